What follows belongs to an exercise in optimizing a design on an open flow for small area and a short achievable clock period; a production flow would make more cautious choices. The RTL was checked by simulation tests, not by an equivalence proof against the original design. Order is by start time. A run may have started before the one above it ended, and the first run may already hold edits. Some runs may be left out. An edit can pass the tests and still lose a function that they never use. Power is estimated from default activity; no workload was simulated.

==> flow/design.v <==
package wave_capture_pkg;
   typedef enum logic [1:0] {
      IDLE    = 2'd0,
      ARMED   = 2'd1,
      CAPTURE = 2'd2,
      FULL    = 2'd3
   } cap_state_e;
   localparam logic [7:0] OFFSET_XOR = 8'h80;
   localparam int         SAMPLE_MSB = 15;
   localparam int         BYTE_W     = 8;
   function automatic logic [BYTE_W-1:0] to_offset(
      input logic [SAMPLE_MSB:0] s
   );
      to_offset = s[SAMPLE_MSB -: BYTE_W] ^ OFFSET_XOR;
   endfunction
   function automatic logic rising_zc(
      input logic [SAMPLE_MSB:0] prev,
      input logic [SAMPLE_MSB:0] cur
   );
      rising_zc = prev[SAMPLE_MSB] & ~cur[SAMPLE_MSB];
   endfunction
endpackage
module wave_capture_ram
#(
   parameter int ADDR_WIDTH = 8
) (
   input  logic                clk_i,
   input  logic                rst_ni,
   input  logic                we_i,
   input  logic [ADDR_WIDTH:0] waddr_i,
   input  logic [wave_capture_pkg::BYTE_W-1:0]   wdata_i,
   input  logic [ADDR_WIDTH:0] raddr_i,
   output logic [wave_capture_pkg::BYTE_W-1:0]   rdata_o
);
   localparam int DEPTH = 1 << (ADDR_WIDTH + 1);
   logic [wave_capture_pkg::BYTE_W-1:0] mem_q [0:DEPTH-1];
   logic [wave_capture_pkg::BYTE_W-1:0] rdata_q;
   always_ff @(posedge clk_i) begin
      if (we_i) begin
         mem_q[waddr_i] <= wdata_i;
      end
   end
   always_ff @(posedge clk_i or negedge rst_ni) begin
      if (!rst_ni) begin
         rdata_q <= '0;
      end else begin
         rdata_q <= mem_q[raddr_i];
      end
   end
   assign rdata_o = rdata_q;
endmodule
module wave_capture
#(
   parameter int ADDR_WIDTH = 8
) (
   input  logic                  clk,
   input  logic                  reset,
   input  logic                  new_sample,
   input  logic [15:0]           sample_in,
   input  logic                  enable,
   input  logic                  frame_sync,
   input  logic [ADDR_WIDTH-1:0] read_addr,
   output logic [7:0]            read_data,
   output logic                  new_wave,
   output logic [1:0]            capture_state
);
   wave_capture_pkg::cap_state_e            state_q;
   logic [15:0]           prev_q;
   logic [ADDR_WIDTH-1:0] wr_addr_q;
   logic [ADDR_WIDTH-1:0] timeout_q;
   logic                  read_bank_q;
   logic                  new_wave_q;
   logic                  zc;
   logic                  tmo;
   logic                  trig;
   logic                  we;
   logic [ADDR_WIDTH-1:0] waddr;
   assign zc   = wave_capture_pkg::rising_zc(prev_q, sample_in);
   assign tmo  = &timeout_q;
   assign trig = new_sample & (zc | tmo);
   always_comb begin
      we    = 1'b0;
      waddr = wr_addr_q;
      if (enable) begin
         unique case (state_q)
            wave_capture_pkg::ARMED: begin
               we    = trig;
               waddr = '0;
            end
            wave_capture_pkg::CAPTURE: we = new_sample;
            default: we = 1'b0;
         endcase
      end
   end
   always_ff @(posedge clk or negedge reset) begin
      if (!reset) begin
         state_q     <= wave_capture_pkg::IDLE;
         prev_q      <= '0;
         wr_addr_q   <= '0;
         timeout_q   <= '0;
         read_bank_q <= 1'b0;
         new_wave_q  <= 1'b0;
      end else begin
         new_wave_q <= 1'b0;
         if (new_sample) begin
            prev_q <= sample_in;
         end
         if (!enable) begin
            state_q <= wave_capture_pkg::IDLE;
         end else begin
            unique case (state_q)
               wave_capture_pkg::IDLE: begin
                  state_q   <= wave_capture_pkg::ARMED;
                  timeout_q <= '0;
               end
               wave_capture_pkg::ARMED: begin
                  if (new_sample) begin
                     timeout_q <= timeout_q + ADDR_WIDTH'(1);
                  end
                  if (trig) begin
                     wr_addr_q <= ADDR_WIDTH'(1);
                     state_q   <= wave_capture_pkg::CAPTURE;
                  end
               end
               wave_capture_pkg::CAPTURE: begin
                  if (new_sample) begin
                     wr_addr_q <= wr_addr_q + ADDR_WIDTH'(1);
                     if (&wr_addr_q) begin
                        state_q <= wave_capture_pkg::FULL;
                     end
                  end
               end
               wave_capture_pkg::FULL: begin
                  if (frame_sync) begin
                     read_bank_q <= ~read_bank_q;
                     new_wave_q  <= 1'b1;
                     timeout_q   <= '0;
                     state_q     <= wave_capture_pkg::ARMED;
                  end
               end
               default: state_q <= wave_capture_pkg::IDLE;
            endcase
         end
      end
   end
   wave_capture_ram #(
      .ADDR_WIDTH(ADDR_WIDTH)
   ) u_ram (
      .clk_i  (clk),
      .rst_ni (reset),
      .we_i   (we),
      .waddr_i({~read_bank_q, waddr}),
      .wdata_i(wave_capture_pkg::to_offset(sample_in)),
      .raddr_i({read_bank_q, read_addr}),
      .rdata_o(read_data)
   );
   assign new_wave      = new_wave_q;
   assign capture_state = state_q;
endmodule
==> flow/run.sh <==
#!/bin/bash
# synth_recipe.tcl (not shown) runs the flow's synth.tcl, then flattens the netlist and writes it again
# the make line also repeats each setting of config.mk as NAME=value (left out here)
make -C /OpenROAD-flow-scripts/flow DESIGN_CONFIG=/design/flow/config.mk WORK_HOME=/design/flow/orfs CLKGATE_MAP_FILE= SYNTH_SCRIPT=/design/flow/synth_recipe.tcl finish
==> flow/config.mk <==
export PLATFORM = sky130hd
export DESIGN_NAME = wave_capture
export DESIGN_NICKNAME = wave_capture
export VERILOG_FILES = /design/flow/design.v
export SDC_FILE = /design/flow/constraint.sdc
export NUM_CORES = 4
export LEC_CHECK = 0
export CAP_MARGIN = 20
export CORE_MARGIN = 2
export CORE_UTILIZATION = 40
export SLEW_MARGIN = 20
==> flow/constraint.sdc <==
create_clock -name core_clock -period 5.0 [get_ports {clk}]
set_input_delay 1.0000 -clock core_clock [delete_from_list [all_inputs] [get_ports {clk}]]
set_output_delay 1.0000 -clock core_clock [all_outputs]
set_load 0.01 [all_outputs]
==> results of run 1 <==
-- power groups by stage --
stage	clock network [mW]	registers, mW	logic (mW)
after detailed placement	0	39.0	4.51
after global placement	0	39.0	4.44
after floorplan	0	38.9	2.21
after global routing	32.5	38.2	4.72
after CTS	31.1	38.3	4.52
final	30.7	38.3	4.53
-- cells in the final DEF, fill, tap and decap left out, types with 19 or more instances in the layout --
| cell type | count |
|---|---|
| a211oi_1 | 31 |
| a21oi_1 | 126 |
| and3_1 | 19 |
| buf_12 | 73 |
| buf_4 | 610 |
| bufinv_16 | 48 |
| clkbuf_1 | 71 |
| clkbuf_16 | 410 |
| clkinv_1 | 107 |
| clkinv_2 | 71 |
| dfrtp_1 | 29 |
| edfxtp_1 | 4096 |
| mux2i_1 | 780 |
| mux4_2 | 681 |
| nand2_1 | 164 |
| nand3_1 | 34 |
| nand4_1 | 36 |
| nor2_1 | 575 |
| nor2_2 | 32 |
| nor3_1 | 198 |
| nor4_1 | 51 |
| o21ai_0 | 137 |
| o221ai_1 | 252 |
| o22ai_1 | 226 |
-- kinds of logic after synthesis --
family | Yosys count
buffers and inverters | 528
AND/OR/NAND/NOR | 1216
XOR/XNOR | 9
flip-flops | 4125
AO/OA/AOI/OAI | 878
multiplexers | 1462
adder cells (fa/ha/maj) | 6
-- metrics by stage --
stage | util | TNS, ns | area (um^2) | std cells
3_3_place_gp | 0.428 | -0.305 | 172000 | 13700
6_report | 0.461 | 0 | 185000 | 14500
5_1_grt | 0.461 | 0 | 185000 | 14500
4_1_cts | 0.461 | 0 | 185000 | 14500
2_1_floorplan | - | -1225.53 | 162000 | 8224
3_5_place_dp | 0.428 | -0.362 | 172000 | 13700
-- per-layer routing --
metal,vias to the layer above,wire length (um)
met5,-,74
met4,10,14500
li1,35200,-
met3,735,37300
met1,44500,176000
met2,3908,207000
-- synthesized netlist by cell type (3+ instances only) --
master,number,area (um^2)
o211ai_1,5,37.5
nor2b_1,5,31.3
nand3_1,34,170
and3_1,19,119
o32a_1,6,60.1
nand2_1,180,676
buf_6,40,450
nand4_1,36,225
a211oi_1,32,240
mux4_2,681,15300
a2111oi_0,16,140
o221ai_1,252,2210
nor4b_1,3,26.3
and4_1,3,26.3
a22oi_1,5,37.5
or2_2,5,31.3
o31ai_1,15,113
nor3b_1,7,52.6
nand2b_1,9,56.3
nor3_1,199,996
a21oi_1,126,631
a31o_2,5,43.8
o32ai_1,8,70.1
a211o_1,5,43.8
nor2_1,616,2310
buf_1,56,210
or4_1,12,90.1
or3_1,14,87.6
ha_1,6,75.1
xor2_1,7,61.3
mux2i_1,780,7810
a311oi_1,3,26.3
nor4_1,54,338
a31oi_1,17,106
clkbuf_1,237,890
edfxtp_1,4096,123000
dfrtp_1,29,726
o21ai_0,137,686
o22ai_1,226,1410
buf_4,114,856
and2_1,14,87.6
buf_2,66,330
inv_1,12,45.0
o2111ai_1,8,70.1
-- layout make-up --
| cell class | count | area, um^2 |
|---|---|---|
| fill | 33200 | 217000 |
| antenna | 5 | 12.5 |
| clock inverter | 265 | 2800 |
| clock buffer | 483 | 10600 |
| tap | 5287 | 6620 |
| sequential | 4125 | 124000 |
| multi-input combinational | 3571 | 35100 |
| timing repair buffer | 715 | 6430 |
| inverter | 12 | 58.8 |
-- flip-flops by register name, indices dropped and copies added (netlist names) --
register       flops
read_bank_q        1
state_q            2
new_wave_q         1
wr_addr_q          8
timeout_q          8
prev_q             1
u_ram.rdata_q      8
u_ram.mem_q     4096
-- worst paths after layout --
path	startpoint	to	slack [ns]	depth (start not counted)
min in group core_clock	sample_in[11]	u_ram.mem_q[324][3]	0.48	1
hold / removal	reset	prev_q[15]	0.07	1
setup / recovery	read_bank_q	u_ram.rdata_q[7]	0.38	10
max in group asynchronous	reset	u_ram.rdata_q[5]	4.36	2
setup reg to reg	read_bank_q	u_ram.rdata_q[7]	0.38	10
hold reg to reg	prev_q[15]	prev_q[15]	0.51	1
==> summary.md, run 1 <==
| Metric | Value |
|---|---|
| Net Count, Synth | ~8,300 |
| Drt via density | approximately 6 |
| Crit share post-route | 0.924 |
| Combinational share of power | 0.062 |
| Register area share after synthesis | 0.767 |
| Cell family with the largest share of critical-path delay | simple AND/OR/NAND/NOR gates |
| Initial antenna violation count | 17 |
| Worst-path clk slew | approximately 0.07 ns |
| Port Buffers | 31 |
| Top Usage Layer GRT | met2 |
| Hold Path Class | input pin to asynchronous set/reset pin |
| Synthesized netlist cell count | roughly 8,200 |
| Status | complete, no violations |
| Adder-Cell Fraction of Synth Area | 0.000465 |
| CTS Hold Buffers Added | 0 |
| Initial core utilization | 0.401 |
| Fin. Hold Viols | 0 |
| Met2 Use GR | 0.337 |
| Num CTS Buffers | between 400 and 500 |
| Synth Area per Inst | between 15 and 20 um^2 |
| Fraction of layout cells with a size suffix above 1 | 0.222 |
| Post-route DRC | 0 |
| Pre-CTS setup slack | -0.362 ns |
| Die Y | about 640 um |
| FP Rows | around 230 |
| Reg power frac | 0.521 |
| Final Skew | around 0.067 ns |
| Worst Setup Start Kind | register |
| Die Width | around 640 um |
| Simple logic cell fraction of the synthesized area | 0.0334 |
| Pins Over Slew Limit | 0 |
| CTS tree | done |
| Placer congestion estimate | a little over 0.9 |
| M3 GR Usage | 0.0417 |
| Critical-path top delay cell | nor4_2 |
| Worst-skew pair later-pin latency | ~0.97 ns |
| Fmax | roughly 220 MHz |
| Worst hold slack | 0.0720 ns |
| Worst Path Arrival | between 5 and 6 ns |
| Clock sink count | ~4,100 |
| Detailed placement HPWL | 271,000 um |
| Synth Cell Area | ~160,000 um^2 |
| Post-synthesis xor/xnor area fraction | 0.000489 |
| Asr flop ratio synth | 0.00703 |
| Tmin final | about 4.6 ns |
| Vias in the first global route | roughly 84,000 |
| Required time of the worst setup path | a little under 6 ns |
| Internal | about 57 mW |
| Routed len/inst | about 30 um |
| Routed WL | ~430,000 um |
| CP Cell Sequence | nor2b_2 > buf_4 > nand3_1 > nor3_1 > or4_4 > a2111oi_4 > o2111ai_1 > nor4_2 > buf_4 > a21boi_1 |
| Unrepaired setup endpoints after global routing | false |
| Core area | approximately 400,000 um^2 |
| Boundary pin count | 40 |
| Crit path capture type | register |
| Die area | between 400,000 and 500,000 um^2 |
| Switching pwr | 16.3 mW |
| Slowest cell delay on critical path | just over 0.9 ns |
| Gr ovfl total | 0 |
| DR pass1 iterations | 6 |
| Largest family of logic cells by synthesized area | multiplexers |
| Worst path buffer plus inverter count | 2 |
| Worst Path Max Fanout | 16 |
| Worst vdd ir | 308 uV |
| Nets | 8,866 |
| #FFs+latches synth | between 4,000 and 5,000 |
| Post-CTS setup buffer count | 0 |
| Tot Pwr | 73.5 mW |
| Post-synthesis compound-gate area fraction | 0.0375 |
| Met1 usage | 0.287 |
| Synth warn | 2 |
| Leak | around 60 nW |
| Slew @ Worst Pin | 1.30 ns |
| CTS Buffer Depth | 4 |
| Clock power frac | 0.417 |
| Detailed Route Iter0 Violations | ~11,000 |
| Crit path top cell by count | buf_4 |
| Post-cts resize count | 0 |
| Top_reg_cell synth | edfxtp_1 |
| Largest net degree at the start of global routing | between 150 and 200 |
| Vias | about 84,000 |
| Area Overhead vs Synth | 14.9% |
| Global-route wire length before repair | 618,000 um |
| Global Route Usage Sum | 0.209 |
| Pwr per Cell Area | a little under 400 nW/um^2 |
| Mux share of post-synthesis cell area | 0.144 |
| # Max-Cap Violations | 0 |
| Root buffer cell | clkbuf_16 |
| Slew HR | 0.130 |
| Final antenna-violating net count | 0 |
| Distinct cells, synth | 64 |
| Switch share | 0.222 |
| # H-tree levels | 5 |
| Worst Slack Setup Final | about 0.38 ns |
| Post-synth EDFFs | just over 4,000 |
| Kind of critical path | register to register |
| Final setup vio count | 0 |
==> run 2, diff against run 1 <==
==> flow/design.v (replaced) <==
package wave_capture_pkg;
   typedef enum logic [1:0] {
      IDLE    = 2'd0,
      ARMED   = 2'd1,
      CAPTURE = 2'd2,
      FULL    = 2'd3
   } cap_state_e;
   localparam logic [7:0] OFFSET_XOR = 8'h80;
   localparam int         SAMPLE_MSB = 15;
   localparam int         BYTE_W     = 8;
   function automatic logic [BYTE_W-1:0] to_offset(
      input logic [SAMPLE_MSB:0] s
   );
      to_offset = s[SAMPLE_MSB -: BYTE_W] ^ OFFSET_XOR;
   endfunction
   function automatic logic rising_zc(
      input logic [SAMPLE_MSB:0] prev,
      input logic [SAMPLE_MSB:0] cur
   );
      rising_zc = prev[SAMPLE_MSB] & ~cur[SAMPLE_MSB];
   endfunction
endpackage
module wave_capture_ram
#(
   parameter int ADDR_WIDTH = 8
) (
   input  logic                clk_i,
   input  logic                rst_ni,
   input  logic                we_i,       
   input  logic                last_i,     
   input  logic [wave_capture_pkg::BYTE_W-1:0] wdata_i,
   input  logic                publish_i,  
   input  logic [ADDR_WIDTH-1:0] raddr_i,
   output logic [wave_capture_pkg::BYTE_W-1:0] rdata_o
);
   localparam int BW    = wave_capture_pkg::BYTE_W;
   localparam int DEPTH = 1 << ADDR_WIDTH;
   logic [BW-1:0]          hold_q;
   logic                   shift_q;
   logic [BW*(DEPTH-1)-1:0] chain_q;    
   logic [BW*DEPTH-1:0]    disp_q;      
   logic [BW-1:0]          rdata_q;
   always_ff @(posedge clk_i) begin
      if (we_i) hold_q <= wdata_i;
   end
   always_ff @(posedge clk_i or negedge rst_ni) begin
      if (!rst_ni) shift_q <= 1'b0;
      else         shift_q <= we_i & ~last_i;
   end
   always_ff @(posedge clk_i) begin
      if (shift_q) chain_q <= {hold_q, chain_q[BW*(DEPTH-1)-1:BW]};
   end
   always_ff @(posedge clk_i) begin
      if (publish_i) disp_q <= {hold_q, chain_q};
   end
   always_ff @(posedge clk_i) begin
      rdata_q <= disp_q[BW*raddr_i +: BW];
   end
   assign rdata_o = rdata_q;
endmodule
module wave_capture
#(
   parameter int ADDR_WIDTH = 8
) (
   input  logic                  clk,
   input  logic                  reset,
   input  logic                  new_sample,
   input  logic [15:0]           sample_in,
   input  logic                  enable,
   input  logic                  frame_sync,
   input  logic [ADDR_WIDTH-1:0] read_addr,
   output logic [7:0]            read_data,
   output logic                  new_wave,
   output logic [1:0]            capture_state
);
   wave_capture_pkg::cap_state_e state_q;
   logic                  prev_neg_q;   
   logic [ADDR_WIDTH-1:0] cnt_q;
   logic                  new_wave_q;
   logic                  zc;
   logic                  tmo;
   logic                  trig;
   logic                  we;
   logic                  last;
   logic                  publish;
   assign zc   = prev_neg_q & ~sample_in[15];
   assign tmo  = &cnt_q;
   assign trig = new_sample & (zc | tmo);
   assign we      = enable & ((state_q == wave_capture_pkg::ARMED) ? trig :
                               (state_q == wave_capture_pkg::CAPTURE) & new_sample);
   assign publish = enable & (state_q == wave_capture_pkg::FULL) & frame_sync;
   assign last = (state_q == wave_capture_pkg::CAPTURE) & tmo;
   always_ff @(posedge clk or negedge reset) begin
      if (!reset) begin
         state_q    <= wave_capture_pkg::IDLE;
         prev_neg_q <= 1'b0;
         new_wave_q <= 1'b0;
      end else begin
         new_wave_q <= publish;
         if (new_sample) begin
            prev_neg_q <= sample_in[15];
         end
         if (!enable) begin
            state_q <= wave_capture_pkg::IDLE;
         end else begin
            unique case (state_q)
               wave_capture_pkg::IDLE:    state_q <= wave_capture_pkg::ARMED;
               wave_capture_pkg::ARMED:   if (trig) state_q <= wave_capture_pkg::CAPTURE;
               wave_capture_pkg::CAPTURE: if (new_sample & tmo) state_q <= wave_capture_pkg::FULL;
               wave_capture_pkg::FULL:    if (frame_sync) state_q <= wave_capture_pkg::ARMED;
               default: state_q <= wave_capture_pkg::IDLE;
            endcase
         end
      end
   end
   always_ff @(posedge clk) begin
      if (enable) begin
         unique case (state_q)
            wave_capture_pkg::IDLE: cnt_q <= '0;
            wave_capture_pkg::ARMED: begin
               if (trig)            cnt_q <= ADDR_WIDTH'(1);
               else if (new_sample) cnt_q <= cnt_q + ADDR_WIDTH'(1);
            end
            wave_capture_pkg::CAPTURE: if (new_sample) cnt_q <= cnt_q + ADDR_WIDTH'(1);
            wave_capture_pkg::FULL:    if (frame_sync) cnt_q <= '0;
            default: begin end
         endcase
      end
   end
   wave_capture_ram #(
      .ADDR_WIDTH(ADDR_WIDTH)
   ) u_ram (
      .clk_i    (clk),
      .rst_ni   (reset),
      .we_i     (we),
      .last_i   (last),
      .wdata_i  (wave_capture_pkg::to_offset(sample_in)),
      .publish_i(publish),
      .raddr_i  (read_addr),
      .rdata_o  (read_data)
   );
   assign new_wave      = new_wave_q;
   assign capture_state = state_q;
endmodule
==> summary.md, run 2 <==
| Metric | Value |
|---|---|
| CTS Hold Buffers Added | 0 |
| Final setup vio count | 0 |
| Tmin final | ~3.6 ns |
| Worst Path Max Fanout | 15 |
| Crit share post-route | 0.712 |
| Post-synth top cells | edfxtp_1 (4,104), mux4_2 (426), mux2i_1 (165) |
| Post-synth EDFFs | 4,104 |
| Area Overhead vs Synth | 14.8% |
| Fraction of layout cells with a size suffix above 1 | 0.205 |
| Worst vdd ir | around 320 uV |
| Most flops, register | u_ram.disp_q |
| Final Skew | about 0.077 ns |
| Kind of critical path | input pin to register |
| Drt via density | roughly 5 |
| FP Rows | ~220 |
| CTS Buffer Depth | 4 |
| Die Width | between 500 and 600 um |
| Detailed placement HPWL | 143,000 um |
| Initial core utilization | 0.402 |
| Die area | between 300,000 and 400,000 um^2 |
| Distinct cells, synth | between 60 and 70 |
| Routed len/inst | roughly 23 um |
| Nets | ~6,100 |
| FF/Latch Area | about 120,000 um^2 |
| Net Count, Synth | about 5,600 |
| #FFs+latches synth | between 4,000 and 5,000 |
| Post-cts resize count | 0 |
| Placer congestion estimate | between 0.7 and 0.8 |
| Pins Over Slew Limit | 0 |
| Fmax | 281 MHz |
| Required time of the worst setup path | 5.75 ns |
| Final std cells w/o fill | 11,000 |
| Worst-path clk slew | 0.06 ns |
| Unrepaired setup endpoints after global routing | false |
| Design Area, Final | roughly 160,000 um^2 |
| Max reg flops | between 2,000 and 2,500 |
| Port Buffers | 31 |
| Clock sink count | between 4,000 and 5,000 |
| Area of the multi-input gates | around 16,000 um^2 |
| Synth top area share | 0.877 |
| Largest net degree at the start of global routing | 140 |
| Post-DP Area | 148,000 um^2 |
| Setup TNS | 0 ns |
| Synth Cell Area | ~140,000 um^2 |
| Detailed Route Iter0 Violations | 6,417 |
| Initial antenna violation count | 12 |
| Post-route DRC | 0 |
| Leading cell type in the layout, fill and taps excluded | edfxtp_1 |
| Gr ovfl total | 0 |
| Synth warn | 2 |
| Pwr per Cell Area | around 440 nW/um^2 |
| Crit path capture type | register |
| Die Y | a little under 600 um |
| Placed cells | a little over 10,000 |
| Asr flop ratio synth | 0.00121 |
| Area leader, netlist | edfxtp_1 |
| Worst hold slack | just under 0.3 ns |
| Status | complete, no violations |
| Fillers | 28,000 |
| Slew @ Worst Pin | 1.03 ns |
| Slew HR | 0.305 |
| Root buffer cell | clkbuf_16 |
| Vias in the first global route | between 50,000 and 60,000 |
| Global Route Usage Sum | 0.137 |
| Global-route wire length before repair | around 370,000 um |
| Routed WL | roughly 250,000 um |
| Fin. Hold Viols | 0 |
| Vias | 56,400 |
| Post-CTS setup buffer count | 0 |
| Final antenna-violating net count | 0 |
| Register area share after synthesis | 0.879 |
| Post-route core utilization | 0.461 |
| # Max-Cap Violations | 0 |
| Synthesized netlist cell count | 5,551 |
| Worst Setup Start Kind | input pin |
| Commonest non-fill, non-tap cells in the layout | edfxtp_1 (4,104), mux4_2 (426), clkbuf_16 (399) |
| Worst Path Arrival | roughly 4.3 ns |
| Top-count cell post-synth | edfxtp_1 |
| Num CTS Buffers | between 300 and 400 |
| Main area contributors after synthesis | edfxtp_1 (88%), mux4_2 (6.8%), mux2i_1 (1.2%), a22oi_1 (0.86%), a21oi_1 (0.38%) |
| Top_reg_cell synth | edfxtp_1 |
| # H-tree levels | 5 |
| Core area | ~350,000 um^2 |
| Hold Path Class | input pin to asynchronous set/reset pin |
| Worst-skew pair later-pin latency | 0.96 ns |
| DR pass1 iterations | 7 |
| Synth Area per Inst | 25.3 um^2 |
| Leak | approximately 38 nW |
| CTS tree | done |
| Biggest regs | u_ram.disp_q (2048), u_ram.chain_q (2040) |
| Boundary pin count | 40 |
-- run 2: cell families after synthesis --
logic type                 after synthesis  share of synthesized area
xor gates and xnor gates                 7                   0.000436
adders and majority gates                5                   0.000445
buffers and inverters                  202                    0.00996
DFF                                   4117                      0.879
and+or+nand+nor                        196                    0.00767
muxes                                  597                     0.0810
AOI/OAI and AO/OA                      427                     0.0212
-- run 2: power breakdown --
part / internal, mW / switching [mW] / leakage (nW) / total, mW
Sequential: 38.4 / 0.178 / 25.9 / 38.6
Clock: 17.4 / 12.7 / 6.48 / 30.1
Combinational: 0.651 / 1.72 / 5.98 / 2.37
-- run 2: path summary, 6_finish.rpt --
kind	startpoint	to	slack, ns	cells past startpoint
worst min-delay path	reset	new_wave_q	0.30	1
min in group core_clock	u_ram.chain_q[1634]	u_ram.disp_q[1634]	0.39	0
worst min register to register	u_ram.chain_q[1634]	u_ram.disp_q[1634]	0.39	0
worst max-delay path	read_addr[5]	u_ram.rdata_q[0]	1.44	7
worst max register to register	u_ram.disp_q[1707]	u_ram.rdata_q[3]	2.36	7
max in group asynchronous	reset	u_ram.shift_q	4.48	1
-- run 2: worst max-delay path, cell delays in order --
cell,delay [ns]
clkdlybuf4s50_1,0.87
buf_4,0.43
nand2b_1,0.48
buf_4,0.43
a21oi_1,0.18
nor4_1,0.75
nor4_1,0.11
-- run 2: layer usage --
metal  vias up  routed length [um]  GRT usage  share of wire
met5         -                   0          0              0
met4         0                6210     0.0411          0.025
met3       398               12000     0.0207          0.048
met2      1348              118000      0.217           0.47
met1     30200              113000      0.197           0.45
li1      24500                   -          -              -
-- run 2: area by class of cell --
class	count	area share
Antenna cell	2	0.0000310
Clock buffer	463	0.0637
Clock inverter	270	0.0190
Inverter	5	0.000116
Multi-Input combinational cell	1232	0.0970
Sequential cell	4117	0.766
Tap cell	4599	0.0357
Timing Repair Buffer	289	0.0184
-- run 2: per-stage QoR --
step | power [mW] | worst slack [ns]
6_report | 71.1 | 1.44
5_1_grt | 73.4 | 1.41
4_1_cts | 71.9 | 1.48
3_5_place_dp | 41.8 | 0.443
3_3_place_gp | 41.7 | 0.115
2_1_floorplan | 41.8 | -11.33
==> run 3, diff against run 2 <==
--- a/flow/design.v
+++ b/flow/design.v
@@ -53,8 +53,26 @@
    always_ff @(posedge clk_i) begin
       if (publish_i) disp_q <= {hold_q, chain_q};
    end
+   localparam int LO  = ADDR_WIDTH / 2;
+   localparam int NLO = 1 << LO;
+   localparam int NHI = DEPTH / NLO;
+   logic [NLO-1:0] sel_lo;
+   logic [NHI-1:0] sel_hi;
+   logic [BW-1:0]  grp [NHI];
+   logic [BW-1:0]  rdata_d;
+   always_comb begin
+      for (int i = 0; i < NLO; i++) sel_lo[i] = (raddr_i[LO-1:0] == LO'(i));
+      for (int g = 0; g < NHI; g++) sel_hi[g] = (raddr_i[ADDR_WIDTH-1:LO] == (ADDR_WIDTH-LO)'(g));
+      rdata_d = '0;
+      for (int g = 0; g < NHI; g++) begin
+         grp[g] = '0;
+         for (int i = 0; i < NLO; i++)
+            grp[g] = grp[g] | ({BW{sel_lo[i]}} & disp_q[BW*(NLO*g+i) +: BW]);
+         rdata_d = rdata_d | ({BW{sel_hi[g]}} & grp[g]);
+      end
+   end
    always_ff @(posedge clk_i) begin
-      rdata_q <= disp_q[BW*raddr_i +: BW];
+      rdata_q <= rdata_d;
    end
    assign rdata_o = rdata_q;
 endmodule
--- a/flow/config.mk
+++ b/flow/config.mk
@@ -8,4 +8,5 @@
 export CAP_MARGIN = 20
 export CORE_MARGIN = 2
 export CORE_UTILIZATION = 40
+export SETUP_SLACK_MARGIN = 2.5
 export SLEW_MARGIN = 20
==> summary.md, run 3 <==
| Metric | Value |
|---|---|
| Internal | ~56 mW |
| Initial core utilization | 0.402 |
| Fin. Hold Viols | 0 |
| Worst Slack Setup Final | approximately 2.2 ns |
| Area leader, netlist | edfxtp_1 |
| Distinct cells, synth | roughly 70 |
| Synthesized netlist cell count | slightly above 6,000 |
| Setup TNS | 0 ns |
| Asr flop ratio synth | 0.00121 |
| Root buffer cell | clkbuf_16 |
| Status | complete, no violations |
| Most flops, register | u_ram.disp_q |
| Pwr per Cell Area | 436 nW/um^2 |
| Synth top area share | 0.894 |
| Placed cells | roughly 11,000 |
| Post-route DRC | 0 |
| # Max-Cap Violations | 0 |
| Die area | around 350,000 um^2 |
| Clock sink count | ~4,000 |
| CP Cell Sequence | buf_16 > buf_16 > buf_12 > nand2_4 > buf_12 > o22ai_1 > o31ai_4 > o21ai_0 > nor4_4 > buf_4 > nand3_2 |
| Switching pwr | about 15 mW |
| Final setup vio count | 0 |
| Net Count, Synth | 6,171 |
| Crit share post-route | 0.567 |
| Vias in the first global route | between 60,000 and 70,000 |
| Area Overhead vs Synth | 18.1% |
| Drt via density | around 5.6 |
| Largest net degree at the start of global routing | about 150 |
| Area of the multi-input gates | 14,500 um^2 |
| Die Width | 591 um |
| Critical-path top delay cell | o31ai_4 |
| Cell family with the largest share of critical-path delay | buffers and inverters |
| Worst-path clk slew | 0.06 ns |
| Worst Path Max Fanout | 31 |
| Placer congestion estimate | 0.803 |
| Slew HR | 0.321 |
| Switch share | 0.211 |
| Pre-CTS setup slack | around 0.28 ns |
| Post-DP Area | between 100,000 and 150,000 um^2 |
| Routed len/inst | roughly 29 um |
| Slowest cell delay on critical path | about 0.4 ns |
| Final antenna-violating net count | 0 |
| Fmax | 353 MHz |
| Commonest non-fill, non-tap cells in the layout | edfxtp_1 (4,104), a22oi_1 (460), clkbuf_16 (408) |
| Clock power frac | 0.410 |
| Global Route Usage Sum | 0.186 |
| Boundary pin count | 40 |
| Vias | ~66,000 |
| Synth warn | 3 |
| Die Y | approximately 590 um |
| Num CTS Buffers | ~390 |
| Reg power frac | 0.543 |
| FF/Latch Area | ~120,000 um^2 |
| Post-route core utilization | 0.475 |
| CTS Buffer Depth | 4 |
| Hold Path Class | input pin to asynchronous set/reset pin |
| Leading cell type in the layout, fill and taps excluded | edfxtp_1 |
| Main area contributors after synthesis | edfxtp_1 (89%), a22oi_1 (2.6%), a22o_1 (0.84%), a222oi_1 (0.82%), mux2i_1 (0.75%) |
| Routed WL | around 340,000 um |
| FP Rows | between 200 and 250 |
| Unrepaired setup endpoints after global routing | true |
| Fraction of layout cells with a size suffix above 1 | 0.189 |
| Gr ovfl total | 0 |
| Detailed Route Iter0 Violations | between 8,000 and 9,000 |
| Synth Cell Area | 138,000 um^2 |
| Leak | between 40 and 50 nW |
| Max reg flops | 2,048 |
| Core area | approximately 340,000 um^2 |
| Global-route wire length before repair | roughly 470,000 um |
| DR pass1 iterations | 9 |
| # H-tree levels | 5 |
| Worst-skew pair later-pin latency | 0.91 ns |
| Combinational share of power | 0.047 |
| Crit path capture type | register |
| Detailed placement HPWL | roughly 190,000 um |
| Design Area, Final | between 150,000 and 200,000 um^2 |
| Top-count cell post-synth | edfxtp_1 |
| Final std cells w/o fill | around 12,000 |
| Tot Pwr | just over 70 mW |
| Post-synth top cells | edfxtp_1 (4,104), a22oi_1 (472), clkbuf_1 (156) |
| Worst Path Arrival | ~3.6 ns |
| Worst vdd ir | roughly 300 uV |
| Port Buffers | 31 |
| Top_reg_cell synth | edfxtp_1 |
| Worst hold slack | between 0.3 and 0.4 ns |
| Biggest regs | u_ram.disp_q (2048), u_ram.chain_q (2040) |
| Worst path buffer plus inverter count | 5 |
| Required time of the worst setup path | between 5 and 6 ns |
| CTS tree | done |
| Post-synth EDFFs | about 4,100 |
| #FFs+latches synth | 4,117 |
| Slew @ Worst Pin | around 1.0 ns |
| Kind of critical path | input pin to register |
| Tmin final | 2.83 ns |
| Fillers | 27,500 |
| Pins Over Slew Limit | 0 |
| Nets | roughly 6,800 |
| Final Skew | 0.0508 ns |
| Worst Setup Start Kind | input pin |
| Initial antenna violation count | 15 |
| Register area share after synthesis | 0.896 |
| Synth Area per Inst | between 20 and 25 um^2 |
[run 3: changes by cell type after synthesis, sizes merged, moves of 42 or more]
| cell | before | now |
|---|---|---|
| mux2 | 2 | 89 |
| clkbuf | 82 | 156 |
| o21ai | 9 | 107 |
| mux2i | 165 | 103 |
| a222oi | 0 | 113 |
| nand2 | 29 | 111 |
| a22o | 5 | 133 |
| nor2 | 32 | 74 |
| a21oi | 107 | 35 |
| a22oi | 160 | 472 |
| a221oi | 8 | 83 |
| mux4 | 430 | 0 |
[run 3: path summary, 6_finish.rpt]
path                       cells after the start  slack (ns)                to         startpoint
max                                           11        2.17  u_ram.rdata_q[5]       read_addr[1]
min                                            1        0.37        new_wave_q              reset
max reg2reg                                    9        2.58  u_ram.rdata_q[2]  u_ram.disp_q[906]
min reg2reg                                    0        0.42   u_ram.disp_q[2]   u_ram.chain_q[2]
max in group asynchronous                      1        4.40     u_ram.shift_q              reset
min in group core_clock                        0        0.42   u_ram.disp_q[2]   u_ram.chain_q[2]
[run 3: timing repair]
item | 4_1_cts | 5_1_grt
cloned | 18 | 11
setup buffers | 94 | 31
gates resized for setup | 294 | 133
setup endpoints to repair | 579 | 592
pin swaps | 65 | 82
hold buffers | 0 | 0
[run 3: power groups by stage]
stage | logic, mW | clock network (mW) | registers (mW)
3_3_place_gp | 2.91 | 0 | 39.3
2_1_floorplan | 1.09 | 0 | 41.0
6_report | 3.32 | 29.2 | 38.6
5_1_grt | 3.52 | 30.9 | 38.6
3_5_place_dp | 2.97 | 0 | 39.3
4_1_cts | 3.24 | 29.6 | 38.6
[run 3: cell type report]
cell class	instances	share of cell area
Antenna cell	7	0.000108
Clock inverter	227	0.0139
Tap cell	4557	0.0350
Sequential cell	4117	0.759
Inverter	6	0.000138
Multi-Input combinational cell	1751	0.0888
Clock buffer	474	0.0628
Timing Repair Buffer	543	0.0405
[run 3: logic make-up (layout without fill, tap and decap cells)]
group,count (synthesis),in the layout,share of synthesized area
flip-flops,4117,4117,0.896
AO/OA/AOI/OAI,1182,1182,0.0666
AND/OR/NAND/NOR,362,365,0.0132
buffers and inverters,272,1250,0.00879
multiplexers,192,192,0.0147
XOR/XNOR,7,7,0.000445
adder cells (fa/ha/maj),5,5,0.000454
other,0,7,0
[run 3: per-layer routing]
| metal | part of all wire | vias to the layer above | GRT usage |
|---|---|---|---|
| met5 | 0.00011 | - | 0 |
| met4 | 0.025 | 6 | 0.0488 |
| met3 | 0.088 | 502 | 0.0326 |
| met2 | 0.47 | 3242 | 0.297 |
| met1 | 0.41 | 34600 | 0.265 |
| li1 | - | 27200 | - |
[run 3: worst reg2reg max path, delay by kind of cell (launching register included)]
kind	cells	cell delay [ns]
muxes	1	0.29
and+or+nand+nor	2	0.22
AOI/OAI and AO/OA	4	1.04
DFF	1	0.37
buffers and inverters	2	0.37
==> run 4, diff against run 3 <==
--- a/flow/config.mk
+++ b/flow/config.mk
@@ -7,6 +7,9 @@
 export LEC_CHECK = 0
 export CAP_MARGIN = 20
 export CORE_MARGIN = 2
-export CORE_UTILIZATION = 40
-export SETUP_SLACK_MARGIN = 2.5
+export CORE_UTILIZATION = 75
+export CTS_BUF_LIST = sky130_fd_sc_hd__clkbuf_16
+export CTS_CLUSTER_DIAMETER = 100
+export CTS_CLUSTER_SIZE = 25
+export SETUP_SLACK_MARGIN = 2.6
 export SLEW_MARGIN = 20
==> summary.md, run 4 <==
| Metric | Value |
|---|---|
| Status | complete, no violations |
| Num CTS Buffers | ~180 |
| CTS tree | done |
| FF/Latch Area | between 100,000 and 150,000 um^2 |
| Largest family of logic cells by synthesized area | compound AO/OA/AOI/OAI gates |
| Pins Over Slew Limit | 0 |
| Hold Path Class | input pin to asynchronous set/reset pin |
| Area Overhead vs Synth | 10.6% |
| Unrepaired setup endpoints after global routing | true |
| Most flops, register | u_ram.disp_q |
| Boundary pin count | 40 |
| # Max-Cap Violations | 0 |
| Final setup vio count | 0 |
| FP Rows | about 160 |
| Synth Cell Area | approximately 140,000 um^2 |
| Switching pwr | roughly 12 mW |
| Clock sink count | 4,117 |
| Final std cells w/o fill | 9,094 |
| Synth Area per Inst | between 20 and 25 um^2 |
| CTS Hold Buffers Added | 0 |
| Combinational share of power | 0.056 |
| Post-synth top cells | edfxtp_1 (4,104), a22oi_1 (472), clkbuf_1 (156) |
| Reg2reg setup slack | between 2 and 3 ns |
| Fin. Hold Viols | 0 |
| Largest net degree at the start of global routing | ~140 |
| Reg power frac | 0.661 |
| DR pass1 iterations | 6 |
| Global Route Usage Sum | 0.336 |
| Final antenna-violating net count | 0 |
| Cell family with the largest share of critical-path delay | compound AO/OA/AOI/OAI gates |
| Worst Slack Setup Final | roughly 2.1 ns |
| Crit path capture type | register |
| Worst-skew pair later-pin latency | slightly below 0.9 ns |
| Post-synthesis xor/xnor area fraction | 0.000445 |
| Register area share after synthesis | 0.896 |
| Simple logic cell fraction of the synthesized area | 0.0132 |
| Crit share post-route | 0.572 |
| Worst Setup Start Kind | input pin |
| Post-synth EDFFs | between 4,000 and 5,000 |
| Tmin final | roughly 2.9 ns |
| Clock power frac | 0.283 |
| Pre-CTS setup slack | 0.527 ns |
| Detailed Route Iter0 Violations | around 11,000 |
| Core area | ~180,000 um^2 |
| Fraction of layout cells with a size suffix above 1 | 0.145 |
| # H-tree levels | 4 |
| Post-synthesis compound-gate area fraction | 0.0666 |
| Mux share of post-synthesis cell area | 0.0147 |
| Top-count cell post-synth | edfxtp_1 |
| Nets | between 6,000 and 7,000 |
| Net Count, Synth | 6,171 |
| Leak | about 37 nW |
| Pwr per Cell Area | about 380 nW/um^2 |
| Post-route DRC | 0 |
| Drt via density | 7.19 |
| Kind of critical path | input pin to register |
| Die Width | between 400 and 500 um |
| Distinct cells, synth | between 60 and 70 |
| Slew HR | 0.390 |
| Asr flop ratio synth | 0.00121 |
| Global-route wire length before repair | roughly 440,000 um |
| Slowest cell delay on critical path | around 0.64 ns |
| Fmax | 350 MHz |
| Routed WL | between 300,000 and 400,000 um |
| Routed len/inst | roughly 35 um |
| Adder-Cell Fraction of Synth Area | 0.000454 |
| Die area | roughly 190,000 um^2 |
| Max reg flops | slightly above 2,000 |
| Root buffer cell | clkbuf_16 |
| Placed cells | 8,667 |
| Internal | roughly 46 mW |
| Area leader, netlist | edfxtp_1 |
| Slew @ Worst Pin | roughly 0.9 ns |
| CP Cell Sequence | buf_16 > buf_16 > nor4_4 > buf_4 > buf_12 > buf_8 > a22oi_2 > o211ai_1 > nor4_4 > o41ai_4 > a2111oi_4 > nand3_1 |
| Main area contributors after synthesis | edfxtp_1 (89%), a22oi_1 (2.6%), a22o_1 (0.84%), a222oi_1 (0.82%), mux2i_1 (0.75%) |
| Fillers | around 8,000 |
| Required time of the worst setup path | about 5.7 ns |
| Final Skew | between 0.03 and 0.04 ns |
| CTS Buffer Depth | 3 |
| Placer congestion estimate | approximately 0.87 |
| #FFs+latches synth | 4,117 |
| Setup TNS | 0 ns |
| Biggest regs | u_ram.disp_q (2048), u_ram.chain_q (2040) |
| Synth top area share | 0.894 |
| Worst-path clk slew | 0.10 ns |
| Leading cell type in the layout, fill and taps excluded | edfxtp_1 |
| Gr ovfl total | 0 |
| Die Y | around 430 um |
| Worst Path Max Fanout | 6 |
| Vias | approximately 65,000 |
| Initial core utilization | 0.754 |
| Synthesized netlist cell count | 6,137 |
| Vias in the first global route | approximately 62,000 |
| Synth warn | 3 |
| Commonest non-fill, non-tap cells in the layout | edfxtp_1 (4,104), a22oi_1 (466), buf_4 (291) |
| Initial antenna violation count | 15 |
| Port Buffers | 31 |
| Worst Path Arrival | 3.60 ns |
| Worst path buffer plus inverter count | 5 |
| Critical-path top delay cell | nor4_4 |
| Worst vdd ir | between 400 and 500 uV |
| Detailed placement HPWL | 174,000 um |
| Area of the multi-input gates | ~14,000 um^2 |
| Top_reg_cell synth | edfxtp_1 |
| Switch share | 0.208 |
run 4: final timing paths:
check / cells after the start / from / endpoint
max: 12 / read_addr[0] / u_ram.rdata_q[2]
min: 1 / reset / u_ram.shift_q
max reg2reg: 7 / u_ram.disp_q[922] / u_ram.rdata_q[2]
min reg2reg: 0 / u_ram.chain_q[1] / u_ram.disp_q[1]
max in group asynchronous: 1 / reset / state_q[0]
min in group core_clock: 0 / u_ram.chain_q[1] / u_ram.disp_q[1]
run 4: logic make-up (layout without fill, tap and decap cells):
family	after synthesis	in the layout
AO/OA/AOI/OAI	1182	1182
XOR/XNOR	7	7
adder cells (fa/ha/maj)	5	5
buffers and inverters	272	753
flip-flops	4117	4117
multiplexers	192	192
other	0	7
AND/OR/NAND/NOR	362	367
run 4: through the flow:
stage	instance area (um^2)	util	hold WS, ns	power [mW]
detailed placement	143000	0.784	0.407	42.1
finish	153000	0.834	0.347	58.2
global route	153000	0.834	0.326	59.6
floorplan	138000	-	0.400	42.0
CTS	151000	0.826	0.291	58.1
global placement	143000	0.784	0.401	42.0
run 4: worst reg2reg max path, cell delays in order, from the launching register on:
cell	delay, ns
edfxtp_1	0.40
mux2_1	0.33
a222oi_1	0.36
nand3_1	0.19
o31ai_4	0.32
o41ai_4	0.17
a2111oi_4	0.45
nand3_1	0.14
run 4: power by group through the flow:
stage               Clock [mW]  Sequential, mW  Combinational, mW
floorplan                    0            41.0               1.09
global placement             0            39.3               2.72
detailed placement           0            39.3               2.78
CTS                       16.5            38.5               3.08
global route              17.6            38.5               3.42
finish                    16.5            38.5               3.25
run 4: routing by layer:
layer,track usage,share of wire,wire (um),up-vias
li1,-,-,-,26400
met1,0.501,0.37,118000,33600
met2,0.520,0.47,151000,4652
met3,0.0586,0.12,38000,631
met4,0.117,0.039,12400,14
met5,0,0.00029,94,-
run 4: cell type report:
| type | count | area share |
|---|---|---|
| Clock inverter | 47 | 0.00126 |
| Timing Repair Buffer | 511 | 0.0423 |
| Sequential cell | 4117 | 0.810 |
| Antenna cell | 7 | 0.000115 |
| Multi-Input combinational cell | 1753 | 0.0948 |
| Inverter | 6 | 0.000148 |
| Tap cell | 2464 | 0.0202 |
| Clock buffer | 189 | 0.0310 |
run 4: what timing repair did:
| action | 4_1_cts | 5_1_grt |
|---|---|---|
| gates cloned | 30 | 17 |
| setup buffers | 87 | 50 |
| endpoints found under the setup margin | 1268 | 914 |
| gates resized for setup | 299 | 139 |
| pin swaps | 43 | 82 |
==> run 5, diff against run 4 <==
--- a/flow/config.mk
+++ b/flow/config.mk
@@ -11,5 +11,5 @@
 export CTS_BUF_LIST = sky130_fd_sc_hd__clkbuf_16
 export CTS_CLUSTER_DIAMETER = 100
 export CTS_CLUSTER_SIZE = 25
-export SETUP_SLACK_MARGIN = 2.6
+export SETUP_SLACK_MARGIN = 3.0
 export SLEW_MARGIN = 20
==> summary.md, run 5 <==
| Metric | Value |
|---|---|
| R2r startpoint | u_ram.disp_q[922] |
| Boundary pin count | 40 |
| Worst Path Max Fanout | 16 |
| Area Overhead vs Synth | 15.7% |
| Worst Path Arrival | around 3.7 ns |
| CTS tree | done |
| Final antenna-violating net count | 0 |
| Top_reg_cell synth | edfxtp_1 |
| Core area | around 180,000 um^2 |
| Root buffer cell | clkbuf_16 |
| Synth warn | 3 |
| Vias | just over 70,000 |
| Routed WL | 371,000 um |
| #FFs+latches synth | ~4,100 |
| Nets | between 6,000 and 7,000 |
| Main area contributors after synthesis | edfxtp_1 (89%), a22oi_1 (2.6%), a22o_1 (0.84%), a222oi_1 (0.82%), mux2i_1 (0.75%) |
| Post-route core utilization | 0.873 |
| Global Route Usage Sum | 0.354 |
| Final Skew | around 0.035 ns |
| Initial core utilization | 0.754 |
| Synthesized netlist cell count | 6,137 |
| Post-route DRC | 0 |
| Adder-Cell Fraction of Synth Area | 0.000454 |
| Gr ovfl total | 0 |
| Net Count, Synth | roughly 6,200 |
| Fin. Hold Viols | 0 |
| Mux share of post-synthesis cell area | 0.0147 |
| Detailed placement HPWL | ~170,000 um |
| Die area | 187,000 um^2 |
| Post-synthesis xor/xnor area fraction | 0.000445 |
| R2R depth | 7 |
| Setup TNS | 0 ns |
| Largest family of logic cells by synthesized area | compound AO/OA/AOI/OAI gates |
| Register area share after synthesis | 0.896 |
| Initial antenna violation count | 9 |
| Final setup vio count | 0 |
| Leading cell type in the layout, fill and taps excluded | edfxtp_1 |
| Reg power frac | 0.645 |
| Unrepaired setup endpoints after global routing | true |
| Biggest regs | u_ram.disp_q (2048), u_ram.chain_q (2040) |
| Routed len/inst | 39.5 um |
| Vias in the first global route | ~64,000 |
| # H-tree levels | 4 |
| Fmax | 342 MHz |
| Synth Area per Inst | 22.5 um^2 |
| Slowest cell delay on critical path | ~0.46 ns |
| Hold Path Class | input pin to asynchronous set/reset pin |
| Simple logic cell fraction of the synthesized area | 0.0132 |
| Distinct cells, synth | 69 |
| Area of the multi-input gates | 14,600 um^2 |
| Reg2reg setup slack | roughly 2.5 ns |
| Detailed Route Iter0 Violations | 13,200 |
| Clock power frac | 0.283 |
| Clock sink count | roughly 4,000 |
| Kind of critical path | input pin to register |
| Critical-path top delay cell | nand4_1 |
| Most flops, register | u_ram.disp_q |
| Cell family with the largest share of critical-path delay | simple AND/OR/NAND/NOR gates |
| Synth Cell Area | 138,000 um^2 |
| Num CTS Buffers | roughly 180 |
| Combinational share of power | 0.072 |
| Port Buffers | 31 |
| Post-synthesis compound-gate area fraction | 0.0666 |
| Largest net degree at the start of global routing | about 140 |
| Asr flop ratio synth | 0.00121 |
| Fraction of layout cells with a size suffix above 1 | 0.185 |
| Required time of the worst setup path | between 5 and 6 ns |
| Leak | between 30 and 40 nW |
| Slew HR | 0.363 |
| Top-count cell post-synth | edfxtp_1 |
| Tot Pwr | between 50 and 60 mW |
| Crit path top cell by count | buf_12 |
| Synth top area share | 0.894 |
| Status | complete, no violations |
| Fillers | ~6,600 |
| # Max-Cap Violations | 0 |
| Global-route wire length before repair | approximately 460,000 um |
| CP Cell Sequence | buf_16 > buf_12 > nor4b_4 > buf_4 > buf_12 > buf_12 > buf_4 > a221oi_1 > nand4_1 > a22o_1 > nor4_4 > nand3_2 |
| Pins Over Slew Limit | 0 |
| Worst path buffer plus inverter count | 6 |
| Die Y | around 430 um |
| Internal | 46.8 mW |
| FP Rows | 157 |
| R2R Path End | u_ram.rdata_q[2] |
| Slew @ Worst Pin | about 0.94 ns |
| Crit share post-route | 0.585 |
| CTS Buffer Depth | 3 |
| Pwr per Cell Area | around 370 nW/um^2 |
| Die Width | between 400 and 500 um |
| Crit path capture type | register |
| Placer congestion estimate | just under 0.9 |
| Worst-skew pair later-pin latency | about 0.9 ns |
| Post-synth EDFFs | 4,104 |
| FF/Latch Area | ~120,000 um^2 |
| Commonest non-fill, non-tap cells in the layout | edfxtp_1 (4,104), a22oi_1 (464), clkbuf_16 (300) |
| Worst-path clk slew | about 0.10 ns |
| Worst vdd ir | between 400 and 500 uV |
| Switching pwr | 12.9 mW |
| Switch share | 0.217 |
| Drt via density | between 7 and 8 |
| Max reg flops | ~2,000 |
| Tmin final | roughly 2.9 ns |
| Post-synth top cells | edfxtp_1 (4,104), a22oi_1 (472), clkbuf_1 (156) |
| DR pass1 iterations | 12 |
| Area leader, netlist | edfxtp_1 |
| Worst Setup Start Kind | input pin |
| CTS Hold Buffers Added | 0 |
[run 5: timing repair]
action                                   CTS  global route
resized for setup                        478           315
endpoints found under the setup margin  3745          1527
gates cloned                              88           153
pin swaps                                 43           128
setup buffers                            157            93
[run 5: worst reg2reg max path: stages (launching register included)]
cell	delay, ns
edfxtp_1	0.40
mux2_1	0.32
a222oi_1	0.35
nand3_1	0.21
o31ai_4	0.34
o41ai_1	0.24
a2111oi_4	0.41
nand3_1	0.13
[run 5: layer usage]
layer	part of all wire	up-vias	wire length (um)	global-route usage
met5	0.000073	-	27	0
li1	-	27100	-	-
met3	0.14	1087	50600	0.0643
met1	0.34	35800	125000	0.521
met4	0.057	4	21300	0.129
met2	0.47	6698	175000	0.550
[run 5: kinds of logic after synthesis]
kind of cell / after synthesis
and+or+nand+nor: 362
DFF: 4117
AOI/OAI and AO/OA: 1182
xor gates and xnor gates: 7
adders and majority gates: 5
buffers and inverters: 272
muxes: 192
[run 5: area by class of cell]
type | count | share of cell area
inverter | 6 | 0.000141
tap | 2464 | 0.0193
timing repair buffer | 818 | 0.0839
antenna | 5 | 0.0000784
multi-input combinational | 1753 | 0.0915
sequential | 4117 | 0.774
clock inverter | 47 | 0.00120
clock buffer | 189 | 0.0296
[run 5: stage by stage]
| step | worst slack, ns | instance area [um^2] | hold slack [ns] | std cells |
|---|---|---|---|---|
| 6_report | 2.07 | 160000 | 0.343 | 9399 |
| 5_1_grt | 2.02 | 160000 | 0.336 | 9395 |
| 4_1_cts | 2.30 | 154000 | 0.291 | 9148 |
| 3_5_place_dp | 0.527 | 143000 | 0.407 | 8667 |
| 3_3_place_gp | 0.562 | 143000 | 0.401 | 8667 |
| 2_1_floorplan | -11.33 | 138000 | 0.400 | 6137 |
[run 5: power by group through the flow]
| stage | Clock, mW | Sequential [mW] | Combinational (mW) |
|---|---|---|---|
| floorplan | 0 | 41.0 | 1.09 |
| global placement | 0 | 39.3 | 2.72 |
| detailed placement | 0 | 39.3 | 2.78 |
| CTS | 16.5 | 38.5 | 3.51 |
| global route | 17.8 | 38.5 | 4.44 |
| finish | 16.9 | 38.5 | 4.31 |
[run 5: worst max-delay path by stage]
stage	start	endpoint	slack, ns	cells after the start
CTS	read_addr[1]	u_ram.rdata_q[4]	2.30	13
global placement	read_addr[1]	u_ram.rdata_q[2]	0.56	9
detailed placement	read_addr[0]	u_ram.rdata_q[2]	0.53	9
floorplan	frame_sync	new_wave_q	-11.33	1
finish	read_addr[1]	u_ram.rdata_q[4]	2.07	12
global route	read_addr[1]	u_ram.rdata_q[4]	2.02	12
==> run 6, diff against run 5 <==
--- a/flow/design.v
+++ b/flow/design.v
@@ -53,26 +53,8 @@
    always_ff @(posedge clk_i) begin
       if (publish_i) disp_q <= {hold_q, chain_q};
    end
-   localparam int LO  = ADDR_WIDTH / 2;
-   localparam int NLO = 1 << LO;
-   localparam int NHI = DEPTH / NLO;
-   logic [NLO-1:0] sel_lo;
-   logic [NHI-1:0] sel_hi;
-   logic [BW-1:0]  grp [NHI];
-   logic [BW-1:0]  rdata_d;
-   always_comb begin
-      for (int i = 0; i < NLO; i++) sel_lo[i] = (raddr_i[LO-1:0] == LO'(i));
-      for (int g = 0; g < NHI; g++) sel_hi[g] = (raddr_i[ADDR_WIDTH-1:LO] == (ADDR_WIDTH-LO)'(g));
-      rdata_d = '0;
-      for (int g = 0; g < NHI; g++) begin
-         grp[g] = '0;
-         for (int i = 0; i < NLO; i++)
-            grp[g] = grp[g] | ({BW{sel_lo[i]}} & disp_q[BW*(NLO*g+i) +: BW]);
-         rdata_d = rdata_d | ({BW{sel_hi[g]}} & grp[g]);
-      end
-   end
    always_ff @(posedge clk_i) begin
-      rdata_q <= rdata_d;
+      rdata_q <= disp_q[BW*raddr_i +: BW];
    end
    assign rdata_o = rdata_q;
 endmodule
--- a/flow/config.mk
+++ b/flow/config.mk
@@ -11,5 +11,5 @@
 export CTS_BUF_LIST = sky130_fd_sc_hd__clkbuf_16
 export CTS_CLUSTER_DIAMETER = 100
 export CTS_CLUSTER_SIZE = 25
-export SETUP_SLACK_MARGIN = 3.0
+export SETUP_SLACK_MARGIN = 2.6
 export SLEW_MARGIN = 20
==> summary.md, run 6 <==
| Metric | Value |
|---|---|
| Worst Path Max Fanout | 29 |
| CTS Hold Buffers Added | 0 |
| Placer congestion estimate | about 0.76 |
| Synth top area share | 0.877 |
| Pins Over Slew Limit | 0 |
| Largest net degree at the start of global routing | 163 |
| # Max-Cap Violations | 0 |
| Biggest regs | u_ram.disp_q (2048), u_ram.chain_q (2040) |
| Final setup vio count | 0 |
| Post-route DRC | 0 |
| Post-synth top cells | edfxtp_1 (4,104), mux4_2 (426), mux2i_1 (165) |
| Clock sink count | 4,117 |
| Gr ovfl total | 0 |
| DR pass1 iterations | 11 |
| Routed WL | approximately 260,000 um |
| Pwr per Cell Area | 377 nW/um^2 |
| Global Route Usage Sum | 0.272 |
| Tot Pwr | ~58 mW |
| Leak | 35.4 nW |
| # H-tree levels | 4 |
| Nets | between 5,000 and 6,000 |
| Crit path capture type | register |
| Root buffer cell | clkbuf_16 |
| Die area | approximately 190,000 um^2 |
| Hold Path Class | input pin to asynchronous set/reset pin |
| Worst Setup Start Kind | input pin |
| Die Width | 437 um |
| Main area contributors after synthesis | edfxtp_1 (88%), mux4_2 (6.8%), mux2i_1 (1.2%), a22oi_1 (0.86%), a21oi_1 (0.38%) |
| Register area share after synthesis | 0.879 |
| Synth Cell Area | 140,000 um^2 |
| Slew HR | 0.323 |
| Fin. Hold Viols | 0 |
| Vias | about 57,000 |
| Final Skew | between 0.02 and 0.03 ns |
| Synthesized netlist cell count | ~5,600 |
| Top_reg_cell synth | edfxtp_1 |
| Kind of critical path | input pin to register |
| Initial core utilization | 0.756 |
| Crit share post-route | 0.501 |
| #FFs+latches synth | between 4,000 and 5,000 |
| Unrepaired setup endpoints after global routing | true |
| Boundary pin count | 40 |
| Worst-path clk slew | about 0.090 ns |
| Worst-skew pair later-pin latency | between 0.8 and 0.9 ns |
| Commonest non-fill, non-tap cells in the layout | edfxtp_1 (4,104), mux4_2 (426), clkbuf_16 (196) |
| CTS Buffer Depth | 3 |
| Tmin final | between 2 and 3 ns |
| Synth warn | 2 |
| Fraction of layout cells with a size suffix above 1 | 0.182 |
| Final antenna-violating net count | 0 |
| Core area | approximately 190,000 um^2 |
| Max reg flops | slightly above 2,000 |
| Distinct cells, synth | 64 |
| FP Rows | 158 |
| Worst hold slack | 0.381 ns |
| Detailed Route Iter0 Violations | 7,344 |
| Post-synth EDFFs | approximately 4,100 |
| Synth Area per Inst | between 20 and 30 um^2 |
| Most flops, register | u_ram.disp_q |
| Slew @ Worst Pin | 1.02 ns |
| Area Overhead vs Synth | 8.54% |
| Status | complete, no violations |
| Leading cell type in the layout, fill and taps excluded | edfxtp_1 |
| Vias in the first global route | 56,900 |
| Num CTS Buffers | 182 |
| Top-count cell post-synth | edfxtp_1 |
| Drt via density | 6.78 |
| Required time of the worst setup path | about 5.8 ns |
| Worst vdd ir | ~390 uV |
| Net Count, Synth | between 5,000 and 6,000 |
| Port Buffers | 31 |
| Global-route wire length before repair | approximately 370,000 um |
| Routed len/inst | ~31 um |
| Area leader, netlist | edfxtp_1 |
| Detailed placement HPWL | approximately 140,000 um |
| Fillers | about 8,000 |
| CTS tree | done |
| Initial antenna violation count | 9 |
| Fmax | 399 MHz |
| Worst Path Arrival | about 3.3 ns |
| Die Y | around 440 um |
| Asr flop ratio synth | 0.00121 |
| Setup TNS | 0 ns |
run 6: cell types whose count changed in the layout (fill, tap and decap cells not counted), moves of 55 or more:
| cell | delta |
|---|---|
| mux4_2 | +426 |
| a22oi_1 | -313 |
| a22o_1 | -128 |
| a222oi_1 | -113 |
| clkbuf_16 | -104 |
| buf_4 | -94 |
| buf_16 | -84 |
| mux2_2 | -82 |
| buf_12 | -81 |
| nand2_1 | -75 |
| o21ai_0 | -69 |
| mux2i_1 | +62 |
| a21oi_1 | +57 |
| buf_8 | -55 |
run 6: cells by family (layout without fill, tap and decap cells):
group	after synthesis	in the layout	synth area share
adder cells (fa/ha/maj)	5	5	0.000445
AND/OR/NAND/NOR	196	197	0.00767
multiplexers	597	597	0.0810
XOR/XNOR	7	7	0.000436
buffers and inverters	202	587	0.00996
AO/OA/AOI/OAI	427	427	0.0212
other	0	3	0
flip-flops	4117	4117	0.879
run 6: worst max-delay path, cell delays in order:
cell and delay (ns):
buf_6 0.22, buf_8 0.26, and2_2 0.23, buf_12 0.27, a22oi_1 0.15, a21oi_1 0.42
nor4_4 0.13, buf_4 0.19, nor4b_2 0.27
run 6: report_power, final:
| group | internal, mW | switching, mW | total, mW |
|---|---|---|---|
| registers | 38.3 | 0.184 | 38.5 |
| logic | 0.825 | 1.81 | 2.64 |
| clock network | 6.86 | 9.51 | 16.4 |
run 6: per-layer routing:
metal | track usage | wire, um | vias to the layer above
met5 | 0 | 27 | -
met4 | 0.0748 | 7430 | 4
met3 | 0.0447 | 20000 | 375
met2 | 0.448 | 134000 | 2557
met1 | 0.392 | 101000 | 30300
li1 | - | - | 23900
run 6: cell type report:
class	instances	area [um^2]	share of cell area
sequential	4117	124000	0.810
multi-input combinational	1233	16200	0.107
clock buffer	191	4780	0.0313
timing repair buffer	346	4590	0.0301
tap	2480	3100	0.0204
clock inverter	45	179	0.00117
inverter	5	18.8	0.000123
antenna	3	7.51	0.0000492
run 6: final timing paths:
kind,slack [ns],from,depth (start not counted),end
setup / recovery,2.49,read_addr[4],9,u_ram.rdata_q[2]
hold / removal,0.38,reset,1,new_wave_q
setup reg to reg,2.60,u_ram.shift_q,2,u_ram.chain_q[1346]
hold reg to reg,0.43,u_ram.chain_q[6],0,u_ram.disp_q[6]
max in group asynchronous,4.38,reset,1,u_ram.shift_q
min in group core_clock,0.43,u_ram.chain_q[6],0,u_ram.disp_q[6]
run 6: what timing repair did:
action / CTS / global route
resized for setup: 193 / 78
cloned: 19 / 6
pin swaps: 19 / 21
endpoints found under the setup margin: 1587 / 188
setup buffers: 57 / 15
run 6: per-stage QoR:
step | utilization | area [um^2] | instances | setup slack [ns]
after floorplan | - | 140000 | 5551 | -11.33
after global placement | 0.781 | 145000 | 8084 | 0.266
after detailed placement | 0.781 | 145000 | 8084 | 0.332
after CTS | 0.817 | 152000 | 8396 | 2.50
after global routing | 0.821 | 152000 | 8420 | 2.49
final | 0.821 | 152000 | 8420 | 2.49
==> run 7, diff against run 6 <==
--- a/flow/design.v
+++ b/flow/design.v
@@ -39,7 +39,6 @@
    logic                   shift_q;
    logic [BW*(DEPTH-1)-1:0] chain_q;    
    logic [BW*DEPTH-1:0]    disp_q;      
-   logic [BW-1:0]          rdata_q;
    always_ff @(posedge clk_i) begin
       if (we_i) hold_q <= wdata_i;
    end
@@ -53,10 +52,18 @@
    always_ff @(posedge clk_i) begin
       if (publish_i) disp_q <= {hold_q, chain_q};
    end
+   localparam int HALF = BW * DEPTH / 2;
+   logic [ADDR_WIDTH-2:0] raddr_lo;
+   logic [BW-1:0]         rd0_d, rd1_d;
+   logic [BW-1:0]         rd0_nq, rd1_nq;
+   assign raddr_lo = raddr_i[ADDR_WIDTH-2:0];
+   assign rd0_d    = disp_q[BW*raddr_lo +: BW]        & {BW{~raddr_i[ADDR_WIDTH-1]}};
+   assign rd1_d    = disp_q[HALF + BW*raddr_lo +: BW] & {BW{ raddr_i[ADDR_WIDTH-1]}};
    always_ff @(posedge clk_i) begin
-      rdata_q <= disp_q[BW*raddr_i +: BW];
+      rd0_nq <= ~rd0_d;
+      rd1_nq <= ~rd1_d;
    end
-   assign rdata_o = rdata_q;
+   assign rdata_o = ~(rd0_nq & rd1_nq);
 endmodule
 module wave_capture
 #(
==> summary.md, run 7 <==
| Metric | Value |
|---|---|
| Status | complete, no violations |
| Slew HR | 0.403 |
| Initial core utilization | 0.755 |
| Fin. Hold Viols | 0 |
| Nets | 6,021 |
| Die Y | roughly 440 um |
| Final Skew | roughly 0.034 ns |
| Top-count cell post-synth | edfxtp_1 |
| Synth Cell Area | about 140,000 um^2 |
| Top Usage Layer GRT | met2 |
| Asr flop ratio synth | 0.00121 |
| Post-synth top cells | edfxtp_1 (4,104), mux2i_1 (385), a22oi_1 (332) |
| Core area | 186,000 um^2 |
| Largest net degree at the start of global routing | between 100 and 150 |
| Synthesized netlist cell count | around 5,700 |
| Most flops, register | u_ram.disp_q |
| Combinational share of power | 0.041 |
| Detailed placement HPWL | around 150,000 um |
| Switch share | 0.200 |
| Slowest cell delay on critical path | around 0.43 ns |
| Gr ovfl total | 0 |
| Worst-path clk slew | ~0.090 ns |
| Reg power frac | 0.672 |
| Post-route DRC | 0 |
| Post-synth EDFFs | around 4,100 |
| Final antenna-violating net count | 0 |
| Worst path buffer plus inverter count | 1 |
| Hold Path Class | input pin to asynchronous set/reset pin |
| Vias in the first global route | between 50,000 and 60,000 |
| Vias | ~58,000 |
| CTS tree | done |
| Fraction of layout cells with a size suffix above 1 | 0.150 |
| Pins Over Slew Limit | 0 |
| Leak | 36.1 nW |
| Drt via density | between 6 and 7 |
| Distinct cells, synth | 50 |
| Clock sink count | 4,125 |
| Synth Area per Inst | approximately 25 um^2 |
| Global Route Usage Sum | 0.283 |
| Die Width | ~440 um |
| Routed WL | ~270,000 um |
| Pwr per Cell Area | approximately 380 nW/um^2 |
| Pre-CTS setup slack | 0.826 ns |
| CTS Buffer Depth | 3 |
| Synth warn | 2 |
| Max reg flops | about 2,000 |
| Routed len/inst | just over 30 um |
| Setup TNS | 0 ns |
| Worst Path Arrival | 1.53 ns |
| Worst Setup Start Kind | register |
| Cell family with the largest share of critical-path delay | flip-flops |
| FP Rows | about 160 |
| Net Count, Synth | approximately 5,700 |
| Port Buffers | 31 |
| Required time of the worst setup path | roughly 4 ns |
| Unrepaired setup endpoints after global routing | true |
| Initial antenna violation count | 12 |
| Top_reg_cell synth | edfxtp_1 |
| Worst Slack Setup Final | approximately 2.5 ns |
| Kind of critical path | register to output port |
| Commonest non-fill, non-tap cells in the layout | edfxtp_1 (4,104), mux2i_1 (385), a22oi_1 (329) |
| Met1 usage | 0.424 |
| Placer congestion estimate | a little under 0.8 |
| Die area | 190,000 um^2 |
| Detailed Route Iter0 Violations | approximately 8,000 |
| Slew @ Worst Pin | ~0.90 ns |
| Global-route wire length before repair | around 380,000 um |
| Fmax | between 300 and 400 MHz |
| Critical-path top delay cell | dfxtp_4 |
| Area leader, netlist | edfxtp_1 |
| Worst vdd ir | approximately 430 uV |
| Root buffer cell | clkbuf_16 |
| Num CTS Buffers | around 180 |
| Boundary pin count | 40 |
| Met2 Use GR | 0.451 |
| Area Overhead vs Synth | 8.48% |
| Register area share after synthesis | 0.882 |
| Worst-skew pair later-pin latency | between 0.8 and 0.9 ns |
| DR pass1 iterations | 6 |
| Worst Path Max Fanout | 1 |
| M3 GR Usage | 0.0390 |
| Leading cell type in the layout, fill and taps excluded | edfxtp_1 |
| Tmin final | between 2 and 3 ns |
| Main area contributors after synthesis | edfxtp_1 (88%), mux4_2 (5.1%), mux2i_1 (2.7%), a22oi_1 (1.8%), buf_2 (0.39%) |
| Switching pwr | roughly 11 mW |
| CP Cell Sequence | nand2_8 > buf_6 |
| Crit share post-route | 0.506 |
| # H-tree levels | 4 |
| #FFs+latches synth | 4,125 |
| Clock power frac | 0.288 |
| # Max-Cap Violations | 0 |
| Internal | roughly 46 mW |
| Biggest regs | u_ram.disp_q (2048), u_ram.chain_q (2040) |
| Fillers | between 8,000 and 9,000 |
| Final setup vio count | 0 |
| Crit path capture type | output port |
| Synth top area share | 0.879 |
==> run 7: metrics by stage <==
step	power, mW	cell area (um^2)	std cells	hold slack (ns)	util
4_1_cts	57.7	152000	8558	0.305	0.817
3_5_place_dp	41.6	146000	8220	0.408	0.784
5_1_grt	58.9	152000	8583	0.348	0.819
3_3_place_gp	41.5	146000	8220	0.403	0.784
6_report	57.4	152000	8588	0.370	0.819
2_1_floorplan	41.7	140000	5668	0.400	-
==> run 7: cell families after synthesis <==
| group | after synthesis | share of synthesized area |
|---|---|---|
| AO/OA/AOI/OAI | 405 | 0.0221 |
| AND/OR/NAND/NOR | 223 | 0.00868 |
| XOR/XNOR | 7 | 0.000437 |
| flip-flops | 4125 | 0.882 |
| buffers and inverters | 197 | 0.00704 |
| adder cells (fa/ha/maj) | 5 | 0.000446 |
| multiplexers | 706 | 0.0790 |
==> run 7: what timing repair did <==
action | in CTS | in global routing
pin swaps | 18 | 5
resized for setup | 155 | 34
hold buffers | 0 | 0
setup endpoints to repair | 1803 | 264
hold endpoints to repair | 0 | 0
cloned | 7 | 1
setup buffers | 33 | 22
==> run 7: worst paths after layout <==
path / cells past startpoint / start / endpoint / slack, ns
max: 2 / u_ram.rd1_nq[3] / read_data[3] / 2.47
min: 1 / reset / prev_neg_q / 0.37
max reg2reg: 5 / u_ram.disp_q[1588] / u_ram.rd1_nq[4] / 2.64
min reg2reg: 0 / u_ram.chain_q[490] / u_ram.chain_q[482] / 0.43
max in group asynchronous: 1 / reset / u_ram.shift_q / 4.39
min in group core_clock: 0 / u_ram.chain_q[490] / u_ram.chain_q[482] / 0.43
==> run 7: power groups by stage <==
stage                     Clock (mW)  Sequential (mW)  Combinational [mW]
final                           16.5             38.6                2.33
after global routing            17.8             38.6                2.50
after CTS                       16.8             38.6                2.34
after detailed placement           0             39.3                2.23
after global placement             0             39.3                2.17
after floorplan                    0             40.8               0.908
==> run 7: cell type report <==
type	count	area (um^2)	area share
Sequential cell	4125	124000	0.814
Timing Repair Buffer	326	4080	0.0268
Multi-Input combinational cell	1347	15900	0.105
Antenna cell	7	17.5	0.000115
Tap cell	2480	3100	0.0204
Clock buffer	191	4780	0.0314
Clock inverter	107	407	0.00267
Inverter	5	18.8	0.000123
==> run 7: layer usage <==
| layer | share of wire | vias up |
|---|---|---|
| met3 | 0.071 | 372 |
| met2 | 0.50 | 2483 |
| met5 | 0.000045 | - |
| li1 | - | 24200 |
| met1 | 0.40 | 30800 |
| met4 | 0.029 | 2 |
==> run 8, diff against run 7 <==
--- a/flow/config.mk
+++ b/flow/config.mk
@@ -11,5 +11,5 @@
 export CTS_BUF_LIST = sky130_fd_sc_hd__clkbuf_16
 export CTS_CLUSTER_DIAMETER = 100
 export CTS_CLUSTER_SIZE = 25
-export SETUP_SLACK_MARGIN = 2.6
+export SETUP_SLACK_MARGIN = 2.8
 export SLEW_MARGIN = 20
==> summary.md, run 8 <==
| Metric | Value |
|---|---|
| Status | complete, no violations |
| Distinct cells, synth | 50 |
| FP Rows | 158 |
| Area leader, netlist | edfxtp_1 |
| Gr ovfl total | 0 |
| Crit share post-route | 0.507 |
| Leak | around 37 nW |
| Switching pwr | about 12 mW |
| Vias | just under 60,000 |
| Global Route Usage Sum | 0.295 |
| Area of the multi-input gates | about 16,000 um^2 |
| Fin. Hold Viols | 0 |
| Main area contributors after synthesis | edfxtp_1 (88%), mux4_2 (5.1%), mux2i_1 (2.7%), a22oi_1 (1.8%), buf_2 (0.39%) |
| Post-synth EDFFs | 4,104 |
| Commonest non-fill, non-tap cells in the layout | edfxtp_1 (4,104), mux2i_1 (385), mux4_2 (320) |
| Post-synthesis compound-gate area fraction | 0.0221 |
| Die Y | ~440 um |
| Root buffer cell | clkbuf_16 |
| Reg power frac | 0.667 |
| Most flops, register | u_ram.disp_q |
| Simple logic cell fraction of the synthesized area | 0.00868 |
| Kind of critical path | register to output port |
| Num CTS Buffers | 182 |
| Post-synth top cells | edfxtp_1 (4,104), mux2i_1 (385), a22oi_1 (332) |
| Biggest regs | u_ram.disp_q (2048), u_ram.chain_q (2040) |
| Synthesized netlist cell count | 5,668 |
| Adder-Cell Fraction of Synth Area | 0.000446 |
| Port Buffers | 31 |
| Required time of the worst setup path | about 4 ns |
| Hold Path Class | input pin to asynchronous set/reset pin |
| # H-tree levels | 4 |
| Tot Pwr | around 58 mW |
| #FFs+latches synth | ~4,100 |
| FF/Latch Area | around 120,000 um^2 |
| Largest net degree at the start of global routing | between 100 and 150 |
| Post-route DRC | 0 |
| Detailed Route Iter0 Violations | about 8,500 |
| Drt via density | between 6 and 7 |
| Setup TNS | 0 ns |
| Final setup vio count | 0 |
| Post-synthesis xor/xnor area fraction | 0.000437 |
| CTS tree | done |
| Pins Over Slew Limit | 0 |
| Nets | roughly 6,100 |
| Max reg flops | between 2,000 and 2,500 |
| Switch share | 0.202 |
| Fraction of layout cells with a size suffix above 1 | 0.166 |
| Asr flop ratio synth | 0.00121 |
| Initial antenna violation count | 14 |
| Top_reg_cell synth | edfxtp_1 |
| Routed len/inst | between 30 and 40 um |
| Register area share after synthesis | 0.882 |
| Clock power frac | 0.288 |
| Global-route wire length before repair | 397,000 um |
| Worst-skew pair later-pin latency | between 0.8 and 0.9 ns |
| Detailed placement HPWL | between 150,000 and 200,000 um |
| # Max-Cap Violations | 0 |
| Worst vdd ir | between 400 and 500 uV |
| Die Width | 436 um |
| Boundary pin count | 40 |
| Post-route core utilization | 0.830 |
| Slew HR | 0.429 |
| DR pass1 iterations | 6 |
| Placer congestion estimate | 0.785 |
| Synth warn | 2 |
| Crit path capture type | output port |
| Worst Setup Start Kind | register |
| Synth top area share | 0.879 |
| Core area | around 190,000 um^2 |
| Slew @ Worst Pin | 0.857 ns |
| Largest family of logic cells by synthesized area | multiplexers |
| Worst Path Max Fanout | 1 |
| Mux share of post-synthesis cell area | 0.0790 |
| Pwr per Cell Area | 375 nW/um^2 |
| Synth Cell Area | between 100,000 and 150,000 um^2 |
| Final Skew | about 0.04 ns |
| Worst Path Arrival | around 1.5 ns |
| Tmin final | approximately 2.5 ns |
| Unrepaired setup endpoints after global routing | true |
| Routed WL | between 200,000 and 300,000 um |
| Die area | around 190,000 um^2 |
| Synth Area per Inst | 24.7 um^2 |
| Combinational share of power | 0.045 |
| Final antenna-violating net count | 0 |
| Worst-path clk slew | 0.09 ns |
| Fillers | about 7,800 |
| Initial core utilization | 0.755 |
| CTS Buffer Depth | 3 |
| Internal | 46.1 mW |
| Leading cell type in the layout, fill and taps excluded | edfxtp_1 |
| Area Overhead vs Synth | 9.85% |
| Top-count cell post-synth | edfxtp_1 |
| Net Count, Synth | 5,702 |
| Clock sink count | 4,125 |
| Fmax | approximately 390 MHz |
| Vias in the first global route | between 50,000 and 60,000 |
## run 8: critical path, cell delays in order, from the launching register on
cell	delay, ns
dfxtp_4	0.43
nand2_8	0.10
buf_6	0.14
## run 8: through the flow
stage               std cells  hold WS, ns  cell area, um^2  setup WS (ns)
floorplan                5668        0.400           140000         -11.33
global placement         8220        0.403           146000          0.863
detailed placement       8220        0.408           146000          0.826
CTS                      8612        0.305           153000           2.39
global route             8668        0.343           154000           2.41
finish                   8670        0.374           154000           2.46
## run 8: path summary, 6_finish.rpt
check	from	end	slack [ns]	cells after the start
min in group core_clock	u_ram.chain_q[3]	u_ram.disp_q[3]	0.44	0
hold reg to reg	u_ram.chain_q[3]	u_ram.disp_q[3]	0.44	0
setup / recovery	u_ram.rd1_nq[3]	read_data[3]	2.46	2
hold / removal	reset	prev_neg_q	0.37	1
max in group asynchronous	reset	u_ram.shift_q	4.38	1
setup reg to reg	state_q[1]	u_ram.disp_q[545]	2.74	7
## run 8: kinds of logic (layout without fill, tap and decap cells)
kind of cell | count (synthesis) | in the layout
fa+ha+maj | 5 | 5
simple gates | 223 | 224
compound gates | 405 | 405
xor+xnor | 7 | 7
mux | 706 | 706
other cells | 0 | 5
flops | 4125 | 4125
buf+inv | 197 | 713
## run 8: power by group through the flow
stage / combinational [mW] / sequential [mW] / clock (mW)
detailed placement: 2.23 / 39.3 / 0
finish: 2.61 / 38.6 / 16.6
global placement: 2.17 / 39.3 / 0
floorplan: 0.908 / 40.8 / 0
CTS: 2.50 / 38.5 / 16.8
global route: 2.77 / 38.6 / 17.9
## run 8: repair_timing
action / in CTS / in global routing
hold buffers: 0 / 0
pin swaps: 28 / 21
endpoints found under the hold margin: 0 / 0
gates cloned: 21 / 21
endpoints found under the setup margin: 3470 / 586
gates resized for setup: 228 / 85
setup buffers: 73 / 32
## run 8: cell type report
type	count	share of cell area
well taps	2480	0.0202
diodes	5	0.0000812
repair buffers	410	0.0379
flip-flops and latches	4125	0.803
clock buffers	191	0.0310
multi-input cells	1347	0.105
inverters	5	0.000122
clock inverters	107	0.00264
## run 8: routing by layer
metal | vias to the layer above | track usage | part of all wire
met5 | - | 0 | 0.000069
li1 | 24400 | - | -
met1 | 31200 | 0.435 | 0.38
met2 | 3237 | 0.476 | 0.50
met3 | 454 | 0.0421 | 0.085
met4 | 4 | 0.0925 | 0.035
==> run 9, diff against run 8 <==
--- a/flow/design.v
+++ b/flow/design.v
@@ -52,18 +52,20 @@
    always_ff @(posedge clk_i) begin
       if (publish_i) disp_q <= {hold_q, chain_q};
    end
-   localparam int HALF = BW * DEPTH / 2;
-   logic [ADDR_WIDTH-2:0] raddr_lo;
-   logic [BW-1:0]         rd0_d, rd1_d;
-   logic [BW-1:0]         rd0_nq, rd1_nq;
-   assign raddr_lo = raddr_i[ADDR_WIDTH-2:0];
-   assign rd0_d    = disp_q[BW*raddr_lo +: BW]        & {BW{~raddr_i[ADDR_WIDTH-1]}};
-   assign rd1_d    = disp_q[HALF + BW*raddr_lo +: BW] & {BW{ raddr_i[ADDR_WIDTH-1]}};
-   always_ff @(posedge clk_i) begin
-      rd0_nq <= ~rd0_d;
-      rd1_nq <= ~rd1_d;
+   localparam int NQ = 4;
+   localparam int QW = BW * DEPTH / NQ;
+   logic [ADDR_WIDTH-3:0] raddr_lo;
+   logic [BW-1:0]         rdq_d  [NQ];
+   logic [BW-1:0]         rdq_nq [NQ];
+   assign raddr_lo = raddr_i[ADDR_WIDTH-3:0];
+   for (genvar k = 0; k < NQ; k++) begin : g_q
+      assign rdq_d[k] = disp_q[QW*k + BW*raddr_lo +: BW]
+                        & {BW{raddr_i[ADDR_WIDTH-1:ADDR_WIDTH-2] == 2'(k)}};
+      always_ff @(posedge clk_i) begin
+         rdq_nq[k] <= ~rdq_d[k];
+      end
    end
-   assign rdata_o = ~(rd0_nq & rd1_nq);
+   assign rdata_o = ~(rdq_nq[0] & rdq_nq[1] & rdq_nq[2] & rdq_nq[3]);
 endmodule
 module wave_capture
 #(
--- a/flow/config.mk
+++ b/flow/config.mk
@@ -11,5 +11,5 @@
 export CTS_BUF_LIST = sky130_fd_sc_hd__clkbuf_16
 export CTS_CLUSTER_DIAMETER = 100
 export CTS_CLUSTER_SIZE = 25
-export SETUP_SLACK_MARGIN = 2.8
+export SETUP_SLACK_MARGIN = 2.6
 export SLEW_MARGIN = 20
==> summary.md, run 9 <==
| Metric | Value |
|---|---|
| Fraction of layout cells with a size suffix above 1 | 0.193 |
| Fmax | roughly 350 MHz |
| Distinct cells, synth | 55 |
| Tmin final | 2.86 ns |
| Combinational share of power | 0.065 |
| Cell family with the largest share of critical-path delay | flip-flops |
| Crit share post-route | 0.572 |
| Initial antenna violation count | 10 |
| Global Route Usage Sum | 0.280 |
| Num CTS Buffers | 183 |
| CTS Hold Buffers Added | 0 |
| Synth top area share | 0.874 |
| Synth Cell Area | around 140,000 um^2 |
| CTS tree | done |
| Worst Setup Start Kind | register |
| # H-tree levels | 4 |
| Final setup vio count | 0 |
| Die Width | roughly 440 um |
| Critical-path top delay cell | dfxtp_4 |
| Drt via density | roughly 6.8 |
| Global-route wire length before repair | roughly 380,000 um |
| Routed len/inst | between 30 and 40 um |
| CP Cell Sequence | nand4_1 > buf_2 |
| Hold Path Class | input pin to asynchronous set/reset pin |
| Root buffer cell | clkbuf_16 |
| Net Count, Synth | 5,376 |
| Most flops, register | u_ram.disp_q |
| Status | complete, no violations |
| Final Skew | between 0.02 and 0.03 ns |
| Detailed Route Iter0 Violations | roughly 6,900 |
| Reg power frac | 0.661 |
| Pwr per Cell Area | approximately 400 nW/um^2 |
| Top-count cell post-synth | edfxtp_1 |
| # Max-Cap Violations | 0 |
| Slew @ Worst Pin | 0.952 ns |
| Top_reg_cell synth | edfxtp_1 |
| Leak | about 36 nW |
| Switching pwr | 13.3 mW |
| Met2 Use GR | 0.476 |
| Max reg flops | 2,048 |
| Slew HR | 0.366 |
| Area Overhead vs Synth | 8.18% |
| Placer congestion estimate | between 0.7 and 0.8 |
| Worst Path Arrival | roughly 1.9 ns |
| Die Y | approximately 440 um |
| Synthesized netlist cell count | ~5,300 |
| Slowest cell delay on critical path | 0.43 ns |
| Worst Path Max Fanout | 1 |
| Main area contributors after synthesis | edfxtp_1 (87%), mux4_2 (9.0%), mux2i_1 (0.75%), dfxtp_1 (0.45%), buf_2 (0.24%) |
| Top Usage Layer GRT | met2 |
| Port Buffers | 31 |
| Core area | 187,000 um^2 |
| Post-synth top cells | edfxtp_1 (4,104), mux4_2 (562), mux2i_1 (105) |
| Gr ovfl total | 0 |
| Worst vdd ir | between 600 and 700 uV |
| Worst-path clk slew | ~0.11 ns |
| Leading cell type in the layout, fill and taps excluded | edfxtp_1 |
| #FFs+latches synth | between 4,000 and 5,000 |
| Tot Pwr | 61.2 mW |
| Detailed placement HPWL | 135,000 um |
| Post-synth EDFFs | approximately 4,100 |
| Crit path capture type | output port |
| Setup TNS | 0 ns |
| Final antenna-violating net count | 0 |
| Clock power frac | 0.274 |
| Worst path buffer plus inverter count | 1 |
| Die area | 191,000 um^2 |
| Vias | 56,000 |
| DR pass1 iterations | 5 |
| Register area share after synthesis | 0.879 |
| Met1 usage | 0.401 |
| Switch share | 0.217 |
| M3 GR Usage | 0.0360 |
| Commonest non-fill, non-tap cells in the layout | edfxtp_1 (4,104), mux4_2 (562), clkbuf_16 (196) |
| Boundary pin count | 40 |
| Vias in the first global route | roughly 57,000 |
| Unrepaired setup endpoints after global routing | true |
| Internal | approximately 48 mW |
| Worst-skew pair later-pin latency | a little under 0.9 ns |
| Pins Over Slew Limit | 0 |
| Kind of critical path | register to output port |
| Fin. Hold Viols | 0 |
| Required time of the worst setup path | approximately 4.0 ns |
| CTS Buffer Depth | 3 |
| Asr flop ratio synth | 0.00121 |
| Biggest regs | u_ram.disp_q (2048), u_ram.chain_q (2040), u_ram.rdq_nq (32) |
| Area leader, netlist | edfxtp_1 |
| FP Rows | 159 |
| Nets | 5,696 |
| Synth warn | 4 |
| Initial core utilization | 0.753 |
| Clock sink count | 4,141 |
| Largest net degree at the start of global routing | 150 |
| Synth Area per Inst | ~26 um^2 |
| Routed WL | roughly 270,000 um |
| Post-route DRC | 0 |
-- run 9: changes by cell type in the layout (fill, tap and decap cells not counted), sizes merged, moves of 26 or more --
cell,before,now
inv,112,138
nand3,60,14
mux4,320,562
mux2i,385,105
buf,370,280
a22oi,332,13
nand4,44,13
-- run 9: worst register-to-register path: stages, from the launching register on --
cell and delay, ns:
dfrtp_1 0.37, buf_4 0.14, ha_2 0.28, and3_4 0.22, buf_12 0.17, buf_12 0.25
buf_12 0.25, buf_16 0.32
-- run 9: cells by family after synthesis --
group,share of synthesized area
AND/OR/NAND/NOR,0.00545
AO/OA/AOI/OAI,0.00832
XOR/XNOR,0.000373
flip-flops,0.879
adder cells (fa/ha/maj),0.000444
multiplexers,0.0991
buffers and inverters,0.00692
-- run 9: routing by layer --
layer / vias to the layer above / routed length (um)
met2: 2571 / 141000
met5: - / 13
li1: 23100 / -
met3: 307 / 17600
met1: 30100 / 103000
met4: 2 / 6000
-- run 9: path summary, 6_finish.rpt --
path                       cells after the start  slack, ns                from                  to
hold / removal                                 1       0.38               reset          state_q[1]
setup reg to reg                               7       2.65          state_q[1]  u_ram.disp_q[1680]
max in group asynchronous                      1       4.39               reset       u_ram.shift_q
setup / recovery                               2       2.14  u_ram.rdq_nq[3][5]        read_data[5]
hold reg to reg                                0       0.42    u_ram.chain_q[2]     u_ram.disp_q[2]
min in group core_clock                        0       0.42    u_ram.chain_q[2]     u_ram.disp_q[2]
-- run 9: layout make-up --
cell class / instances / area [um^2]
diodes: 3 / 7.51
clock buffers: 193 / 4830
clock inverters: 130 / 495
fillers: 7965 / 34700
inverters: 8 / 40.0
multi-input cells: 1020 / 16100
flip-flops and latches: 4141 / 124000
well taps: 2495 / 3120
repair buffers: 308 / 3860
-- run 9: repair_timing --
action / 4_1_cts / 5_1_grt
gates resized for setup: 111 / 38
endpoints found under the hold margin: 0 / 0
setup endpoints to repair: 1236 / 266
pin swaps: 9 / 7
setup buffers: 18 / 5
cloned: 14 / 3
-- run 9: power by group through the flow --
stage | combinational, mW | clock, mW | sequential, mW
2_1_floorplan | 0.855 | 0 | 42.9
3_3_place_gp | 3.73 | 0 | 41.2
3_5_place_dp | 3.86 | 0 | 41.2
4_1_cts | 3.98 | 17.0 | 40.4
5_1_grt | 4.30 | 18.0 | 40.5
6_report | 3.97 | 16.8 | 40.5
-- run 9: per-stage QoR --
stage / hold WS [ns] / utilization / area [um^2] / setup slack, ns / cells
floorplan: 0.400 / - / 141000 / -11.33 / 5342
global placement: 0.402 / 0.781 / 146000 / 1.16 / 7932
detailed placement: 0.406 / 0.781 / 146000 / 1.10 / 7932
CTS: 0.317 / 0.813 / 152000 / 2.05 / 8287
global route: 0.366 / 0.815 / 153000 / 2.10 / 8296
finish: 0.378 / 0.815 / 153000 / 2.14 / 8298
==> run 10, diff against run 9 <==
--- a/flow/design.v
+++ b/flow/design.v
@@ -52,20 +52,32 @@
    always_ff @(posedge clk_i) begin
       if (publish_i) disp_q <= {hold_q, chain_q};
    end
-   localparam int NQ = 4;
-   localparam int QW = BW * DEPTH / NQ;
-   logic [ADDR_WIDTH-3:0] raddr_lo;
-   logic [BW-1:0]         rdq_d  [NQ];
-   logic [BW-1:0]         rdq_nq [NQ];
-   assign raddr_lo = raddr_i[ADDR_WIDTH-3:0];
-   for (genvar k = 0; k < NQ; k++) begin : g_q
-      assign rdq_d[k] = disp_q[QW*k + BW*raddr_lo +: BW]
-                        & {BW{raddr_i[ADDR_WIDTH-1:ADDR_WIDTH-2] == 2'(k)}};
-      always_ff @(posedge clk_i) begin
-         rdq_nq[k] <= ~rdq_d[k];
+   localparam int LO  = ADDR_WIDTH / 2;
+   localparam int NLO = 1 << LO;
+   localparam int NHI = DEPTH / NLO;
+   logic [NLO-1:0] sel_lo;
+   logic [NHI-1:0] sel_hi;
+   logic [BW-1:0]  grp [NHI];
+   logic [BW-1:0]  rd0_d, rd1_d;
+   logic [BW-1:0]  rd0_nq, rd1_nq;
+   always_comb begin
+      for (int i = 0; i < NLO; i++) sel_lo[i] = (raddr_i[LO-1:0] == LO'(i));
+      for (int g = 0; g < NHI; g++) sel_hi[g] = (raddr_i[ADDR_WIDTH-1:LO] == (ADDR_WIDTH-LO)'(g));
+      rd0_d = '0;
+      rd1_d = '0;
+      for (int g = 0; g < NHI; g++) begin
+         grp[g] = '0;
+         for (int i = 0; i < NLO; i++)
+            grp[g] = grp[g] | ({BW{sel_lo[i]}} & disp_q[BW*(NLO*g+i) +: BW]);
+         if (g < NHI / 2) rd0_d = rd0_d | ({BW{sel_hi[g]}} & grp[g]);
+         else             rd1_d = rd1_d | ({BW{sel_hi[g]}} & grp[g]);
       end
    end
-   assign rdata_o = ~(rdq_nq[0] & rdq_nq[1] & rdq_nq[2] & rdq_nq[3]);
+   always_ff @(posedge clk_i) begin
+      rd0_nq <= ~rd0_d;
+      rd1_nq <= ~rd1_d;
+   end
+   assign rdata_o = ~(rd0_nq & rd1_nq);
 endmodule
 module wave_capture
 #(
==> summary.md, run 10 <==
| Metric | Value |
|---|---|
| Max reg flops | roughly 2,000 |
| Initial antenna violation count | 9 |
| Detailed Route Iter0 Violations | just under 10,000 |
| Final setup vio count | 0 |
| Global-route wire length before repair | 430,000 um |
| Synth Cell Area | around 140,000 um^2 |
| Switching pwr | roughly 14 mW |
| Crit share post-route | 0.519 |
| Reg power frac | 0.672 |
| Synthesized netlist cell count | about 6,400 |
| Tmin final | about 2.6 ns |
| Num CTS Buffers | about 180 |
| Post-route DRC | 0 |
| Crit path capture type | register |
| Setup TNS | 0 ns |
| Boundary pin count | 40 |
| Synth Area per Inst | between 20 and 25 um^2 |
| Nets | 6,800 |
| Design Area, Final | about 150,000 um^2 |
| Fillers | between 8,000 and 9,000 |
| #FFs+latches synth | around 4,100 |
| Biggest regs | u_ram.disp_q (2048), u_ram.chain_q (2040) |
| Switch share | 0.218 |
| # Max-Cap Violations | 0 |
| Combinational share of power | 0.064 |
| Fin. Hold Viols | 0 |
| Leak | approximately 50 nW |
| Pwr per Cell Area | 405 nW/um^2 |
| Register area share after synthesis | 0.887 |
| CTS Buffer Depth | 3 |
| Asr flop ratio synth | 0.00121 |
| # H-tree levels | 4 |
| Kind of critical path | input pin to register |
| CTS Hold Buffers Added | 0 |
| Status | complete, no violations |
| Post-DP Area | around 150,000 um^2 |
| Gr ovfl total | 0 |
| Top_reg_cell synth | edfxtp_1 |
| R2r startpoint | state_q[0] |
| Worst-path clk slew | roughly 0.10 ns |
| Core area | between 150,000 and 200,000 um^2 |
| Worst Path Max Fanout | between 50 and 60 |
| Synth top area share | 0.884 |
| Internal | ~49 mW |
| Port Buffers | 31 |
| Critical Path End | u_ram.rd0_nq[0] |
| Net Count, Synth | 6,407 |
| Reg2reg setup slack | roughly 2.7 ns |
| Largest net degree at the start of global routing | 149 |
| Post-synth top cells | edfxtp_1 (4,104), a22oi_1 (543), mux2i_1 (258) |
| Global Route Usage Sum | 0.316 |
| Slew @ Worst Pin | ~0.9 ns |
| Pins Over Slew Limit | 0 |
| Vias in the first global route | around 63,000 |
| Worst-skew pair later-pin latency | between 0.8 and 0.9 ns |
| Hold Path Class | input pin to asynchronous set/reset pin |
| Die area | about 190,000 um^2 |
| Die Width | between 400 and 500 um |
| Routed len/inst | between 30 and 40 um |
| Crit path from | read_addr[1] |
| Main area contributors after synthesis | edfxtp_1 (88%), a22oi_1 (2.9%), mux2i_1 (1.9%), a22o_1 (1.4%), o22ai_1 (1.2%) |
| Clock power frac | 0.264 |
| Fmax | 385 MHz |
| FP Rows | about 160 |
| Top-count cell post-synth | edfxtp_1 |
| Worst Path Arrival | ~3.4 ns |
| Leading cell type in the layout, fill and taps excluded | edfxtp_1 |
| Synth warn | 3 |
| Routed WL | ~310,000 um |
| Worst vdd ir | between 400 and 500 uV |
| Fraction of layout cells with a size suffix above 1 | 0.128 |
| Worst Setup Start Kind | input pin |
| Die Y | approximately 440 um |
| Area Overhead vs Synth | 10.7% |
| Placer congestion estimate | between 0.8 and 0.9 |
| Required time of the worst setup path | 5.77 ns |
| R2R Path End | u_ram.disp_q[95] |
| Post-synth EDFFs | ~4,100 |
| Most flops, register | u_ram.disp_q |
| Area leader, netlist | edfxtp_1 |
| CTS tree | done |
| R2R depth | 6 |
| Vias | approximately 66,000 |
| Detailed placement HPWL | approximately 160,000 um |
| Clock sink count | approximately 4,100 |
| Unrepaired setup endpoints after global routing | true |
| Drt via density | between 7 and 8 |
| Commonest non-fill, non-tap cells in the layout | edfxtp_1 (4,104), a22oi_1 (519), buf_4 (265) |
| Distinct cells, synth | 48 |
| Final Skew | approximately 0.028 ns |
| Final antenna-violating net count | 0 |
| Initial core utilization | 0.754 |
| Slew HR | 0.403 |
| Root buffer cell | clkbuf_16 |
| DR pass1 iterations | 8 |
[run 10: cell type report]
type / count / area (um^2) / area share
clock inverters: 120 / 510 / 0.00331
multi-input cells: 1933 / 15400 / 0.0999
repair buffers: 518 / 6940 / 0.0449
flip-flops and latches: 4125 / 124000 / 0.802
clock buffers: 185 / 4630 / 0.0300
inverters: 6 / 22.5 / 0.000146
well taps: 2480 / 3100 / 0.0201
diodes: 7 / 17.5 / 0.000113
[run 10: metrics by stage]
stage | std cells | utilization | power (mW) | worst slack [ns] | hold WS [ns]
detailed placement | 8881 | 0.786 | 46.2 | 0.243 | 0.405
CTS | 9299 | 0.825 | 62.4 | 2.36 | 0.304
finish | 9374 | 0.834 | 62.5 | 2.41 | 0.361
global route | 9369 | 0.834 | 64.1 | 2.40 | 0.352
floorplan | 6373 | - | 46.0 | -11.33 | 0.400
global placement | 8880 | 0.786 | 46.0 | 0.348 | 0.407
[run 10: what timing repair did]
| item | 4_1_cts | 5_1_grt |
|---|---|---|
| endpoints found under the hold margin | 0 | 0 |
| setup buffers | 94 | 46 |
| gates resized for setup | 225 | 149 |
| pin swaps | 39 | 88 |
| endpoints found under the setup margin | 1179 | 204 |
| gates cloned | 19 | 22 |
[run 10: worst min path at each step]
stage | from | end | slack, ns | cells past startpoint
floorplan | u_ram.chain_q[0] | u_ram.disp_q[0] | 0.40 | 0
detailed placement | u_ram.chain_q[7] | u_ram.disp_q[7] | 0.40 | 0
global placement | u_ram.chain_q[3] | u_ram.disp_q[3] | 0.41 | 0
CTS | reset | state_q[1] | 0.30 | 1
global route | reset | state_q[1] | 0.35 | 1
finish | reset | state_q[1] | 0.36 | 1
[run 10: layer usage]
layer  vias to the layer above  wire [um]  track usage
li1                      27200          -            -
met1                     34300     115000        0.451
met2                      4127     157000        0.521
met3                       496      30200       0.0480
met4                         0      10600       0.0984
met5                         -          0            0
[run 10: power by group through the flow]
stage / combinational, mW / clock [mW] / sequential, mW
2_1_floorplan: 1.11 / 0 / 44.9
3_3_place_gp: 3.43 / 0 / 42.6
3_5_place_dp: 3.52 / 0 / 42.7
4_1_cts: 3.79 / 16.6 / 41.9
5_1_grt: 4.23 / 17.7 / 42.2
6_report: 4.01 / 16.5 / 42.0
[run 10: cell families after synthesis]
family                   count (synthesis)  share of synthesized area
multiplexers                           259                     0.0186
XOR/XNOR                                 6                   0.000377
buffers and inverters                  320                    0.00949
AO/OA/AOI/OAI                         1405                     0.0747
flip-flops                            4125                      0.887
AND/OR/NAND/NOR                        253                    0.00934
adder cells (fa/ha/maj)                  5                   0.000449
[run 10: critical path, stage by stage]
cell      delay (ns)
buf_16          0.14
nor2b_4         0.17
buf_12          0.18
a22o_1          0.33
a222oi_1        0.51
a31oi_2         0.28
a2111o_1        0.42
nor4_2          0.15
==> run 11, diff against run 10 <==
--- a/flow/design.v
+++ b/flow/design.v
@@ -52,32 +52,57 @@
    always_ff @(posedge clk_i) begin
       if (publish_i) disp_q <= {hold_q, chain_q};
    end
-   localparam int LO  = ADDR_WIDTH / 2;
-   localparam int NLO = 1 << LO;
-   localparam int NHI = DEPTH / NLO;
-   logic [NLO-1:0] sel_lo;
-   logic [NHI-1:0] sel_hi;
-   logic [BW-1:0]  grp [NHI];
-   logic [BW-1:0]  rd0_d, rd1_d;
-   logic [BW-1:0]  rd0_nq, rd1_nq;
-   always_comb begin
-      for (int i = 0; i < NLO; i++) sel_lo[i] = (raddr_i[LO-1:0] == LO'(i));
-      for (int g = 0; g < NHI; g++) sel_hi[g] = (raddr_i[ADDR_WIDTH-1:LO] == (ADDR_WIDTH-LO)'(g));
-      rd0_d = '0;
-      rd1_d = '0;
-      for (int g = 0; g < NHI; g++) begin
-         grp[g] = '0;
-         for (int i = 0; i < NLO; i++)
-            grp[g] = grp[g] | ({BW{sel_lo[i]}} & disp_q[BW*(NLO*g+i) +: BW]);
-         if (g < NHI / 2) rd0_d = rd0_d | ({BW{sel_hi[g]}} & grp[g]);
-         else             rd1_d = rd1_d | ({BW{sel_hi[g]}} & grp[g]);
+   localparam int HALF = DEPTH / 2;
+   logic [3:0]    q [4];       
+   logic [BW-1:0] rd0_nq, rd1_nq;
+   logic [BW-1:0] rdn_d [2];
+   for (genvar k = 0; k < 4; k++) begin : g_pre
+      wc_dec2 u_dec (.a(raddr_i[2*k +: 2]), .y(q[k]));
+   end
+   for (genvar h = 0; h < 2; h++) begin : g_half
+      for (genvar b = 0; b < BW; b++) begin : g_bit
+         logic [31:0] m1;
+         logic [7:0]  m2;
+         logic [1:0]  m3;
+         for (genvar j = 0; j < 32; j++) begin : g_m1
+            wc_mux4oh u (.q(q[0]),
+                         .d({disp_q[BW*(HALF*h + 4*j+3) + b], disp_q[BW*(HALF*h + 4*j+2) + b],
+                             disp_q[BW*(HALF*h + 4*j+1) + b], disp_q[BW*(HALF*h + 4*j)   + b]}),
+                         .y(m1[j]));
+         end
+         for (genvar j = 0; j < 8; j++) begin : g_m2
+            wc_mux4oh u (.q(q[1]), .d(m1[4*j +: 4]), .y(m2[j]));
+         end
+         for (genvar j = 0; j < 2; j++) begin : g_m3
+            wc_mux4oh u (.q(q[2]), .d(m2[4*j +: 4]), .y(m3[j]));
+         end
+         wc_a22oi u_last (.a1(q[3][2*h]), .a2(m3[0]), .b1(q[3][2*h+1]), .b2(m3[1]),
+                          .y(rdn_d[h][b]));
       end
    end
    always_ff @(posedge clk_i) begin
-      rd0_nq <= ~rd0_d;
-      rd1_nq <= ~rd1_d;
+      rd0_nq <= rdn_d[0];
+      rd1_nq <= rdn_d[1];
    end
    assign rdata_o = ~(rd0_nq & rd1_nq);
+endmodule
+module wc_mux4oh (input logic [3:0] q, input logic [3:0] d, output logic y);
+   logic n01, n23;
+   wc_a22oi u_a (.a1(q[0]), .a2(d[0]), .b1(q[1]), .b2(d[1]), .y(n01));
+   wc_a22oi u_b (.a1(q[2]), .a2(d[2]), .b1(q[3]), .b2(d[3]), .y(n23));
+   wc_nand2 u_n (.a(n01), .b(n23), .y(y));
+endmodule
+module wc_dec2 (input logic [1:0] a, output logic [3:0] y);
+   assign y[0] = ~a[1] & ~a[0];
+   assign y[1] = ~a[1] &  a[0];
+   assign y[2] =  a[1] & ~a[0];
+   assign y[3] =  a[1] &  a[0];
+endmodule
+module wc_nand2 (input logic a, b, output logic y);
+   assign y = ~(a & b);
+endmodule
+module wc_a22oi (input logic a1, a2, b1, b2, output logic y);
+   assign y = ~((a1 & a2) | (b1 & b2));
 endmodule
 module wave_capture
 #(
--- a/flow/config.mk
+++ b/flow/config.mk
@@ -13,3 +13,5 @@
 export CTS_CLUSTER_SIZE = 25
 export SETUP_SLACK_MARGIN = 2.6
 export SLEW_MARGIN = 20
+export SYNTH_HIERARCHICAL = 1
+export SYNTH_MINIMUM_KEEP_SIZE = 0
==> summary.md, run 11 <==
| Metric | Value |
|---|---|
| Register area share after synthesis | 0.860 |
| CP Depth | 11 |
| Slowest cell delay on critical path | between 0.5 and 0.6 ns |
| Cell family with the largest share of critical-path delay | buffers and inverters |
| Detailed placement HPWL | between 100,000 and 150,000 um |
| Pre-CTS setup slack | 1.11 ns |
| Worst vdd ir | about 440 uV |
| Max reg flops | 2,048 |
| Tmin final | 2.49 ns |
| Critical-path top delay cell | bufbuf_16 |
| Slew HR | 0.210 |
| Worst-path clk slew | about 0.1 ns |
| Leading cell type in the layout, fill and taps excluded | edfxtp_1 |
| Crit share post-route | 0.498 |
| Commonest non-fill, non-tap cells in the layout | edfxtp_1 (4,104), a22oi_2 (1,360), nand2_1 (673) |
| CTS Hold Buffers Added | 0 |
| Core area | between 150,000 and 200,000 um^2 |
| Leak | about 37 nW |
| Num CTS Buffers | 182 |
| R2R Path End | u_ram.disp_q[138] |
| Post-synthesis compound-gate area fraction | 0.119 |
| Initial antenna violation count | 2 |
| Setup TNS | 0 ns |
| Global Route Usage Sum | 0.250 |
| Die area | about 200,000 um^2 |
| Pwr per Cell Area | approximately 380 nW/um^2 |
| Global-route wire length before repair | 371,000 um |
| Most flops, register | u_ram.disp_q |
| Adder-Cell Fraction of Synth Area | 0.000435 |
| Final setup vio count | 0 |
| Worst path buffer plus inverter count | 3 |
| Area Overhead vs Synth | 8.98% |
| Top_reg_cell synth | edfxtp_1 |
| Initial core utilization | 0.755 |
| # H-tree levels | 4 |
| Detailed Route Iter0 Violations | 6,286 |
| Nets | slightly below 7,000 |
| Post-route core utilization | 0.823 |
| Boundary pin count | 40 |
| Worst-skew pair later-pin latency | 0.85 ns |
| Drt via density | 6.57 |
| Unrepaired setup endpoints after global routing | true |
| Required time of the worst setup path | approximately 5.7 ns |
| Root buffer cell | clkbuf_16 |
| Post-route DRC | 0 |
| Simple logic cell fraction of the synthesized area | 0.0199 |
| Routed len/inst | ~27 um |
| Status | complete, no violations |
| Fmax | 402 MHz |
| Main area contributors after synthesis | edfxtp_1 (86%), a22oi_2 (12%), nand2_1 (1.8%), dfxtp_1 (0.22%), dfrtp_1 (0.087%) |
| Area leader, netlist | edfxtp_1 |
| Final antenna-violating net count | 0 |
| Asr flop ratio synth | 0.00121 |
| Reg2reg setup slack | around 2.6 ns |
| R2R depth | 7 |
| Die Width | between 400 and 500 um |
| Worst Path Arrival | approximately 3.2 ns |
| Placer congestion estimate | between 0.7 and 0.8 |
| Final Skew | 0.0254 ns |
| Distinct cells, synth | 33 |
| Clock sink count | between 4,000 and 5,000 |
| CTS Buffer Depth | 3 |
| Vias | 61,400 |
| Largest family of logic cells by synthesized area | compound AO/OA/AOI/OAI gates |
| Synthesized netlist cell count | approximately 6,200 |
| Gr ovfl total | 0 |
| Worst Path Max Fanout | 40 |
| CTS tree | done |
| Post-synth EDFFs | just over 4,000 |
| Port Buffers | 31 |
| Slew @ Worst Pin | 1.19 ns |
| Net Count, Synth | around 6,300 |
| Fraction of layout cells with a size suffix above 1 | 0.279 |
| Hold Path Class | input pin to asynchronous set/reset pin |
| Synth Area per Inst | ~23 um^2 |
| Mux share of post-synthesis cell area | 0.000148 |
| Largest net degree at the start of global routing | roughly 180 |
| CP Cell Sequence | clkdlybuf4s15_2 > nor2b_4 > buf_12 > bufbuf_16 > a22oi_2 > nand2_1 > a22oi_2 > nand2_1 > a22oi_2 > nand2_1 > a22oi_2 |
| Routed WL | 248,000 um |
| Fin. Hold Viols | 0 |
| Kind of critical path | input pin to register |
| Worst Setup Start Kind | input pin |
| DR pass1 iterations | 5 |
| Synth Cell Area | 144,000 um^2 |
| FP Rows | 160 |
| Die Y | 442 um |
| Synth warn | 10 |
| R2r startpoint | state_q[0] |
| #FFs+latches synth | 4,125 |
| Worst Slack Setup Final | 2.51 ns |
| Biggest regs | u_ram.disp_q (2048), u_ram.chain_q (2040) |
| Pins Over Slew Limit | 0 |
| Post-synth top cells | edfxtp_1 (4,104), a22oi_2 (1,360), nand2_1 (685) |
| Post-synthesis xor/xnor area fraction | 0.000426 |
| # Max-Cap Violations | 0 |
| Crit path top cell by count | a22oi_2 |
| Crit path capture type | register |
| Synth top area share | 0.857 |
| Top-count cell post-synth | edfxtp_1 |
| Vias in the first global route | roughly 62,000 |
[run 11: per-layer routing]
| layer | GRT usage | share of wire | wire length, um | vias up |
|---|---|---|---|---|
| met3 | 0.0312 | 0.054 | 13400 | 249 |
| met4 | 0.0486 | 0.015 | 3780 | 0 |
| met1 | 0.372 | 0.43 | 106000 | 32500 |
| met5 | 0 | 0 | 0 | - |
| li1 | - | - | - | 26900 |
| met2 | 0.416 | 0.50 | 125000 | 1775 |
[run 11: kinds of logic after synthesis]
family	count (synthesis)
adder cells (fa/ha/maj)	5
flip-flops	4125
XOR/XNOR	7
multiplexers	2
AO/OA/AOI/OAI	1370
buffers and inverters	6
AND/OR/NAND/NOR	728
[run 11: report_power, final]
part           total (mW)  internal (mW)  switching [mW]  leakage [nW]
combinational        3.90           1.31            2.59          8.32
clock                16.4           6.90            9.51          2.83
sequential           38.7           38.5           0.194          26.0
[run 11: modules after synthesis (local to each module, per instance), a selection]
| module | cells | flops+latches | area, um^2 |
|---|---|---|---|
| wave_capture | 73 | 12 | 777 |
| wc_dec2 | 4 | 0 | 26.3 |
| wc_nand2 | 1 | 0 | 3.75 |
| wc_a22oi | 1 | 0 | 12.5 |
[run 11: stage by stage]
| step | std cells | hold slack [ns] | power [mW] | instance area (um^2) |
|---|---|---|---|---|
| floorplan | 6243 | 0.400 | 43.6 | 144000 |
| global placement | 9010 | 0.401 | 43.1 | 150000 |
| detailed placement | 9010 | 0.406 | 43.2 | 150000 |
| CTS | 9329 | 0.299 | 59.3 | 156000 |
| global route | 9354 | 0.349 | 60.7 | 157000 |
| finish | 9354 | 0.368 | 59.0 | 157000 |
[run 11: timing repair]
action                                  in CTS  in global routing
pin swaps                                   11                  8
endpoints found under the setup margin    1565                400
gates cloned                                 9                 12
setup buffers                               29                 11
resized for setup                          128                 25
[run 11: worst max path at each step]
stage | from | to
after floorplan | frame_sync | new_wave_q
after global placement | read_addr[0] | u_ram.rd1_nq[2]
after detailed placement | read_addr[0] | u_ram.rd1_nq[2]
after CTS | u_ram.rd1_nq[4] | read_data[4]
after global routing | u_ram.rd0_nq[0] | read_data[0]
final | read_addr[1] | u_ram.rd0_nq[2]
[run 11: cell type report]
cell class                 instances  area (um^2)
multi-input combinational       2115        20300
sequential                      4125       124000
fill                            8352        33700
timing repair buffer             315         4430
tap                             2511         3140
inverter                           5         18.8
clock inverter                    90          343
clock buffer                     191         4780
antenna                            2         5.00
==> run 12, diff against run 11 <==
==> flow/design.v: back to that of run 7 <==
--- a/flow/config.mk
+++ b/flow/config.mk
@@ -10,8 +10,6 @@
 export CORE_UTILIZATION = 75
 export CTS_BUF_LIST = sky130_fd_sc_hd__clkbuf_16
 export CTS_CLUSTER_DIAMETER = 100
-export CTS_CLUSTER_SIZE = 25
-export SETUP_SLACK_MARGIN = 2.6
+export CTS_CLUSTER_SIZE = 20
+export SETUP_SLACK_MARGIN = 2.7
 export SLEW_MARGIN = 20
-export SYNTH_HIERARCHICAL = 1
-export SYNTH_MINIMUM_KEEP_SIZE = 0
==> summary.md, run 12 <==
| Metric | Value |
|---|---|
| Final setup vio count | 0 |
| Worst Setup Start Kind | register |
| Synth Area per Inst | about 25 um^2 |
| R2R Path End | u_ram.disp_q[945] |
| Main area contributors after synthesis | edfxtp_1 (88%), mux4_2 (5.1%), mux2i_1 (2.7%), a22oi_1 (1.8%), buf_2 (0.39%) |
| Reg2reg setup slack | approximately 2.8 ns |
| Max reg flops | 2,048 |
| Fraction of layout cells with a size suffix above 1 | 0.168 |
| Detailed Route Iter0 Violations | a little over 8,000 |
| Tot Pwr | 59.6 mW |
| Post-synth top cells | edfxtp_1 (4,104), mux2i_1 (385), a22oi_1 (332) |
| Crit path from | u_ram.rd1_nq[7] |
| # H-tree levels | 4 |
| Switching pwr | between 10 and 15 mW |
| Switch share | 0.203 |
| Top-count cell post-synth | edfxtp_1 |
| CTS tree | done |
| Synth warn | 2 |
| Area of the multi-input gates | ~16,000 um^2 |
| Placer congestion estimate | between 0.7 and 0.8 |
| CTS Buffer Depth | 3 |
| Area leader, netlist | edfxtp_1 |
| Core area | 186,000 um^2 |
| Fillers | slightly below 8,000 |
| Crit path capture type | output port |
| Distinct cells, synth | 50 |
| Die Width | 436 um |
| Setup TNS | 0 ns |
| Final antenna-violating net count | 0 |
| Post-synth EDFFs | roughly 4,100 |
| Synth Cell Area | ~140,000 um^2 |
| Unrepaired setup endpoints after global routing | true |
| Synth top area share | 0.879 |
| Vias | between 50,000 and 60,000 |
| Nets | between 6,000 and 7,000 |
| Top_reg_cell synth | edfxtp_1 |
| Clock sink count | between 4,000 and 5,000 |
| Kind of critical path | register to output port |
| Status | complete, no violations |
| Internal | approximately 47 mW |
| Routed WL | 288,000 um |
| Global Route Usage Sum | 0.293 |
| Leading cell type in the layout, fill and taps excluded | edfxtp_1 |
| # Max-Cap Violations | 0 |
| Worst-path clk slew | approximately 0.08 ns |
| Worst vdd ir | approximately 480 uV |
| Num CTS Buffers | approximately 220 |
| Most flops, register | u_ram.disp_q |
| Initial core utilization | 0.755 |
| #FFs+latches synth | 4,125 |
| Fin. Hold Viols | 0 |
| Die area | 190,000 um^2 |
| Routed len/inst | 33.0 um |
| DR pass1 iterations | 6 |
| Net Count, Synth | between 5,000 and 6,000 |
| Global-route wire length before repair | between 300,000 and 400,000 um |
| Register area share after synthesis | 0.882 |
| Clock power frac | 0.311 |
| Tmin final | about 2.5 ns |
| Drt via density | 6.79 |
| Pins Over Slew Limit | 0 |
| Slew HR | 0.398 |
| Worst Path Max Fanout | 1 |
| Synthesized netlist cell count | between 5,000 and 6,000 |
| Combinational share of power | 0.042 |
| Die Y | about 440 um |
| Crit share post-route | 0.510 |
| Area Overhead vs Synth | 10.2% |
| Worst hold slack | 0.348 ns |
| Post-route DRC | 0 |
| Final Skew | between 0.03 and 0.04 ns |
| Gr ovfl total | 0 |
| Initial antenna violation count | 14 |
| CTS Hold Buffers Added | 0 |
| Boundary pin count | 40 |
| Fmax | slightly below 400 MHz |
| Slew @ Worst Pin | roughly 0.9 ns |
| Port Buffers | 31 |
| Biggest regs | u_ram.disp_q (2048), u_ram.chain_q (2040) |
| Detailed placement HPWL | 152,000 um |
| Pwr per Cell Area | 386 nW/um^2 |
| Worst-skew pair later-pin latency | 0.89 ns |
| Reg power frac | 0.647 |
| Hold Path Class | input pin to asynchronous set/reset pin |
| Commonest non-fill, non-tap cells in the layout | edfxtp_1 (4,104), mux2i_1 (385), mux4_2 (320) |
| Vias in the first global route | roughly 60,000 |
| Critical Path End | read_data[7] |
| Root buffer cell | clkbuf_16 |
| Largest net degree at the start of global routing | 140 |
| FF/Latch Area | approximately 120,000 um^2 |
| Required time of the worst setup path | 4.00 ns |
| R2r startpoint | state_q[1] |
| R2R depth | 6 |
| Post-route core utilization | 0.832 |
| FP Rows | 158 |
| Worst Path Arrival | roughly 1.6 ns |
| Leak | around 37 nW |
| Asr flop ratio synth | 0.00121 |
run 12: cell types whose count changed after synthesis, sizes merged, moves of 10 or more:
cell / before / now
nand2: 685 / 33
nor2: 16 / 35
mux2i: 1 / 385
buf: 1 / 141
a221oi: 0 / 15
and3: 1 / 11
nand4: 5 / 44
a22oi: 1360 / 332
a31oi: 0 / 24
nand3: 3 / 60
clkbuf: 0 / 51
mux4: 0 / 320
run 12: cell families (layout without fill, tap and decap cells):
logic type                 after synthesis  count (layout)  share of synthesized area
AOI/OAI and AO/OA                      405             405                     0.0221
xor gates and xnor gates                 7               7                   0.000437
other                                    0               6                          0
DFF                                   4125            4125                      0.882
muxes                                  706             706                     0.0790
and+or+nand+nor                        223             224                    0.00868
adders and majority gates                5               5                   0.000446
buffers and inverters                  197             769                    0.00704
run 12: final cells by class:
type                       instances  share of cell area
sequential                      4125               0.801
clock inverter                   142             0.00371
clock buffer                     232              0.0376
antenna                            6           0.0000972
multi-input combinational       1347               0.104
timing repair buffer             390              0.0335
inverter                           5            0.000121
tap                             2480              0.0201
run 12: worst min path at each step:
stage	from	to	slack [ns]	cells past startpoint
3_3_place_gp	u_ram.chain_q[5]	u_ram.disp_q[5]	0.40	0
2_1_floorplan	u_ram.chain_q[0]	u_ram.disp_q[0]	0.40	0
4_1_cts	reset	u_ram.shift_q	0.30	1
3_5_place_dp	u_ram.chain_q[4]	u_ram.disp_q[4]	0.41	0
5_1_grt	reset	u_ram.shift_q	0.34	1
6_report	reset	u_ram.shift_q	0.35	1
run 12: power groups by stage:
stage / sequential [mW] / combinational, mW / clock, mW
2_1_floorplan: 40.8 / 0.908 / 0
3_3_place_gp: 39.3 / 2.17 / 0
3_5_place_dp: 39.3 / 2.23 / 0
4_1_cts: 38.6 / 2.41 / 18.6
5_1_grt: 38.6 / 2.66 / 19.8
6_report: 38.6 / 2.50 / 18.5
run 12: per-layer routing:
| layer | track usage | wire length, um | vias to the layer above |
|---|---|---|---|
| met4 | 0.0876 | 8730 | 6 |
| li1 | - | - | 24500 |
| met5 | 0 | 40 | - |
| met2 | 0.469 | 144000 | 3137 |
| met3 | 0.0454 | 24700 | 408 |
| met1 | 0.436 | 111000 | 31200 |
run 12: metrics by stage:
step,worst slack (ns),cell area [um^2],cells
finish,2.45,155000,8727
floorplan,-11.33,140000,5668
CTS,2.38,154000,8674
global route,2.40,154000,8724
global placement,0.863,146000,8220
detailed placement,0.826,146000,8220
run 12: worst max-delay path: stages (launching register included):
cell and delay [ns]:
dfxtp_4 0.42, nand2_8 0.10, buf_6 0.14
run 12: repair_timing:
| action | in CTS | in global routing |
|---|---|---|
| gates cloned | 12 | 14 |
| pin swaps | 20 | 18 |
| endpoints found under the setup margin | 2749 | 412 |
| setup buffers | 68 | 33 |
| gates resized for setup | 190 | 78 |
==> run 13, diff against run 12 <==
--- a/flow/design.v
+++ b/flow/design.v
@@ -52,18 +52,62 @@
    always_ff @(posedge clk_i) begin
       if (publish_i) disp_q <= {hold_q, chain_q};
    end
-   localparam int HALF = BW * DEPTH / 2;
-   logic [ADDR_WIDTH-2:0] raddr_lo;
-   logic [BW-1:0]         rd0_d, rd1_d;
-   logic [BW-1:0]         rd0_nq, rd1_nq;
-   assign raddr_lo = raddr_i[ADDR_WIDTH-2:0];
-   assign rd0_d    = disp_q[BW*raddr_lo +: BW]        & {BW{~raddr_i[ADDR_WIDTH-1]}};
-   assign rd1_d    = disp_q[HALF + BW*raddr_lo +: BW] & {BW{ raddr_i[ADDR_WIDTH-1]}};
+   localparam int NC0  = 8;            
+   localparam int NC1  = 2;            
+   logic [3:0]    q0 [NC0];    
+   logic [3:0]    q1 [NC1];    
+   logic [3:0]    q2;          
+   logic [3:0]    q3;          
+   logic [BW-1:0] rdata_d;
+   logic [BW-1:0] rdata_q;
+   for (genvar c = 0; c < NC0; c++) begin : g_q0
+      wc_dec2 u_dec (.a(raddr_i[1:0]), .y(q0[c]));
+   end
+   for (genvar c = 0; c < NC1; c++) begin : g_q1
+      wc_dec2 u_dec (.a(raddr_i[3:2]), .y(q1[c]));
+   end
+   wc_dec2 u_q2 (.a(raddr_i[5:4]), .y(q2));
+   wc_dec2 u_q3 (.a(raddr_i[7:6]), .y(q3));
+   for (genvar b = 0; b < BW; b++) begin : g_bit
+      logic [63:0] m1;
+      logic [15:0] m2;
+      logic [3:0]  m3;
+      for (genvar j = 0; j < 64; j++) begin : g_m1
+         wc_mux4oh u (.q(q0[b % NC0]),
+                      .d({disp_q[BW*(4*j+3) + b], disp_q[BW*(4*j+2) + b],
+                          disp_q[BW*(4*j+1) + b], disp_q[BW*(4*j)   + b]}),
+                      .y(m1[j]));
+      end
+      for (genvar j = 0; j < 16; j++) begin : g_m2
+         wc_mux4oh u (.q(q1[b % NC1]), .d(m1[4*j +: 4]), .y(m2[j]));
+      end
+      for (genvar j = 0; j < 4; j++) begin : g_m3
+         wc_mux4oh u (.q(q2), .d(m2[4*j +: 4]), .y(m3[j]));
+      end
+      wc_mux4oh u_m4 (.q(q3), .d(m3), .y(rdata_d[b]));
+   end
    always_ff @(posedge clk_i) begin
-      rd0_nq <= ~rd0_d;
-      rd1_nq <= ~rd1_d;
+      rdata_q <= rdata_d;
    end
-   assign rdata_o = ~(rd0_nq & rd1_nq);
+   assign rdata_o = rdata_q;
+endmodule
+module wc_mux4oh (input logic [3:0] q, input logic [3:0] d, output logic y);
+   logic n01, n23;
+   wc_a22oi u_a (.a1(q[0]), .a2(d[0]), .b1(q[1]), .b2(d[1]), .y(n01));
+   wc_a22oi u_b (.a1(q[2]), .a2(d[2]), .b1(q[3]), .b2(d[3]), .y(n23));
+   wc_nand2 u_n (.a(n01), .b(n23), .y(y));
+endmodule
+module wc_dec2 (input logic [1:0] a, output logic [3:0] y);
+   assign y[0] = ~a[1] & ~a[0];
+   assign y[1] = ~a[1] &  a[0];
+   assign y[2] =  a[1] & ~a[0];
+   assign y[3] =  a[1] &  a[0];
+endmodule
+module wc_nand2 (input logic a, b, output logic y);
+   assign y = ~(a & b);
+endmodule
+module wc_a22oi (input logic a1, a2, b1, b2, output logic y);
+   assign y = ~((a1 & a2) | (b1 & b2));
 endmodule
 module wave_capture
 #(
--- a/flow/config.mk
+++ b/flow/config.mk
@@ -10,6 +10,8 @@
 export CORE_UTILIZATION = 75
 export CTS_BUF_LIST = sky130_fd_sc_hd__clkbuf_16
 export CTS_CLUSTER_DIAMETER = 100
-export CTS_CLUSTER_SIZE = 20
-export SETUP_SLACK_MARGIN = 2.7
+export CTS_CLUSTER_SIZE = 25
+export SETUP_SLACK_MARGIN = 2.6
 export SLEW_MARGIN = 20
+export SYNTH_HIERARCHICAL = 1
+export SYNTH_MINIMUM_KEEP_SIZE = 0
==> summary.md, run 13 <==
| Metric | Value |
|---|---|
| Status | complete, no violations |
| Worst path buffer plus inverter count | 1 |
| Fin. Hold Viols | 0 |
| Detailed Route Iter0 Violations | ~6,400 |
| CP Cell Sequence | clkdlybuf4s50_1 > and2_2 > a22oi_2 > nand2_1 > a22oi_2 > nand2_1 |
| Boundary pin count | 40 |
| Worst Setup Start Kind | input pin |
| CTS Buffer Depth | 3 |
| Post-synth EDFFs | roughly 4,100 |
| CTS Hold Buffers Added | 0 |
| # Max-Cap Violations | 0 |
| Fillers | 8,522 |
| Worst-skew pair later-pin latency | around 0.85 ns |
| Root buffer cell | clkbuf_16 |
| Biggest regs | u_ram.disp_q (2048), u_ram.chain_q (2040) |
| Tmin final | approximately 2.4 ns |
| Vias in the first global route | 61,900 |
| Leak | ~37 nW |
| Setup TNS | 0 ns |
| Post-route core utilization | 0.821 |
| Area leader, netlist | edfxtp_1 |
| Die Y | 442 um |
| Vias | 62,000 |
| Placer congestion estimate | 0.735 |
| Worst Path Arrival | about 3.2 ns |
| Pwr per Cell Area | around 380 nW/um^2 |
| Placed cells | about 9,000 |
| Final antenna-violating net count | 0 |
| #FFs+latches synth | a little over 4,000 |
| Largest net degree at the start of global routing | roughly 160 |
| Initial core utilization | 0.756 |
| Fraction of layout cells with a size suffix above 1 | 0.279 |
| Global Route Usage Sum | 0.257 |
| Max reg flops | approximately 2,000 |
| Critical-path top delay cell | and2_2 |
| Kind of critical path | input pin to register |
| Net Count, Synth | ~6,300 |
| Die Width | 442 um |
| Worst-path clk slew | ~0.1 ns |
| Synth warn | 10 |
| Initial antenna violation count | 5 |
| Leading cell type in the layout, fill and taps excluded | edfxtp_1 |
| # H-tree levels | 4 |
| Crit path capture type | register |
| Synthesized netlist cell count | 6,267 |
| Final std cells w/o fill | 9,361 |
| Top-count cell post-synth | edfxtp_1 |
| Routed len/inst | ~27 um |
| Final Skew | ~0.024 ns |
| Worst hold slack | a little under 0.4 ns |
| R2r startpoint | state_q[0] |
| Nets | 6,787 |
| Design Area, Final | ~160,000 um^2 |
| Gr ovfl total | 0 |
| Routed WL | between 200,000 and 300,000 um |
| Slew HR | 0.271 |
| Crit path from | read_addr[4] |
| Commonest non-fill, non-tap cells in the layout | edfxtp_1 (4,104), a22oi_2 (1,360), nand2_1 (685) |
| Clock sink count | 4,117 |
| Core area | approximately 190,000 um^2 |
| Worst Path Max Fanout | 10 |
| Port Buffers | 31 |
| Required time of the worst setup path | between 5 and 6 ns |
| Hold Path Class | input pin to asynchronous set/reset pin |
| Synth Cell Area | roughly 140,000 um^2 |
| Post-synth top cells | edfxtp_1 (4,104), a22oi_2 (1,360), nand2_1 (685) |
| Area of the multi-input gates | 20,700 um^2 |
| DR pass1 iterations | 5 |
| Worst vdd ir | 427 uV |
| Distinct cells, synth | 33 |
| Most flops, register | u_ram.disp_q |
| Fmax | a little over 400 MHz |
| FF/Latch Area | 124,000 um^2 |
| Register area share after synthesis | 0.859 |
| Top_reg_cell synth | edfxtp_1 |
| CTS tree | done |
| Area Overhead vs Synth | 8.69% |
| Pins Over Slew Limit | 0 |
| Slew @ Worst Pin | roughly 1.1 ns |
| Main area contributors after synthesis | edfxtp_1 (86%), a22oi_2 (12%), nand2_1 (1.8%), dfxtp_1 (0.11%), dfrtp_1 (0.087%) |
| Drt via density | ~6.6 |
| Crit share post-route | 0.487 |
| Post-route DRC | 0 |
| Unrepaired setup endpoints after global routing | true |
| FP Rows | 160 |
| Die area | approximately 200,000 um^2 |
| Slowest cell delay on critical path | between 0.9 and 1 ns |
| Synth top area share | 0.857 |
| Asr flop ratio synth | 0.00121 |
| Global-route wire length before repair | about 380,000 um |
| Synth Area per Inst | 23.0 um^2 |
| Post-DP Area | 150,000 um^2 |
| Final setup vio count | 0 |
| Num CTS Buffers | 182 |
| Detailed placement HPWL | 128,000 um |
| Cell family with the largest share of critical-path delay | simple AND/OR/NAND/NOR gates |
[run 13: changes by cell type after synthesis, moves of 24 or more]
cell / change
a22oi_2: +1360
nand2_1: +653
mux2i_1: -384
a22oi_1: -332
mux4_2: -320
buf_2: -108
nand3_1: -57
clkbuf_1: -51
nand4_1: -41
a31oi_1: -24
[run 13: cell type report]
type / count / share of cell area
clock buffers: 193 / 0.0309
flip-flops and latches: 4117 / 0.790
repair buffers: 281 / 0.0242
diodes: 3 / 0.0000480
inverters: 5 / 0.000120
well taps: 2511 / 0.0201
multi-input cells: 2166 / 0.132
clock inverters: 85 / 0.00207
[run 13: repair_timing]
| action | in CTS | in global routing |
|---|---|---|
| setup buffers | 30 | 19 |
| gates resized for setup | 103 | 21 |
| hold endpoints to repair | 0 | 0 |
| cloned | 24 | 11 |
| pin swaps | 10 | 0 |
| setup endpoints to repair | 1573 | 813 |
[run 13: cells by family (layout without fill, tap and decap cells)]
family	count (synthesis)	count (layout)	synth area share
fa+ha+maj	5	5	0.000435
flops	4117	4117	0.859
other cells	0	3	0
simple gates	760	782	0.0213
mux	2	2	0.000148
compound gates	1370	1370	0.119
buf+inv	6	564	0.000183
xor+xnor	7	7	0.000426
[run 13: worst paths after layout]
| check | endpoint | slack, ns | depth (start not counted) |
|---|---|---|---|
| max reg2reg | u_ram.disp_q[1842] | 2.65 | 5 |
| min | new_wave_q | 0.40 | 1 |
| min in group core_clock | u_ram.disp_q[2] | 0.43 | 0 |
| min reg2reg | u_ram.disp_q[2] | 0.43 | 0 |
| max in group asynchronous | u_ram.shift_q | 4.36 | 1 |
| max | u_ram.rdata_q[0] | 2.57 | 6 |
[run 13: routing by layer]
metal,up-vias,part of all wire,track usage
li1,26900,-,-
met1,32700,0.42,0.379
met2,2045,0.50,0.419
met3,290,0.061,0.0364
met4,0,0.022,0.0625
met5,-,0,0
[run 13: per-module statistics from Yosys, one instance, submodules excluded, excerpt]
module        cells inside  area [um^2]
wc_nand2                 1         3.75
wc_dec2                  4         26.3
wc_a22oi                 1         12.5
wave_capture            73          777
[run 13: metrics by stage]
stage               power (mW)  setup WS (ns)
floorplan                 43.2         -11.33
global placement          43.0           1.04
detailed placement        43.1          0.987
CTS                       59.3           2.51
global route              60.7           2.54
finish                    58.9           2.57
[run 13: power breakdown]
part | switching [mW] | total [mW] | internal [mW] | leakage, nW
combinational | 2.60 | 3.87 | 1.26 | 8.24
sequential | 0.190 | 38.6 | 38.4 | 25.9
clock | 9.48 | 16.4 | 6.96 | 2.83
==> run 14, diff against run 13 <==
--- a/flow/design.v
+++ b/flow/design.v
@@ -52,11 +52,12 @@
    always_ff @(posedge clk_i) begin
       if (publish_i) disp_q <= {hold_q, chain_q};
    end
-   localparam int NC0  = 8;            
-   localparam int NC1  = 2;            
+   localparam int NC0  = 32;           
+   localparam int NC1  = 8;            
+   localparam int NC2  = 2;            
    logic [3:0]    q0 [NC0];    
    logic [3:0]    q1 [NC1];    
-   logic [3:0]    q2;          
+   logic [3:0]    q2 [NC2];    
    logic [3:0]    q3;          
    logic [BW-1:0] rdata_d;
    logic [BW-1:0] rdata_q;
@@ -66,14 +67,16 @@
    for (genvar c = 0; c < NC1; c++) begin : g_q1
       wc_dec2 u_dec (.a(raddr_i[3:2]), .y(q1[c]));
    end
-   wc_dec2 u_q2 (.a(raddr_i[5:4]), .y(q2));
+   for (genvar c = 0; c < NC2; c++) begin : g_q2
+      wc_dec2 u_dec (.a(raddr_i[5:4]), .y(q2[c]));
+   end
    wc_dec2 u_q3 (.a(raddr_i[7:6]), .y(q3));
    for (genvar b = 0; b < BW; b++) begin : g_bit
       logic [63:0] m1;
       logic [15:0] m2;
       logic [3:0]  m3;
       for (genvar j = 0; j < 64; j++) begin : g_m1
-         wc_mux4oh u (.q(q0[b % NC0]),
+         wc_mux4oh u (.q(q0[(64*b + j) / 16]),
                       .d({disp_q[BW*(4*j+3) + b], disp_q[BW*(4*j+2) + b],
                           disp_q[BW*(4*j+1) + b], disp_q[BW*(4*j)   + b]}),
                       .y(m1[j]));
@@ -82,7 +85,7 @@
          wc_mux4oh u (.q(q1[b % NC1]), .d(m1[4*j +: 4]), .y(m2[j]));
       end
       for (genvar j = 0; j < 4; j++) begin : g_m3
-         wc_mux4oh u (.q(q2), .d(m2[4*j +: 4]), .y(m3[j]));
+         wc_mux4oh u (.q(q2[b % NC2]), .d(m2[4*j +: 4]), .y(m3[j]));
       end
       wc_mux4oh u_m4 (.q(q3), .d(m3), .y(rdata_d[b]));
    end
--- a/flow/config.mk
+++ b/flow/config.mk
@@ -10,8 +10,8 @@
 export CORE_UTILIZATION = 75
 export CTS_BUF_LIST = sky130_fd_sc_hd__clkbuf_16
 export CTS_CLUSTER_DIAMETER = 100
-export CTS_CLUSTER_SIZE = 25
-export SETUP_SLACK_MARGIN = 2.6
+export CTS_CLUSTER_SIZE = 20
+export SETUP_SLACK_MARGIN = 2.7
 export SLEW_MARGIN = 20
 export SYNTH_HIERARCHICAL = 1
 export SYNTH_MINIMUM_KEEP_SIZE = 0
==> summary.md, run 14 <==
| Metric | Value |
|---|---|
| FP Rows | between 150 and 200 |
| Synth top area share | 0.852 |
| Asr flop ratio synth | 0.00121 |
| Die Width | 443 um |
| Fmax | approximately 410 MHz |
| Worst Path Arrival | ~1.4 ns |
| Required time of the worst setup path | roughly 4 ns |
| FF/Latch Area | around 120,000 um^2 |
| Vias | around 63,000 |
| Tmin final | approximately 2.4 ns |
| Main area contributors after synthesis | edfxtp_1 (85%), a22oi_2 (12%), nand2_1 (1.8%), and2b_2 (0.26%), and2_2 (0.22%) |
| Pwr per Cell Area | ~380 nW/um^2 |
| Die area | 196,000 um^2 |
| Crit path capture type | output port |
| Final setup vio count | 0 |
| Initial antenna violation count | 10 |
| Worst Setup Start Kind | register |
| Reg power frac | 0.637 |
| Worst vdd ir | roughly 400 uV |
| Global Route Usage Sum | 0.253 |
| Placer congestion estimate | approximately 0.75 |
| Leak | roughly 38 nW |
| Post-route DRC | 0 |
| Kind of critical path | register to output port |
| Max reg flops | around 2,000 |
| Synthesized netlist cell count | about 6,400 |
| CP Cell Sequence | buf_2 |
| Global-route wire length before repair | 374,000 um |
| Boundary pin count | 40 |
| Clock sink count | just over 4,000 |
| Worst path buffer plus inverter count | 1 |
| Pins Over Slew Limit | 0 |
| CTS Buffer Depth | 3 |
| Routed len/inst | 26.5 um |
| Initial core utilization | 0.753 |
| Post-synth EDFFs | roughly 4,100 |
| Biggest regs | u_ram.disp_q (2048), u_ram.chain_q (2040) |
| Slowest cell delay on critical path | ~0.40 ns |
| Unrepaired setup endpoints after global routing | true |
| Nets | roughly 7,000 |
| Clock power frac | 0.299 |
| Distinct cells, synth | 33 |
| Drt via density | ~6.6 |
| Die Y | ~440 um |
| Status | complete, no violations |
| #FFs+latches synth | between 4,000 and 5,000 |
| Worst-skew pair later-pin latency | 0.89 ns |
| Crit share post-route | 0.483 |
| # H-tree levels | 4 |
| Slew HR | 0.242 |
| Vias in the first global route | 62,900 |
| DR pass1 iterations | 6 |
| Worst Slack Setup Final | approximately 2.6 ns |
| Area of the multi-input gates | 21,600 um^2 |
| Slew @ Worst Pin | 1.14 ns |
| Post-synth top cells | edfxtp_1 (4,104), a22oi_2 (1,360), nand2_1 (685) |
| # Max-Cap Violations | 0 |
| Net Count, Synth | between 6,000 and 7,000 |
| Fillers | 8,559 |
| CTS tree | done |
| Reg2reg setup slack | roughly 2.8 ns |
| Leading cell type in the layout, fill and taps excluded | edfxtp_1 |
| Routed WL | roughly 250,000 um |
| CTS Hold Buffers Added | 0 |
| Area Overhead vs Synth | 9.25% |
| Synth Area per Inst | between 20 and 25 um^2 |
| Synth Cell Area | about 140,000 um^2 |
| Core area | a little under 200,000 um^2 |
| Worst Path Max Fanout | 2 |
| Setup TNS | 0 ns |
| Pre-CTS setup slack | between 0.9 and 1 ns |
| Fraction of layout cells with a size suffix above 1 | 0.293 |
| Commonest non-fill, non-tap cells in the layout | edfxtp_1 (4,104), a22oi_2 (1,360), nand2_1 (684) |
| Fin. Hold Viols | 0 |
| Combinational share of power | 0.064 |
| Detailed Route Iter0 Violations | slightly above 6,000 |
| Num CTS Buffers | roughly 220 |
| Worst-path clk slew | 0.08 ns |
| Area leader, netlist | edfxtp_1 |
| Most flops, register | u_ram.disp_q |
| Synth warn | 11 |
| Final Skew | roughly 0.031 ns |
| Critical-path top delay cell | dfrtp_1 |
| Largest net degree at the start of global routing | ~170 |
| Internal | roughly 48 mW |
| Gr ovfl total | 0 |
| Hold Path Class | input pin to asynchronous set/reset pin |
| Switch share | 0.209 |
| Final antenna-violating net count | 0 |
| Cell family with the largest share of critical-path delay | flip-flops |
| Root buffer cell | clkbuf_16 |
| Detailed placement HPWL | around 130,000 um |
| Top_reg_cell synth | edfxtp_1 |
| Register area share after synthesis | 0.854 |
| Top-count cell post-synth | edfxtp_1 |
| Switching pwr | 12.6 mW |
| Port Buffers | 31 |
==> run 14: cell count changes in the layout (fill, tap and decap cells not counted), moves of 13 or more <==
cell	previous run	this run
buf_12	81	30
nor2_2	2	29
nor2b_2	2	26
and2_2	10	23
clkbuf_16	204	244
buf_4	130	147
inv_1	89	114
and2b_4	14	30
==> run 14: timing repair <==
| action | 4_1_cts | 5_1_grt |
|---|---|---|
| endpoints found under the hold margin | 0 | 0 |
| endpoints found under the setup margin | 1825 | 1417 |
| setup buffers | 13 | 20 |
| gates resized for setup | 135 | 65 |
| gates cloned | 12 | 19 |
| pin swaps | 2 | 4 |
==> run 14: metal layers <==
| layer | share of wire | vias to the layer above | GRT usage |
|---|---|---|---|
| met1 | 0.42 | 32800 | 0.375 |
| met2 | 0.49 | 2033 | 0.405 |
| met4 | 0.026 | 6 | 0.0751 |
| met3 | 0.063 | 383 | 0.0352 |
| li1 | - | 27400 | - |
| met5 | 0.00016 | - | 0 |
==> run 14: area by class of cell <==
cell class | count | share of cell area
Tap cell | 2526 | 0.0200
Clock buffer | 231 | 0.0366
Clock inverter | 115 | 0.00290
Timing Repair Buffer | 272 | 0.0218
Antenna cell | 5 | 0.0000792
Sequential cell | 4117 | 0.782
Multi-Input combinational cell | 2274 | 0.137
Inverter | 5 | 0.000119
==> run 14: logic make-up after synthesis <==
logic type      after synthesis  synth area share
mux                           2          0.000147
xor+xnor                      7          0.000424
buf+inv                       6          0.000182
compound gates             1370             0.118
fa+ha+maj                     5          0.000432
flops                      4117             0.854
simple gates                884            0.0268
==> run 14: power by group through the flow <==
stage               Sequential [mW]  Clock, mW  Combinational [mW]
floorplan                      41.2          0                1.90
global placement               39.4          0                3.59
detailed placement             39.4          0                3.71
CTS                            38.6       18.5                3.84
global route                   38.6       19.6                4.17
finish                         38.6       18.1                3.89
==> run 14: per-module statistics from Yosys (local to each module, per instance), a selection <==
| module | flops+latches | copies in the design | cells | area, um^2 |
|---|---|---|---|---|
| wc_nand2 | 0 | 680 | 1 | 3.75 |
| wc_a22oi | 0 | 1360 | 1 | 12.5 |
| wave_capture | 12 | 1 | 73 | 777 |
| wc_dec2 | 0 | 43 | 4 | 26.3 |
==> run 14: worst paths after layout <==
check / cells after the start / from / end
min reg2reg: 0 / u_ram.chain_q[252] / u_ram.chain_q[244]
max: 1 / state_q[0] / capture_state[0]
max in group asynchronous: 1 / reset / u_ram.shift_q
min in group core_clock: 0 / u_ram.chain_q[252] / u_ram.chain_q[244]
min: 1 / reset / state_q[1]
max reg2reg: 7 / state_q[0] / u_ram.disp_q[1690]
==> run 14: metrics by stage <==
stage,util,cell area (um^2),hold slack [ns],total power [mW],cells
finish,0.822,158000,0.348,60.6,9545
global route,0.822,158000,0.320,62.4,9541
CTS,0.818,157000,0.289,60.9,9501
detailed placement,0.782,150000,0.409,43.1,9130
global placement,0.782,150000,0.406,43.0,9128
floorplan,-,145000,0.400,43.1,6391
==> run 15, diff against run 14 <==
--- a/flow/design.v
+++ b/flow/design.v
@@ -95,10 +95,7 @@
    assign rdata_o = rdata_q;
 endmodule
 module wc_mux4oh (input logic [3:0] q, input logic [3:0] d, output logic y);
-   logic n01, n23;
-   wc_a22oi u_a (.a1(q[0]), .a2(d[0]), .b1(q[1]), .b2(d[1]), .y(n01));
-   wc_a22oi u_b (.a1(q[2]), .a2(d[2]), .b1(q[3]), .b2(d[3]), .y(n23));
-   wc_nand2 u_n (.a(n01), .b(n23), .y(y));
+   assign y = ~(~((q[0] & d[0]) | (q[1] & d[1])) & ~((q[2] & d[2]) | (q[3] & d[3])));
 endmodule
 module wc_dec2 (input logic [1:0] a, output logic [3:0] y);
    assign y[0] = ~a[1] & ~a[0];
==> summary.md, run 15 <==
| Metric | Value |
|---|---|
| Status | complete, no violations |
| Nets | 6,967 |
| Tot Pwr | roughly 60 mW |
| Slew HR | 0.333 |
| Pwr per Cell Area | ~390 nW/um^2 |
| Fin. Hold Viols | 0 |
| FP Rows | between 150 and 200 |
| Crit share post-route | 0.485 |
| Kind of critical path | input pin to register |
| Post-synth EDFFs | around 4,000 |
| Synth warn | 11 |
| Synthesized netlist cell count | between 6,000 and 7,000 |
| Routed len/inst | between 20 and 30 um |
| Worst Setup Start Kind | input pin |
| Synth Cell Area | approximately 140,000 um^2 |
| Placer congestion estimate | 0.748 |
| Top-count cell post-synth | edfxtp_1 |
| Tmin final | between 2 and 2.5 ns |
| CTS tree | done |
| Die Width | roughly 430 um |
| Slowest cell delay on critical path | approximately 0.23 ns |
| Vias in the first global route | just over 60,000 |
| Required time of the worst setup path | 5.75 ns |
| CP Cell Sequence | buf_16 > buf_8 > buf_16 > buf_12 > nor2_1 > buf_6 > a22oi_1 > nand2_1 > a22oi_2 > nand2_2 > a22oi_2 > nand2_1 > a22oi_2 > nand2_1 |
| Die area | 187,000 um^2 |
| Max reg flops | between 2,000 and 2,500 |
| Worst-skew pair later-pin latency | between 0.8 and 0.9 ns |
| Port Buffers | 31 |
| Critical-path top delay cell | a22oi_1 |
| Global-route wire length before repair | 368,000 um |
| Net Count, Synth | between 6,000 and 7,000 |
| Clock sink count | just over 4,000 |
| Worst Path Arrival | 3.17 ns |
| CTS Hold Buffers Added | 0 |
| Setup TNS | 0 ns |
| Initial core utilization | 0.754 |
| Biggest regs | u_ram.disp_q (2048), u_ram.chain_q (2040) |
| Die Y | roughly 430 um |
| Top_reg_cell synth | edfxtp_1 |
| Global Route Usage Sum | 0.262 |
| Boundary pin count | 40 |
| Routed WL | about 250,000 um |
| Final antenna-violating net count | 0 |
| Register area share after synthesis | 0.896 |
| Largest net degree at the start of global routing | approximately 150 |
| Post-route core utilization | 0.833 |
| Slew @ Worst Pin | around 1 ns |
| Pins Over Slew Limit | 0 |
| Root buffer cell | clkbuf_16 |
| Crit path capture type | register |
| Leading cell type in the layout, fill and taps excluded | edfxtp_1 |
| Asr flop ratio synth | 0.00121 |
| Detailed placement HPWL | around 130,000 um |
| Hold Path Class | input pin to asynchronous set/reset pin |
| Initial antenna violation count | 12 |
| R2R depth | 7 |
| Area Overhead vs Synth | 10.5% |
| Core area | between 150,000 and 200,000 um^2 |
| Distinct cells, synth | 33 |
| # H-tree levels | 4 |
| Gr ovfl total | 0 |
| Worst vdd ir | between 300 and 400 uV |
| Main area contributors after synthesis | edfxtp_1 (89%), a22oi_1 (7.4%), nand2_1 (1.9%), and2b_2 (0.27%), and2_2 (0.23%) |
| Vias | 63,000 |
| Reg2reg setup slack | between 2 and 3 ns |
| Drt via density | roughly 6.6 |
| Most flops, register | u_ram.disp_q |
| Leak | roughly 38 nW |
| CTS Buffer Depth | 3 |
| Fillers | approximately 8,000 |
| Unrepaired setup endpoints after global routing | true |
| Detailed Route Iter0 Violations | 7,279 |
| Final setup vio count | 0 |
| R2r startpoint | state_q[0] |
| #FFs+latches synth | 4,117 |
| Post-synth top cells | edfxtp_1 (4,104), a22oi_1 (1,360), nand2_1 (685) |
| # Max-Cap Violations | 0 |
| DR pass1 iterations | 6 |
| Post-route DRC | 0 |
| Worst-path clk slew | roughly 0.080 ns |
| Synth Area per Inst | ~22 um^2 |
| R2R Path End | u_ram.disp_q[1463] |
| Crit path from | read_addr[1] |
| Final Skew | approximately 0.027 ns |
| Worst Path Max Fanout | 17 |
| Area leader, netlist | edfxtp_1 |
| Num CTS Buffers | between 200 and 250 |
| Synth top area share | 0.894 |
| Fraction of layout cells with a size suffix above 1 | 0.123 |
| Commonest non-fill, non-tap cells in the layout | edfxtp_1 (4,104), a22oi_1 (1,198), nand2_1 (674) |
| Fmax | just over 400 MHz |
-- run 15: changes by cell type after synthesis --
| cell | previous run | this run |
|---|---|---|
| a22oi_1 | 0 | 1360 |
| a22oi_2 | 1360 | 0 |
-- run 15: routing by layer --
| metal | global-route usage | part of all wire |
|---|---|---|
| met5 | 0 | 0.00013 |
| met3 | 0.0443 | 0.084 |
| met4 | 0.0713 | 0.025 |
| met1 | 0.396 | 0.41 |
| met2 | 0.410 | 0.48 |
-- run 15: modules after synthesis, one instance, submodules excluded, excerpt --
module | area (um^2) | flip-flops and latches | cells inside | copies in the design
wc_mux4oh | 18.8 | 0 | 3 | 680
wave_capture | 777 | 12 | 73 | 1
wc_dec2 | 26.3 | 0 | 4 | 43
-- run 15: cell families (layout without fill, tap and decap cells) --
| group | count (synthesis) | after routing | synth area share |
|---|---|---|---|
| flip-flops | 4117 | 4117 | 0.896 |
| AO/OA/AOI/OAI | 1370 | 1370 | 0.0746 |
| AND/OR/NAND/NOR | 884 | 889 | 0.0281 |
| XOR/XNOR | 7 | 7 | 0.000445 |
| buffers and inverters | 6 | 636 | 0.000191 |
| adder cells (fa/ha/maj) | 5 | 5 | 0.000454 |
| multiplexers | 2 | 2 | 0.000154 |
| other | 0 | 5 | 0 |
-- run 15: report_power, final --
part	total [mW]	switching [mW]	internal [mW]
logic	3.43	2.40	1.04
clock network	18.1	9.85	8.30
registers	38.6	0.175	38.4
-- run 15: per-stage QoR --
| stage | cell area, um^2 | cells | setup WS (ns) | hold WS (ns) |
|---|---|---|---|---|
| global route | 152000 | 9492 | 2.54 | 0.360 |
| floorplan | 138000 | 6391 | -11.33 | 0.400 |
| detailed placement | 143000 | 9100 | 1.00 | 0.407 |
| finish | 152000 | 9495 | 2.57 | 0.378 |
| global placement | 143000 | 9099 | 1.09 | 0.401 |
| CTS | 151000 | 9454 | 2.20 | 0.325 |
-- run 15: critical path: cells and delay by family --
family / cells / cell delay (ns)
buffers and inverters: 5 / 0.80
and+or+nand+nor: 5 / 0.47
AOI/OAI and AO/OA: 4 / 0.86
-- run 15: how the worst max path moves through the flow --
| stage | end | depth (start not counted) |
|---|---|---|
| floorplan | new_wave_q | 1 |
| global placement | u_ram.rdata_q[3] | 12 |
| detailed placement | u_ram.rdata_q[3] | 12 |
| CTS | read_data[4] | 1 |
| global route | u_ram.rdata_q[3] | 14 |
| finish | u_ram.rdata_q[3] | 14 |
-- run 15: layout make-up --
cell class                 count  area (um^2)  area share
multi-input combinational   2273        15500       0.102
inverter                       5         18.8    0.000123
antenna                        5         12.5   0.0000821
sequential                  4117       124000       0.811
timing repair buffer         313         4040      0.0265
clock buffer                 233         5830      0.0383
tap                         2464         3080      0.0202
clock inverter                85          340     0.00223
-- run 15: repair_timing --
action	CTS	global route
setup endpoints to repair	2323	1217
resized for setup	181	266
pin swaps	9	37
gates cloned	13	23
setup buffers	23	12
==> run 16, diff against run 15 <==
--- a/flow/design.v
+++ b/flow/design.v
@@ -52,47 +52,48 @@
    always_ff @(posedge clk_i) begin
       if (publish_i) disp_q <= {hold_q, chain_q};
    end
-   localparam int NC0  = 32;           
-   localparam int NC1  = 8;            
-   localparam int NC2  = 2;            
-   logic [3:0]    q0 [NC0];    
-   logic [3:0]    q1 [NC1];    
-   logic [3:0]    q2 [NC2];    
-   logic [3:0]    q3;          
+   localparam int NC0  = 16;           
+   localparam int NC1  = 4;            
+   logic [7:0]    q0 [NC0];    
+   logic [7:0]    q1 [NC1];    
+   logic [3:0]    q2;          
    logic [BW-1:0] rdata_d;
    logic [BW-1:0] rdata_q;
    for (genvar c = 0; c < NC0; c++) begin : g_q0
-      wc_dec2 u_dec (.a(raddr_i[1:0]), .y(q0[c]));
+      wc_dec3 u_dec (.a(raddr_i[2:0]), .y(q0[c]));
    end
    for (genvar c = 0; c < NC1; c++) begin : g_q1
-      wc_dec2 u_dec (.a(raddr_i[3:2]), .y(q1[c]));
+      wc_dec3 u_dec (.a(raddr_i[5:3]), .y(q1[c]));
    end
-   for (genvar c = 0; c < NC2; c++) begin : g_q2
-      wc_dec2 u_dec (.a(raddr_i[5:4]), .y(q2[c]));
-   end
-   wc_dec2 u_q3 (.a(raddr_i[7:6]), .y(q3));
+   wc_dec2 u_q2 (.a(raddr_i[7:6]), .y(q2));
    for (genvar b = 0; b < BW; b++) begin : g_bit
-      logic [63:0] m1;
-      logic [15:0] m2;
-      logic [3:0]  m3;
-      for (genvar j = 0; j < 64; j++) begin : g_m1
-         wc_mux4oh u (.q(q0[(64*b + j) / 16]),
-                      .d({disp_q[BW*(4*j+3) + b], disp_q[BW*(4*j+2) + b],
-                          disp_q[BW*(4*j+1) + b], disp_q[BW*(4*j)   + b]}),
-                      .y(m1[j]));
+      logic [31:0] m1;
+      logic [3:0]  m2;
+      for (genvar j = 0; j < 32; j++) begin : g_m1
+         logic [7:0] d;
+         for (genvar v = 0; v < 8; v++) begin : g_d
+            assign d[v] = disp_q[BW*(8*j+v) + b];
+         end
+         wc_mux8oh u (.q(q0[(32*b + j) / 16]), .d(d), .y(m1[j]));
       end
-      for (genvar j = 0; j < 16; j++) begin : g_m2
-         wc_mux4oh u (.q(q1[b % NC1]), .d(m1[4*j +: 4]), .y(m2[j]));
+      for (genvar j = 0; j < 4; j++) begin : g_m2
+         wc_mux8oh u (.q(q1[b % NC1]), .d(m1[8*j +: 8]), .y(m2[j]));
       end
-      for (genvar j = 0; j < 4; j++) begin : g_m3
-         wc_mux4oh u (.q(q2[b % NC2]), .d(m2[4*j +: 4]), .y(m3[j]));
-      end
-      wc_mux4oh u_m4 (.q(q3), .d(m3), .y(rdata_d[b]));
+      wc_mux4oh u_m3 (.q(q2), .d(m2), .y(rdata_d[b]));
    end
    always_ff @(posedge clk_i) begin
       rdata_q <= rdata_d;
    end
    assign rdata_o = rdata_q;
+endmodule
+module wc_mux8oh (input logic [7:0] q, input logic [7:0] d, output logic y);
+   assign y = ~(~((q[0] & d[0]) | (q[1] & d[1])) & ~((q[2] & d[2]) | (q[3] & d[3])) &
+                ~((q[4] & d[4]) | (q[5] & d[5])) & ~((q[6] & d[6]) | (q[7] & d[7])));
+endmodule
+module wc_dec3 (input logic [2:0] a, output logic [7:0] y);
+   for (genvar v = 0; v < 8; v++) begin : g_v
+      assign y[v] = (a == 3'(v));
+   end
 endmodule
 module wc_mux4oh (input logic [3:0] q, input logic [3:0] d, output logic y);
    assign y = ~(~((q[0] & d[0]) | (q[1] & d[1])) & ~((q[2] & d[2]) | (q[3] & d[3])));
==> summary.md, run 16 <==
| Metric | Value |
|---|---|
| Status | complete, no violations |
| Worst-skew pair later-pin latency | between 0.8 and 0.9 ns |
| Detailed placement HPWL | roughly 130,000 um |
| CTS tree | done |
| Top_reg_cell synth | edfxtp_1 |
| Crit share post-route | 0.484 |
| Post-route DRC | 0 |
| Setup TNS | 0 ns |
| # H-tree levels | 4 |
| Die Width | between 400 and 500 um |
| Asr flop ratio synth | 0.00121 |
| Mux share of post-synthesis cell area | 0.000157 |
| Fraction of layout cells with a size suffix above 1 | 0.118 |
| Die Y | ~430 um |
| Routed len/inst | 29.4 um |
| Register area share after synthesis | 0.909 |
| Area leader, netlist | edfxtp_1 |
| Gr ovfl total | 0 |
| Cell family with the largest share of critical-path delay | flip-flops |
| DR pass1 iterations | 6 |
| Routed WL | between 200,000 and 300,000 um |
| Post-synthesis xor/xnor area fraction | 0.000451 |
| Placer congestion estimate | 0.770 |
| Area Overhead vs Synth | 10.7% |
| Worst Setup Start Kind | register |
| Synth warn | 10 |
| Most flops, register | u_ram.disp_q |
| Main area contributors after synthesis | edfxtp_1 (91%), a22oi_1 (6.5%), nand4_1 (1.3%), and3b_2 (0.44%), nor3b_1 (0.33%) |
| Die area | roughly 180,000 um^2 |
| Largest family of logic cells by synthesized area | compound AO/OA/AOI/OAI gates |
| FP Rows | roughly 160 |
| Pwr per Cell Area | about 400 nW/um^2 |
| Largest net degree at the start of global routing | 180 |
| # Max-Cap Violations | 0 |
| Worst vdd ir | between 300 and 400 uV |
| Global-route wire length before repair | roughly 370,000 um |
| Kind of critical path | register to output port |
| Post-synthesis compound-gate area fraction | 0.0651 |
| Vias | a little over 60,000 |
| CTS Buffer Depth | 3 |
| Nets | roughly 6,400 |
| Worst Path Max Fanout | 2 |
| Post-synth EDFFs | around 4,100 |
| Vias in the first global route | approximately 60,000 |
| Synthesized netlist cell count | between 5,000 and 6,000 |
| Adder-Cell Fraction of Synth Area | 0.000460 |
| #FFs+latches synth | 4,117 |
| Slowest cell delay on critical path | 0.43 ns |
| Required time of the worst setup path | about 4 ns |
| Synth Cell Area | 136,000 um^2 |
| Tmin final | between 2 and 2.5 ns |
| Final Skew | about 0.03 ns |
| Simple logic cell fraction of the synthesized area | 0.0247 |
| Detailed Route Iter0 Violations | roughly 7,700 |
| Worst path buffer plus inverter count | 1 |
| Placed cells | approximately 8,400 |
| Slew HR | 0.242 |
| CP Cell Sequence | buf_6 |
| Leading cell type in the layout, fill and taps excluded | edfxtp_1 |
| Fmax | just over 400 MHz |
| Final antenna-violating net count | 0 |
| Pins Over Slew Limit | 0 |
| Final std cells w/o fill | a little under 9,000 |
| Top-count cell post-synth | edfxtp_1 |
| Crit path capture type | output port |
| Drt via density | slightly below 7 |
| Hold Path Class | input pin to asynchronous set/reset pin |
| Root buffer cell | clkbuf_16 |
| Leak | 35.3 nW |
| Critical-path top delay cell | dfrtp_2 |
| Slew @ Worst Pin | roughly 1.1 ns |
| Num CTS Buffers | ~220 |
| Biggest regs | u_ram.disp_q (2048), u_ram.chain_q (2040) |
| Core area | ~180,000 um^2 |
| Net Count, Synth | ~5,800 |
| Synth Area per Inst | 23.4 um^2 |
| Unrepaired setup endpoints after global routing | true |
| Worst-path clk slew | roughly 0.08 ns |
| Distinct cells, synth | 37 |
| Port Buffers | 31 |
| Worst Path Arrival | 1.42 ns |
| Max reg flops | just over 2,000 |
| Synth top area share | 0.907 |
| Global Route Usage Sum | 0.273 |
| Final setup vio count | 0 |
| Initial antenna violation count | 4 |
| Fin. Hold Viols | 0 |
| Initial core utilization | 0.754 |
| Post-route core utilization | 0.834 |
| Commonest non-fill, non-tap cells in the layout | edfxtp_1 (4,104), a22oi_1 (1,145), nand4_1 (291) |
| Post-synth top cells | edfxtp_1 (4,104), a22oi_1 (1,168), nand4_1 (291) |
| Boundary pin count | 40 |
| Clock sink count | 4,117 |
[run 16: cell count changes after synthesis, moves of 60 or more]
cell,before,now
nand4_1,3,291
nand2_1,685,13
a22oi_1,1360,1168
nor3b_1,0,60
and3b_2,0,60
[run 16: area by class of cell]
type | instances | area (um^2)
antenna | 3 | 7.51
multi-input combinational | 1690 | 13500
clock buffer | 235 | 5880
timing repair buffer | 328 | 4200
sequential | 4117 | 124000
clock inverter | 111 | 433
tap | 2370 | 2970
inverter | 5 | 18.8
fill | 7749 | 29800
[run 16: final timing paths]
kind                                  start                 end  slack, ns  cells past startpoint
max in group asynchronous             reset          state_q[0]       4.40                      1
setup reg to reg                 state_q[0]  u_ram.disp_q[1208]       2.75                      6
setup / recovery                 state_q[0]    capture_state[0]       2.58                      1
hold / removal                        reset          new_wave_q       0.36                      1
hold reg to reg            u_ram.chain_q[2]     u_ram.disp_q[2]       0.43                      0
min in group core_clock    u_ram.chain_q[2]     u_ram.disp_q[2]       0.43                      0
[run 16: power by group]
part	leakage, nW	internal [mW]	switching, mW	total (mW)
clock	3.48	8.39	9.96	18.3
combinational	5.88	0.890	2.16	3.04
sequential	25.9	38.4	0.162	38.6
total	35.3	47.7	12.3	60.0
[run 16: cell families (layout without fill, tap and decap cells)]
| group | Yosys count | count (layout) |
|---|---|---|
| XOR/XNOR | 7 | 7 |
| AO/OA/AOI/OAI | 1178 | 1178 |
| flip-flops | 4117 | 4117 |
| multiplexers | 2 | 2 |
| adder cells (fa/ha/maj) | 5 | 5 |
| other | 0 | 3 |
| buffers and inverters | 6 | 679 |
| AND/OR/NAND/NOR | 492 | 498 |
[run 16: repair_timing]
item	4_1_cts	5_1_grt
setup buffers	67	54
endpoints found under the setup margin	1853	895
hold buffers	0	0
resized for setup	128	82
gates cloned	9	16
pin swaps	24	26
[run 16: metrics by stage]
step                      area (um^2)  power [mW]  hold WS [ns]  setup WS (ns)
after floorplan                136000        42.2         0.400         -11.33
after global placement         142000        42.0         0.401           1.11
after detailed placement       142000        42.1         0.406          0.955
after CTS                      149000        60.1         0.297           2.51
after global routing           150000        61.6         0.349           2.52
final                          151000        60.0         0.355           2.58
[run 16: per-module statistics from Yosys (local to each module, per instance), a selection]
| module | times used | cells |
|---|---|---|
| wave_capture | 1 | 73 |
| wc_dec3 | 20 | 8 |
| wc_mux8oh | 288 | 5 |
| wc_dec2 | 1 | 4 |
| wc_mux4oh | 8 | 3 |
[run 16: per-layer routing]
metal | vias to the layer above | GRT usage | routed length (um)
met5 | - | 0.00182 | 0
met3 | 413 | 0.0445 | 23600
li1 | 26100 | - | -
met1 | 31900 | 0.406 | 103000
met2 | 3071 | 0.436 | 127000
met4 | 0 | 0.0765 | 6700
==> run 17, diff against run 16 <==
--- a/flow/config.mk
+++ b/flow/config.mk
@@ -7,7 +7,7 @@
 export LEC_CHECK = 0
 export CAP_MARGIN = 20
 export CORE_MARGIN = 2
-export CORE_UTILIZATION = 75
+export CORE_UTILIZATION = 80
 export CTS_BUF_LIST = sky130_fd_sc_hd__clkbuf_16
 export CTS_CLUSTER_DIAMETER = 100
 export CTS_CLUSTER_SIZE = 20
==> summary.md, run 17 <==
| Metric | Value |
|---|---|
| Biggest regs | u_ram.disp_q (2048), u_ram.chain_q (2040) |
| WL met2 | between 150,000 and 200,000 um |
| CTS tree | done |
| Worst Slack Setup Final | 2.25 ns |
| Crit share post-route | 0.550 |
| Switching pwr | approximately 13 mW |
| # H-tree levels | 4 |
| Core area | about 170,000 um^2 |
| Routed len/inst | between 30 and 40 um |
| Placer congestion estimate | roughly 0.78 |
| Pins Over Slew Limit | 0 |
| Unrepaired setup endpoints after global routing | true |
| Final Skew | about 0.036 ns |
| Pre-CTS setup slack | roughly 1.0 ns |
| Top-count cell post-synth | edfxtp_1 |
| Internal | around 48 mW |
| DR pass1 iterations | 9 |
| Pwr per Cell Area | slightly above 400 nW/um^2 |
| Slew HR | 0.267 |
| Commonest non-fill, non-tap cells in the layout | edfxtp_1 (4,104), a22oi_1 (1,084), nand4_1 (291) |
| Fraction of layout cells with a size suffix above 1 | 0.136 |
| Hold Path Class | input pin to asynchronous set/reset pin |
| Combinational share of power | 0.056 |
| Boundary pin count | 40 |
| Worst path buffer plus inverter count | 3 |
| Detailed placement HPWL | around 140,000 um |
| Worst Path Arrival | roughly 3.5 ns |
| Synth Area per Inst | 23.4 um^2 |
| Post-synth top cells | edfxtp_1 (4,104), a22oi_1 (1,168), nand4_1 (291) |
| Reg2reg setup slack | about 2.7 ns |
| Initial core utilization | 0.804 |
| Post-synth EDFFs | 4,104 |
| Critical-path top delay cell | a22oi_1 |
| Fillers | about 4,800 |
| Die Y | between 400 and 500 um |
| Synth Cell Area | roughly 140,000 um^2 |
| Nets | 6,461 |
| Most flops, register | u_ram.disp_q |
| Met1 wire length | around 110,000 um |
| Area Overhead vs Synth | 11.6% |
| Status | complete, no violations |
| Placed cells | 8,213 |
| Net Count, Synth | between 5,000 and 6,000 |
| Worst-path clk slew | approximately 0.09 ns |
| Worst-skew pair later-pin latency | 0.90 ns |
| Reg power frac | 0.632 |
| Drt via density | 7.76 |
| Routed WL | between 300,000 and 400,000 um |
| Leak | between 30 and 40 nW |
| CP Cell Sequence | buf_16 > buf_16 > and3b_4 > buf_4 > a22oi_1 > nand4_1 > a22oi_1 > nand4_1 > a22oi_2 > nand2_1 |
| Final antenna-violating net count | 0 |
| Final setup vio count | 0 |
| CTS Buffer Depth | 3 |
| Synth warn | 10 |
| Vias in the first global route | 65,300 |
| Die Width | 416 um |
| Worst Setup Start Kind | input pin |
| Register area share after synthesis | 0.909 |
| Tot Pwr | roughly 61 mW |
| Post-route DRC | 0 |
| Leading cell type in the layout, fill and taps excluded | edfxtp_1 |
| Area leader, netlist | edfxtp_1 |
| Gr ovfl total | 0 |
| # Max-Cap Violations | 0 |
| Num CTS Buffers | 223 |
| Vias | 67,900 |
| Worst Path Max Fanout | 12 |
| Final std cells w/o fill | a little under 9,000 |
| Asr flop ratio synth | 0.00121 |
| CTS Hold Buffers Added | 0 |
| Setup TNS | 0 ns |
| Port Buffers | 31 |
| Slew @ Worst Pin | 1.10 ns |
| Largest net degree at the start of global routing | between 100 and 150 |
| Global Route Usage Sum | 0.335 |
| Main area contributors after synthesis | edfxtp_1 (91%), a22oi_1 (6.5%), nand4_1 (1.3%), and3b_2 (0.44%), nor3b_1 (0.33%) |
| Max reg flops | approximately 2,000 |
| Met3 wire length | approximately 40,000 um |
| Switch share | 0.220 |
| Synthesized netlist cell count | 5,807 |
| Required time of the worst setup path | 5.77 ns |
| Root buffer cell | clkbuf_16 |
| Clock sink count | 4,117 |
| Crit path capture type | register |
| Slowest cell delay on critical path | between 0.5 and 0.6 ns |
| Kind of critical path | input pin to register |
| Clock power frac | 0.313 |
| Distinct cells, synth | 37 |
| Detailed Route Iter0 Violations | about 12,000 |
| Initial antenna violation count | 10 |
| Fmax | about 360 MHz |
| Die area | roughly 170,000 um^2 |
| Synth top area share | 0.907 |
| #FFs+latches synth | 4,117 |
| Cell family with the largest share of critical-path delay | compound AO/OA/AOI/OAI gates |
| Worst vdd ir | 529 uV |
| Max layer used | met5 |
| Top_reg_cell synth | edfxtp_1 |
| Fin. Hold Viols | 0 |
| Global-route wire length before repair | approximately 420,000 um |
| Tmin final | 2.75 ns |
| FP Rows | 151 |
[run 17: repair_timing]
action,CTS,global route
gates resized for setup,154,155
setup buffers,79,81
gates cloned,12,35
pin swaps,25,72
setup endpoints to repair,1702,231
[run 17: per-layer routing]
layer  vias to the layer above  track usage
li1                      26200            -
met1                     34300        0.462
met2                      6236        0.551
met3                      1180       0.0609
met4                         8        0.131
met5                         -            0
[run 17: per-module statistics from Yosys, one instance, submodules excluded, a selection]
| module | cell area (um^2) | times used | cells | flops+latches |
|---|---|---|---|---|
| wc_mux4oh | 18.8 | 8 | 3 | 0 |
| wc_dec3 | 65.1 | 20 | 8 | 0 |
| wc_dec2 | 26.3 | 1 | 4 | 0 |
| wc_mux8oh | 36.3 | 288 | 5 | 0 |
| wave_capture | 777 | 1 | 73 | 12 |
[run 17: final cells by class]
type	count	area, um^2	share of cell area
Sequential cell	4117	124000	0.815
Multi-Input combinational cell	1701	13900	0.0919
Clock buffer	233	5830	0.0385
Timing Repair Buffer	379	5150	0.0340
Tap cell	2218	2780	0.0183
Clock inverter	87	348	0.00229
Antenna cell	12	30.0	0.000198
Inverter	5	18.8	0.000124
[run 17: final timing paths]
check | startpoint | to | depth (start not counted)
max | read_addr[2] | u_ram.rdata_q[2] | 10
min | reset | state_q[1] | 1
max reg2reg | cnt_q[0] | u_ram.hold_q[6] | 6
min reg2reg | u_ram.chain_q[1] | u_ram.disp_q[1] | 0
max in group asynchronous | reset | u_ram.shift_q | 1
min in group core_clock | u_ram.chain_q[1] | u_ram.disp_q[1] | 0
[run 17: logic make-up after synthesis]
family          Yosys count  share of synthesized area
simple gates            492                     0.0247
flops                  4117                      0.909
compound gates         1178                     0.0651
buf+inv                   6                   0.000193
fa+ha+maj                 5                   0.000460
mux                       2                   0.000157
xor+xnor                  7                   0.000451
[run 17: metrics by stage]
stage | utilization | hold WS (ns) | area [um^2]
floorplan | - | 0.400 | 136000
global placement | 0.837 | 0.404 | 142000
detailed placement | 0.837 | 0.411 | 142000
CTS | 0.884 | 0.306 | 149000
global route | 0.897 | 0.360 | 152000
finish | 0.897 | 0.349 | 152000
[run 17: power groups by stage]
stage,clock (mW),combinational (mW),sequential [mW]
after CTS,18.4,2.97,38.6
after global placement,0,2.63,39.4
after floorplan,0,1.01,41.2
final,19.1,3.40,38.6
after global routing,20.0,3.53,38.7
after detailed placement,0,2.75,39.4
==> run 18, diff against run 17 <==
--- a/flow/design.v
+++ b/flow/design.v
@@ -91,9 +91,22 @@
                 ~((q[4] & d[4]) | (q[5] & d[5])) & ~((q[6] & d[6]) | (q[7] & d[7])));
 endmodule
 module wc_dec3 (input logic [2:0] a, output logic [7:0] y);
+   logic [2:0] an;
+   for (genvar k = 0; k < 3; k++) begin : g_n
+      wc_inv u_inv (.a(a[k]), .y(an[k]));
+   end
    for (genvar v = 0; v < 8; v++) begin : g_v
-      assign y[v] = (a == 3'(v));
-   end
+      logic n;
+      wc_nand3 u_nand (.a(v[0] ? a[0] : an[0]), .b(v[1] ? a[1] : an[1]),
+                       .c(v[2] ? a[2] : an[2]), .y(n));
+      wc_inv   u_inv  (.a(n), .y(y[v]));
+   end
+endmodule
+module wc_nand3 (input logic a, b, c, output logic y);
+   assign y = ~(a & b & c);
+endmodule
+module wc_inv (input logic a, output logic y);
+   assign y = ~a;
 endmodule
 module wc_mux4oh (input logic [3:0] q, input logic [3:0] d, output logic y);
    assign y = ~(~((q[0] & d[0]) | (q[1] & d[1])) & ~((q[2] & d[2]) | (q[3] & d[3])));
--- a/flow/config.mk
+++ b/flow/config.mk
@@ -7,7 +7,7 @@
 export LEC_CHECK = 0
 export CAP_MARGIN = 20
 export CORE_MARGIN = 2
-export CORE_UTILIZATION = 80
+export CORE_UTILIZATION = 75
 export CTS_BUF_LIST = sky130_fd_sc_hd__clkbuf_16
 export CTS_CLUSTER_DIAMETER = 100
 export CTS_CLUSTER_SIZE = 20
==> summary.md, run 18 <==
| Metric | Value |
|---|---|
| Status | complete, no violations |
| Post-route core utilization | 0.847 |
| Area Overhead vs Synth | 12.3% |
| Largest net degree at the start of global routing | around 120 |
| Drt via density | 6.93 |
| Crit path capture type | register |
| Worst hold slack | around 0.36 ns |
| Die area | between 150,000 and 200,000 um^2 |
| Worst Path Arrival | ~3.2 ns |
| Commonest non-fill, non-tap cells in the layout | edfxtp_1 (4,104), a22oi_1 (1,105), nand4_1 (291) |
| Slowest cell delay on critical path | approximately 0.34 ns |
| Biggest regs | u_ram.disp_q (2048), u_ram.chain_q (2040) |
| Post-synth EDFFs | 4,104 |
| CP Cell Sequence | bufbuf_16 > nand3_2 > clkinvlp_4 > buf_12 > a22oi_1 > nand4_1 > a22oi_2 > nand4_1 > a22oi_2 > nand2_1 |
| CTS Buffer Depth | 3 |
| Register area share after synthesis | 0.907 |
| Die Width | around 430 um |
| Global Route Usage Sum | 0.287 |
| Worst vdd ir | 379 uV |
| Final std cells w/o fill | just over 9,000 |
| Tot Pwr | 60.1 mW |
| Fmax | about 400 MHz |
| Pins Over Slew Limit | 0 |
| Initial core utilization | 0.755 |
| Main area contributors after synthesis | edfxtp_1 (90%), a22oi_1 (6.4%), nand4_1 (1.3%), inv_1 (0.62%), nand3_1 (0.60%) |
| Die Y | around 430 um |
| Leak | 36.3 nW |
| Kind of critical path | input pin to register |
| Worst-path clk slew | around 0.080 ns |
| # Max-Cap Violations | 0 |
| FP Rows | 156 |
| Port Buffers | 31 |
| Worst Setup Start Kind | input pin |
| Initial antenna violation count | 0 |
| Placed cells | roughly 8,500 |
| Final Skew | ~0.026 ns |
| Area leader, netlist | edfxtp_1 |
| Vias in the first global route | about 63,000 |
| Worst-skew pair later-pin latency | around 0.87 ns |
| Critical-path top delay cell | a22oi_2 |
| Top-count cell post-synth | edfxtp_1 |
| Detailed Route Iter0 Violations | 8,134 |
| Ant. Diodes | 0 |
| Final antenna-violating net count | 0 |
| Root buffer cell | clkbuf_16 |
| Final setup vio count | 0 |
| Gr ovfl total | 0 |
| Unrepaired setup endpoints after global routing | true |
| Net Count, Synth | 6,061 |
| Cell family with the largest share of critical-path delay | compound AO/OA/AOI/OAI gates |
| Global-route wire length before repair | 389,000 um |
| Tmin final | ~2.5 ns |
| Setup TNS | 0 ns |
| Nets | 6,764 |
| Vias | 63,900 |
| Detailed placement HPWL | between 100,000 and 150,000 um |
| Leading cell type in the layout, fill and taps excluded | edfxtp_1 |
| Clock sink count | between 4,000 and 5,000 |
| Core area | 181,000 um^2 |
| Slew HR | 0.372 |
| Crit share post-route | 0.501 |
| Top_reg_cell synth | edfxtp_1 |
| Fillers | 7,321 |
| Fin. Hold Viols | 0 |
| Synthesized netlist cell count | 6,027 |
| Fraction of layout cells with a size suffix above 1 | 0.142 |
| Slew @ Worst Pin | 0.941 ns |
| Asr flop ratio synth | 0.00121 |
| Boundary pin count | 40 |
| Synth warn | 10 |
| #FFs+latches synth | 4,117 |
| Required time of the worst setup path | 5.74 ns |
| Most flops, register | u_ram.disp_q |
| Worst path buffer plus inverter count | 3 |
| Routed WL | about 270,000 um |
| Max reg flops | slightly above 2,000 |
| DR pass1 iterations | 7 |
| CTS tree | done |
| Num CTS Buffers | between 200 and 250 |
| Synth Area per Inst | ~23 um^2 |
| Pwr per Cell Area | 393 nW/um^2 |
| Hold Path Class | input pin to asynchronous set/reset pin |
| Synth Cell Area | approximately 140,000 um^2 |
| Synth top area share | 0.905 |
| Distinct cells, synth | 33 |
| Post-synth top cells | edfxtp_1 (4,104), a22oi_1 (1,168), nand4_1 (291) |
| # H-tree levels | 4 |
| Routed len/inst | approximately 30 um |
| Post-route DRC | 0 |
| Placer congestion estimate | ~0.76 |
| Worst Path Max Fanout | 27 |
-- run 18: through the flow --
stage	cell area, um^2	setup WS (ns)
global route	153000	2.53
CTS	151000	2.51
global placement	141000	0.971
floorplan	136000	-11.33
finish	153000	2.49
detailed placement	141000	0.923
-- run 18: path summary, 6_finish.rpt --
check                                      start                 to  slack [ns]  depth (start not counted)
worst min-delay path                       reset         prev_neg_q        0.36                          1
worst min register to register  u_ram.chain_q[6]    u_ram.disp_q[6]        0.42                          0
worst max register to register        state_q[0]  u_ram.disp_q[306]        2.75                          7
min in group core_clock         u_ram.chain_q[6]    u_ram.disp_q[6]        0.42                          0
worst max-delay path                read_addr[0]   u_ram.rdata_q[2]        2.49                         10
max in group asynchronous                  reset      u_ram.shift_q        4.41                          1
-- run 18: Yosys stat by module (local to each module, per instance), a selection --
module        times used  cells  area [um^2]
wc_mux4oh              8      3         18.8
wave_capture           1     73          777
wc_nand3             160      1         5.00
wc_mux8oh            288      5         36.3
wc_inv               220      1         3.75
wc_dec2                1      4         26.3
-- run 18: final cells by class --
class	instances	area (um^2)	share of cell area
tap	2370	2970	0.0194
clock inverter	110	439	0.00287
timing repair buffer	478	6390	0.0418
inverter	225	1370	0.00896
clock buffer	231	5780	0.0378
sequential	4117	124000	0.808
multi-input combinational	1685	12400	0.0813
-- run 18: layer usage --
metal | vias to the layer above | track usage | routed length [um]
met1 | 32900 | 0.412 | 105000
met2 | 3615 | 0.456 | 135000
li1 | 26800 | - | -
met4 | 0 | 0.102 | 9400
met3 | 555 | 0.0527 | 24500
met5 | - | 0 | 0
-- run 18: cell families after synthesis --
family                     after synthesis  synth area share
adders and majority gates                5          0.000459
AOI/OAI and AO/OA                     1178            0.0650
and+or+nand+nor                        492            0.0210
buffers and inverters                  226           0.00625
xor gates and xnor gates                 7          0.000450
muxes                                    2          0.000156
DFF                                   4117             0.907
-- run 18: worst reg2reg max path, stage by stage, from the launching register on --
cell and delay (ns):
dfrtp_1 0.37, buf_4 0.16, ha_4 0.22, and3_4 0.24
buf_4 0.22, buf_12 0.26, buf_16 0.21, buf_12 0.26
-- run 18: what timing repair did --
action,CTS,global route
hold buffers,0,0
gates cloned,19,5
setup endpoints to repair,1998,899
hold endpoints to repair,0,0
setup buffers,271,54
pin swaps,6,56
resized for setup,232,156
-- run 18: report_power, final --
group,internal [mW],switching (mW)
sequential,38.4,0.186
combinational,0.989,2.25
clock,8.27,10.0
==> run 19, diff against run 18 <==
--- a/flow/config.mk
+++ b/flow/config.mk
@@ -11,7 +11,7 @@
 export CTS_BUF_LIST = sky130_fd_sc_hd__clkbuf_16
 export CTS_CLUSTER_DIAMETER = 100
 export CTS_CLUSTER_SIZE = 20
-export SETUP_SLACK_MARGIN = 2.7
+export SETUP_SLACK_MARGIN = 2.9
 export SLEW_MARGIN = 20
 export SYNTH_HIERARCHICAL = 1
 export SYNTH_MINIMUM_KEEP_SIZE = 0
==> summary.md, run 19 <==
| Metric | Value |
|---|---|
| Post-synth EDFFs | about 4,100 |
| Synth warn | 10 |
| Setup TNS | 0 ns |
| Post-route core utilization | 0.856 |
| Commonest non-fill, non-tap cells in the layout | edfxtp_1 (4,104), a22oi_1 (1,080), nand4_1 (291) |
| Vias | 65,200 |
| Leading cell type in the layout, fill and taps excluded | edfxtp_1 |
| Worst hold slack | between 0.3 and 0.4 ns |
| Tot Pwr | a little over 60 mW |
| Worst Path Max Fanout | 5 |
| Biggest regs | u_ram.disp_q (2048), u_ram.chain_q (2040) |
| Top-count cell post-synth | edfxtp_1 |
| Die area | around 190,000 um^2 |
| Detailed Route Iter0 Violations | 8,482 |
| Largest family of logic cells by synthesized area | compound AO/OA/AOI/OAI gates |
| Final Skew | between 0.03 and 0.04 ns |
| Crit path capture type | register |
| Reg2reg setup slack | around 2.9 ns |
| Initial antenna violation count | 5 |
| Slew HR | 0.389 |
| Most flops, register | u_ram.disp_q |
| Post-route DRC | 0 |
| FP Rows | around 160 |
| R2R Path End | u_ram.disp_q[1048] |
| Simple logic cell fraction of the synthesized area | 0.0210 |
| Net Count, Synth | 6,061 |
| Kind of critical path | input pin to register |
| Die Width | 430 um |
| Max reg flops | about 2,000 |
| Placer congestion estimate | between 0.7 and 0.8 |
| Final setup vio count | 0 |
| Distinct cells, synth | 33 |
| Hold Path Class | input pin to asynchronous set/reset pin |
| # Max-Cap Violations | 0 |
| Worst vdd ir | ~380 uV |
| #FFs+latches synth | around 4,100 |
| Tmin final | 2.59 ns |
| Pwr per Cell Area | 391 nW/um^2 |
| DR pass1 iterations | 8 |
| Routed len/inst | roughly 31 um |
| Design Area, Final | roughly 150,000 um^2 |
| Nets | 6,838 |
| Asr flop ratio synth | 0.00121 |
| Port Buffers | 31 |
| Post-synth top cells | edfxtp_1 (4,104), a22oi_1 (1,168), nand4_1 (291) |
| CTS Buffer Depth | 3 |
| Core area | 181,000 um^2 |
| Drt via density | about 7.0 |
| Synthesized netlist cell count | 6,027 |
| Synth top area share | 0.905 |
| Vias in the first global route | approximately 64,000 |
| Routed WL | around 290,000 um |
| Die Y | 430 um |
| R2r startpoint | state_q[0] |
| Initial core utilization | 0.755 |
| Register area share after synthesis | 0.907 |
| Pins Over Slew Limit | 0 |
| Post-DP Area | 141,000 um^2 |
| Fin. Hold Viols | 0 |
| Worst-skew pair later-pin latency | a little under 0.9 ns |
| Area Overhead vs Synth | 13.5% |
| Worst-path clk slew | around 0.080 ns |
| Final antenna-violating net count | 0 |
| Adder-Cell Fraction of Synth Area | 0.000459 |
| Required time of the worst setup path | roughly 5.7 ns |
| Root buffer cell | clkbuf_16 |
| Detailed placement HPWL | 129,000 um |
| Fmax | around 390 MHz |
| Post-synthesis xor/xnor area fraction | 0.000450 |
| Fillers | between 6,000 and 7,000 |
| Global Route Usage Sum | 0.301 |
| Top_reg_cell synth | edfxtp_1 |
| Mux share of post-synthesis cell area | 0.000156 |
| Global-route wire length before repair | about 410,000 um |
| Slew @ Worst Pin | 0.915 ns |
| Leak | roughly 37 nW |
| R2R depth | 6 |
| Crit share post-route | 0.519 |
| Num CTS Buffers | 223 |
| Largest net degree at the start of global routing | between 100 and 150 |
| Unrepaired setup endpoints after global routing | true |
| Clock sink count | roughly 4,000 |
| Boundary pin count | 40 |
| Main area contributors after synthesis | edfxtp_1 (90%), a22oi_1 (6.4%), nand4_1 (1.3%), inv_1 (0.62%), nand3_1 (0.60%) |
| Worst Setup Start Kind | input pin |
| Synth Area per Inst | 22.6 um^2 |
| # H-tree levels | 4 |
| Area leader, netlist | edfxtp_1 |
| Synth Cell Area | between 100,000 and 150,000 um^2 |
| Gr ovfl total | 0 |
| Status | complete, no violations |
| Fraction of layout cells with a size suffix above 1 | 0.157 |
| Worst Path Arrival | between 3 and 4 ns |
| Post-synthesis compound-gate area fraction | 0.0650 |
| CTS tree | done |
## run 19: cell counts after synthesis
Identical to the previous run, type by type.
## run 19: through the flow
stage | worst slack (ns) | cells
global placement | 0.971 | 8526
detailed placement | 0.923 | 8526
floorplan | -11.33 | 6027
global route | 2.46 | 9291
finish | 2.41 | 9294
CTS | 2.55 | 9241
## run 19: cell families (layout without fill, tap and decap cells)
kind of cell / after synthesis / after routing
xor gates and xnor gates: 7 / 7
muxes: 2 / 2
DFF: 4117 / 4117
adders and majority gates: 5 / 5
other: 0 / 4
buffers and inverters: 226 / 1118
AOI/OAI and AO/OA: 1178 / 1178
and+or+nand+nor: 492 / 493
## run 19: how the worst max path moves through the flow
stage,startpoint,end,slack [ns],cells after the start
final,read_addr[1],u_ram.rdata_q[6],2.41,14
after global routing,read_addr[0],u_ram.rdata_q[0],2.46,13
after CTS,state_q[0],capture_state[0],2.55,1
after detailed placement,read_addr[2],u_ram.rdata_q[3],0.92,10
after global placement,read_addr[0],u_ram.rdata_q[3],0.97,10
after floorplan,frame_sync,new_wave_q,-11.33,1
## run 19: where the power goes
group	internal (mW)	total, mW	switching [mW]
Sequential	38.4	38.6	0.169
Combinational	1.12	3.50	2.38
Clock	8.27	18.4	10.2
Total	47.8	60.5	12.7
## run 19: final cells by class
| type | count | area [um^2] | area share |
|---|---|---|---|
| clock buffers | 231 | 5780 | 0.0374 |
| flip-flops and latches | 4117 | 124000 | 0.799 |
| clock inverters | 110 | 439 | 0.00284 |
| diodes | 4 | 10.0 | 0.0000647 |
| well taps | 2370 | 2970 | 0.0192 |
| inverters | 225 | 1390 | 0.00898 |
| repair buffers | 552 | 7860 | 0.0508 |
| multi-input cells | 1685 | 12600 | 0.0816 |
## run 19: what timing repair did
item | 4_1_cts | 5_1_grt
setup endpoints to repair | 3536 | 1357
gates resized for setup | 373 | 118
hold buffers | 0 | 0
setup buffers | 346 | 30
cloned | 28 | 19
pin swaps | 65 | 80
## run 19: modules after synthesis (local to each module, per instance), a selection
| module | times used | flops+latches |
|---|---|---|
| wc_nand3 | 160 | 0 |
| wc_mux4oh | 8 | 0 |
| wave_capture | 1 | 12 |
| wc_dec2 | 1 | 0 |
| wc_mux8oh | 288 | 0 |
| wc_inv | 220 | 0 |
## run 19: critical path: stages
cell,delay [ns]
buf_16,0.14
buf_12,0.16
clkinvlp_4,0.15
buf_4,0.17
nand3_2,0.10
clkinvlp_4,0.14
buf_12,0.16
buf_6,0.13
a22oi_1,0.15
nand4_1,0.24
a22oi_2,0.28
nand4_1,0.14
a22oi_1,0.23
nand2_1,0.10
## run 19: metal layers
layer	vias up	global-route usage	share of wire
li1	27000	-	-
met1	33500	0.427	0.37
met2	4039	0.488	0.49
met3	685	0.0512	0.099
met4	4	0.106	0.041
met5	-	0	0.00013
==> run 20, diff against run 19 <==
--- a/flow/design.v
+++ b/flow/design.v
@@ -52,8 +52,8 @@
    always_ff @(posedge clk_i) begin
       if (publish_i) disp_q <= {hold_q, chain_q};
    end
-   localparam int NC0  = 16;           
-   localparam int NC1  = 4;            
+   localparam int NC0  = 32;           
+   localparam int NC1  = 8;            
    logic [7:0]    q0 [NC0];    
    logic [7:0]    q1 [NC1];    
    logic [3:0]    q2;          
@@ -74,7 +74,7 @@
          for (genvar v = 0; v < 8; v++) begin : g_d
             assign d[v] = disp_q[BW*(8*j+v) + b];
          end
-         wc_mux8oh u (.q(q0[(32*b + j) / 16]), .d(d), .y(m1[j]));
+         wc_mux8oh u (.q(q0[(32*b + j) / 8]), .d(d), .y(m1[j]));
       end
       for (genvar j = 0; j < 4; j++) begin : g_m2
          wc_mux8oh u (.q(q1[b % NC1]), .d(m1[8*j +: 8]), .y(m2[j]));
--- a/flow/config.mk
+++ b/flow/config.mk
@@ -11,7 +11,7 @@
 export CTS_BUF_LIST = sky130_fd_sc_hd__clkbuf_16
 export CTS_CLUSTER_DIAMETER = 100
 export CTS_CLUSTER_SIZE = 20
-export SETUP_SLACK_MARGIN = 2.9
+export SETUP_SLACK_MARGIN = 2.7
 export SLEW_MARGIN = 20
 export SYNTH_HIERARCHICAL = 1
 export SYNTH_MINIMUM_KEEP_SIZE = 0
==> summary.md, run 20 <==
| Metric | Value |
|---|---|
| Final std cells w/o fill | between 9,000 and 10,000 |
| Synth top area share | 0.894 |
| # H-tree levels | 4 |
| Worst Path Arrival | approximately 3.2 ns |
| Root buffer cell | clkbuf_16 |
| Top-count cell post-synth | edfxtp_1 |
| Fin. Hold Viols | 0 |
| Distinct cells, synth | 33 |
| Routed len/inst | ~28 um |
| Most flops, register | u_ram.disp_q |
| Setup TNS | 0 ns |
| DR pass1 iterations | 14 |
| Die area | around 190,000 um^2 |
| Design Area, Final | 151,000 um^2 |
| Slew @ Worst Pin | ~1.3 ns |
| Commonest non-fill, non-tap cells in the layout | edfxtp_1 (4,104), a22oi_1 (1,102), inv_1 (488) |
| Routed WL | around 260,000 um |
| Tmin final | 2.44 ns |
| Top_reg_cell synth | edfxtp_1 |
| Area Overhead vs Synth | 9.78% |
| Worst vdd ir | ~440 uV |
| Hold Path Class | input pin to asynchronous set/reset pin |
| Gr ovfl total | 0 |
| Synthesized netlist cell count | between 6,000 and 7,000 |
| Detailed placement HPWL | around 140,000 um |
| Synth Area per Inst | ~22 um^2 |
| Area leader, netlist | edfxtp_1 |
| Slowest cell delay on critical path | 0.27 ns |
| CTS tree | done |
| Register area share after synthesis | 0.896 |
| Detailed Route Iter0 Violations | ~8,600 |
| Critical-path top delay cell | a22oi_2 |
| Die Y | 433 um |
| Boundary pin count | 40 |
| Post-route DRC | 0 |
| Worst Setup Start Kind | input pin |
| Initial core utilization | 0.754 |
| Worst path buffer plus inverter count | 6 |
| Required time of the worst setup path | around 5.7 ns |
| CTS Buffer Depth | 3 |
| Main area contributors after synthesis | edfxtp_1 (89%), a22oi_1 (6.4%), nand4_1 (1.3%), inv_1 (1.2%), nand3_1 (1.2%) |
| Global-route wire length before repair | between 300,000 and 400,000 um |
| #FFs+latches synth | between 4,000 and 5,000 |
| Post-DP Area | about 140,000 um^2 |
| Worst Slack Setup Final | 2.56 ns |
| CP Cell Sequence | buf_16 > buf_16 > buf_4 > buf_6 > buf_6 > nand3_4 > clkinvlp_4 > a22oi_2 > nand4_1 > a22oi_1 > nand4_1 > a22oi_2 > nand2_2 |
| Worst-skew pair later-pin latency | roughly 0.88 ns |
| Worst Path Max Fanout | 8 |
| Drt via density | 6.79 |
| Synth Cell Area | about 140,000 um^2 |
| Fmax | ~410 MHz |
| Crit path capture type | register |
| Initial antenna violation count | 4 |
| Largest net degree at the start of global routing | around 150 |
| Slew HR | 0.163 |
| CTS Hold Buffers Added | 0 |
| Vias | between 60,000 and 70,000 |
| Biggest regs | u_ram.disp_q (2048), u_ram.chain_q (2040) |
| Post-synth EDFFs | around 4,000 |
| Final Skew | 0.0354 ns |
| Post-synth top cells | edfxtp_1 (4,104), a22oi_1 (1,168), inv_1 (445) |
| Placer congestion estimate | 0.802 |
| Fraction of layout cells with a size suffix above 1 | 0.0898 |
| Nets | roughly 6,900 |
| Pre-CTS setup slack | ~1.3 ns |
| FP Rows | between 150 and 200 |
| Crit share post-route | 0.489 |
| Placed cells | about 9,000 |
| Pins Over Slew Limit | 0 |
| Core area | approximately 180,000 um^2 |
| Max reg flops | about 2,000 |
| # Max-Cap Violations | 0 |
| Pwr per Cell Area | 395 nW/um^2 |
| Asr flop ratio synth | 0.00121 |
| Unrepaired setup endpoints after global routing | true |
| Net Count, Synth | ~6,400 |
| Status | complete, no violations |
| Final setup vio count | 0 |
| Cell family with the largest share of critical-path delay | buffers and inverters |
| Clock sink count | 4,117 |
| CP Depth | 13 |
| Final antenna-violating net count | 0 |
| Fillers | between 8,000 and 9,000 |
| Leading cell type in the layout, fill and taps excluded | edfxtp_1 |
| Vias in the first global route | 62,400 |
| Synth warn | 10 |
| Global Route Usage Sum | 0.271 |
| Kind of critical path | input pin to register |
| Worst-path clk slew | approximately 0.080 ns |
| Leak | roughly 38 nW |
| Tot Pwr | 59.8 mW |
| Port Buffers | 31 |
| R2R depth | 7 |
| Num CTS Buffers | approximately 220 |
| Die Width | 433 um |
==> run 20: cell types whose count changed in the layout (fill, tap and decap cells not counted), moves of 5 or more <==
cell        before   now
buf_12         175    40
inv_1          180   488
nand3_2         44    20
inv_2            4    12
a22oi_1       1080  1102
bufbuf_16       13     8
a22oi_2         88    66
buf_16          34    29
nand3_1        117   301
buf_4          251    98
clkinvlp_4     145    22
==> run 20: cell type report <==
type / count / area (um^2) / share of cell area
Clock inverter: 87 / 368 / 0.00243
Timing Repair Buffer: 251 / 3690 / 0.0244
Clock buffer: 229 / 5730 / 0.0379
Sequential cell: 4117 / 124000 / 0.816
Tap cell: 2464 / 3080 / 0.0204
Antenna cell: 4 / 10.0 / 0.0000661
Multi-Input combinational cell: 1845 / 13200 / 0.0869
Inverter: 445 / 1770 / 0.0117
==> run 20: metrics by stage <==
step	hold slack [ns]	util
2_1_floorplan	0.400	-
3_3_place_gp	0.402	0.781
3_5_place_dp	0.407	0.781
4_1_cts	0.293	0.819
5_1_grt	0.319	0.827
6_report	0.355	0.828
==> run 20: Yosys stat by module, one instance, submodules excluded, a selection <==
| module | copies in the design | flip-flops and latches | cell area, um^2 | cells inside |
|---|---|---|---|---|
| wave_capture | 1 | 12 | 777 | 73 |
| wc_dec2 | 1 | 0 | 26.3 | 4 |
| wc_inv | 440 | 0 | 3.75 | 1 |
| wc_mux4oh | 8 | 0 | 18.8 | 3 |
| wc_mux8oh | 288 | 0 | 36.3 | 5 |
| wc_nand3 | 320 | 0 | 5.00 | 1 |
==> run 20: path summary, 6_finish.rpt <==
path / startpoint / to / slack (ns)
setup / recovery: read_addr[2] / u_ram.rdata_q[2] / 2.56
hold / removal: reset / state_q[1] / 0.35
setup reg to reg: state_q[0] / u_ram.disp_q[1045] / 2.74
hold reg to reg: u_ram.chain_q[3] / u_ram.disp_q[3] / 0.43
max in group asynchronous: reset / u_ram.shift_q / 4.43
min in group core_clock: u_ram.chain_q[3] / u_ram.disp_q[3] / 0.43
==> run 20: routing by layer <==
metal	wire (um)	global-route usage
met1	101000	0.401
met5	0	0
met4	7540	0.0853
met2	128000	0.424
met3	26500	0.0484
==> run 20: timing repair <==
item / in CTS / in global routing
setup buffers: 13 / 47
setup endpoints to repair: 1679 / 1779
endpoints found under the hold margin: 0 / 0
gates cloned: 14 / 18
gates resized for setup: 122 / 176
pin swaps: 5 / 68
==> run 20: logic make-up after synthesis <==
kind of cell               Yosys count  share of synthesized area
DFF                               4117                      0.896
adders and majority gates            5                   0.000454
xor gates and xnor gates             7                   0.000445
AOI/OAI and AO/OA                 1178                     0.0642
buffers and inverters              446                     0.0122
and+or+nand+nor                    652                     0.0265
muxes                                2                   0.000154
==> run 20: power breakdown <==
part           leakage, nW  switching [mW]  total, mW  internal (mW)
Combinational         8.46            2.24       3.09          0.852
Sequential            25.9           0.182       38.6           38.4
Clock                 3.28            9.89       18.1           8.17
==> run 21, diff against run 20 <==
--- a/flow/design.v
+++ b/flow/design.v
@@ -52,8 +52,8 @@
    always_ff @(posedge clk_i) begin
       if (publish_i) disp_q <= {hold_q, chain_q};
    end
-   localparam int NC0  = 32;           
-   localparam int NC1  = 8;            
+   localparam int NC0  = 16;           
+   localparam int NC1  = 4;            
    logic [7:0]    q0 [NC0];    
    logic [7:0]    q1 [NC1];    
    logic [3:0]    q2;          
@@ -74,7 +74,7 @@
          for (genvar v = 0; v < 8; v++) begin : g_d
             assign d[v] = disp_q[BW*(8*j+v) + b];
          end
-         wc_mux8oh u (.q(q0[(32*b + j) / 8]), .d(d), .y(m1[j]));
+         wc_mux8oh u (.q(q0[(32*b + j) / 16]), .d(d), .y(m1[j]));
       end
       for (genvar j = 0; j < 4; j++) begin : g_m2
          wc_mux8oh u (.q(q1[b % NC1]), .d(m1[8*j +: 8]), .y(m2[j]));
@@ -91,22 +91,9 @@
                 ~((q[4] & d[4]) | (q[5] & d[5])) & ~((q[6] & d[6]) | (q[7] & d[7])));
 endmodule
 module wc_dec3 (input logic [2:0] a, output logic [7:0] y);
-   logic [2:0] an;
-   for (genvar k = 0; k < 3; k++) begin : g_n
-      wc_inv u_inv (.a(a[k]), .y(an[k]));
+   for (genvar v = 0; v < 8; v++) begin : g_v
+      assign y[v] = (a == 3'(v));
    end
-   for (genvar v = 0; v < 8; v++) begin : g_v
-      logic n;
-      wc_nand3 u_nand (.a(v[0] ? a[0] : an[0]), .b(v[1] ? a[1] : an[1]),
-                       .c(v[2] ? a[2] : an[2]), .y(n));
-      wc_inv   u_inv  (.a(n), .y(y[v]));
-   end
-endmodule
-module wc_nand3 (input logic a, b, c, output logic y);
-   assign y = ~(a & b & c);
-endmodule
-module wc_inv (input logic a, output logic y);
-   assign y = ~a;
 endmodule
 module wc_mux4oh (input logic [3:0] q, input logic [3:0] d, output logic y);
    assign y = ~(~((q[0] & d[0]) | (q[1] & d[1])) & ~((q[2] & d[2]) | (q[3] & d[3])));
--- a/flow/config.mk
+++ b/flow/config.mk
@@ -11,7 +11,7 @@
 export CTS_BUF_LIST = sky130_fd_sc_hd__clkbuf_16
 export CTS_CLUSTER_DIAMETER = 100
 export CTS_CLUSTER_SIZE = 20
-export SETUP_SLACK_MARGIN = 2.7
+export SETUP_SLACK_MARGIN = 2.5
 export SLEW_MARGIN = 20
 export SYNTH_HIERARCHICAL = 1
 export SYNTH_MINIMUM_KEEP_SIZE = 0
==> summary.md, run 21 <==
| Metric | Value |
|---|---|
| Initial core utilization | 0.754 |
| Area leader, netlist | edfxtp_1 |
| Routed WL | around 250,000 um |
| Net Count, Synth | 5,841 |
| Final setup vio count | 0 |
| Detailed Route Iter0 Violations | 7,272 |
| Largest net degree at the start of global routing | 180 |
| Synth Cell Area | 136,000 um^2 |
| FP Rows | approximately 160 |
| Tot Pwr | 59.7 mW |
| Crit path capture type | register |
| Status | complete, no violations |
| Synth warn | 10 |
| Most flops, register | u_ram.disp_q |
| Leak | 34.6 nW |
| Crit share post-route | 0.503 |
| Post-synth top cells | edfxtp_1 (4,104), a22oi_1 (1,168), nand4_1 (291) |
| Initial antenna violation count | 7 |
| Top-count cell post-synth | edfxtp_1 |
| Slew @ Worst Pin | around 1.1 ns |
| Synth top area share | 0.907 |
| #FFs+latches synth | 4,117 |
| Num CTS Buffers | roughly 220 |
| Placer congestion estimate | just under 0.8 |
| Die Y | roughly 430 um |
| Global Route Usage Sum | 0.267 |
| Nets | 6,307 |
| Routed len/inst | 28.4 um |
| Synthesized netlist cell count | between 5,000 and 6,000 |
| Asr flop ratio synth | 0.00121 |
| Die area | 185,000 um^2 |
| Global-route wire length before repair | 366,000 um |
| Fmax | between 300 and 400 MHz |
| Die Width | 430 um |
| Top_reg_cell synth | edfxtp_1 |
| Gr ovfl total | 0 |
| Setup TNS | 0 ns |
| Fillers | 8,013 |
| Port Buffers | 31 |
| Biggest regs | u_ram.disp_q (2048), u_ram.chain_q (2040) |
| Worst Path Arrival | around 3.3 ns |
| Drt via density | around 6.9 |
| Area Overhead vs Synth | 9.45% |
| Hold Path Class | input pin to asynchronous set/reset pin |
| # H-tree levels | 4 |
| Max reg flops | 2,048 |
| Main area contributors after synthesis | edfxtp_1 (91%), a22oi_1 (6.5%), nand4_1 (1.3%), and3b_2 (0.44%), nor3b_1 (0.33%) |
| DR pass1 iterations | 6 |
| Fraction of layout cells with a size suffix above 1 | 0.102 |
| Kind of critical path | input pin to register |
| Leading cell type in the layout, fill and taps excluded | edfxtp_1 |
| Worst-skew pair later-pin latency | a little under 0.9 ns |
| Fin. Hold Viols | 0 |
| CTS tree | done |
| Root buffer cell | clkbuf_16 |
| Required time of the worst setup path | slightly below 6 ns |
| Clock sink count | just over 4,000 |
| Detailed placement HPWL | 131,000 um |
| Worst Path Max Fanout | 17 |
| Register area share after synthesis | 0.909 |
| Post-route DRC | 0 |
| Synth Area per Inst | approximately 23 um^2 |
| Unrepaired setup endpoints after global routing | true |
| Tmin final | 2.52 ns |
| Worst vdd ir | between 400 and 500 uV |
| Final antenna-violating net count | 0 |
| Boundary pin count | 40 |
| Commonest non-fill, non-tap cells in the layout | edfxtp_1 (4,104), a22oi_1 (1,164), nand4_1 (291) |
| Pwr per Cell Area | about 400 nW/um^2 |
| Worst-path clk slew | 0.09 ns |
| Core area | about 180,000 um^2 |
| # Max-Cap Violations | 0 |
| Vias | roughly 60,000 |
| Distinct cells, synth | 37 |
| Worst hold slack | approximately 0.35 ns |
| Worst Setup Start Kind | input pin |
| CTS Buffer Depth | 3 |
| Final Skew | ~0.027 ns |
| Slew HR | 0.243 |
| Pins Over Slew Limit | 0 |
| Post-synth EDFFs | ~4,100 |
| Post-route core utilization | 0.825 |
| Vias in the first global route | around 60,000 |
-- run 21: cell count changes after synthesis --
cell     before  now
nor3_1        0   20
and3b_2       0   60
nand3_1     323    3
and3_2        0   20
inv_1       445    5
nor3b_1       0   60
-- run 21: layout make-up --
| class | instances | area, um^2 | share of cell area |
|---|---|---|---|
| clock buffers | 235 | 5880 | 0.0395 |
| inverters | 5 | 18.8 | 0.000126 |
| repair buffers | 242 | 2720 | 0.0183 |
| clock inverters | 111 | 433 | 0.00291 |
| well taps | 2370 | 2970 | 0.0199 |
| flip-flops and latches | 4117 | 124000 | 0.831 |
| diodes | 2 | 5.00 | 0.0000336 |
| multi-input cells | 1684 | 13200 | 0.0886 |
-- run 21: logic make-up (layout without fill, tap and decap cells) --
group	count (synthesis)	after routing	share of synthesized area
DFF	4117	4117	0.909
AOI/OAI and AO/OA	1178	1178	0.0651
and+or+nand+nor	492	492	0.0247
xor gates and xnor gates	7	7	0.000451
buffers and inverters	6	593	0.000193
adders and majority gates	5	5	0.000460
muxes	2	2	0.000157
other	0	2	0
-- run 21: per-layer routing --
layer,up-vias,GRT usage,part of all wire
li1,25900,-,-
met1,31300,0.397,0.40
met2,2697,0.424,0.48
met3,424,0.0468,0.088
met4,6,0.0743,0.026
met5,-,0,0.00061
-- run 21: report_power, final --
group          total [mW]  internal, mW  switching, mW
clock                18.3          8.38           9.90
combinational        2.82         0.760           2.06
sequential           38.6          38.4          0.174
total                59.7          47.6           12.1
-- run 21: per-module statistics from Yosys (local to each module, per instance), a selection --
module | times used | flip-flops and latches | cells inside
wc_mux8oh | 288 | 0 | 5
wave_capture | 1 | 12 | 73
wc_mux4oh | 8 | 0 | 3
wc_dec3 | 20 | 0 | 8
wc_dec2 | 1 | 0 | 4
-- run 21: repair_timing --
action	4_1_cts	5_1_grt
hold buffers	0	0
resized for setup	66	25
pin swaps	7	11
cloned	2	1
setup endpoints to repair	465	132
setup buffers	20	31
-- run 21: worst paths after layout --
| check | slack, ns | to | cells past startpoint | from |
|---|---|---|---|---|
| worst min register to register | 0.43 | u_ram.disp_q[4] | 0 | u_ram.chain_q[4] |
| worst max register to register | 2.60 | u_ram.disp_q[571] | 5 | state_q[1] |
| worst min-delay path | 0.35 | new_wave_q | 1 | reset |
| worst max-delay path | 2.48 | u_ram.rdata_q[6] | 9 | read_addr[2] |
| min in group core_clock | 0.43 | u_ram.disp_q[4] | 0 | u_ram.chain_q[4] |
| max in group asynchronous | 4.40 | state_q[0] | 1 | reset |
-- run 21: critical path: stages --
cell and delay, ns:
buf_16 0.16, buf_4 0.22, nor3b_4 0.87, a22oi_1 0.23
nand4_1 0.19, a22oi_1 0.12, nand4_1 0.16, a22oi_1 0.18
nand2_1 0.13
-- run 21: through the flow --
stage / instances / instance area, um^2 / worst slack (ns)
2_1_floorplan: 5807 / 136000 / -11.33
3_3_place_gp: 8364 / 142000 / 1.11
3_5_place_dp: 8364 / 142000 / 0.955
4_1_cts: 8732 / 148000 / 2.40
5_1_grt: 8765 / 149000 / 2.46
6_report: 8766 / 149000 / 2.48

## what the ideal ports hide
The flow's constraints put no driver on any port. The routed layouts listed below were extracted and timed again, unchanged, in two steps. Step 1 (the two cells are an assumption about what drives the block):
set clk [get_ports {clk}]
set_driving_cell -lib_cell sky130_fd_sc_hd__clkbuf_16 $clk
set_driving_cell -lib_cell sky130_fd_sc_hd__buf_2 [delete_from_list [all_inputs] $clk]
Step 2 adds t to the input delays and takes it off the output delays; t is the mean of the earliest and latest rising clock arrival at the registers after step 1. Input paths then give back, and output paths get back, about the clock's delay inside the block. Three values: ideal, step 1, step 2; two values: the first two.
run	t, ns	setup slack, ns	hold slack, ns	worst setup path after step 2	slew at the worst register clock pin (ns)
run 1	1.044	0.380 / 0.380 / -0.394	0.072 / -0.006 / 0.511	input to register	0.07 / 0.07
run 2	1.018	1.442 / 1.513 / 0.495	0.296 / 0.225 / 0.395	input to register	0.07 / 0.07
run 3	0.982	2.167 / 1.966 / 0.984	0.366 / 0.291 / 0.418	input to register	0.07 / 0.07
run 4	0.954	2.142 / 1.971 / 1.017	0.347 / 0.284 / 0.430	input to register	0.11 / 0.11
run 5	0.972	2.075 / 1.930 / 0.957	0.343 / 0.291 / 0.429	input to register	0.11 / 0.11
run 6	0.938	2.493 / 2.179 / 1.241	0.381 / 0.329 / 0.430	input to register	0.11 / 0.11
run 7	0.944	2.471 / 2.379 / 1.469	0.370 / 0.304 / 0.427	input to register	0.12 / 0.12
run 8	0.945	2.464 / 2.371 / 1.536	0.374 / 0.307 / 0.437	input to register	0.12 / 0.12
run 9	0.943	2.138 / 2.047 / 1.320	0.378 / 0.310 / 0.420	input to register	0.11 / 0.11
run 10	0.959	2.406 / 2.335 / 1.376	0.361 / 0.294 / 0.426	input to register	0.10 / 0.10
run 11	0.928	2.511 / 2.470 / 1.619	0.368 / 0.305 / 0.433	input to register	0.10 / 0.10
run 12	0.972	2.451 / 2.356 / 1.457	0.348 / 0.282 / 0.425	input to register	0.09 / 0.09
run 13	0.921	2.566 / 2.446 / 1.525	0.397 / 0.341 / 0.429	input to register	0.10 / 0.10
run 14	0.961	2.584 / 2.261 / 1.300	0.348 / 0.285 / 0.429	input to register	0.09 / 0.09
run 15	0.939	2.574 / 2.395 / 1.457	0.378 / 0.323 / 0.424	input to register	0.09 / 0.09
run 16	0.962	2.581 / 2.261 / 1.300	0.355 / 0.279 / 0.432	input to register	0.09 / 0.09
run 17	0.983	2.250 / 1.876 / 0.893	0.349 / 0.278 / 0.418	input to register	0.10 / 0.10
run 18	0.948	2.495 / 2.218 / 1.270	0.363 / 0.301 / 0.418	input to register	0.09 / 0.09
run 19	0.956	2.405 / 2.091 / 1.135	0.359 / 0.292 / 0.425	input to register	0.10 / 0.10
run 20	0.945	2.556 / 2.256 / 1.311	0.355 / 0.298 / 0.428	input to register	0.10 / 0.10
run 21	0.953	2.483 / 2.260 / 1.307	0.355 / 0.290 / 0.430	input to register	0.09 / 0.09
Met with ideal ports but missed after step 2: setup timing in run 1. The setup slack of run 17, which loses most, moves by -0.374 ns with the drivers and by -1.357 ns with both steps.
